What follows belongs to an exercise in optimizing a design on an open flow for a short achievable clock period and few clock cycles per item; a production flow would make more cautious choices.
Where RTL was checked, it was by simulation tests only, not by an equivalence proof against the original.
Order is by start time. A run may have started before the one above it ended, and the first run may already hold edits.
Not every run is shown, and edits may drop behaviour that the tests do not exercise.
No functional check of the RTL was part of runs 2, 4, 9, 11, 15 and 16.
No activity file was given, so power comes from the tool's default toggle rates.

--- run.sh ---
#!/bin/bash
# synth_recipe.tcl (not shown) runs the flow's synth.tcl, then flattens the netlist and writes it again
# the make line also repeats each setting of config.mk as NAME=value (left out here)
make -C /OpenROAD-flow-scripts/flow DESIGN_CONFIG=/design/flow/config.mk WORK_HOME=/design/flow/orfs CLKGATE_MAP_FILE= SYNTH_SCRIPT=/design/flow/synth_recipe.tcl finish
--- config.mk ---
export PLATFORM = sky130hd
export DESIGN_NAME = rv_core_top
export DESIGN_NICKNAME = rv_core_top
export VERILOG_FILES = /design/flow/design.v
export SDC_FILE = /design/flow/constraint.sdc
export NUM_CORES = 4
export LEC_CHECK = 0
export CAP_MARGIN = 20
export CORE_MARGIN = 2
export CORE_UTILIZATION = 45
export PLACE_DENSITY = 0.6
export SLEW_MARGIN = 20
--- constraint.sdc ---
create_clock -name core_clock -period 8.0 [get_ports {clk}]
set_input_delay 1.6000 -clock core_clock [delete_from_list [all_inputs] [get_ports {clk}]]
set_output_delay 1.6000 -clock core_clock [all_outputs]
set_load 0.01 [all_outputs]
--- design.v ---
package rv_core_pkg;
	localparam int XLEN       = 32;
	localparam int REG_ADDR_W = 5;
	localparam logic [XLEN-1:0] RESET_PC = 32'h0000_0000;
	localparam logic [6:0] OPC_RTYPE  = 7'b0110011;
	localparam logic [6:0] OPC_ITYPE  = 7'b0010011;
	localparam logic [6:0] OPC_LUI    = 7'b0110111;
	localparam logic [6:0] OPC_LOAD   = 7'b0000011;
	localparam logic [6:0] OPC_STORE  = 7'b0100011;
	localparam logic [6:0] OPC_BRANCH = 7'b1100011;
	localparam logic [6:0] OPC_JAL    = 7'b1101111;
	localparam logic [6:0] OPC_JALR   = 7'b1100111;
	localparam int ALU_OP_W = 3;
	localparam logic [ALU_OP_W-1:0] ALU_ADD = 3'd0;
	localparam logic [ALU_OP_W-1:0] ALU_SUB = 3'd1;
	localparam logic [ALU_OP_W-1:0] ALU_AND = 3'd2;
	localparam logic [ALU_OP_W-1:0] ALU_OR  = 3'd3;
	localparam logic [ALU_OP_W-1:0] ALU_SLT = 3'd4;
	localparam logic [1:0] SRC_A_OLD_PC = 2'd0;
	localparam logic [1:0] SRC_A_RS1    = 2'd1;
	localparam logic [1:0] SRC_A_PC     = 2'd2;
	localparam logic [1:0] SRC_B_RS2  = 2'd0;
	localparam logic [1:0] SRC_B_FOUR = 2'd1;
	localparam logic [1:0] SRC_B_IMM  = 2'd2;
	localparam logic [1:0] WB_RESULT = 2'd0;
	localparam logic [1:0] WB_PC     = 2'd1;
	localparam logic [1:0] WB_MEM    = 2'd2;
	localparam logic [1:0] WB_IMM    = 2'd3;
	localparam int STG_W = 3;
	localparam logic [STG_W-1:0] STG_FETCH     = 3'd0;
	localparam logic [STG_W-1:0] STG_DECODE    = 3'd1;
	localparam logic [STG_W-1:0] STG_EXECUTE   = 3'd2;
	localparam logic [STG_W-1:0] STG_MEM       = 3'd3;
	localparam logic [STG_W-1:0] STG_WRITEBACK = 3'd4;
	typedef union packed {
		struct packed {
			logic [6:0] funct7;
			logic [4:0] rs2;
			logic [4:0] rs1;
			logic [2:0] funct3;
			logic [4:0] rd;
			logic [6:0] opcode;
		} r;
		struct packed {
			logic [11:0] imm;
			logic [4:0]  rs1;
			logic [2:0]  funct3;
			logic [4:0]  rd;
			logic [6:0]  opcode;
		} i;
		struct packed {
			logic [6:0] imm_hi;
			logic [4:0] rs2;
			logic [4:0] rs1;
			logic [2:0] funct3;
			logic [4:0] imm_lo;
			logic [6:0] opcode;
		} s;
		struct packed {
			logic [19:0] imm;
			logic [4:0]  rd;
			logic [6:0]  opcode;
		} u;
	} instr_u;
endpackage
`timescale 1ns/1ps
module alu (
	input  logic [rv_core_pkg::XLEN-1:0]     i_a,
	input  logic [rv_core_pkg::XLEN-1:0]     i_b,
	input  logic [rv_core_pkg::ALU_OP_W-1:0] i_op,
	output logic [rv_core_pkg::XLEN-1:0]     o_result,
	output logic                             o_zero
);
	always_comb begin
		case (i_op)
			rv_core_pkg::ALU_ADD: o_result = i_a + i_b;
			rv_core_pkg::ALU_SUB: o_result = i_a - i_b;
			rv_core_pkg::ALU_AND: o_result = i_a & i_b;
			rv_core_pkg::ALU_OR:  o_result = i_a | i_b;
			rv_core_pkg::ALU_SLT: begin
				o_result = '0;
				o_result[0] = ($signed(i_a) < $signed(i_b));
			end
			default: o_result = '0;
		endcase
	end
	assign o_zero = (o_result == '0);  
endmodule
`timescale 1ns/1ps
module imm_gen (
	input  rv_core_pkg::instr_u          i_instr,
	output logic [rv_core_pkg::XLEN-1:0] o_imm
);
	always_comb begin
		case (i_instr.r.opcode)
			rv_core_pkg::OPC_LOAD,
			rv_core_pkg::OPC_ITYPE,
			rv_core_pkg::OPC_JALR:
				o_imm = {{20{i_instr.i.imm[11]}}, i_instr.i.imm};
			rv_core_pkg::OPC_STORE:
				o_imm = {{20{i_instr.s.imm_hi[6]}}, i_instr.s.imm_hi, i_instr.s.imm_lo};
			rv_core_pkg::OPC_BRANCH:
				o_imm = {{20{i_instr.s.imm_hi[6]}}, i_instr.s.imm_lo[0],
					i_instr.s.imm_hi[5:0], i_instr.s.imm_lo[4:1], 1'b0};
			rv_core_pkg::OPC_JAL:
				o_imm = {{12{i_instr.u.imm[19]}}, i_instr.u.imm[7:0], i_instr.u.imm[8],
					i_instr.u.imm[18:9], 1'b0};
			rv_core_pkg::OPC_LUI:
				o_imm = {i_instr.u.imm, 12'b0};
			default:
				o_imm = '0;
		endcase
	end
endmodule
`timescale 1ns/1ps
module regfile (
	input  logic                               clk,
	input  logic                               i_we,
	input  logic [rv_core_pkg::REG_ADDR_W-1:0] i_rs1,
	input  logic [rv_core_pkg::REG_ADDR_W-1:0] i_rs2,
	input  logic [rv_core_pkg::REG_ADDR_W-1:0] i_rd,
	input  logic [rv_core_pkg::XLEN-1:0]       i_wd,
	output logic [rv_core_pkg::XLEN-1:0]       o_rd1,
	output logic [rv_core_pkg::XLEN-1:0]       o_rd2
);
	logic [rv_core_pkg::XLEN-1:0] regs [2**rv_core_pkg::REG_ADDR_W];
	assign o_rd1 = (i_rs1 == '0) ? '0 : regs[i_rs1];
	assign o_rd2 = (i_rs2 == '0) ? '0 : regs[i_rs2];
	always_ff @(posedge clk) begin
		if (i_we && i_rd != '0)
			regs[i_rd] <= i_wd;
	end
endmodule
`timescale 1ns/1ps
module control_fsm (
	input  logic                             clk,
	input  logic                             i_rst_n,
	input  rv_core_pkg::instr_u              i_instr,
	input  logic                             i_wb_ack,
	output logic                             o_wb_cyc,
	output logic                             o_wb_stb,
	output logic                             o_wb_we,
	output logic                             o_ir_we,
	output logic                             o_mdr_we,
	output logic                             o_pc_write,
	output logic                             o_branch,
	output logic [rv_core_pkg::ALU_OP_W-1:0] o_alu_op,
	output logic [1:0]                       o_src_a,
	output logic [1:0]                       o_src_b,
	output logic                             o_reg_we,
	output logic [1:0]                       o_wb_sel,
	output logic                             o_addr_result
);
	logic [rv_core_pkg::STG_W-1:0]    stage_q;
	logic                             stb_q;
	logic                             we_q;
	logic [rv_core_pkg::ALU_OP_W-1:0] r_op;
	logic [6:0]                       opcode;
	logic                             bus_done;
	assign opcode   = i_instr.r.opcode;
	assign bus_done = stb_q & i_wb_ack;
	assign o_wb_cyc = stb_q;  
	assign o_wb_stb = stb_q;
	assign o_wb_we  = we_q;
	always_comb begin
		case (i_instr.r.funct3)
			3'b000:  r_op = i_instr.r.funct7[5] ? rv_core_pkg::ALU_SUB : rv_core_pkg::ALU_ADD;
			3'b010:  r_op = rv_core_pkg::ALU_SLT;
			3'b110:  r_op = rv_core_pkg::ALU_OR;
			3'b111:  r_op = rv_core_pkg::ALU_AND;
			default: r_op = rv_core_pkg::ALU_ADD;
		endcase
	end
	always_ff @(posedge clk) begin
		if (!i_rst_n) begin
			stage_q <= rv_core_pkg::STG_FETCH;
			stb_q   <= 1'b0;
			we_q    <= 1'b0;
		end else begin
			case (stage_q)
				rv_core_pkg::STG_FETCH: begin
					if (!stb_q)
						stb_q <= 1'b1;  
					else if (i_wb_ack) begin
						stb_q   <= 1'b0;
						stage_q <= rv_core_pkg::STG_DECODE;
					end
				end
				rv_core_pkg::STG_DECODE: stage_q <= rv_core_pkg::STG_EXECUTE;
				rv_core_pkg::STG_EXECUTE: begin
					case (opcode)
						rv_core_pkg::OPC_RTYPE,
						rv_core_pkg::OPC_ITYPE: stage_q <= rv_core_pkg::STG_WRITEBACK;
						rv_core_pkg::OPC_LOAD,
						rv_core_pkg::OPC_STORE: begin
							stage_q <= rv_core_pkg::STG_MEM;
							stb_q   <= 1'b1;
							we_q    <= (opcode == rv_core_pkg::OPC_STORE);
						end
						default: begin  
							stage_q <= rv_core_pkg::STG_FETCH;
							stb_q   <= 1'b1;
						end
					endcase
				end
				rv_core_pkg::STG_MEM: begin
					if (i_wb_ack) begin
						stb_q   <= 1'b0;
						we_q    <= 1'b0;
						stage_q <= (opcode == rv_core_pkg::OPC_LOAD) ?
							rv_core_pkg::STG_WRITEBACK : rv_core_pkg::STG_FETCH;
					end
				end
				rv_core_pkg::STG_WRITEBACK: begin
					stage_q <= rv_core_pkg::STG_FETCH;
					stb_q   <= 1'b1;
				end
				default: stage_q <= rv_core_pkg::STG_FETCH;
			endcase
		end
	end
	always_comb begin
		o_ir_we       = 1'b0;
		o_mdr_we      = 1'b0;
		o_pc_write    = 1'b0;
		o_branch      = 1'b0;
		o_alu_op      = rv_core_pkg::ALU_ADD;
		o_src_a       = rv_core_pkg::SRC_A_PC;  
		o_src_b       = rv_core_pkg::SRC_B_FOUR;
		o_reg_we      = 1'b0;
		o_wb_sel      = rv_core_pkg::WB_RESULT;
		o_addr_result = 1'b0;
		case (stage_q)
			rv_core_pkg::STG_FETCH: begin
				o_ir_we    = bus_done;
				o_pc_write = bus_done;
			end
			rv_core_pkg::STG_DECODE: begin
				o_src_a = rv_core_pkg::SRC_A_OLD_PC;
				o_src_b = rv_core_pkg::SRC_B_IMM;
			end
			rv_core_pkg::STG_EXECUTE: begin
				case (opcode)
					rv_core_pkg::OPC_RTYPE: begin
						o_src_a  = rv_core_pkg::SRC_A_RS1;
						o_src_b  = rv_core_pkg::SRC_B_RS2;
						o_alu_op = r_op;
					end
					rv_core_pkg::OPC_ITYPE,
					rv_core_pkg::OPC_LOAD,
					rv_core_pkg::OPC_STORE: begin
						o_src_a = rv_core_pkg::SRC_A_RS1;
						o_src_b = rv_core_pkg::SRC_B_IMM;
					end
					rv_core_pkg::OPC_LUI: begin
						o_reg_we = 1'b1;
						o_wb_sel = rv_core_pkg::WB_IMM;
					end
					rv_core_pkg::OPC_BRANCH: begin
						o_src_a  = rv_core_pkg::SRC_A_RS1;
						o_src_b  = rv_core_pkg::SRC_B_RS2;
						o_alu_op = rv_core_pkg::ALU_SUB;
						o_branch = 1'b1;  
					end
					rv_core_pkg::OPC_JAL: begin
						o_branch   = 1'b1;
						o_pc_write = 1'b1;
						o_reg_we   = 1'b1;
						o_wb_sel   = rv_core_pkg::WB_PC;
					end
					rv_core_pkg::OPC_JALR: begin
						o_src_a    = rv_core_pkg::SRC_A_RS1;
						o_src_b    = rv_core_pkg::SRC_B_IMM;
						o_pc_write = 1'b1;
						o_reg_we   = 1'b1;
						o_wb_sel   = rv_core_pkg::WB_PC;
					end
					default: ;
				endcase
			end
			rv_core_pkg::STG_MEM: begin
				o_src_a       = rv_core_pkg::SRC_A_RS1;
				o_src_b       = rv_core_pkg::SRC_B_IMM;
				o_addr_result = 1'b1;
				o_mdr_we      = bus_done & (opcode == rv_core_pkg::OPC_LOAD);
			end
			rv_core_pkg::STG_WRITEBACK: begin
				o_reg_we = 1'b1;
				o_wb_sel = (opcode == rv_core_pkg::OPC_LOAD) ?
					rv_core_pkg::WB_MEM : rv_core_pkg::WB_RESULT;
			end
			default: ;
		endcase
	end
endmodule
`timescale 1ns/1ps
module datapath (
	input  logic                             clk,
	input  logic                             i_rst_n,
	input  logic                             i_ir_we,
	input  logic                             i_mdr_we,
	input  logic                             i_pc_write,
	input  logic                             i_branch,
	input  logic [rv_core_pkg::ALU_OP_W-1:0] i_alu_op,
	input  logic [1:0]                       i_src_a,
	input  logic [1:0]                       i_src_b,
	input  logic                             i_reg_we,
	input  logic [1:0]                       i_wb_sel,
	input  logic                             i_addr_result,
	input  logic [rv_core_pkg::XLEN-1:0]     i_wb_dat,
	output rv_core_pkg::instr_u              o_instr,
	output logic [rv_core_pkg::XLEN-1:0]     o_wb_adr,
	output logic [rv_core_pkg::XLEN-1:0]     o_wb_dat
);
	rv_core_pkg::instr_u instr_q;
	logic [rv_core_pkg::XLEN-1:0] pc_q;
	logic [rv_core_pkg::XLEN-1:0] old_pc_q;
	logic [rv_core_pkg::XLEN-1:0] a_q;
	logic [rv_core_pkg::XLEN-1:0] b_q;
	logic [rv_core_pkg::XLEN-1:0] result_q;
	logic [rv_core_pkg::XLEN-1:0] mdr_q;
	logic [rv_core_pkg::XLEN-1:0] rd1;
	logic [rv_core_pkg::XLEN-1:0] rd2;
	logic [rv_core_pkg::XLEN-1:0] imm;
	logic [rv_core_pkg::XLEN-1:0] alu_a;
	logic [rv_core_pkg::XLEN-1:0] alu_b;
	logic [rv_core_pkg::XLEN-1:0] alu_result;
	logic [rv_core_pkg::XLEN-1:0] wb_data;
	logic [rv_core_pkg::XLEN-1:0] pc_next;
	logic                         alu_zero;
	logic                         pc_en;
	assign o_instr  = instr_q;
	assign o_wb_adr = i_addr_result ? result_q : pc_q;
	assign o_wb_dat = b_q;  
	assign pc_en   = i_pc_write | (i_branch & alu_zero);
	assign pc_next = i_branch ? result_q : alu_result;
	always_ff @(posedge clk) begin
		if (!i_rst_n)
			pc_q <= rv_core_pkg::RESET_PC;
		else if (pc_en)
			pc_q <= pc_next;
	end
	always_ff @(posedge clk) begin
		if (i_ir_we) begin
			instr_q  <= i_wb_dat;
			old_pc_q <= pc_q;  
		end
		if (i_mdr_we)
			mdr_q <= i_wb_dat;
		a_q      <= rd1;
		b_q      <= rd2;
		result_q <= alu_result;
	end
	always_comb begin
		case (i_src_a)
			rv_core_pkg::SRC_A_OLD_PC: alu_a = old_pc_q;
			rv_core_pkg::SRC_A_RS1:    alu_a = a_q;
			rv_core_pkg::SRC_A_PC:     alu_a = pc_q;
			default:                   alu_a = '0;
		endcase
		case (i_src_b)
			rv_core_pkg::SRC_B_RS2:  alu_b = b_q;
			rv_core_pkg::SRC_B_FOUR: alu_b = 32'd4;
			rv_core_pkg::SRC_B_IMM:  alu_b = imm;
			default:                 alu_b = '0;
		endcase
		case (i_wb_sel)
			rv_core_pkg::WB_RESULT: wb_data = result_q;
			rv_core_pkg::WB_PC:     wb_data = pc_q;  
			rv_core_pkg::WB_MEM:    wb_data = mdr_q;
			default:                wb_data = imm;
		endcase
	end
	regfile u_rf (
		.clk   (clk),
		.i_we  (i_reg_we),
		.i_rs1 (instr_q.r.rs1),
		.i_rs2 (instr_q.r.rs2),
		.i_rd  (instr_q.r.rd),
		.i_wd  (wb_data),
		.o_rd1 (rd1),
		.o_rd2 (rd2)
	);
	alu u_alu (
		.i_a      (alu_a),
		.i_b      (alu_b),
		.i_op     (i_alu_op),
		.o_result (alu_result),
		.o_zero   (alu_zero)
	);
	imm_gen u_imm (
		.i_instr (instr_q),
		.o_imm   (imm)
	);
endmodule
`timescale 1ns/1ps
module rv_core_top (
	input  logic                         clk,
	input  logic                         i_rst_n,
	output logic                         o_wb_cyc,
	output logic                         o_wb_stb,
	output logic                         o_wb_we,
	output logic [rv_core_pkg::XLEN-1:0] o_wb_adr,
	output logic [rv_core_pkg::XLEN-1:0] o_wb_dat,
	input  logic [rv_core_pkg::XLEN-1:0] i_wb_dat,
	input  logic                         i_wb_ack
);
	rv_core_pkg::instr_u instr;
	logic                             ir_we;
	logic                             mdr_we;
	logic                             pc_write;
	logic                             branch;
	logic [rv_core_pkg::ALU_OP_W-1:0] alu_op;
	logic [1:0]                       src_a;
	logic [1:0]                       src_b;
	logic                             reg_we;
	logic [1:0]                       wb_sel;
	logic                             addr_result;
	control_fsm u_ctrl (
		.clk           (clk),
		.i_rst_n       (i_rst_n),
		.i_instr       (instr),
		.i_wb_ack      (i_wb_ack),
		.o_wb_cyc      (o_wb_cyc),
		.o_wb_stb      (o_wb_stb),
		.o_wb_we       (o_wb_we),
		.o_ir_we       (ir_we),
		.o_mdr_we      (mdr_we),
		.o_pc_write    (pc_write),
		.o_branch      (branch),
		.o_alu_op      (alu_op),
		.o_src_a       (src_a),
		.o_src_b       (src_b),
		.o_reg_we      (reg_we),
		.o_wb_sel      (wb_sel),
		.o_addr_result (addr_result)
	);
	datapath u_dp (
		.clk           (clk),
		.i_rst_n       (i_rst_n),
		.i_ir_we       (ir_we),
		.i_mdr_we      (mdr_we),
		.i_pc_write    (pc_write),
		.i_branch      (branch),
		.i_alu_op      (alu_op),
		.i_src_a       (src_a),
		.i_src_b       (src_b),
		.i_reg_we      (reg_we),
		.i_wb_sel      (wb_sel),
		.i_addr_result (addr_result),
		.i_wb_dat      (i_wb_dat),
		.o_instr       (instr),
		.o_wb_adr      (o_wb_adr),
		.o_wb_dat      (o_wb_dat)
	);
endmodule
==> out/summary.txt, run 1 <==
outcome: complete, no violations
Total Wirelength: 197,500 microns
Root Buffer: clkbuf_16
Slew Viols, Final: 0
Simple-Gate Fraction of Synth Area: 0.03973
Synthesis Warnings: 5
number of port buffers: 101
count of cell types in the netlist: 82
RSZ-0062 raised after global routing: no
most frequent cells in the layout: edfxtp_1 (1,120), mux4_2 (640), nor2_1 (162), clkbuf_16 (141), dfxtp_1 (133)
DRC Markers: 0
worst min-delay path endpoint: u_dp.pc_q[22]$_SDFFE_PN0P_
antenna cells: 0
Leak Pwr: 23.88 nW
dpl cells: 5,334
1st-iter DRT viols: 5,483
Worst Skew: 0.03269 ns
maximum clock path buffer count: 3
slew of the pin with the lowest slew margin: 1.164 ns
Post-synth EDFFs: 1,120
clk sinks: 1,253
ys flop type: edfxtp_1
CTS clock-pin slew for the worst setup and hold paths: 0.06 ns
fin crit share: 0.9307
final hold vios: 0
Switching Power: 3.358 mW
ANT nets after route: 0
CTS tree: built
main combinational cell family by area after synthesis: multiplexers
area grow syn2layout: 12.74%
switching part of the total: 0.2311
Data arrival, critical path: 8.08 ns
post-layout min period: 7.446 ns
Slew headroom: 0.2173
R2R Setup Slk: 0.55 ns
MaxCap Viol Count: 0
internal power: 11.17 mW
post-CTS setup buffer count: 0
Max VDD drop: 0.0001591 V
setup_tns: 0 ns
power per cell area: 210.4 mW/mm^2
Synth Area per Inst: 17.12 sq um
first-pass GRT wire length: 279,800 microns
Cell Area, Synth: 0.06126 sq mm
Post-CTS Hold Buffers: 0
core area: 0.1353 sq mm
vias in the first global route: 37,230
Worst Hold Depth: 2
H-Tree Depth: 4
Vias: 37,370
register area share after synthesis: 0.5925
multiplexer share of the synthesized area: 0.2586
nets@finish: 3,825
Die Footprint: 0.1391 sq mm
sequential share of power: 0.505
Worst Setup End Kind: flip-flop
share of layout cells above drive strength 1: 0.2781
IO Pins: 102
Gate power share: 0.081
worst min path class: flip-flop to flip-flop
post-detail-place hpwl: 120,100 microns
height of the die: 373.0 microns
XOR/XNOR share of the synthesized area: 0.001430
cells resized by post-CTS repair: 0
Compound-Gate Fraction of Synth Area: 0.06242
Vias/cell: 6.711
CTS Buf Count: 134
DR WL/cell: 35.47 microns
GR Util All Layers: 0.2837
Clock power frac: 0.414
pin count of the biggest net entering global routing: 135
most common cell after layout, fill and taps aside: edfxtp_1
initial antenna violation count: 4
min-delay src: u_dp.pc_q[22]$_SDFFE_PN0P_
type of origin of the critical path: flip-flop
Mapped Cells: 3,579
Row Count: 135
gpl congestion: 0.9906
drt first pass iters: 7
Clk Latency, worst-skew pair: 0.77 ns
setup violators final: 0
FFs w/ async S/R, synth: 0
R2R cell count: 22
Fmax: 134.3 MHz
GRT overflow: 0
WS Path Type: flip-flop to flip-flop
Die W: 373.0 microns
RR Endpoint: u_dp.pc_q[11]$_SDFFE_PN0P_
initial core utilization: 0.4528
Seq cells post-synth: 1,253
Final Non-Filler Cells: 5,568
CP required: 8.64 ns
R2R Path Start: u_dp.instr_q[4]$_DFFE_PP_
Crit Path Max Fanout: 18
post-synthesis adder-cell area fraction: 0.02087
[per-layer routing]
metal	vias to the layer above	GRT usage	part of all wire
met4	2	0.1002	0.036
li1	15140	-	-
met1	19840	0.3932	0.40
met3	347	0.04484	0.084
met5	-	0	0.000061
met2	2045	0.4577	0.48
[critical path, stage by stage (launching register included)]
cell      delay [ns]
edfxtp_1        0.51
nor2b_1         0.32
a21oi_1         0.13
nor3_1          0.50
a21oi_4         0.19
a222oi_1        0.57
inv_1           0.09
ha_1            0.25
fa_1            0.47
nor2b_1         0.16
o311ai_0        0.64
a21oi_1         0.29
a21boi_0        0.28
xnor2_1         0.12
a221oi_1        0.75
nand4_1         0.16
nor4_1          0.23
buf_4           0.19
nand4_1         0.13
nor4_2          0.56
nor2_4          0.24
buf_4           0.31
mux2i_1         0.16
[power groups by stage]
stage          sequential (mW)  clock (mW)  combinational [mW]
6_report                  7.34        6.02                1.18
5_1_grt                   7.33        6.35                1.25
4_1_cts                   7.33        6.12                1.17
3_5_place_dp              7.46           0                1.17
3_3_place_gp              7.47           0                1.17
2_1_floorplan             7.39           0               0.771
[synthesized netlist by cell type, types with 16 or more instances]
cell type / number / area, sq um
mux2_2: 38 / 427.9
nand2_1: 138 / 518.0
inv_1: 130 / 488.0
a211oi_1: 26 / 195.2
clkbuf_1: 191 / 716.9
o21ai_0: 71 / 355.3
dfxtp_1: 133 / 2663
o211ai_1: 45 / 337.8
edfxtp_1: 1120 / 33630
nand3_1: 22 / 110.1
a21o_1: 34 / 255.2
mux2i_1: 100 / 1001
nor2_1: 198 / 743.2
buf_1: 59 / 221.5
mux4_2: 640 / 14410
nor3_1: 25 / 125.1
a21oi_1: 107 / 535.5
nand2b_1: 33 / 206.5
ha_1: 99 / 1239
a222oi_1: 63 / 630.6
nor4_1: 16 / 100.1
a22oi_1: 30 / 225.2
nor2b_1: 16 / 100.1
[stage by stage]
step                      worst slack (ns)  utilization  power, mW  area, sq um  hold WS (ns)
after detailed placement            0.7656       0.4790      8.637        64810        0.4985
after CTS                           0.7265       0.5102      14.62        69030        0.5144
after global routing                0.2401       0.5105      14.93        69060        0.5348
final                               0.5540       0.5105      14.53        69060        0.5185
after floorplan                      1.768            -      8.157        61380        0.4660
after global placement              0.8104       0.4788      8.639        64780        0.4912
[flip-flops by register name (all words and copies together), names as in the netlist]
register,cells
u_dp.u_rf.regs,1024
u_dp.a_q,32
u_dp.b_q,32
u_dp.instr_q,32
u_dp.mdr_q,32
u_dp.old_pc_q,32
u_dp.pc_q,32
u_dp.result_q,32
u_ctrl.stage_q,3
u_ctrl.stb_q,1
u_ctrl.we_q,1
[kinds of logic after synthesis]
kind of cell             count (synthesis)
XOR/XNOR                                10
flip-flops                            1253
other                                    1
multiplexers                           778
adder cells (fa/ha/maj)                101
buffers and inverters                  389
AO/OA/AOI/OAI                          526
AND/OR/NAND/NOR                        521
[final cells by class]
| type | count | area (sq um) |
|---|---|---|
| fillers | 10990 | 66230 |
| flip-flops and latches | 1253 | 36290 |
| multi-input cells | 1968 | 23990 |
| clock buffers | 177 | 3754 |
| well taps | 1781 | 2228 |
| repair buffers | 202 | 1839 |
| inverters | 130 | 488.0 |
| clock inverters | 57 | 466.7 |
[worst max path at each step]
stage / depth (start not counted) / endpoint / startpoint / slack [ns]
detailed placement: 21 / u_dp.pc_q[11]$_SDFFE_PN0P_ / u_dp.instr_q[4]$_DFFE_PP_ / 0.77
finish: 22 / u_dp.pc_q[11]$_SDFFE_PN0P_ / u_dp.instr_q[4]$_DFFE_PP_ / 0.55
global route: 21 / u_dp.pc_q[11]$_SDFFE_PN0P_ / u_dp.instr_q[4]$_DFFE_PP_ / 0.24
CTS: 22 / u_dp.pc_q[11]$_SDFFE_PN0P_ / u_dp.instr_q[4]$_DFFE_PP_ / 0.73
floorplan: 6 / u_dp.pc_q[5]$_SDFFE_PN0P_ / i_wb_ack / 1.77
global placement: 23 / u_dp.pc_q[11]$_SDFFE_PN0P_ / u_dp.instr_q[5]$_DFFE_PP_ / 0.81
Testbench counts, summed over its fixed seeds: cycles 73,984, instrs 15,860.
==> run 2: changes to the inputs <==
==> design.v (replaced) <==
package rv_core_pkg;
	localparam int XLEN       = 32;
	localparam int REG_ADDR_W = 5;
	localparam logic [XLEN-1:0] RESET_PC = 32'h0000_0000;
	localparam logic [6:0] OPC_RTYPE  = 7'b0110011;
	localparam logic [6:0] OPC_ITYPE  = 7'b0010011;
	localparam logic [6:0] OPC_LUI    = 7'b0110111;
	localparam logic [6:0] OPC_LOAD   = 7'b0000011;
	localparam logic [6:0] OPC_STORE  = 7'b0100011;
	localparam logic [6:0] OPC_BRANCH = 7'b1100011;
	localparam logic [6:0] OPC_JAL    = 7'b1101111;
	localparam logic [6:0] OPC_JALR   = 7'b1100111;
	localparam int ALU_OP_W = 3;
	localparam logic [ALU_OP_W-1:0] ALU_ADD = 3'd0;
	localparam logic [ALU_OP_W-1:0] ALU_SUB = 3'd1;
	localparam logic [ALU_OP_W-1:0] ALU_AND = 3'd2;
	localparam logic [ALU_OP_W-1:0] ALU_OR  = 3'd3;
	localparam logic [ALU_OP_W-1:0] ALU_SLT = 3'd4;
	localparam logic [1:0] SRC_A_OLD_PC = 2'd0;
	localparam logic [1:0] SRC_A_RS1    = 2'd1;
	localparam logic [1:0] SRC_A_PC     = 2'd2;
	localparam logic [1:0] SRC_B_RS2  = 2'd0;
	localparam logic [1:0] SRC_B_FOUR = 2'd1;
	localparam logic [1:0] SRC_B_IMM  = 2'd2;
	localparam logic [1:0] WB_RESULT = 2'd0;
	localparam logic [1:0] WB_PC     = 2'd1;
	localparam logic [1:0] WB_MEM    = 2'd2;
	localparam logic [1:0] WB_IMM    = 2'd3;
	localparam int STG_W = 3;
	localparam logic [STG_W-1:0] STG_FETCH     = 3'd0;
	localparam logic [STG_W-1:0] STG_DECODE    = 3'd1;
	localparam logic [STG_W-1:0] STG_EXECUTE   = 3'd2;
	localparam logic [STG_W-1:0] STG_MEM       = 3'd3;
	localparam logic [STG_W-1:0] STG_WRITEBACK = 3'd4;
	typedef union packed {
		struct packed {
			logic [6:0] funct7;
			logic [4:0] rs2;
			logic [4:0] rs1;
			logic [2:0] funct3;
			logic [4:0] rd;
			logic [6:0] opcode;
		} r;
		struct packed {
			logic [11:0] imm;
			logic [4:0]  rs1;
			logic [2:0]  funct3;
			logic [4:0]  rd;
			logic [6:0]  opcode;
		} i;
		struct packed {
			logic [6:0] imm_hi;
			logic [4:0] rs2;
			logic [4:0] rs1;
			logic [2:0] funct3;
			logic [4:0] imm_lo;
			logic [6:0] opcode;
		} s;
		struct packed {
			logic [19:0] imm;
			logic [4:0]  rd;
			logic [6:0]  opcode;
		} u;
	} instr_u;
endpackage
`timescale 1ns/1ps
module rv_core_top (
	input  logic                         clk,
	input  logic                         i_rst_n,
	output logic                         o_wb_cyc,
	output logic                         o_wb_stb,
	output logic                         o_wb_we,
	output logic [rv_core_pkg::XLEN-1:0] o_wb_adr,
	output logic [rv_core_pkg::XLEN-1:0] o_wb_dat,
	input  logic [rv_core_pkg::XLEN-1:0] i_wb_dat,
	input  logic                         i_wb_ack
);
	logic        stb_q;
	logic        we_q;
	logic        data_q;    
	logic        boot_q;    
	logic [31:0] adr_q;
	logic [31:0] dat_q;
	logic [31:0] rpc_q;     
	logic [4:0]  ld_rd_q;
	logic        ld_q;
	assign o_wb_cyc = stb_q;
	assign o_wb_stb = stb_q;
	assign o_wb_we  = we_q;
	assign o_wb_adr = adr_q;
	assign o_wb_dat = dat_q;
	logic        f_ack;     
	logic        m_ack;     
	logic [6:0]  f_opc;
	logic        f_seq;
	logic [31:0] adr_p4;
	assign f_ack  = stb_q & i_wb_ack & ~data_q;
	assign m_ack  = stb_q & i_wb_ack & data_q;
	assign f_opc  = i_wb_dat[6:0];
	assign f_seq  = ~(f_opc == rv_core_pkg::OPC_LOAD || f_opc == rv_core_pkg::OPC_STORE || f_opc == rv_core_pkg::OPC_BRANCH ||
		f_opc == rv_core_pkg::OPC_JAL || f_opc == rv_core_pkg::OPC_JALR);
	assign adr_p4 = adr_q + 32'd4;
	logic        d_v;
	logic [31:0] d_ir;
	logic [31:0] d_pc;
	logic [31:0] d_pc4;
	logic [31:0] regs [1:31];
	logic [6:0]  d_opc;
	logic [4:0]  d_rs1, d_rs2, d_rd;
	logic [31:0] d_rv1, d_rv2;
	logic [31:0] d_imm_i, d_imm_s, d_imm_b, d_imm_j, d_imm_u;
	logic [31:0] d_jal_tgt;
	logic        d_jal;
	assign d_opc = d_ir[6:0];
	assign d_rd  = d_ir[11:7];
	assign d_rs1 = d_ir[19:15];
	assign d_rs2 = d_ir[24:20];
	assign d_imm_i = {{20{d_ir[31]}}, d_ir[31:20]};
	assign d_imm_s = {{20{d_ir[31]}}, d_ir[31:25], d_ir[11:7]};
	assign d_imm_b = {{20{d_ir[31]}}, d_ir[7], d_ir[30:25], d_ir[11:8], 1'b0};
	assign d_imm_j = {{12{d_ir[31]}}, d_ir[19:12], d_ir[20], d_ir[30:21], 1'b0};
	assign d_imm_u = {d_ir[31:12], 12'b0};
	assign d_jal_tgt = d_pc + d_imm_j;
	assign d_jal = d_v & (d_opc == rv_core_pkg::OPC_JAL);
	logic        x_v;
	logic [31:0] x_a, x_b, x_imm, x_pc4, x_btgt;
	logic        x_fa, x_fb;        
	logic        x_useimm, x_sub;
	logic [2:0]  x_fn;              
	logic        x_we;
	logic [4:0]  x_rd;
	logic        x_br, x_jalr, x_ls, x_st;
	logic        w_we;
	logic [4:0]  w_rd;
	logic [31:0] w_res;
	always_comb begin
		d_rv1 = (d_rs1 == 5'd0) ? 32'd0 : regs[d_rs1];
		d_rv2 = (d_rs2 == 5'd0) ? 32'd0 : regs[d_rs2];
		if (w_we && w_rd == d_rs1)
			d_rv1 = w_res;
		if (w_we && w_rd == d_rs2)
			d_rv2 = w_res;
	end
	logic [31:0] x_opa, x_opb, x_addb, x_sum, x_res;
	logic        x_eq, x_lt;
	assign x_opa  = x_fa ? w_res : x_a;
	assign x_opb  = x_fb ? w_res : x_b;
	assign x_addb = x_useimm ? x_imm : x_opb;
	assign x_sum  = x_opa + (x_sub ? ~x_addb : x_addb) + {31'd0, x_sub};
	assign x_eq   = (x_opa == x_opb);
	assign x_lt   = (x_opa[31] != x_opb[31]) ? x_opa[31] : x_sum[31];
	always_comb begin
		case (x_fn)
			3'd1:    x_res = {31'd0, x_lt};
			3'd2:    x_res = x_opa | x_opb;
			3'd3:    x_res = x_opa & x_opb;
			3'd4:    x_res = x_imm;
			3'd5:    x_res = x_pc4;
			default: x_res = x_sum;
		endcase
	end
	always_ff @(posedge clk) begin
		if (w_we)
			regs[w_rd] <= w_res;
	end
	always_ff @(posedge clk) begin
		d_ir  <= i_wb_dat;
		d_pc  <= adr_q;
		d_pc4 <= adr_p4;
		x_a      <= d_rv1;
		x_b      <= d_rv2;
		x_pc4    <= d_pc4;
		x_btgt   <= d_pc + d_imm_b;
		x_rd     <= d_rd;
		x_fa     <= x_we && x_rd == d_rs1;
		x_fb     <= x_we && x_rd == d_rs2;
		x_useimm <= (d_opc != rv_core_pkg::OPC_RTYPE);
		x_sub    <= (d_opc == rv_core_pkg::OPC_RTYPE) && (d_ir[14:12] == 3'b010 ||
			(d_ir[14:12] == 3'b000 && d_ir[30]));
		x_imm    <= (d_opc == rv_core_pkg::OPC_STORE) ? d_imm_s : (d_opc == rv_core_pkg::OPC_LUI) ? d_imm_u : d_imm_i;
		if (d_opc == rv_core_pkg::OPC_RTYPE)
			case (d_ir[14:12])
				3'b010:  x_fn <= 3'd1;
				3'b110:  x_fn <= 3'd2;
				3'b111:  x_fn <= 3'd3;
				default: x_fn <= 3'd0;
			endcase
		else if (d_opc == rv_core_pkg::OPC_LUI)
			x_fn <= 3'd4;
		else if (d_opc == rv_core_pkg::OPC_JAL || d_opc == rv_core_pkg::OPC_JALR)
			x_fn <= 3'd5;
		else
			x_fn <= 3'd0;
		x_br   <= (d_opc == rv_core_pkg::OPC_BRANCH);
		x_jalr <= (d_opc == rv_core_pkg::OPC_JALR);
		x_ls   <= (d_opc == rv_core_pkg::OPC_LOAD || d_opc == rv_core_pkg::OPC_STORE);
		x_st   <= (d_opc == rv_core_pkg::OPC_STORE);
		w_rd  <= m_ack ? ld_rd_q : x_rd;
		w_res <= m_ack ? i_wb_dat : x_res;
		if (!i_rst_n) begin
			d_v  <= 1'b0;
			x_v  <= 1'b0;
			x_we <= 1'b0;
			w_we <= 1'b0;
		end else begin
			d_v  <= f_ack;
			x_v  <= d_v;
			x_we <= d_v && d_rd != 5'd0 && (d_opc == rv_core_pkg::OPC_RTYPE || d_opc == rv_core_pkg::OPC_ITYPE ||
				d_opc == rv_core_pkg::OPC_LUI || d_opc == rv_core_pkg::OPC_JAL || d_opc == rv_core_pkg::OPC_JALR);
			w_we <= m_ack ? (ld_q && ld_rd_q != 5'd0) : x_we;
		end
	end
	always_ff @(posedge clk) begin
		if (!i_rst_n) begin
			stb_q  <= 1'b0;
			we_q   <= 1'b0;
			data_q <= 1'b0;
			boot_q <= 1'b1;
			adr_q  <= rv_core_pkg::RESET_PC;
		end else begin
			boot_q <= 1'b0;
			if (boot_q)
				stb_q <= 1'b1;
			if (f_ack) begin
				stb_q <= f_seq;
				adr_q <= adr_p4;
			end
			if (m_ack) begin
				stb_q  <= 1'b1;
				we_q   <= 1'b0;
				data_q <= 1'b0;
				adr_q  <= rpc_q;
			end
			if (d_jal) begin
				stb_q <= 1'b1;
				adr_q <= d_jal_tgt;
			end
			if (x_v && x_br) begin
				stb_q <= 1'b1;
				adr_q <= x_eq ? x_btgt : x_pc4;
			end
			if (x_v && x_jalr) begin
				stb_q <= 1'b1;
				adr_q <= x_sum;
			end
			if (x_v && x_ls) begin
				stb_q  <= 1'b1;
				we_q   <= x_st;
				data_q <= 1'b1;
				adr_q  <= x_sum;
			end
		end
		if (x_v && x_ls) begin
			dat_q   <= x_opb;
			rpc_q   <= x_pc4;
			ld_rd_q <= x_rd;
			ld_q    <= ~x_st;
		end
	end
endmodule
--- a/config.mk
+++ b/config.mk
@@ -6,7 +6,10 @@
 export NUM_CORES = 4
 export LEC_CHECK = 0
+export ABC_CLOCK_PERIOD_IN_PS = 2500
 export CAP_MARGIN = 20
 export CORE_MARGIN = 2
 export CORE_UTILIZATION = 45
 export PLACE_DENSITY = 0.6
+export SETUP_SLACK_MARGIN = 5
 export SLEW_MARGIN = 20
+export TNS_END_PERCENT = 100
==> out/summary.txt, run 2 <==
Commonest cells post-synth: edfxtp_1 (1,062), mux4_2 (473), dfxtp_1 (346) (was edfxtp_1 (1,120), mux4_2 (640), nor2_1 (198))
sequential share of power: 0.502 (was 0.505)
Clk Latency, worst-skew pair: 0.81 ns (was 0.77 ns)
setup_tns: 0 ns (unchanged)
CP max stage delay: 0.45 ns (was 0.75 ns)
Die Footprint: 0.1519 sq mm (was 0.1391 sq mm)
register bank with the most flops: regs (was u_dp.u_rf.regs)
Worst Hold Depth: 0 (was 2)
maximum clock path buffer count: 3 (unchanged)
Post-CTS Hold Buffers: 0 (unchanged)
clk sinks: 1,408 (was 1,253)
Critical-path top delay cell: dfxtp_4 (was a221oi_1)
count of cell types in the netlist: 94 (was 82)
power per cell area: 237.4 mW/mm^2 (was 210.4 mW/mm^2)
nets@finish: 4,932 (was 3,825)
max reg flops: 992 (was 1,024)
post-detail-place hpwl: 126,700 microns (was 120,100 microns)
GR Util All Layers: 0.2866 (was 0.2837)
Mapped Cells: 4,547 (was 3,579)
Data arrival, critical path: 4.60 ns (was 8.08 ns)
Clock power frac: 0.379 (was 0.414)
initial core utilization: 0.4533 (was 0.4528)
worst min-delay path endpoint: x_pc4[3]$_DFF_P_ (was u_dp.pc_q[22]$_SDFFE_PN0P_)
share of layout cells above drive strength 1: 0.2821 (was 0.2781)
Fmax: 257.2 MHz (was 134.3 MHz)
MaxCap Viol Count: 0 (unchanged)
min-delay src: d_pc4[3]$_DFF_P_ (was u_dp.pc_q[22]$_SDFFE_PN0P_)
CP required: 8.71 ns (was 8.64 ns)
WS Path Type: flip-flop to flip-flop (unchanged)
setup violators final: 0 (unchanged)
Synth Area per Inst: 14.72 sq um (was 17.12 sq um)
Max VDD drop: 0.0002399 V (was 0.0001591 V)
CTS clock-pin slew for the worst setup and hold paths: 0.06 ns (about the same)
Seq cells post-synth: 1,408 (was 1,253)
core area: 0.1477 sq mm (was 0.1353 sq mm)
CTS tree: built (unchanged)
most frequent cells in the layout: edfxtp_1 (1,062), mux4_2 (473), mux2i_1 (310), dfxtp_1 (261), nand2_1 (247) (was edfxtp_1 (1,120), mux4_2 (640), nor2_1 (162), clkbuf_16 (141), dfxtp_1 (133))
R2R Path Start: x_fb$_DFF_P_ (was u_dp.instr_q[4]$_DFFE_PP_)
Row Count: 141 (was 135)
Gate power share: 0.119 (was 0.081)
Slew headroom: 0.2307 (was 0.2173)
area grow syn2layout: 16.84% (was 12.74%)
outcome: complete, no violations (unchanged)
Vias/cell: 6.403 (was 6.711)
final hold vios: 0 (unchanged)
most numerous cell in the Yosys netlist: edfxtp_1 (unchanged)
Vias: 43,580 (was 37,370)
DRC Markers: 0 (unchanged)
first-pass GRT wire length: 311,300 microns (was 279,800 microns)
H-Tree Depth: 4 (unchanged)
height of the die: 389.7 microns (was 373.0 microns)
Worst Skew: 0.03820 ns (was 0.03269 ns)
gpl congestion: 0.9006 (was 0.9906)
DR WL/cell: 32.36 microns (was 35.47 microns)
GRT overflow: 0 (unchanged)
Total Wirelength: 220,200 microns (was 197,500 microns)
RSZ-0062 raised after global routing: yes (was no)
FFs w/ async S/R, synth: 0 (unchanged)
IO Pins: 102 (unchanged)
CTS Buf Count: 152 (was 134)
fin crit share: 0.4860 (was 0.9307)
Post-synth EDFFs: 1,062 (was 1,120)
Switching Power: 4.895 mW (was 3.358 mW)
Slew Viols, Final: 0 (unchanged)
Cell Area, Synth: 0.06694 sq mm (was 0.06126 sq mm)
Root Buffer: clkbuf_16 (unchanged)
post-synth top area share: 0.4764 (was 0.5490)
Leak Pwr: 27.33 nW (was 23.88 nW)
pin count of the biggest net entering global routing: 90 (was 135)
worst min path class: flip-flop to flip-flop (unchanged)
register area share after synthesis: 0.5799 (was 0.5925)
R2R Setup Slk: 4.11 ns (was 0.55 ns)
number of port buffers: 101 (unchanged)
Buf+Inv Stages, Crit Path: 1 (was 3)
drt first pass iters: 6 (was 7)
cells along the critical path: buf_4 -> mux2_2 -> mux2i_1 -> xnor2_1 -> ha_2 -> nor4_1 -> o21ai_1 -> a21o_1 -> a31o_1 -> nor2_4 -> o21ai_4 -> a211o_1 -> a2111o_1 -> a221o_1 -> o21ai_2 (was nor2b_1 -> a21oi_1 -> nor3_1 -> a21oi_4 -> a222oi_1 -> inv_1 -> ha_1 -> fa_1 -> nor2b_1 -> o311ai_0 -> a21oi_1 -> a21boi_0 -> xnor2_1 -> a221oi_1 -> nand4_1 -> nor4_1 -> buf_4 -> nand4_1 -> nor4_2 -> nor2_4 -> buf_4 -> mux2i_1)
ranking of synthesized cells by area: edfxtp_1 (48%), mux4_2 (16%), dfxtp_1 (10%), mux2i_1 (4.9%), ha_1 (2.6%) (was edfxtp_1 (55%), mux4_2 (24%), dfxtp_1 (4.3%), ha_1 (2.0%), mux2i_1 (1.6%))
switching part of the total: 0.2637 (was 0.2311)
slew of the pin with the lowest slew margin: 1.154 ns (was 1.164 ns)
CP top delay family: compound AO/OA/AOI/OAI gates (unchanged)
Die W: 389.7 microns (was 373.0 microns)
vias in the first global route: 42,570 (was 37,230)
Worst Setup End Kind: flip-flop (unchanged)
Total Power: 18.57 mW (was 14.53 mW)
initial antenna violation count: 6 (was 4)
internal power: 13.67 mW (was 11.17 mW)
most common cell after layout, fill and taps aside: edfxtp_1 (unchanged)
ys flop type: edfxtp_1 (unchanged)
type of origin of the critical path: flip-flop (unchanged)
R2R cell count: 15 (was 22)
leading area contributor after synthesis: edfxtp_1 (unchanged)
Crit Path Max Fanout: 7 (was 18)
ANT nets after route: 0 (unchanged)
1st-iter DRT viols: 5,157 (was 5,483)
RR Endpoint: w_res[31]$_DFF_P_ (was u_dp.pc_q[11]$_SDFFE_PN0P_)
post-layout min period: 3.888 ns (was 7.446 ns)
Synthesis Warnings: 1 (was 5)
-- run 2: cell types whose count changed in the layout (fill, tap and decap cells not counted), sizes merged, moves of 54 or more --
cell           previous run  this run
clkdlybuf4s50           100        34
o21ai                    74       150
mux4                    640       473
xor2                      1        55
a222oi                   63         0
a21oi                   109       254
nand2                   138       252
xnor2                     9       106
buf                     102       324
edfxtp                 1120      1062
mux2i                   100       330
dfxtp                   133       346
nor2                    199       260
-- run 2: area by class of cell --
class / instances / area [sq um]
Inverter: 102 / 384.1
Timing Repair Buffer: 367 / 3473
Sequential cell: 1408 / 39100
Antenna cell: 1 / 2.502
Clock buffer: 211 / 4230
Clock inverter: 62 / 674.4
Multi-Input combinational cell: 2725 / 27930
Fill cell: 11880 / 69450
Tap cell: 1930 / 2415
-- run 2: cells by family after synthesis --
kind of cell,after synthesis,synth area share
buffers and inverters,416,0.02448
multiplexers,837,0.2145
AND/OR/NAND/NOR,746,0.05018
AO/OA/AOI/OAI,838,0.08317
adder cells (fa/ha/maj),141,0.02669
XOR/XNOR,161,0.02106
flip-flops,1408,0.5799
-- run 2: worst max path at each step --
stage	from	to	slack (ns)	cells past startpoint
CTS	x_fb$_DFF_P_	w_res[31]$_DFF_P_	4.09	15
finish	x_fb$_DFF_P_	w_res[31]$_DFF_P_	4.11	15
global placement	x_fb$_DFF_P_	adr_q[16]$_SDFFE_PN0P_	3.47	12
floorplan	x_fb$_DFF_P_	w_res[31]$_DFF_P_	4.53	16
global route	x_fb$_DFF_P_	w_res[31]$_DFF_P_	4.06	15
detailed placement	w_res[31]$_DFF_P_	adr_q[16]$_SDFFE_PN0P_	3.37	11
-- run 2: worst register-to-register path, stage by stage, from the launching register on --
cell	delay (ns)
dfxtp_4	0.45
buf_4	0.16
mux2_2	0.41
mux2i_1	0.18
xnor2_1	0.09
ha_2	0.24
nor4_1	0.31
o21ai_1	0.13
a21o_1	0.20
a31o_1	0.21
nor2_4	0.21
o21ai_4	0.11
a211o_1	0.26
a2111o_1	0.36
a221o_1	0.35
o21ai_2	0.15
-- run 2: through the flow --
stage               cells  hold slack [ns]  utilization  area [sq um]  worst slack (ns)
floorplan            4547           0.3096            -         67110             4.534
global placement     6366           0.3104       0.4769         70430             3.473
detailed placement   6366           0.3121       0.4770         70430             3.366
CTS                  6762           0.3202       0.5232         77260             4.092
global route         6805           0.3240       0.5297         78210             4.055
finish               6806           0.3116       0.5297         78220             4.112
-- run 2: power by group through the flow --
stage,Combinational [mW],Sequential (mW),Clock (mW)
6_report,2.20,9.33,7.04
5_1_grt,2.33,9.37,7.38
4_1_cts,2.02,9.31,7.10
3_5_place_dp,1.78,9.47,0
3_3_place_gp,1.77,9.46,0
2_1_floorplan,1.20,9.15,0
-- run 2: timing repair --
| item | CTS | global route |
|---|---|---|
| cloned | 8 | 2 |
| hold endpoints to repair | 0 | 0 |
| setup endpoints to repair | 272 | 108 |
| setup buffers | 115 | 40 |
| gates resized for setup | 530 | 126 |
| pin swaps | 63 | 96 |
-- run 2: routing by layer --
metal,wire (microns),track usage,vias to the layer above
met3,17180,0.04409,422
met2,105600,0.4680,2180
li1,-,-,18390
met1,88240,0.3865,22590
met5,30,0,-
met4,9213,0.1128,4
==> run 3: changes to the inputs <==
==> design.v (replaced) <==
package rv_core_pkg;
	localparam int XLEN       = 32;
	localparam int REG_ADDR_W = 5;
	localparam logic [XLEN-1:0] RESET_PC = 32'h0000_0000;
	localparam logic [6:0] OPC_RTYPE  = 7'b0110011;
	localparam logic [6:0] OPC_ITYPE  = 7'b0010011;
	localparam logic [6:0] OPC_LUI    = 7'b0110111;
	localparam logic [6:0] OPC_LOAD   = 7'b0000011;
	localparam logic [6:0] OPC_STORE  = 7'b0100011;
	localparam logic [6:0] OPC_BRANCH = 7'b1100011;
	localparam logic [6:0] OPC_JAL    = 7'b1101111;
	localparam logic [6:0] OPC_JALR   = 7'b1100111;
	localparam int ALU_OP_W = 3;
	localparam logic [ALU_OP_W-1:0] ALU_ADD = 3'd0;
	localparam logic [ALU_OP_W-1:0] ALU_SUB = 3'd1;
	localparam logic [ALU_OP_W-1:0] ALU_AND = 3'd2;
	localparam logic [ALU_OP_W-1:0] ALU_OR  = 3'd3;
	localparam logic [ALU_OP_W-1:0] ALU_SLT = 3'd4;
	localparam logic [1:0] SRC_A_OLD_PC = 2'd0;
	localparam logic [1:0] SRC_A_RS1    = 2'd1;
	localparam logic [1:0] SRC_A_PC     = 2'd2;
	localparam logic [1:0] SRC_B_RS2  = 2'd0;
	localparam logic [1:0] SRC_B_FOUR = 2'd1;
	localparam logic [1:0] SRC_B_IMM  = 2'd2;
	localparam logic [1:0] WB_RESULT = 2'd0;
	localparam logic [1:0] WB_PC     = 2'd1;
	localparam logic [1:0] WB_MEM    = 2'd2;
	localparam logic [1:0] WB_IMM    = 2'd3;
	localparam int STG_W = 3;
	localparam logic [STG_W-1:0] STG_FETCH     = 3'd0;
	localparam logic [STG_W-1:0] STG_DECODE    = 3'd1;
	localparam logic [STG_W-1:0] STG_EXECUTE   = 3'd2;
	localparam logic [STG_W-1:0] STG_MEM       = 3'd3;
	localparam logic [STG_W-1:0] STG_WRITEBACK = 3'd4;
	typedef union packed {
		struct packed {
			logic [6:0] funct7;
			logic [4:0] rs2;
			logic [4:0] rs1;
			logic [2:0] funct3;
			logic [4:0] rd;
			logic [6:0] opcode;
		} r;
		struct packed {
			logic [11:0] imm;
			logic [4:0]  rs1;
			logic [2:0]  funct3;
			logic [4:0]  rd;
			logic [6:0]  opcode;
		} i;
		struct packed {
			logic [6:0] imm_hi;
			logic [4:0] rs2;
			logic [4:0] rs1;
			logic [2:0] funct3;
			logic [4:0] imm_lo;
			logic [6:0] opcode;
		} s;
		struct packed {
			logic [19:0] imm;
			logic [4:0]  rd;
			logic [6:0]  opcode;
		} u;
	} instr_u;
endpackage
`timescale 1ns/1ps
module rv_core_top (
	input  logic                         clk,
	input  logic                         i_rst_n,
	output logic                         o_wb_cyc,
	output logic                         o_wb_stb,
	output logic                         o_wb_we,
	output logic [rv_core_pkg::XLEN-1:0] o_wb_adr,
	output logic [rv_core_pkg::XLEN-1:0] o_wb_dat,
	input  logic [rv_core_pkg::XLEN-1:0] i_wb_dat,
	input  logic                         i_wb_ack
);
	localparam logic [6:0] OPC_RTYPE  = rv_core_pkg::OPC_RTYPE;
	localparam logic [6:0] OPC_ITYPE  = rv_core_pkg::OPC_ITYPE;
	localparam logic [6:0] OPC_LUI    = rv_core_pkg::OPC_LUI;
	localparam logic [6:0] OPC_LOAD   = rv_core_pkg::OPC_LOAD;
	localparam logic [6:0] OPC_STORE  = rv_core_pkg::OPC_STORE;
	localparam logic [6:0] OPC_BRANCH = rv_core_pkg::OPC_BRANCH;
	localparam logic [6:0] OPC_JAL    = rv_core_pkg::OPC_JAL;
	localparam logic [6:0] OPC_JALR   = rv_core_pkg::OPC_JALR;
	logic        stb_q;
	logic        we_q;
	logic        data_q;    
	logic        boot_q;    
	logic [31:0] adr_q;
	logic [31:0] dat_q;
	logic [31:0] rpc_q;     
	logic [4:0]  ld_rd_q;
	logic        ld_q;
	assign o_wb_cyc = stb_q;
	assign o_wb_stb = stb_q;
	assign o_wb_we  = we_q;
	assign o_wb_adr = adr_q;
	assign o_wb_dat = dat_q;
	logic        f_ack;     
	logic        m_ack;     
	logic [31:0] f_ir;
	logic [6:0]  f_opc;
	logic [4:0]  f_rs1, f_rs2, f_rd;
	logic        f_seq;
	logic [31:0] adr_p4;
	assign f_ack  = stb_q & i_wb_ack & ~data_q;
	assign m_ack  = stb_q & i_wb_ack & data_q;
	assign f_ir   = i_wb_dat;
	assign f_opc  = f_ir[6:0];
	assign f_rd   = f_ir[11:7];
	assign f_rs1  = f_ir[19:15];
	assign f_rs2  = f_ir[24:20];
	assign f_seq  = ~(f_opc == OPC_LOAD || f_opc == OPC_STORE || f_opc == OPC_BRANCH ||
		f_opc == OPC_JAL || f_opc == OPC_JALR);
	assign adr_p4 = adr_q + 32'd4;
	logic        e_v;
	logic [31:0] e_a, e_b, e_imm, e_timm, e_pc, e_pc4;
	logic        e_fa, e_fb;        
	logic        e_useimm, e_sub;
	logic [2:0]  e_fn;              
	logic        e_we;              
	logic [4:0]  e_rd;
	logic        e_br, e_jal, e_jalr, e_ls, e_st;
	logic        w_we;
	logic [4:0]  w_rd;
	logic [31:0] w_res;
	logic [31:0] regs [1:31];
	logic [31:0] f_rv1, f_rv2;
	always_comb begin
		f_rv1 = (f_rs1 == 5'd0) ? 32'd0 : regs[f_rs1];
		f_rv2 = (f_rs2 == 5'd0) ? 32'd0 : regs[f_rs2];
		if (w_we && w_rd == f_rs1)
			f_rv1 = w_res;
		if (w_we && w_rd == f_rs2)
			f_rv2 = w_res;
	end
	logic [31:0] e_opa, e_opb, e_addb, e_sum, e_res, e_tgt;
	logic        e_eq, e_lt;
	assign e_opa  = e_fa ? w_res : e_a;
	assign e_opb  = e_fb ? w_res : e_b;
	assign e_addb = e_useimm ? e_imm : e_opb;
	assign e_sum  = e_opa + (e_sub ? ~e_addb : e_addb) + {31'd0, e_sub};
	assign e_eq   = (e_opa == e_opb);
	assign e_lt   = (e_opa[31] != e_opb[31]) ? e_opa[31] : e_sum[31];
	assign e_tgt  = e_pc + e_timm;
	always_comb begin
		case (e_fn)
			3'd1:    e_res = {31'd0, e_lt};
			3'd2:    e_res = e_opa | e_opb;
			3'd3:    e_res = e_opa & e_opb;
			3'd4:    e_res = e_imm;
			3'd5:    e_res = e_pc4;
			default: e_res = e_sum;
		endcase
	end
	always_ff @(posedge clk) begin
		if (w_we)
			regs[w_rd] <= w_res;
	end
	always_ff @(posedge clk) begin
		e_a      <= f_rv1;
		e_b      <= f_rv2;
		e_fa     <= e_we && e_rd == f_rs1;
		e_fb     <= e_we && e_rd == f_rs2;
		e_pc     <= adr_q;
		e_pc4    <= adr_p4;
		e_rd     <= f_rd;
		e_useimm <= (f_opc != OPC_RTYPE);
		e_sub    <= (f_opc == OPC_RTYPE) && (f_ir[14:12] == 3'b010 ||
			(f_ir[14:12] == 3'b000 && f_ir[30]));
		e_imm    <= (f_opc == OPC_STORE) ? {{20{f_ir[31]}}, f_ir[31:25], f_ir[11:7]} :
			(f_opc == OPC_LUI) ? {f_ir[31:12], 12'b0} : {{20{f_ir[31]}}, f_ir[31:20]};
		e_timm   <= (f_opc == OPC_JAL) ?
			{{12{f_ir[31]}}, f_ir[19:12], f_ir[20], f_ir[30:21], 1'b0} :
			{{20{f_ir[31]}}, f_ir[7], f_ir[30:25], f_ir[11:8], 1'b0};
		if (f_opc == OPC_RTYPE)
			case (f_ir[14:12])
				3'b010:  e_fn <= 3'd1;
				3'b110:  e_fn <= 3'd2;
				3'b111:  e_fn <= 3'd3;
				default: e_fn <= 3'd0;
			endcase
		else if (f_opc == OPC_LUI)
			e_fn <= 3'd4;
		else if (f_opc == OPC_JAL || f_opc == OPC_JALR)
			e_fn <= 3'd5;
		else
			e_fn <= 3'd0;
		e_br   <= (f_opc == OPC_BRANCH);
		e_jal  <= (f_opc == OPC_JAL);
		e_jalr <= (f_opc == OPC_JALR);
		e_ls   <= (f_opc == OPC_LOAD || f_opc == OPC_STORE);
		e_st   <= (f_opc == OPC_STORE);
		w_rd  <= m_ack ? ld_rd_q : e_rd;
		w_res <= m_ack ? i_wb_dat : e_res;
		if (!i_rst_n) begin
			e_v  <= 1'b0;
			e_we <= 1'b0;
			w_we <= 1'b0;
		end else begin
			e_v  <= f_ack;
			e_we <= f_ack && f_rd != 5'd0 && (f_opc == OPC_RTYPE || f_opc == OPC_ITYPE ||
				f_opc == OPC_LUI || f_opc == OPC_JAL || f_opc == OPC_JALR);
			w_we <= m_ack ? (ld_q && ld_rd_q != 5'd0) : e_we;
		end
	end
	always_ff @(posedge clk) begin
		if (!i_rst_n) begin
			stb_q  <= 1'b0;
			we_q   <= 1'b0;
			data_q <= 1'b0;
			boot_q <= 1'b1;
			adr_q  <= rv_core_pkg::RESET_PC;
		end else begin
			boot_q <= 1'b0;
			if (boot_q)
				stb_q <= 1'b1;
			if (f_ack) begin
				stb_q <= f_seq;
				adr_q <= adr_p4;
			end
			if (m_ack) begin
				stb_q  <= 1'b1;
				we_q   <= 1'b0;
				data_q <= 1'b0;
				adr_q  <= rpc_q;
			end
			if (e_v && e_br) begin
				stb_q <= 1'b1;
				adr_q <= e_eq ? e_tgt : e_pc4;
			end
			if (e_v && e_jal) begin
				stb_q <= 1'b1;
				adr_q <= e_tgt;
			end
			if (e_v && e_jalr) begin
				stb_q <= 1'b1;
				adr_q <= e_sum;
			end
			if (e_v && e_ls) begin
				stb_q  <= 1'b1;
				we_q   <= e_st;
				data_q <= 1'b1;
				adr_q  <= e_sum;
			end
		end
		if (e_v && e_ls) begin
			dat_q   <= e_opb;
			rpc_q   <= e_pc4;
			ld_rd_q <= e_rd;
			ld_q    <= ~e_st;
		end
	end
endmodule
==> out/summary.txt, run 3 <==
Cell Area, Synth: 0.06460 sq mm (was 0.06694 sq mm)
post-layout min period: 3.777 ns (was 3.888 ns)
register area share after synthesis: 0.5773 (was 0.5799)
Total Wirelength: 220,100 microns (was 220,200 microns)
CTS clock-pin slew for the worst setup and hold paths: 0.06 ns (about the same)
initial antenna violation count: 7 (was 6)
Slew headroom: 0.2032 (was 0.2307)
maximum clock path buffer count: 3 (unchanged)
busiest grt layer: met2 (unchanged)
sequential share of power: 0.495 (was 0.502)
initial core utilization: 0.4513 (was 0.4533)
Fmax: 264.8 MHz (was 257.2 MHz)
Vias/cell: 6.590 (was 6.403)
ranking of synthesized cells by area: edfxtp_1 (49%), mux4_2 (14%), dfxtp_1 (8.4%), mux2i_1 (5.5%), ha_1 (2.4%) (was edfxtp_1 (48%), mux4_2 (16%), dfxtp_1 (10%), mux2i_1 (4.9%), ha_1 (2.6%))
Switching Power: 4.818 mW (was 4.895 mW)
antenna cells: 0 (was 1)
ANT nets after route: 0 (unchanged)
met3 Use GR: 0.06311 (was 0.04409)
fin crit share: 0.4721 (was 0.4860)
GR Util All Layers: 0.2945 (was 0.2866)
WS Path Type: flip-flop to flip-flop (unchanged)
CTS Buf Count: 146 (was 152)
power per cell area: 236.0 mW/mm^2 (was 237.4 mW/mm^2)
Clock power frac: 0.379 (about the same)
Seq cells post-synth: 1,332 (was 1,408)
met2 GRT Util: 0.4645 (was 0.4680)
internal power: 13.11 mW (was 13.67 mW)
pin count of the biggest net entering global routing: 88 (was 90)
nets@finish: 4,800 (was 4,932)
Die Footprint: 0.1466 sq mm (was 0.1519 sq mm)
Synthesis Warnings: 1 (unchanged)
final core utilization: 0.5308 (was 0.5297)
RSZ-0062 raised after global routing: yes (unchanged)
Post-synth EDFFs: 1,062 (unchanged)
Gate power share: 0.127 (was 0.119)
Row Count: 139 (was 141)
Clk Latency, worst-skew pair: 0.82 ns (was 0.81 ns)
final hold vios: 0 (unchanged)
Worst Skew: 0.03826 ns (was 0.03820 ns)
Root Buffer: clkbuf_16 (unchanged)
max reg flops: 992 (unchanged)
filler cell count in the final layout: 11,580 (was 11,880)
post-detail-place hpwl: 126,600 microns (was 126,700 microns)
post-synth top area share: 0.4936 (was 0.4764)
leading area contributor after synthesis: edfxtp_1 (unchanged)
Slew Viols, Final: 0 (unchanged)
met1 usage: 0.4004 (was 0.3865)
ys flop type: edfxtp_1 (unchanged)
drt first pass iters: 9 (was 6)
Crit Path Max Fanout: 8 (was 7)
Vias: 43,920 (was 43,580)
worst min path class: flip-flop to flip-flop (unchanged)
vias in the first global route: 43,230 (was 42,570)
outcome: complete, no violations (unchanged)
Die W: 382.9 microns (was 389.7 microns)
clk sinks: 1,332 (was 1,408)
Commonest cells post-synth: edfxtp_1 (1,062), mux4_2 (398), mux2i_1 (356) (was edfxtp_1 (1,062), mux4_2 (473), dfxtp_1 (346))
share of layout cells above drive strength 1: 0.2741 (was 0.2821)
core area: 0.1431 sq mm (was 0.1477 sq mm)
WHS: 0.3764 ns (was 0.3116 ns)
setup violators final: 0 (unchanged)
Leak Pwr: 26.74 nW (was 27.33 nW)
GRT overflow: 0 (unchanged)
first-pass GRT wire length: 310,500 microns (was 311,300 microns)
most common cell after layout, fill and taps aside: edfxtp_1 (unchanged)
DRC Markers: 0 (unchanged)
area grow syn2layout: 17.60% (was 16.84%)
Mapped Cells: 4,450 (was 4,547)
slew of the pin with the lowest slew margin: 1.195 ns (was 1.154 ns)
most frequent cells in the layout: edfxtp_1 (1,062), mux4_2 (398), mux2i_1 (337), nand2_1 (253), a21oi_1 (216) (was edfxtp_1 (1,062), mux4_2 (473), mux2i_1 (310), dfxtp_1 (261), nand2_1 (247))
FFs w/ async S/R, synth: 0 (unchanged)
count of cell types in the netlist: 88 (was 94)
H-Tree Depth: 4 (unchanged)
Data arrival, critical path: 4.48 ns (was 4.60 ns)
Total Power: 17.93 mW (was 18.57 mW)
Worst Setup End Kind: flip-flop (unchanged)
DR WL/cell: 33.03 microns (was 32.36 microns)
most numerous cell in the Yosys netlist: edfxtp_1 (unchanged)
CTS tree: built (unchanged)
register bank with the most flops: regs (unchanged)
Synth Area per Inst: 14.52 sq um (was 14.72 sq um)
MaxCap Viol Count: 0 (unchanged)
switching part of the total: 0.2687 (was 0.2637)
type of origin of the critical path: flip-flop (unchanged)
height of the die: 382.9 microns (was 389.7 microns)
setup_tns: 0 ns (unchanged)
number of port buffers: 101 (unchanged)
gpl congestion: 0.9187 (was 0.9006)
CP required: 8.71 ns (about the same)
IO Pins: 102 (unchanged)
1st-iter DRT viols: 6,045 (was 5,157)
Max VDD drop: 0.0002340 V (was 0.0002399 V)
==> run 3: path summary, 6_finish.rpt <==
path,startpoint,cells after the start,slack [ns],endpoint
max reg2reg,e_fb$_DFF_P_,15,4.22,w_res[30]$_DFF_P_
min,adr_q[1]$_SDFFE_PN0P_,0,0.38,e_pc4[1]$_DFF_P_
max,e_fb$_DFF_P_,15,4.22,w_res[30]$_DFF_P_
min reg2reg,adr_q[1]$_SDFFE_PN0P_,0,0.38,e_pc4[1]$_DFF_P_
==> run 3: through the flow <==
step                      cells  cell area, sq um  setup WS, ns
after floorplan            4450             65370         4.578
after global placement     6230             67890         3.250
after detailed placement   6231             67920         3.303
after CTS                  6641             75410         4.307
after global routing       6664             75970         4.145
final                      6664             75970         4.223
==> run 3: what timing repair did <==
action	CTS	global route
hold buffers	0	0
gates resized for setup	599	83
endpoints found under the setup margin	410	158
pin swaps	62	44
cloned	20	4
setup buffers	119	19
==> run 3: worst max-delay path: stages, from the launching register on <==
cell and delay (ns):
dfxtp_4 0.38, buf_12 0.14, buf_16 0.15, mux2_4 0.36, mux2i_2 0.18, xnor2_1 0.17
ha_1 0.33, buf_4 0.16, a21oi_2 0.17, o21ai_2 0.13, a221oi_4 0.24, o21ai_1 0.14
o41a_1 0.38, mux2i_1 0.16, o31a_1 0.32, o31ai_2 0.23
==> run 3: kinds of logic after synthesis <==
logic type / after synthesis / share of synthesized area
xor+xnor: 134 / 0.01828
simple gates: 710 / 0.04933
compound gates: 925 / 0.1004
buf+inv: 425 / 0.02837
flops: 1332 / 0.5773
fa+ha+maj: 127 / 0.02483
mux: 797 / 0.2015
==> run 3: metal layers <==
metal / up-vias / part of all wire
met1: 22790 / 0.39
li1: 18120 / -
met4: 2 / 0.038
met2: 2556 / 0.46
met3: 448 / 0.10
met5: - / 0.000059
==> run 3: area by class of cell <==
cell class              count  area, sq um  area share
flip-flops and latches   1332        37520      0.4939
multi-input cells        2694        26950      0.3547
clock buffers             214         4269     0.05619
repair buffers            360         3901     0.05135
well taps                1903         2381     0.03134
clock inverters            57        560.5    0.007378
inverters                 104        390.4    0.005138
==> run 3: power by group through the flow <==
stage               Clock [mW]  Combinational (mW)  Sequential (mW)
floorplan                    0                1.16             8.70
global placement             0                1.78             8.99
detailed placement           0                1.78             9.00
CTS                       6.85                2.15             8.84
global route              7.13                2.39             8.90
finish                    6.79                2.27             8.87
Testbench counts for the RTL of run 3, summed over its fixed seeds: cycles 37,013, instrs 15,860.
==> run 4: changes to the inputs <==
--- a/design.v
+++ b/design.v
@@ -65,4 +65,35 @@
 endpackage
 `timescale 1ns/1ps
+module ks_add (
+	input  logic [31:0] i_a,
+	input  logic [31:0] i_b,
+	input  logic        i_ci,
+	output logic [31:0] o_sum
+);
+	logic [31:0] g [0:5];
+	logic [31:0] p [0:5];
+	logic [31:0] hp;
+	always_comb begin
+		hp   = i_a ^ i_b;
+		g[0] = i_a & i_b;
+		p[0] = hp;
+		g[0][0] = (i_a[0] & i_b[0]) | (hp[0] & i_ci);
+		for (int l = 0; l < 5; l++) begin
+			for (int i = 0; i < 32; i++) begin
+				if (i >= (1 << l)) begin
+					g[l+1][i] = g[l][i] | (p[l][i] & g[l][i-(1<<l)]);
+					p[l+1][i] = p[l][i] & p[l][i-(1<<l)];
+				end else begin
+					g[l+1][i] = g[l][i];
+					p[l+1][i] = p[l][i];
+				end
+			end
+		end
+		o_sum[0] = hp[0] ^ i_ci;
+		for (int i = 1; i < 32; i++)
+			o_sum[i] = hp[i] ^ g[5][i-1];
+	end
+endmodule
+`timescale 1ns/1ps
 module rv_core_top (
 	input  logic                         clk,
@@ -98,4 +129,5 @@
 	assign o_wb_adr = adr_q;
 	assign o_wb_dat = dat_q;
+	logic        ack;       
 	logic        f_ack;     
 	logic        m_ack;     
@@ -103,8 +135,9 @@
 	logic [6:0]  f_opc;
 	logic [4:0]  f_rs1, f_rs2, f_rd;
-	logic        f_seq;
-	logic [31:0] adr_p4;
-	assign f_ack  = stb_q & i_wb_ack & ~data_q;
-	assign m_ack  = stb_q & i_wb_ack & data_q;
+	logic        f_seq, f_jal;
+	logic [31:0] adr_p4, f_jtgt;
+	assign ack    = stb_q & i_wb_ack;
+	assign f_ack  = ack & ~data_q;
+	assign m_ack  = ack & data_q;
 	assign f_ir   = i_wb_dat;
 	assign f_opc  = f_ir[6:0];
@@ -112,18 +145,30 @@
 	assign f_rs1  = f_ir[19:15];
 	assign f_rs2  = f_ir[24:20];
+	assign f_jal  = (f_opc == OPC_JAL);
 	assign f_seq  = ~(f_opc == OPC_LOAD || f_opc == OPC_STORE || f_opc == OPC_BRANCH ||
-		f_opc == OPC_JAL || f_opc == OPC_JALR);
+		f_opc == OPC_JALR);
 	assign adr_p4 = adr_q + 32'd4;
+	ks_add u_jadd (
+		.i_a   (adr_q),
+		.i_b   ({{12{f_ir[31]}}, f_ir[19:12], f_ir[20], f_ir[30:21], 1'b0}),
+		.i_ci  (1'b0),
+		.o_sum (f_jtgt)
+	);
 	logic        e_v;
-	logic [31:0] e_a, e_b, e_imm, e_timm, e_pc, e_pc4;
-	logic        e_fa, e_fb;        
-	logic        e_useimm, e_sub;
-	logic [2:0]  e_fn;              
+	logic [31:0] e_a, e_b, e_bn, e_imm, e_timm, e_pc, e_pc4;
+	logic        e_fa;              
+	logic [4:0]  e_bsel;            
+	logic        e_fb;              
+	logic        e_sub;
+	logic        e_sumsel;          
+	logic        e_sltsel;
+	logic [1:0]  e_fn;              
 	logic        e_we;              
 	logic [4:0]  e_rd;
-	logic        e_br, e_jal, e_jalr, e_ls, e_st;
+	logic        e_br, e_addr, e_ls, e_st;
+	logic        e_redir;           
 	logic        w_we;
 	logic [4:0]  w_rd;
-	logic [31:0] w_res;
+	logic [31:0] w_res, w_resn;
 	logic [31:0] regs [1:31];
 	logic [31:0] f_rv1, f_rv2;
@@ -136,23 +181,38 @@
 			f_rv2 = w_res;
 	end
-	logic [31:0] e_opa, e_opb, e_addb, e_sum, e_res, e_tgt;
+	logic [31:0] e_opa, e_opb, e_addb, e_sum, e_tgt, e_misc, e_res, e_redir_adr;
 	logic        e_eq, e_lt;
 	assign e_opa  = e_fa ? w_res : e_a;
 	assign e_opb  = e_fb ? w_res : e_b;
-	assign e_addb = e_useimm ? e_imm : e_opb;
-	assign e_sum  = e_opa + (e_sub ? ~e_addb : e_addb) + {31'd0, e_sub};
-	assign e_eq   = (e_opa == e_opb);
-	assign e_lt   = (e_opa[31] != e_opb[31]) ? e_opa[31] : e_sum[31];
-	assign e_tgt  = e_pc + e_timm;
+	assign e_addb = ({32{e_bsel[0]}} & e_b) | ({32{e_bsel[1]}} & e_bn) |
+		({32{e_bsel[2]}} & w_res) | ({32{e_bsel[3]}} & w_resn) | ({32{e_bsel[4]}} & e_imm);
+	ks_add u_add (
+		.i_a   (e_opa),
+		.i_b   (e_addb),
+		.i_ci  (e_sub),
+		.o_sum (e_sum)
+	);
+	ks_add u_tadd (
+		.i_a   (e_pc),
+		.i_b   (e_timm),
+		.i_ci  (1'b0),
+		.o_sum (e_tgt)
+	);
+	assign e_eq = (e_opa == e_opb);
+	assign e_lt = (e_opa[31] != e_opb[31]) ? e_opa[31] : e_sum[31];
 	always_comb begin
 		case (e_fn)
-			3'd1:    e_res = {31'd0, e_lt};
-			3'd2:    e_res = e_opa | e_opb;
-			3'd3:    e_res = e_opa & e_opb;
-			3'd4:    e_res = e_imm;
-			3'd5:    e_res = e_pc4;
-			default: e_res = e_sum;
+			2'd0:    e_misc = e_opa | e_opb;
+			2'd1:    e_misc = e_opa & e_opb;
+			2'd2:    e_misc = e_imm;
+			default: e_misc = e_pc4;
 		endcase
-	end
+		if (m_ack)
+			e_misc = i_wb_dat;    
+		e_res = e_sumsel ? e_sum : e_misc;
+		if (e_sltsel)
+			e_res = {31'd0, e_lt};
+	end
+	assign e_redir_adr = e_addr ? e_sum : (e_eq ? e_tgt : e_pc4);
 	always_ff @(posedge clk) begin
 		if (w_we)
@@ -162,4 +222,5 @@
 		e_a      <= f_rv1;
 		e_b      <= f_rv2;
+		e_bn     <= ~f_rv2;
 		e_fa     <= e_we && e_rd == f_rs1;
 		e_fb     <= e_we && e_rd == f_rs2;
@@ -167,43 +228,49 @@
 		e_pc4    <= adr_p4;
 		e_rd     <= f_rd;
-		e_useimm <= (f_opc != OPC_RTYPE);
 		e_sub    <= (f_opc == OPC_RTYPE) && (f_ir[14:12] == 3'b010 ||
 			(f_ir[14:12] == 3'b000 && f_ir[30]));
+		if (f_opc != OPC_RTYPE)
+			e_bsel <= 5'b10000;
+		else if (f_ir[14:12] == 3'b010 || (f_ir[14:12] == 3'b000 && f_ir[30]))
+			e_bsel <= (e_we && e_rd == f_rs2) ? 5'b01000 : 5'b00010;
+		else
+			e_bsel <= (e_we && e_rd == f_rs2) ? 5'b00100 : 5'b00001;
 		e_imm    <= (f_opc == OPC_STORE) ? {{20{f_ir[31]}}, f_ir[31:25], f_ir[11:7]} :
 			(f_opc == OPC_LUI) ? {f_ir[31:12], 12'b0} : {{20{f_ir[31]}}, f_ir[31:20]};
-		e_timm   <= (f_opc == OPC_JAL) ?
-			{{12{f_ir[31]}}, f_ir[19:12], f_ir[20], f_ir[30:21], 1'b0} :
-			{{20{f_ir[31]}}, f_ir[7], f_ir[30:25], f_ir[11:8], 1'b0};
+		e_timm   <= {{20{f_ir[31]}}, f_ir[7], f_ir[30:25], f_ir[11:8], 1'b0};
 		if (f_opc == OPC_RTYPE)
-			case (f_ir[14:12])
-				3'b010:  e_fn <= 3'd1;
-				3'b110:  e_fn <= 3'd2;
-				3'b111:  e_fn <= 3'd3;
-				default: e_fn <= 3'd0;
-			endcase
+			e_fn <= (f_ir[14:12] == 3'b111) ? 2'd1 : 2'd0;
 		else if (f_opc == OPC_LUI)
-			e_fn <= 3'd4;
-		else if (f_opc == OPC_JAL || f_opc == OPC_JALR)
-			e_fn <= 3'd5;
+			e_fn <= 2'd2;
 		else
-			e_fn <= 3'd0;
+			e_fn <= 2'd3;
 		e_br   <= (f_opc == OPC_BRANCH);
-		e_jal  <= (f_opc == OPC_JAL);
-		e_jalr <= (f_opc == OPC_JALR);
+		e_addr <= (f_opc == OPC_JALR || f_opc == OPC_LOAD || f_opc == OPC_STORE);
 		e_ls   <= (f_opc == OPC_LOAD || f_opc == OPC_STORE);
 		e_st   <= (f_opc == OPC_STORE);
-		w_rd  <= m_ack ? ld_rd_q : e_rd;
-		w_res <= m_ack ? i_wb_dat : e_res;
+		w_rd   <= m_ack ? ld_rd_q : e_rd;
+		w_res  <= e_res;
+		w_resn <= ~e_res;
 		if (!i_rst_n) begin
-			e_v  <= 1'b0;
-			e_we <= 1'b0;
-			w_we <= 1'b0;
+			e_v      <= 1'b0;
+			e_we     <= 1'b0;
+			e_sumsel <= 1'b0;
+			e_sltsel <= 1'b0;
+			e_redir  <= 1'b0;
+			w_we     <= 1'b0;
 		end else begin
-			e_v  <= f_ack;
-			e_we <= f_ack && f_rd != 5'd0 && (f_opc == OPC_RTYPE || f_opc == OPC_ITYPE ||
+			e_v      <= f_ack;
+			e_we     <= f_ack && f_rd != 5'd0 && (f_opc == OPC_RTYPE || f_opc == OPC_ITYPE ||
 				f_opc == OPC_LUI || f_opc == OPC_JAL || f_opc == OPC_JALR);
-			w_we <= m_ack ? (ld_q && ld_rd_q != 5'd0) : e_we;
+			e_sumsel <= f_ack && ((f_opc == OPC_RTYPE && (f_ir[14:12] != 3'b010 &&
+				f_ir[14:12] != 3'b110 && f_ir[14:12] != 3'b111)) || f_opc == OPC_ITYPE);
+			e_sltsel <= f_ack && (f_opc == OPC_RTYPE) && (f_ir[14:12] == 3'b010);
+			e_redir  <= f_ack && (f_opc == OPC_BRANCH || f_opc == OPC_JALR ||
+				f_opc == OPC_LOAD || f_opc == OPC_STORE);
+			w_we     <= m_ack ? (ld_q && ld_rd_q != 5'd0) : e_we;
 		end
 	end
+	logic [31:0] ack_adr;
+	assign ack_adr = data_q ? rpc_q : (f_jal ? f_jtgt : adr_p4);
 	always_ff @(posedge clk) begin
 		if (!i_rst_n) begin
@@ -215,36 +282,19 @@
 		end else begin
 			boot_q <= 1'b0;
-			if (boot_q)
-				stb_q <= 1'b1;
-			if (f_ack) begin
-				stb_q <= f_seq;
-				adr_q <= adr_p4;
-			end
-			if (m_ack) begin
-				stb_q  <= 1'b1;
+			if (ack)
+				adr_q <= ack_adr;
+			else if (!stb_q && e_redir)
+				adr_q <= e_redir_adr;
+			if (ack) begin
+				stb_q  <= data_q | f_seq;
 				we_q   <= 1'b0;
 				data_q <= 1'b0;
-				adr_q  <= rpc_q;
-			end
-			if (e_v && e_br) begin
-				stb_q <= 1'b1;
-				adr_q <= e_eq ? e_tgt : e_pc4;
-			end
-			if (e_v && e_jal) begin
-				stb_q <= 1'b1;
-				adr_q <= e_tgt;
-			end
-			if (e_v && e_jalr) begin
-				stb_q <= 1'b1;
-				adr_q <= e_sum;
-			end
-			if (e_v && e_ls) begin
+			end else if (!stb_q && (e_redir || boot_q)) begin
 				stb_q  <= 1'b1;
-				we_q   <= e_st;
-				data_q <= 1'b1;
-				adr_q  <= e_sum;
+				we_q   <= e_redir && e_st;
+				data_q <= e_redir && e_ls;
 			end
 		end
-		if (e_v && e_ls) begin
+		if (e_redir && e_ls) begin
 			dat_q   <= e_opb;
 			rpc_q   <= e_pc4;
==> out/summary.txt, run 4 <==
setup violators final: 0 (unchanged)
Seq cells post-synth: 1,386 (was 1,332)
nets@finish: 4,944 (was 4,800)
type of origin of the critical path: flip-flop (unchanged)
CTS tree: built (unchanged)
RR Endpoint: adr_q[30]$_SDFFE_PN0P_ (was w_res[30]$_DFF_P_)
register bank with the most flops: regs (unchanged)
most common cell after layout, fill and taps aside: edfxtp_1 (unchanged)
R2R Setup Slk: 3.98 ns (was 4.22 ns)
FFs w/ async S/R, synth: 0 (unchanged)
most numerous cell in the Yosys netlist: edfxtp_1 (unchanged)
Synthesis Warnings: 4 (was 1)
clk sinks: 1,386 (was 1,332)
main combinational cell family by area after synthesis: multiplexers (unchanged)
max reg flops: 992 (unchanged)
Total Wirelength: 242,000 microns (was 220,100 microns)
vias in the first global route: 44,330 (was 43,230)
multiplexer share of the synthesized area: 0.2236 (was 0.2015)
ANT nets after route: 0 (unchanged)
CTS Buf Count: 148 (was 146)
ranking of synthesized cells by area: edfxtp_1 (47%), mux4_2 (19%), dfxtp_1 (9.6%), mux2i_1 (3.3%), ha_1 (2.9%) (was edfxtp_1 (49%), mux4_2 (14%), dfxtp_1 (8.4%), mux2i_1 (5.5%), ha_1 (2.4%))
R2R cell count: 18 (was 15)
slew of the pin with the lowest slew margin: 1.096 ns (was 1.195 ns)
post-detail-place hpwl: 131,700 microns (was 126,600 microns)
Slew headroom: 0.2694 (was 0.2032)
area grow syn2layout: 20.49% (was 17.60%)
1st-iter DRT viols: 6,486 (was 6,045)
IO Pins: 102 (unchanged)
Post-synth EDFFs: 1,062 (unchanged)
Place WS: 3.056 ns (was 3.303 ns)
fin crit share: 0.5031 (was 0.4721)
power per cell area: 214.2 mW/mm^2 (was 236.0 mW/mm^2)
Vias: 45,820 (was 43,920)
initial core utilization: 0.4515 (was 0.4513)
Data arrival, critical path: 4.75 ns (was 4.48 ns)
DR WL/cell: 35.46 microns (was 33.03 microns)
initial antenna violation count: 9 (was 7)
share of layout cells above drive strength 1: 0.3298 (was 0.2741)
Crit Path Max Fanout: 6 (was 8)
Die W: 391.0 microns (was 382.9 microns)
Synth Area per Inst: 15.13 sq um (was 14.52 sq um)
Clk Latency, worst-skew pair: 0.81 ns (was 0.82 ns)
CP required: 8.73 ns (was 8.71 ns)
Row Count: 142 (was 139)
post-synthesis adder-cell area fraction: 0.02997 (was 0.02483)
Root Buffer: clkbuf_16 (unchanged)
post-layout min period: 4.025 ns (was 3.777 ns)
post-synth top area share: 0.4733 (was 0.4936)
GR Util All Layers: 0.3103 (was 0.2945)
outcome: complete, no violations (unchanged)
setup_tns: 0 ns (unchanged)
Cell Area, Synth: 0.06739 sq mm (was 0.06460 sq mm)
GRT overflow: 0 (unchanged)
ys flop type: edfxtp_1 (unchanged)
DRC Markers: 0 (unchanged)
setup ws final: 3.975 ns (was 4.223 ns)
Commonest cells post-synth: edfxtp_1 (1,062), mux4_2 (569), dfxtp_1 (324) (was edfxtp_1 (1,062), mux4_2 (398), mux2i_1 (356))
Mapped Cells: 4,455 (was 4,450)
first-pass GRT wire length: 334,600 microns (was 310,500 microns)
Simple-Gate Fraction of Synth Area: 0.04848 (was 0.04933)
maximum clock path buffer count: 3 (unchanged)
Compound-Gate Fraction of Synth Area: 0.08355 (was 0.1004)
Worst Setup End Kind: flip-flop (unchanged)
count of cell types in the netlist: 97 (was 88)
RSZ-0062 raised after global routing: yes (unchanged)
Leak Pwr: 28.34 nW (was 26.74 nW)
pin count of the biggest net entering global routing: 73 (was 88)
Slew Viols, Final: 0 (unchanged)
worst min path class: flip-flop to flip-flop (unchanged)
Worst setup endpoint: adr_q[30]$_SDFFE_PN0P_ (was w_res[30]$_DFF_P_)
leading area contributor after synthesis: edfxtp_1 (unchanged)
Fmax: 248.5 MHz (was 264.8 MHz)
register area share after synthesis: 0.5695 (was 0.5773)
core area: 0.1492 sq mm (was 0.1431 sq mm)
number of port buffers: 101 (unchanged)
R2R Path Start: e_bsel[0]$_SDFF_PP0_ (was e_fb$_DFF_P_)
H-Tree Depth: 4 (unchanged)
final hold vios: 0 (unchanged)
Vias/cell: 6.714 (was 6.590)
Max VDD drop: 0.0001590 V (was 0.0002340 V)
filler cell count in the final layout: 11,800 (was 11,580)
Setup crit start: e_bsel[0]$_SDFF_PP0_ (was e_fb$_DFF_P_)
Die Footprint: 0.1529 sq mm (was 0.1466 sq mm)
Multi-input gate area: 0.02926 sq mm (was 0.02695 sq mm)
CTS clock-pin slew for the worst setup and hold paths: 0.06 ns (about the same)
gpl congestion: 0.9525 (was 0.9187)
height of the die: 391.0 microns (was 382.9 microns)
drt first pass iters: 9 (unchanged)
Post-CTS Hold Buffers: 0 (unchanged)
FF+latch area: 0.03860 sq mm (was 0.03752 sq mm)
MaxCap Viol Count: 0 (unchanged)
XOR/XNOR share of the synthesized area: 0.01595 (was 0.01828)
WS Path Type: flip-flop to flip-flop (unchanged)
Worst Skew: 0.04009 ns (was 0.03826 ns)
most frequent cells in the layout: edfxtp_1 (1,062), mux4_2 (569), dfxtp_1 (258), nand2_1 (220), buf_4 (209) (was edfxtp_1 (1,062), mux4_2 (398), mux2i_1 (337), nand2_1 (253), a21oi_1 (216))
-- run 4: cell count changes after synthesis, moves of 54 or more --
cell / delta
mux4_2: +171
a22oi_1: -55
a32o_1: -62
dfxtp_1: +54
mux2i_1: -134
a21oi_1: -56
inv_1: +61
-- run 4: kinds of logic after synthesis --
logic type                 count (synthesis)
adders and majority gates                159
and+or+nand+nor                          710
buffers and inverters                    476
xor gates and xnor gates                 121
DFF                                     1386
AOI/OAI and AO/OA                        809
muxes                                    794
-- run 4: worst min path at each step --
stage	from	endpoint	slack, ns	depth (start not counted)
floorplan	adr_q[0]$_SDFFE_PN0P_	e_pc4[0]$_DFF_P_	0.35	0
global placement	adr_q[0]$_SDFFE_PN0P_	e_pc4[0]$_DFF_P_	0.44	0
detailed placement	adr_q[0]$_SDFFE_PN0P_	e_pc4[0]$_DFF_P_	0.43	0
CTS	adr_q[6]$_SDFFE_PN0P_	e_pc[6]$_DFF_P_	0.39	0
global route	adr_q[6]$_SDFFE_PN0P_	e_pc[6]$_DFF_P_	0.40	0
finish	adr_q[6]$_SDFFE_PN0P_	e_pc[6]$_DFF_P_	0.39	0
-- run 4: cell type report --
type / instances / share of cell area
Tap cell: 1944 / 0.02996
Sequential cell: 1386 / 0.4755
Timing Repair Buffer: 453 / 0.06648
Clock buffer: 202 / 0.05181
Inverter: 165 / 0.007659
Multi-Input combinational cell: 2596 / 0.3603
Clock inverter: 74 / 0.008183
Antenna cell: 5 / 0.0001541
-- run 4: report_power, final --
| part | switching, mW | internal, mW |
|---|---|---|
| combinational | 1.32 | 1.07 |
| clock | 2.94 | 3.99 |
| sequential | 0.199 | 7.88 |
-- run 4: per-layer routing --
metal | GRT usage | vias to the layer above | routed length, microns
li1 | - | 18490 | -
met1 | 0.4195 | 23810 | 92290
met2 | 0.4774 | 2910 | 109400
met3 | 0.06601 | 613 | 26100
met4 | 0.1535 | 6 | 14150
met5 | 0 | - | 29
-- run 4: per-stage QoR --
step / power [mW] / hold slack (ns) / cells / utilization / cell area, sq um
floorplan: 9.416 / 0.3515 / 4455 / - / 68970
global placement: 10.02 / 0.4401 / 6287 / 0.4766 / 71120
detailed placement: 10.03 / 0.4338 / 6287 / 0.4766 / 71130
CTS: 17.22 / 0.3944 / 6739 / 0.5336 / 79640
global route: 17.83 / 0.4048 / 6821 / 0.5440 / 81190
finish: 17.40 / 0.3943 / 6825 / 0.5440 / 81200
-- run 4: repair_timing --
item | CTS | global route
pin swaps | 149 | 82
gates cloned | 35 | 21
gates resized for setup | 661 | 139
setup buffers | 141 | 60
setup endpoints to repair | 455 | 210
-- run 4: worst max-delay path, stage by stage (launching register included) --
cell	delay, ns
dfxtp_4	0.35
buf_12	0.14
a222oi_1	0.35
inv_1	0.09
a221oi_2	0.25
fa_2	0.28
inv_2	0.04
fa_2	0.38
a211oi_2	0.25
o211ai_1	0.11
buf_4	0.19
nand3_4	0.09
a31oi_4	0.14
a21oi_4	0.30
o21ai_2	0.10
xnor2_2	0.16
buf_6	0.15
a2111oi_4	0.41
a311o_1	0.18
==> run 5: changes to the inputs <==
--- a/design.v
+++ b/design.v
@@ -65,32 +65,56 @@
 endpackage
 `timescale 1ns/1ps
-module ks_add (
+module ks_carry (
 	input  logic [31:0] i_a,
 	input  logic [31:0] i_b,
-	input  logic        i_ci,
-	output logic [31:0] o_sum
+	output logic [31:0] o_c
 );
 	logic [31:0] g [0:5];
-	logic [31:0] p [0:5];
-	logic [31:0] hp;
+	logic [31:0] t [0:5];
 	always_comb begin
-		hp   = i_a ^ i_b;
 		g[0] = i_a & i_b;
-		p[0] = hp;
-		g[0][0] = (i_a[0] & i_b[0]) | (hp[0] & i_ci);
+		t[0] = i_a | i_b;
 		for (int l = 0; l < 5; l++) begin
 			for (int i = 0; i < 32; i++) begin
 				if (i >= (1 << l)) begin
-					g[l+1][i] = g[l][i] | (p[l][i] & g[l][i-(1<<l)]);
-					p[l+1][i] = p[l][i] & p[l][i-(1<<l)];
+					g[l+1][i] = g[l][i] | (t[l][i] & g[l][i-(1<<l)]);
+					t[l+1][i] = t[l][i] & t[l][i-(1<<l)];
 				end else begin
 					g[l+1][i] = g[l][i];
-					p[l+1][i] = p[l][i];
+					t[l+1][i] = t[l][i];
 				end
 			end
 		end
-		o_sum[0] = hp[0] ^ i_ci;
-		for (int i = 1; i < 32; i++)
-			o_sum[i] = hp[i] ^ g[5][i-1];
+		o_c[0] = 1'b0;
+		o_c[1] = ~(~i_a[0] | ~i_b[0]);
+		for (int i = 2; i < 32; i++)
+			o_c[i] = g[5][i-1];
+	end
+endmodule
+module ks_add (
+	input  logic [31:0] i_a,
+	input  logic [31:0] i_b,
+	output logic [31:0] o_sum
+);
+	logic [31:0] c;
+	ks_carry u_c (.i_a(i_a), .i_b(i_b), .o_c(c));
+	assign o_sum = (i_a ^ c) ^ i_b;
+endmodule
+module inc4 (
+	input  logic [31:0] i_a,
+	output logic [31:0] o_sum
+);
+	logic [31:0] p [0:5];
+	logic [31:0] c;
+	always_comb begin
+		p[0] = i_a;
+		for (int l = 0; l < 5; l++)
+			for (int i = 0; i < 32; i++)
+				p[l+1][i] = (i >= 2 + (1 << l)) ? (p[l][i] & p[l][i-(1<<l)]) : p[l][i];
+		c = '0;
+		c[2] = 1'b1;
+		for (int i = 3; i < 32; i++)
+			c[i] = p[5][i-1];
+		o_sum = i_a ^ c;
 	end
 endmodule
@@ -135,6 +159,6 @@
 	logic [6:0]  f_opc;
 	logic [4:0]  f_rs1, f_rs2, f_rd;
-	logic        f_seq, f_jal;
-	logic [31:0] adr_p4, f_jtgt;
+	logic        f_seq;
+	logic [31:0] adr_p4;
 	assign ack    = stb_q & i_wb_ack;
 	assign f_ack  = ack & ~data_q;
@@ -145,20 +169,13 @@
 	assign f_rs1  = f_ir[19:15];
 	assign f_rs2  = f_ir[24:20];
-	assign f_jal  = (f_opc == OPC_JAL);
 	assign f_seq  = ~(f_opc == OPC_LOAD || f_opc == OPC_STORE || f_opc == OPC_BRANCH ||
-		f_opc == OPC_JALR);
-	assign adr_p4 = adr_q + 32'd4;
-	ks_add u_jadd (
-		.i_a   (adr_q),
-		.i_b   ({{12{f_ir[31]}}, f_ir[19:12], f_ir[20], f_ir[30:21], 1'b0}),
-		.i_ci  (1'b0),
-		.o_sum (f_jtgt)
-	);
+		f_opc == OPC_JAL || f_opc == OPC_JALR);
+	inc4 u_inc (.i_a(adr_q), .o_sum(adr_p4));
 	logic        e_v;
-	logic [31:0] e_a, e_b, e_bn, e_imm, e_timm, e_pc, e_pc4;
+	logic [31:0] e_a, e_an, e_b, e_imm, e_timm, e_pc, e_pc4;
 	logic        e_fa;              
-	logic [4:0]  e_bsel;            
+	logic [2:0]  e_bsel;            
+	logic [3:0]  e_asel;            
 	logic        e_fb;              
-	logic        e_sub;
 	logic        e_sumsel;          
 	logic        e_sltsel;
@@ -166,5 +183,5 @@
 	logic        e_we;              
 	logic [4:0]  e_rd;
-	logic        e_br, e_addr, e_ls, e_st;
+	logic        e_br, e_jal, e_addr, e_ls, e_st;
 	logic        e_redir;           
 	logic        w_we;
@@ -181,20 +198,21 @@
 			f_rv2 = w_res;
 	end
-	logic [31:0] e_opa, e_opb, e_addb, e_sum, e_tgt, e_misc, e_res, e_redir_adr;
+	logic [31:0] e_opa, e_opb, e_addb, e_acy, e_cy, e_sum, e_tgt, e_misc, e_res, e_redir_adr;
 	logic        e_eq, e_lt;
 	assign e_opa  = e_fa ? w_res : e_a;
 	assign e_opb  = e_fb ? w_res : e_b;
-	assign e_addb = ({32{e_bsel[0]}} & e_b) | ({32{e_bsel[1]}} & e_bn) |
-		({32{e_bsel[2]}} & w_res) | ({32{e_bsel[3]}} & w_resn) | ({32{e_bsel[4]}} & e_imm);
-	ks_add u_add (
-		.i_a   (e_opa),
-		.i_b   (e_addb),
-		.i_ci  (e_sub),
-		.o_sum (e_sum)
+	assign e_addb = ({32{e_bsel[0]}} & e_b) | ({32{e_bsel[1]}} & w_res) |
+		({32{e_bsel[2]}} & e_imm);
+	assign e_acy  = ({32{e_asel[0]}} & e_a) | ({32{e_asel[1]}} & e_an) |
+		({32{e_asel[2]}} & w_res) | ({32{e_asel[3]}} & w_resn);
+	ks_carry u_add (
+		.i_a (e_acy),
+		.i_b (e_addb),
+		.o_c (e_cy)
 	);
+	assign e_sum = (e_opa ^ e_cy) ^ e_addb;
 	ks_add u_tadd (
 		.i_a   (e_pc),
 		.i_b   (e_timm),
-		.i_ci  (1'b0),
 		.o_sum (e_tgt)
 	);
@@ -203,6 +221,6 @@
 	always_comb begin
 		case (e_fn)
-			2'd0:    e_misc = e_opa | e_opb;
-			2'd1:    e_misc = e_opa & e_opb;
+			2'd0:    e_misc = e_opa | e_addb;
+			2'd1:    e_misc = e_opa & e_addb;
 			2'd2:    e_misc = e_imm;
 			default: e_misc = e_pc4;
@@ -214,5 +232,5 @@
 			e_res = {31'd0, e_lt};
 	end
-	assign e_redir_adr = e_addr ? e_sum : (e_eq ? e_tgt : e_pc4);
+	assign e_redir_adr = e_addr ? e_sum : ((e_eq | e_jal) ? e_tgt : e_pc4);
 	always_ff @(posedge clk) begin
 		if (w_we)
@@ -222,5 +240,5 @@
 		e_a      <= f_rv1;
 		e_b      <= f_rv2;
-		e_bn     <= ~f_rv2;
+		e_an     <= ~f_rv1;
 		e_fa     <= e_we && e_rd == f_rs1;
 		e_fb     <= e_we && e_rd == f_rs2;
@@ -228,15 +246,17 @@
 		e_pc4    <= adr_p4;
 		e_rd     <= f_rd;
-		e_sub    <= (f_opc == OPC_RTYPE) && (f_ir[14:12] == 3'b010 ||
-			(f_ir[14:12] == 3'b000 && f_ir[30]));
 		if (f_opc != OPC_RTYPE)
-			e_bsel <= 5'b10000;
-		else if (f_ir[14:12] == 3'b010 || (f_ir[14:12] == 3'b000 && f_ir[30]))
-			e_bsel <= (e_we && e_rd == f_rs2) ? 5'b01000 : 5'b00010;
+			e_bsel <= 3'b100;
+		else
+			e_bsel <= (e_we && e_rd == f_rs2) ? 3'b010 : 3'b001;
+		if (f_opc == OPC_RTYPE && (f_ir[14:12] == 3'b010 || (f_ir[14:12] == 3'b000 && f_ir[30])))
+			e_asel <= (e_we && e_rd == f_rs1) ? 4'b1000 : 4'b0010;
 		else
-			e_bsel <= (e_we && e_rd == f_rs2) ? 5'b00100 : 5'b00001;
+			e_asel <= (e_we && e_rd == f_rs1) ? 4'b0100 : 4'b0001;
 		e_imm    <= (f_opc == OPC_STORE) ? {{20{f_ir[31]}}, f_ir[31:25], f_ir[11:7]} :
 			(f_opc == OPC_LUI) ? {f_ir[31:12], 12'b0} : {{20{f_ir[31]}}, f_ir[31:20]};
-		e_timm   <= {{20{f_ir[31]}}, f_ir[7], f_ir[30:25], f_ir[11:8], 1'b0};
+		e_timm   <= (f_opc == OPC_JAL) ?
+			{{12{f_ir[31]}}, f_ir[19:12], f_ir[20], f_ir[30:21], 1'b0} :
+			{{20{f_ir[31]}}, f_ir[7], f_ir[30:25], f_ir[11:8], 1'b0};
 		if (f_opc == OPC_RTYPE)
 			e_fn <= (f_ir[14:12] == 3'b111) ? 2'd1 : 2'd0;
@@ -246,4 +266,5 @@
 			e_fn <= 2'd3;
 		e_br   <= (f_opc == OPC_BRANCH);
+		e_jal  <= (f_opc == OPC_JAL);
 		e_addr <= (f_opc == OPC_JALR || f_opc == OPC_LOAD || f_opc == OPC_STORE);
 		e_ls   <= (f_opc == OPC_LOAD || f_opc == OPC_STORE);
@@ -266,5 +287,5 @@
 				f_ir[14:12] != 3'b110 && f_ir[14:12] != 3'b111)) || f_opc == OPC_ITYPE);
 			e_sltsel <= f_ack && (f_opc == OPC_RTYPE) && (f_ir[14:12] == 3'b010);
-			e_redir  <= f_ack && (f_opc == OPC_BRANCH || f_opc == OPC_JALR ||
+			e_redir  <= f_ack && (f_opc == OPC_BRANCH || f_opc == OPC_JAL || f_opc == OPC_JALR ||
 				f_opc == OPC_LOAD || f_opc == OPC_STORE);
 			w_we     <= m_ack ? (ld_q && ld_rd_q != 5'd0) : e_we;
@@ -272,5 +293,5 @@
 	end
 	logic [31:0] ack_adr;
-	assign ack_adr = data_q ? rpc_q : (f_jal ? f_jtgt : adr_p4);
+	assign ack_adr = data_q ? rpc_q : adr_p4;
 	always_ff @(posedge clk) begin
 		if (!i_rst_n) begin
==> out/summary.txt, run 5 <==
Post-CTS Hold Buffers: 0 (unchanged)
post-detail-place hpwl: 134,700 microns (was 131,700 microns)
setup violators final: 0 (unchanged)
first-pass GRT wire length: 342,200 microns (was 334,600 microns)
area grow syn2layout: 22.26% (was 20.49%)
Clk Latency, worst-skew pair: 0.82 ns (was 0.81 ns)
1st-iter DRT viols: 7,242 (was 6,486)
CTS tree: built (unchanged)
drt first pass iters: 7 (was 9)
final hold vios: 0 (unchanged)
initial antenna violation count: 11 (was 9)
clk sinks: 1,399 (was 1,386)
RSZ-0062 raised after global routing: yes (unchanged)
ys flop type: edfxtp_1 (unchanged)
Vias: 47,770 (was 45,820)
Root Buffer: clkbuf_16 (unchanged)
number of port buffers: 101 (unchanged)
most frequent cells in the layout: edfxtp_1 (1,062), mux4_2 (469), buf_4 (292), mux2i_1 (265), dfxtp_1 (260) (was edfxtp_1 (1,062), mux4_2 (569), dfxtp_1 (258), nand2_1 (220), buf_4 (209))
Crit Path Max Fanout: 20 (was 6)
DRC Markers: 0 (unchanged)
Synthesis Warnings: 6 (was 4)
slew of the pin with the lowest slew margin: 1.116 ns (was 1.096 ns)
setup_tns: 0 ns (unchanged)
H-Tree Depth: 4 (unchanged)
leading area contributor after synthesis: edfxtp_1 (unchanged)
GRT overflow: 0 (unchanged)
Total Wirelength: 251,600 microns (was 242,000 microns)
vias in the first global route: 45,350 (was 44,330)
DR WL/cell: 36.00 microns (was 35.46 microns)
most numerous cell in the Yosys netlist: edfxtp_1 (unchanged)
Fmax: 284.5 MHz (was 248.5 MHz)
initial core utilization: 0.4519 (was 0.4515)
maximum clock path buffer count: 3 (unchanged)
nets@finish: 4,973 (was 4,944)
register area share after synthesis: 0.5811 (was 0.5695)
gpl congestion: 0.9196 (was 0.9525)
filler cell count in the final layout: 11,540 (was 11,800)
post-layout min period: 3.515 ns (was 4.025 ns)
share of layout cells above drive strength 1: 0.3321 (was 0.3298)
Leak Pwr: 28.81 nW (was 28.34 nW)
final core utilization: 0.5525 (was 0.5440)
MaxCap Viol Count: 0 (unchanged)
IO Pins: 102 (unchanged)
power per cell area: 211.0 mW/mm^2 (was 214.2 mW/mm^2)
register bank with the most flops: regs (unchanged)
ANT nets after route: 0 (unchanged)
Commonest cells post-synth: edfxtp_1 (1,062), mux4_2 (469), dfxtp_1 (337) (was edfxtp_1 (1,062), mux4_2 (569), dfxtp_1 (324))
Worst Setup End Kind: flip-flop (unchanged)
count of cell types in the netlist: 91 (was 97)
Seq cells post-synth: 1,399 (was 1,386)
worst min path class: flip-flop to flip-flop (unchanged)
WS Path Type: flip-flop to flip-flop (unchanged)
Row Count: 141 (was 142)
CTS clock-pin slew for the worst setup and hold paths: 0.07 ns (was 0.06 ns)
Vias/cell: 6.836 (was 6.714)
Max VDD drop: 0.0002541 V (was 0.0001590 V)
FFs w/ async S/R, synth: 0 (unchanged)
Die W: 388.4 microns (was 391.0 microns)
ranking of synthesized cells by area: edfxtp_1 (48%), mux4_2 (16%), dfxtp_1 (10%), mux2i_1 (4.3%), xnor2_1 (1.6%) (was edfxtp_1 (47%), mux4_2 (19%), dfxtp_1 (9.6%), mux2i_1 (3.3%), ha_1 (2.9%))
Data arrival, critical path: 4.21 ns (was 4.75 ns)
Cell Area, Synth: 0.06649 sq mm (was 0.06739 sq mm)
CTS Buf Count: 152 (was 148)
core area: 0.1471 sq mm (was 0.1492 sq mm)
Synth Area per Inst: 14.65 sq um (was 15.13 sq um)
post-synth top area share: 0.4796 (was 0.4733)
Mapped Cells: 4,538 (was 4,455)
CP required: 8.69 ns (was 8.73 ns)
type of origin of the critical path: flip-flop (unchanged)
fin crit share: 0.4394 (was 0.5031)
GR Util All Layers: 0.3193 (was 0.3103)
max reg flops: 992 (unchanged)
Post-synth EDFFs: 1,062 (unchanged)
outcome: complete, no violations (unchanged)
pin count of the biggest net entering global routing: 72 (was 73)
Slew headroom: 0.2562 (was 0.2694)
Slew Viols, Final: 0 (unchanged)
Die Footprint: 0.1508 sq mm (was 0.1529 sq mm)
most common cell after layout, fill and taps aside: edfxtp_1 (unchanged)
Worst Skew: 0.03501 ns (was 0.04009 ns)
height of the die: 388.4 microns (was 391.0 microns)
run 5: cell types whose count changed after synthesis, sizes merged, moves of 35 or more:
cell    previous run  this run
mux2i            222       286
a22oi             32        73
o21ai            118       175
o221ai             3        38
a32oi              0        36
mux4             569       469
mux2               3        74
maj3               0        36
inv              165       113
xnor2             73       123
ha               155         4
a211oi           145        47
run 5: kinds of logic (layout without fill, tap and decap cells):
logic type               count (synthesis)  after routing  share of synthesized area
other                                    0              2                          0
buffers and inverters                  455            972                    0.02704
multiplexers                           829            829                     0.2145
adder cells (fa/ha/maj)                 41             41                   0.006586
flip-flops                            1399           1399                     0.5811
XOR/XNOR                               180            180                    0.02392
AO/OA/AOI/OAI                          922            922                    0.09710
AND/OR/NAND/NOR                        712            713                    0.04979
run 5: final cells by class:
cell class              instances  area (sq um)  area share
flip-flops and latches       1399         38890      0.4784
well taps                    1930          2415     0.02971
multi-input cells            2685         28020      0.3447
diodes                          2         5.005  0.00006157
clock buffers                 219          4313     0.05306
inverters                     115         450.4    0.005541
repair buffers                580          6619     0.08142
clock inverters                58         576.8    0.007096
run 5: where the power goes:
part           switching, mW  internal, mW  leakage, nW
sequential             0.240          7.89         12.9
combinational           1.12         0.905         13.6
clock                   2.96          4.04         2.40
run 5: critical path: stages (launching register included):
cell,delay (ns)
dfxtp_4,0.57
a222oi_1,0.19
buf_4,0.18
buf_4,0.15
a21oi_4,0.19
a21o_1,0.15
a21oi_1,0.07
maj3_1,0.37
o21a_1,0.13
o31a_4,0.14
o21a_4,0.23
maj3_2,0.33
or4_4,0.44
a31o_1,0.23
run 5: repair_timing:
item,CTS,global route
cloned,30,15
gates resized for setup,672,193
setup buffers,227,96
setup endpoints to repair,409,294
pin swaps,88,128
run 5: worst paths after layout:
path,start,end,slack (ns),depth (start not counted)
hold / removal,adr_q[9]$_SDFFE_PN0P_,e_pc[9]$_DFF_P_,0.40,0
hold reg to reg,adr_q[9]$_SDFFE_PN0P_,e_pc[9]$_DFF_P_,0.40,0
setup reg to reg,w_res[17]$_DFF_P_,w_resn[26]$_DFF_P_,4.49,13
setup / recovery,w_res[17]$_DFF_P_,w_resn[26]$_DFF_P_,4.49,13
run 5: stage by stage:
step | hold WS [ns] | worst slack (ns) | cell area, sq um | std cells | total power, mW
2_1_floorplan | 0.3514 | 4.588 | 67580 | 4538 | 9.230
3_3_place_gp | 0.3950 | 3.144 | 69940 | 6341 | 9.770
3_5_place_dp | 0.3941 | 3.064 | 69940 | 6341 | 9.779
4_1_cts | 0.3948 | 4.514 | 79150 | 6875 | 16.96
5_1_grt | 0.4007 | 4.385 | 81280 | 6986 | 17.55
6_report | 0.3975 | 4.485 | 81290 | 6988 | 17.16
run 5: routing by layer:
layer  part of all wire  vias up  track usage  routed length [microns]
met5            0.00023        -            0                       59
met4              0.059       10       0.1531                    14900
met3               0.12      704      0.08105                    31310
met2               0.44     3374       0.4891                   111600
met1               0.37    24650       0.4267                    93670
li1                   -    19030            -                        -
Testbench counts for the RTL of run 5, summed over its fixed seeds: cycles 37,013, instrs 15,860.
==> run 6: changes to the inputs <==
==> flow/run.sh (new file) <==
#!/bin/bash
# The standard layout, with real buffers (not delay cells) on the ports.
set -euo pipefail
bash standard.sh "BUFFER_PORTS_ARGS=-buffer_cell sky130_fd_sc_hd__buf_4" finish > standard_make.log 2>&1
==> standard.sh (new file) <==
#!/bin/bash
# synth_recipe.tcl (not shown) runs the flow's synth.tcl, then flattens the netlist and writes it again
# the make line also repeats each setting of config.mk as NAME=value (left out here)
make -C /OpenROAD-flow-scripts/flow DESIGN_CONFIG=/design/flow/config.mk WORK_HOME=/design/flow/orfs CLKGATE_MAP_FILE= SYNTH_SCRIPT=/design/flow/synth_recipe.tcl "${@:-finish}"
removed: run.sh
==> out/summary.txt, run 6 <==
CP required: 8.70 ns (was 8.69 ns)
register bank with the most flops: regs (unchanged)
drt first pass iters: 10 (was 7)
Leak Pwr: 28.20 nW (was 28.81 nW)
outcome: complete, no violations (unchanged)
initial antenna violation count: 5 (was 11)
setup_tns: 0 ns (unchanged)
Slew headroom: 0.2689 (was 0.2562)
H-Tree Depth: 4 (unchanged)
first-pass GRT wire length: 332,900 microns (was 342,200 microns)
ys flop type: edfxtp_1 (unchanged)
final core utilization: 0.5438 (was 0.5525)
Crit Path Max Fanout: 5 (was 20)
setup ws final: 4.563 ns (was 4.485 ns)
maximum clock path buffer count: 3 (unchanged)
Slew Viols, Final: 0 (unchanged)
Mapped Cells: 4,538 (unchanged)
ranking of synthesized cells by area: edfxtp_1 (48%), mux4_2 (16%), dfxtp_1 (10%), mux2i_1 (4.3%), xnor2_1 (1.6%) (unchanged)
FFs w/ async S/R, synth: 0 (unchanged)
Data arrival, critical path: 4.14 ns (was 4.21 ns)
vias in the first global route: 44,450 (was 45,350)
Max VDD drop: 0.0002226 V (was 0.0002541 V)
post-synth top area share: 0.4796 (unchanged)
RSZ-0062 raised after global routing: yes (unchanged)
Post-CTS Hold Buffers: 0 (unchanged)
DP Area: 0.06978 sq mm (was 0.06994 sq mm)
setup violators final: 0 (unchanged)
Die W: 388.4 microns (unchanged)
nets@finish: 4,868 (was 4,973)
clk sinks: 1,399 (unchanged)
Seq cells post-synth: 1,399 (unchanged)
fin crit share: 0.4296 (was 0.4394)
GR Util All Layers: 0.3089 (was 0.3193)
leading area contributor after synthesis: edfxtp_1 (unchanged)
count of cell types in the netlist: 91 (unchanged)
CTS clock-pin slew for the worst setup and hold paths: 0.06 ns (was 0.07 ns)
worst min path class: flip-flop to flip-flop (unchanged)
most common cell after layout, fill and taps aside: edfxtp_1 (unchanged)
most numerous cell in the Yosys netlist: edfxtp_1 (unchanged)
DRC Markers: 0 (unchanged)
slew of the pin with the lowest slew margin: 1.097 ns (was 1.116 ns)
MaxCap Viol Count: 0 (unchanged)
Vias: 46,510 (was 47,770)
gpl congestion: 0.9129 (was 0.9196)
post-layout min period: 3.437 ns (was 3.515 ns)
number of port buffers: 101 (unchanged)
area grow syn2layout: 20.34% (was 22.26%)
DR WL/cell: 35.14 microns (was 36.00 microns)
max reg flops: 992 (unchanged)
power per cell area: 213.4 mW/mm^2 (was 211.0 mW/mm^2)
Synth Area per Inst: 14.65 sq um (unchanged)
most frequent cells in the layout: edfxtp_1 (1,062), mux4_2 (469), buf_4 (324), dfxtp_1 (269), mux2i_1 (266) (was edfxtp_1 (1,062), mux4_2 (469), buf_4 (292), mux2i_1 (265), dfxtp_1 (260))
Row Count: 141 (unchanged)
Worst Setup End Kind: flip-flop (unchanged)
core area: 0.1471 sq mm (unchanged)
Place WS: 3.219 ns (was 3.064 ns)
Fmax: 291.0 MHz (was 284.5 MHz)
Synthesis Warnings: 6 (unchanged)
initial core utilization: 0.4519 (unchanged)
WHS: 0.4009 ns (was 0.3975 ns)
Cell Area, Synth: 0.06649 sq mm (unchanged)
Die Footprint: 0.1508 sq mm (unchanged)
1st-iter DRT viols: 6,843 (was 7,242)
height of the die: 388.4 microns (unchanged)
pin count of the biggest net entering global routing: 66 (was 72)
Total Wirelength: 241,800 microns (was 251,600 microns)
share of layout cells above drive strength 1: 0.3200 (was 0.3321)
register area share after synthesis: 0.5811 (unchanged)
CTS tree: built (unchanged)
post-detail-place hpwl: 134,900 microns (was 134,700 microns)
Worst Skew: 0.03741 ns (was 0.03501 ns)
WS Path Type: flip-flop to flip-flop (unchanged)
post-route cell area: 0.08001 sq mm (was 0.08129 sq mm)
ANT nets after route: 0 (unchanged)
IO Pins: 102 (unchanged)
CTS Buf Count: 151 (was 152)
Post-synth EDFFs: 1,062 (unchanged)
Vias/cell: 6.758 (was 6.836)
Clk Latency, worst-skew pair: 0.81 ns (was 0.82 ns)
final hold vios: 0 (unchanged)
type of origin of the critical path: flip-flop (unchanged)
GRT overflow: 0 (unchanged)
Root Buffer: clkbuf_16 (unchanged)
Commonest cells post-synth: edfxtp_1 (1,062), mux4_2 (469), dfxtp_1 (337) (unchanged)
==> run 6: cell count changes in the layout (fill, tap and decap cells not counted), sizes merged <==
| cell | previous run | this run |
|---|---|---|
| clkdlybuf4s50 | 21 | 0 |
| clkinv | 46 | 61 |
| bufinv | 9 | 12 |
| buf | 525 | 447 |
| clkdlybuf4s15 | 1 | 0 |
| inv | 116 | 119 |
| dlygate4sd2 | 2 | 0 |
| clkbuf | 234 | 202 |
| nor2 | 234 | 233 |
| dlymetal6s2s | 1 | 0 |
| clkinvlp | 2 | 9 |
| diode | 2 | 1 |
| bufbuf | 15 | 17 |
==> run 6: power breakdown <==
| part | leakage (nW) | internal, mW | switching [mW] |
|---|---|---|---|
| Clock | 2.43 | 4.08 | 2.97 |
| Combinational | 12.9 | 0.835 | 1.07 |
| Sequential | 12.8 | 7.89 | 0.229 |
==> run 6: what timing repair did <==
action,in CTS,in global routing
setup buffers,182,39
gates cloned,29,13
endpoints found under the setup margin,377,248
pin swaps,95,91
gates resized for setup,336,152
==> run 6: layout make-up <==
| type | count | area, sq um |
|---|---|---|
| Fill cell | 11740 | 67120 |
| Sequential cell | 1399 | 38830 |
| Multi-Input combinational cell | 2684 | 27780 |
| Timing Repair Buffer | 477 | 5579 |
| Clock buffer | 189 | 4150 |
| Tap cell | 1930 | 2415 |
| Clock inverter | 86 | 804.5 |
| Inverter | 115 | 454.2 |
| Antenna cell | 1 | 2.502 |
==> run 6: final timing paths <==
| check | start | endpoint | slack [ns] | depth (start not counted) |
|---|---|---|---|---|
| setup / recovery | e_bsel[2]$_SDFF_PN1_ | w_resn[26]$_DFF_P_ | 4.56 | 13 |
| hold / removal | adr_q[30]$_SDFFE_PN0P_ | e_pc[30]$_DFF_P_ | 0.40 | 0 |
| setup reg to reg | e_bsel[2]$_SDFF_PN1_ | w_resn[26]$_DFF_P_ | 4.56 | 13 |
| hold reg to reg | adr_q[30]$_SDFFE_PN0P_ | e_pc[30]$_DFF_P_ | 0.40 | 0 |
==> run 6: cells by family after synthesis <==
family	count (synthesis)	synth area share
AO/OA/AOI/OAI	922	0.09710
XOR/XNOR	180	0.02392
adder cells (fa/ha/maj)	41	0.006586
buffers and inverters	455	0.02704
flip-flops	1399	0.5811
multiplexers	829	0.2145
AND/OR/NAND/NOR	712	0.04979
==> run 6: worst max-delay path, stage by stage, from the launching register on <==
cell      delay (ns)
dfxtp_4         0.39
buf_12          0.13
buf_4           0.16
a222oi_1        0.10
buf_4           0.19
and3_1          0.22
nor2_4          0.18
nor4b_4         0.28
a21oi_4         0.12
o31a_4          0.33
o21a_4          0.24
maj3_2          0.34
or4_4           0.43
a31o_1          0.22
==> run 6: through the flow <==
stage	total power, mW	cells
after CTS	16.97	6828
after global routing	17.49	6880
after detailed placement	9.768	6342
after floorplan	9.230	4538
after global placement	9.759	6341
final	17.07	6881
==> run 6: metal layers <==
layer / GRT usage / part of all wire / vias up / routed length, microns
met2: 0.4774 / 0.45 / 3096 / 109400
met5: 0 / 0.00017 / - / 41
met3: 0.06681 / 0.11 / 620 / 27700
met1: 0.4203 / 0.38 / 23980 / 91300
li1: - / - / 18800 / -
met4: 0.1397 / 0.055 / 6 / 13300
==> run 7: changes to the inputs <==
--- a/design.v
+++ b/design.v
@@ -159,5 +159,6 @@
 	logic [6:0]  f_opc;
 	logic [4:0]  f_rs1, f_rs2, f_rd;
-	logic        f_seq;
+	logic        f_seq, f_sub, f_useimm, f_fa, f_fb;
+	logic [31:0] f_imm;
 	logic [31:0] adr_p4;
 	assign ack    = stb_q & i_wb_ack;
@@ -171,21 +172,25 @@
 	assign f_seq  = ~(f_opc == OPC_LOAD || f_opc == OPC_STORE || f_opc == OPC_BRANCH ||
 		f_opc == OPC_JAL || f_opc == OPC_JALR);
+	assign f_sub  = (f_opc == OPC_RTYPE) && (f_ir[14:12] == 3'b010 ||
+		(f_ir[14:12] == 3'b000 && f_ir[30]));
+	assign f_useimm = (f_opc != OPC_RTYPE);
+	assign f_imm  = (f_opc == OPC_STORE) ? {{20{f_ir[31]}}, f_ir[31:25], f_ir[11:7]} :
+		(f_opc == OPC_LUI) ? {f_ir[31:12], 12'b0} : {{20{f_ir[31]}}, f_ir[31:20]};
 	inc4 u_inc (.i_a(adr_q), .o_sum(adr_p4));
 	logic        e_v;
-	logic [31:0] e_a, e_an, e_b, e_imm, e_timm, e_pc, e_pc4;
-	logic        e_fa;              
-	logic [2:0]  e_bsel;            
-	logic [3:0]  e_asel;            
-	logic        e_fb;              
+	logic [31:0] e_a, e_b;          
+	logic [31:0] e_acy;             
+	logic [31:0] e_bop;             
+	logic [31:0] e_timm, e_pc, e_pc4;
 	logic        e_sumsel;          
-	logic        e_sltsel;
+	logic        e_sltsel;          
 	logic [1:0]  e_fn;              
 	logic        e_we;              
 	logic [4:0]  e_rd;
-	logic        e_br, e_jal, e_addr, e_ls, e_st;
+	logic        e_jal, e_addr, e_ls, e_st;
 	logic        e_redir;           
 	logic        w_we;
 	logic [4:0]  w_rd;
-	logic [31:0] w_res, w_resn;
+	logic [31:0] w_res;
 	logic [31:0] regs [1:31];
 	logic [31:0] f_rv1, f_rv2;
@@ -198,18 +203,14 @@
 			f_rv2 = w_res;
 	end
-	logic [31:0] e_opa, e_opb, e_addb, e_acy, e_cy, e_sum, e_tgt, e_misc, e_res, e_redir_adr;
+	assign f_fa = e_we && e_rd == f_rs1;
+	assign f_fb = e_we && e_rd == f_rs2;
+	logic [31:0] e_cy, e_sum, e_tgt, e_misc, e_res, e_redir_adr;
 	logic        e_eq, e_lt;
-	assign e_opa  = e_fa ? w_res : e_a;
-	assign e_opb  = e_fb ? w_res : e_b;
-	assign e_addb = ({32{e_bsel[0]}} & e_b) | ({32{e_bsel[1]}} & w_res) |
-		({32{e_bsel[2]}} & e_imm);
-	assign e_acy  = ({32{e_asel[0]}} & e_a) | ({32{e_asel[1]}} & e_an) |
-		({32{e_asel[2]}} & w_res) | ({32{e_asel[3]}} & w_resn);
 	ks_carry u_add (
 		.i_a (e_acy),
-		.i_b (e_addb),
+		.i_b (e_bop),
 		.o_c (e_cy)
 	);
-	assign e_sum = (e_opa ^ e_cy) ^ e_addb;
+	assign e_sum = (e_a ^ e_cy) ^ e_bop;
 	ks_add u_tadd (
 		.i_a   (e_pc),
@@ -217,11 +218,11 @@
 		.o_sum (e_tgt)
 	);
-	assign e_eq = (e_opa == e_opb);
-	assign e_lt = (e_opa[31] != e_opb[31]) ? e_opa[31] : e_sum[31];
+	assign e_eq = (e_a == e_b);
+	assign e_lt = (e_a[31] != e_b[31]) ? e_a[31] : e_sum[31];
 	always_comb begin
 		case (e_fn)
-			2'd0:    e_misc = e_opa | e_addb;
-			2'd1:    e_misc = e_opa & e_addb;
-			2'd2:    e_misc = e_imm;
+			2'd0:    e_misc = e_a | e_bop;
+			2'd1:    e_misc = e_a & e_bop;
+			2'd2:    e_misc = e_bop;
 			default: e_misc = e_pc4;
 		endcase
@@ -238,23 +239,12 @@
 	end
 	always_ff @(posedge clk) begin
-		e_a      <= f_rv1;
-		e_b      <= f_rv2;
-		e_an     <= ~f_rv1;
-		e_fa     <= e_we && e_rd == f_rs1;
-		e_fb     <= e_we && e_rd == f_rs2;
-		e_pc     <= adr_q;
-		e_pc4    <= adr_p4;
-		e_rd     <= f_rd;
-		if (f_opc != OPC_RTYPE)
-			e_bsel <= 3'b100;
-		else
-			e_bsel <= (e_we && e_rd == f_rs2) ? 3'b010 : 3'b001;
-		if (f_opc == OPC_RTYPE && (f_ir[14:12] == 3'b010 || (f_ir[14:12] == 3'b000 && f_ir[30])))
-			e_asel <= (e_we && e_rd == f_rs1) ? 4'b1000 : 4'b0010;
-		else
-			e_asel <= (e_we && e_rd == f_rs1) ? 4'b0100 : 4'b0001;
-		e_imm    <= (f_opc == OPC_STORE) ? {{20{f_ir[31]}}, f_ir[31:25], f_ir[11:7]} :
-			(f_opc == OPC_LUI) ? {f_ir[31:12], 12'b0} : {{20{f_ir[31]}}, f_ir[31:20]};
-		e_timm   <= (f_opc == OPC_JAL) ?
+		e_a    <= f_fa ? e_res : f_rv1;
+		e_b    <= f_fb ? e_res : f_rv2;
+		e_acy  <= (f_fa ? e_res : f_rv1) ^ {32{f_sub}};
+		e_bop  <= f_useimm ? f_imm : (f_fb ? e_res : f_rv2);
+		e_pc   <= adr_q;
+		e_pc4  <= adr_p4;
+		e_rd   <= f_rd;
+		e_timm <= (f_opc == OPC_JAL) ?
 			{{12{f_ir[31]}}, f_ir[19:12], f_ir[20], f_ir[30:21], 1'b0} :
 			{{20{f_ir[31]}}, f_ir[7], f_ir[30:25], f_ir[11:8], 1'b0};
@@ -265,12 +255,10 @@
 		else
 			e_fn <= 2'd3;
-		e_br   <= (f_opc == OPC_BRANCH);
 		e_jal  <= (f_opc == OPC_JAL);
 		e_addr <= (f_opc == OPC_JALR || f_opc == OPC_LOAD || f_opc == OPC_STORE);
 		e_ls   <= (f_opc == OPC_LOAD || f_opc == OPC_STORE);
 		e_st   <= (f_opc == OPC_STORE);
-		w_rd   <= m_ack ? ld_rd_q : e_rd;
-		w_res  <= e_res;
-		w_resn <= ~e_res;
+		w_rd  <= m_ack ? ld_rd_q : e_rd;
+		w_res <= e_res;
 		if (!i_rst_n) begin
 			e_v      <= 1'b0;
@@ -318,5 +306,5 @@
 		end
 		if (e_redir && e_ls) begin
-			dat_q   <= e_opb;
+			dat_q   <= e_b;
 			rpc_q   <= e_pc4;
 			ld_rd_q <= e_rd;
==> out/summary.txt, run 7 <==
MaxCap Viol Count: 0 (unchanged)
Multi-input gate area: 0.02782 sq mm (was 0.02778 sq mm)
ys flop type: edfxtp_1 (unchanged)
max reg flops: 992 (unchanged)
CTS Buf Count: 145 (was 151)
Die W: 382.4 microns (was 388.4 microns)
type of origin of the critical path: primary input (was flip-flop)
height of the die: 382.4 microns (was 388.4 microns)
Synth Area per Inst: 14.93 sq um (was 14.65 sq um)
Leak Pwr: 27.99 nW (was 28.20 nW)
Worst Setup End Kind: flip-flop (unchanged)
outcome: complete, no violations (unchanged)
post-layout min period: 3.396 ns (was 3.437 ns)
most common cell after layout, fill and taps aside: edfxtp_1 (unchanged)
number of port buffers: 101 (unchanged)
IO Pins: 102 (unchanged)
slew of the pin with the lowest slew margin: 1.190 ns (was 1.097 ns)
setup_tns: 0 ns (unchanged)
Mapped Cells: 4,317 (was 4,538)
initial core utilization: 0.4540 (was 0.4519)
min-delay src: adr_q[1]$_SDFFE_PN0P_ (was adr_q[30]$_SDFFE_PN0P_)
CP max stage delay: 0.49 ns (was 0.43 ns)
pin count of the biggest net entering global routing: 64 (was 66)
Data arrival, critical path: 4.05 ns (was 4.14 ns)
Setup crit start: i_wb_dat[20] (was e_bsel[2]$_SDFF_PN1_)
Root Buffer: clkbuf_16 (unchanged)
Row Count: 138 (was 141)
Synthesis Warnings: 6 (unchanged)
Worst Hold Depth: 0 (unchanged)
worst min-delay path endpoint: e_pc4[1]$_DFF_P_ (was e_pc[30]$_DFF_P_)
GR Util All Layers: 0.3041 (was 0.3089)
fin crit share: 0.4244 (was 0.4296)
1st-iter DRT viols: 6,356 (was 6,843)
DRC Markers: 0 (unchanged)
most frequent cells in the layout: edfxtp_1 (1,062), mux4_2 (535), nor2_1 (365), buf_4 (295), dfxtp_1 (202) (was edfxtp_1 (1,062), mux4_2 (469), buf_4 (324), dfxtp_1 (269), mux2i_1 (266))
most numerous cell in the Yosys netlist: edfxtp_1 (unchanged)
CTS tree: built (unchanged)
register bank with the most flops: regs (unchanged)
R2R Setup Slk: 4.67 ns (was 4.56 ns)
Post-synth EDFFs: 1,062 (unchanged)
DP Area: 0.06733 sq mm (was 0.06978 sq mm)
Total Power: 16.98 mW (was 17.07 mW)
Critical Path Most Common Cell: buf_16 (was buf_4)
H-Tree Depth: 4 (unchanged)
first-pass GRT wire length: 315,200 microns (was 332,900 microns)
Worst Skew: 0.02886 ns (was 0.03741 ns)
Max VDD drop: 0.0002693 V (was 0.0002226 V)
Slew headroom: 0.2067 (was 0.2689)
CP top delay family: multiplexers (was simple AND/OR/NAND/NOR gates)
R2R Path Start: e_pc4[1]$_DFF_P_ (was e_bsel[2]$_SDFF_PN1_)
Die Footprint: 0.1462 sq mm (was 0.1508 sq mm)
RSZ-0062 raised after global routing: yes (unchanged)
CTS clock-pin slew for the worst setup and hold paths: 0.06 ns (about the same)
DR WL/cell: 33.84 microns (was 35.14 microns)
Critical-path top delay cell: mux4_2 (was or4_4)
setup ws final: 4.604 ns (was 4.563 ns)
maximum clock path buffer count: 3 (unchanged)
gpl congestion: 0.9028 (was 0.9129)
antenna cells: 0 (was 1)
Slew Viols, Final: 0 (unchanged)
core area: 0.1419 sq mm (was 0.1471 sq mm)
post-route cell area: 0.08041 sq mm (was 0.08001 sq mm)
worst min path class: flip-flop to flip-flop (unchanged)
Total Wirelength: 225,600 microns (was 241,800 microns)
filler cell count in the final layout: 10,910 (was 11,740)
Buf+Inv Stages, Crit Path: 6 (was 3)
Crit Path Max Fanout: 8 (was 5)
Vias/cell: 6.571 (was 6.758)
final hold vios: 0 (unchanged)
register area share after synthesis: 0.5874 (was 0.5811)
WHS: 0.3940 ns (was 0.4009 ns)
post-detail-place hpwl: 122,800 microns (was 134,900 microns)
cells along the critical path: buf_16 -> buf_16 -> buf_8 -> buf_12 -> buf_16 -> buf_6 -> mux2i_1 -> a21oi_1 -> mux4_2 -> mux2i_4 -> nor2_2 -> a21oi_2 -> a21oi_2 -> nor2_1 -> a21oi_1 (was buf_12 -> buf_4 -> a222oi_1 -> buf_4 -> and3_1 -> nor2_4 -> nor4b_4 -> a21oi_4 -> o31a_4 -> o21a_4 -> maj3_2 -> or4_4 -> a31o_1)
critical path depth: 15 (was 13)
initial antenna violation count: 1 (was 5)
RR Endpoint: adr_q[16]$_SDFFE_PN0P_ (was w_resn[26]$_DFF_P_)
FF+latch area: 0.03804 sq mm (was 0.03883 sq mm)
FFs w/ async S/R, synth: 0 (unchanged)
vias in the first global route: 42,210 (was 44,450)
Commonest cells post-synth: edfxtp_1 (1,062), mux4_2 (535), nor2_1 (442) (was edfxtp_1 (1,062), mux4_2 (469), dfxtp_1 (337))
Cell Area, Synth: 0.06444 sq mm (was 0.06649 sq mm)
Seq cells post-synth: 1,360 (was 1,399)
ANT nets after route: 0 (unchanged)
Place WS: 2.757 ns (was 3.219 ns)
nets@finish: 4,701 (was 4,868)
GRT overflow: 0 (unchanged)
WS Path Type: primary input to flip-flop (was flip-flop to flip-flop)
power per cell area: 211.2 mW/mm^2 (was 213.4 mW/mm^2)
leading area contributor after synthesis: edfxtp_1 (unchanged)
share of layout cells above drive strength 1: 0.3809 (was 0.3200)
ranking of synthesized cells by area: edfxtp_1 (49%), mux4_2 (19%), dfxtp_1 (9.3%), mux2i_1 (3.2%), nor2_1 (2.6%) (was edfxtp_1 (48%), mux4_2 (16%), dfxtp_1 (10%), mux2i_1 (4.3%), xnor2_1 (1.6%))
area grow syn2layout: 24.77% (was 20.34%)
count of cell types in the netlist: 85 (was 91)
drt first pass iters: 6 (was 10)
post-synth top area share: 0.4949 (was 0.4796)
Vias: 43,800 (was 46,510)
setup violators final: 0 (unchanged)
R2R cell count: 15 (was 13)
Clk Latency, worst-skew pair: 0.80 ns (was 0.81 ns)
Fmax: 294.5 MHz (was 291.0 MHz)
clk sinks: 1,360 (was 1,399)
CP required: 8.66 ns (was 8.70 ns)
## run 7: cell families after synthesis
family / count (synthesis) / share of synthesized area
AO/OA/AOI/OAI: 731 / 0.07502
XOR/XNOR: 218 / 0.02963
adder cells (fa/ha/maj): 29 / 0.004893
buffers and inverters: 375 / 0.02343
flip-flops: 1360 / 0.5874
multiplexers: 754 / 0.2213
AND/OR/NAND/NOR: 850 / 0.05832
## run 7: per-layer routing
layer	GRT usage	wire (microns)
met5	0	0
met2	0.4870	106300
met3	0.06436	23480
met4	0.1309	11110
met1	0.4027	84700
## run 7: worst register-to-register path, delay by kind of cell, from the launching register on
family                   cells  cell delay, ns
buffers and inverters        3            0.44
XOR/XNOR                     1            0.13
AO/OA/AOI/OAI                8            1.52
flip-flops                   1            0.36
adder cells (fa/ha/maj)      3            0.80
## run 7: area by class of cell
type | count | share of cell area
clock buffer | 195 | 0.05165
clock inverter | 67 | 0.008839
inverter | 38 | 0.001821
multi-input combinational | 2587 | 0.3460
sequential | 1360 | 0.4731
tap | 1890 | 0.02941
timing repair buffer | 528 | 0.08920
timing repair inverter | 1 | 0.00006224
## run 7: power by group
| part | internal (mW) | switching, mW |
|---|---|---|
| sequential | 7.71 | 0.254 |
| combinational | 1.01 | 1.08 |
| clock | 4.09 | 2.83 |
## run 7: worst max-delay path by stage
stage	endpoint	slack [ns]
floorplan	e_bop[21]$_DFF_P_	4.28
global placement	e_bop[27]$_DFF_P_	2.78
detailed placement	e_bop[27]$_DFF_P_	2.76
CTS	adr_q[21]$_SDFFE_PN0P_	4.67
global route	adr_q[16]$_SDFFE_PN0P_	4.53
finish	e_bop[4]$_DFF_P_	4.60
## run 7: stage by stage
step | utilization | cells
CTS | 0.5531 | 6581
global placement | 0.4743 | 6059
finish | 0.5665 | 6666
global route | 0.5665 | 6666
floorplan | - | 4317
detailed placement | 0.4744 | 6059
## run 7: timing repair
| action | in CTS | in global routing |
|---|---|---|
| pin swaps | 132 | 119 |
| hold buffers | 0 | 0 |
| endpoints found under the setup margin | 581 | 215 |
| setup buffers | 181 | 79 |
| hold endpoints to repair | 0 | 0 |
| resized for setup | 569 | 257 |
| cloned | 79 | 6 |
Testbench counts for the RTL of run 7, summed over its fixed seeds: cycles 37,013, instrs 15,860.
==> run 8: changes to the inputs <==
==> run.sh (new file) <==
#!/bin/bash
# synth_recipe.tcl (not shown) runs the flow's synth.tcl, then flattens the netlist and writes it again
# the make line also repeats each setting of config.mk as NAME=value (left out here)
make -C /OpenROAD-flow-scripts/flow DESIGN_CONFIG=/design/flow/config.mk WORK_HOME=/design/flow/orfs CLKGATE_MAP_FILE= SYNTH_SCRIPT=/design/flow/synth_recipe.tcl finish
removed: flow/run.sh
removed: standard.sh
==> out/summary.txt, run 8 <==
FFs w/ async S/R, synth: 0 (unchanged)
clk sinks: 1,360 (unchanged)
CTS tree: built (unchanged)
Critical-path top delay cell: mux4_2 (unchanged)
Slew Viols, Final: 0 (unchanged)
ANT nets after route: 0 (unchanged)
CTS Buf Count: 145 (unchanged)
met2 GRT Util: 0.4818 (was 0.4870)
pin count of the biggest net entering global routing: 65 (was 64)
Seq cells post-synth: 1,360 (unchanged)
number of port buffers: 101 (unchanged)
Synthesis Warnings: 6 (unchanged)
leading area contributor after synthesis: edfxtp_1 (unchanged)
most common cell after layout, fill and taps aside: edfxtp_1 (unchanged)
count of cell types in the netlist: 85 (unchanged)
Slew headroom: 0.2229 (was 0.2067)
height of the die: 382.4 microns (unchanged)
Post-synth EDFFs: 1,062 (unchanged)
WS Path Type: primary input to flip-flop (unchanged)
gpl congestion: 0.9235 (was 0.9028)
Mapped Cells: 4,317 (unchanged)
post-synth top area share: 0.4949 (unchanged)
most frequent cells in the layout: edfxtp_1 (1,062), mux4_2 (535), nor2_1 (371), buf_4 (250), dfxtp_1 (195) (was edfxtp_1 (1,062), mux4_2 (535), nor2_1 (365), buf_4 (295), dfxtp_1 (202))
final hold vios: 0 (unchanged)
Compound-Gate Fraction of Synth Area: 0.07502 (unchanged)
Total Wirelength: 230,500 microns (was 225,600 microns)
setup_tns: 0 ns (unchanged)
post-route cell area: 0.08036 sq mm (was 0.08041 sq mm)
slew of the pin with the lowest slew margin: 1.164 ns (was 1.190 ns)
met1 usage: 0.4180 (was 0.4027)
ys flop type: edfxtp_1 (unchanged)
ranking of synthesized cells by area: edfxtp_1 (49%), mux4_2 (19%), dfxtp_1 (9.3%), mux2i_1 (3.2%), nor2_1 (2.6%) (unchanged)
Vias/cell: 6.632 (was 6.571)
worst min path class: flip-flop to flip-flop (unchanged)
Commonest cells post-synth: edfxtp_1 (1,062), mux4_2 (535), nor2_1 (442) (unchanged)
DR WL/cell: 34.43 microns (was 33.84 microns)
core area: 0.1419 sq mm (unchanged)
filler cell count in the final layout: 10,920 (was 10,910)
Critical Path Most Common Cell: buf_12 (was buf_16)
share of layout cells above drive strength 1: 0.3764 (was 0.3809)
first-pass GRT wire length: 319,500 microns (was 315,200 microns)
type of origin of the critical path: primary input (unchanged)
CTS clock-pin slew for the worst setup and hold paths: 0.06 ns (about the same)
power per cell area: 209.2 mW/mm^2 (was 211.2 mW/mm^2)
CP max stage delay: 0.51 ns (was 0.49 ns)
post-layout min period: 3.351 ns (was 3.396 ns)
Crit Path Max Fanout: 7 (was 8)
most numerous cell in the Yosys netlist: edfxtp_1 (unchanged)
Clk Latency, worst-skew pair: 0.80 ns (about the same)
RR Endpoint: adr_q[29]$_SDFFE_PN0P_ (was adr_q[16]$_SDFFE_PN0P_)
Synth Area per Inst: 14.93 sq um (unchanged)
R2R cell count: 15 (unchanged)
GR Util All Layers: 0.3089 (was 0.3041)
Worst Setup End Kind: flip-flop (unchanged)
XOR/XNOR share of the synthesized area: 0.02963 (unchanged)
post-detail-place hpwl: 120,900 microns (was 122,800 microns)
CP required: 8.68 ns (was 8.66 ns)
MaxCap Viol Count: 0 (unchanged)
Worst Hold Depth: 0 (unchanged)
area grow syn2layout: 24.70% (was 24.77%)
post-synthesis adder-cell area fraction: 0.004893 (unchanged)
Leak Pwr: 28.08 nW (was 27.99 nW)
met3 Use GR: 0.06498 (was 0.06436)
WHS: 0.3867 ns (was 0.3940 ns)
Total Power: 16.81 mW (was 16.98 mW)
Max VDD drop: 0.0002487 V (was 0.0002693 V)
register bank with the most flops: regs (unchanged)
initial antenna violation count: 6 (was 1)
DP Area: 0.06764 sq mm (was 0.06733 sq mm)
R2R Path Start: e_pc4[1]$_DFF_P_ (unchanged)
final core utilization: 0.5662 (was 0.5665)
Cell Area, Synth: 0.06444 sq mm (unchanged)
Simple-Gate Fraction of Synth Area: 0.05832 (unchanged)
worst min-delay path endpoint: e_pc[9]$_DFF_P_ (was e_pc4[1]$_DFF_P_)
register area share after synthesis: 0.5874 (unchanged)
maximum clock path buffer count: 3 (unchanged)
1st-iter DRT viols: 6,529 (was 6,356)
Die W: 382.4 microns (unchanged)
max reg flops: 992 (unchanged)
Data arrival, critical path: 4.03 ns (was 4.05 ns)
min-delay src: adr_q[9]$_SDFFE_PN0P_ (was adr_q[1]$_SDFFE_PN0P_)
nets@finish: 4,726 (was 4,701)
IO Pins: 102 (unchanged)
fin crit share: 0.4189 (was 0.4244)
Fmax: 298.4 MHz (was 294.5 MHz)
initial core utilization: 0.4540 (unchanged)
Row Count: 138 (unchanged)
main combinational cell family by area after synthesis: multiplexers (unchanged)
busiest grt layer: met2 (unchanged)
R2R Setup Slk: 4.69 ns (was 4.67 ns)
vias in the first global route: 42,110 (was 42,210)
multiplexer share of the synthesized area: 0.2213 (unchanged)
Worst Skew: 0.02529 ns (was 0.02886 ns)
outcome: complete, no violations (unchanged)
drt first pass iters: 8 (was 6)
Root Buffer: clkbuf_16 (unchanged)
Die Footprint: 0.1462 sq mm (unchanged)
Vias: 44,400 (was 43,800)
H-Tree Depth: 4 (unchanged)
DRC Markers: 0 (unchanged)
GRT overflow: 0 (unchanged)
RSZ-0062 raised after global routing: yes (unchanged)
setup violators final: 0 (unchanged)
cells along the critical path: buf_16 -> buf_12 -> buf_12 -> buf_12 -> buf_16 -> mux4_2 -> mux4_2 -> mux2i_4 -> nor2_4 -> a21oi_2 -> a21oi_2 -> a21o_1 (was buf_16 -> buf_16 -> buf_8 -> buf_12 -> buf_16 -> buf_6 -> mux2i_1 -> a21oi_1 -> mux4_2 -> mux2i_4 -> nor2_2 -> a21oi_2 -> a21oi_2 -> nor2_1 -> a21oi_1)
-- run 8: cell counts after synthesis --
Identical to the previous run, type by type.
-- run 8: cells by family (layout without fill, tap and decap cells) --
family          Yosys count  in the layout
buf+inv                 375            859
flops                  1360           1360
compound gates          731            731
fa+ha+maj                29             29
simple gates            850            852
mux                     754            754
other cells               0              2
xor+xnor                218            218
-- run 8: repair_timing --
item                       in CTS  in global routing
setup buffers                 191                 83
pin swaps                     119                119
gates resized for setup       854                204
hold buffers                    0                  0
setup endpoints to repair     389                400
gates cloned                   80                 10
-- run 8: final cells by class --
type,count,area (sq um),area share
antenna,2,5.005,0.00006228
clock buffer,189,3975,0.04947
clock inverter,75,739.5,0.009202
inverter,38,148.9,0.001853
multi-input combinational,2584,27540,0.3428
sequential,1360,38110,0.4742
tap,1890,2365,0.02943
timing repair buffer,557,7472,0.09298
-- run 8: per-layer routing --
metal | share of wire | wire (microns)
met5 | 0.000056 | 13
met1 | 0.38 | 87540
met2 | 0.47 | 107800
met4 | 0.047 | 10740
met3 | 0.11 | 24380
-- run 8: worst max-delay path by stage --
stage                     cells past startpoint                     end  slack, ns             start
after floorplan                              10       e_bop[21]$_DFF_P_       4.28      i_wb_dat[20]
after global placement                        9       e_bop[18]$_DFF_P_       2.81      i_wb_dat[20]
after detailed placement                      9       e_bop[18]$_DFF_P_       2.80      i_wb_dat[20]
after CTS                                    12        e_bop[5]$_DFF_P_       4.69      i_wb_dat[20]
after global routing                         15  adr_q[24]$_SDFFE_PN0P_       4.59  e_pc4[1]$_DFF_P_
final                                        12        e_bop[5]$_DFF_P_       4.65      i_wb_dat[20]
-- run 8: worst max-delay path, delay by kind of cell --
kind	cells	cell delay (ns)
buffers and inverters	5	0.63
multiplexers	3	1.33
AND/OR/NAND/NOR	1	0.07
AO/OA/AOI/OAI	3	0.37
-- run 8: where the power goes --
part | total, mW | internal (mW) | switching, mW
clock | 6.78 | 3.88 | 2.90
sequential | 7.94 | 7.70 | 0.241
combinational | 2.09 | 1.01 | 1.08
-- run 8: through the flow --
step	cells	setup WS [ns]
after floorplan	4317	4.280
after global placement	6064	2.814
after detailed placement	6065	2.798
after CTS	6600	4.693
after global routing	6693	4.593
final	6695	4.649
==> run 9: changes to the inputs <==
--- a/design.v
+++ b/design.v
@@ -120,4 +120,17 @@
 endmodule
 `timescale 1ns/1ps
+module rf_read (
+	input  logic [31*32-1:0] i_regs,    
+	input  logic [4:0]       i_idx,
+	output logic [31:0]      o_data
+);
+	always_comb begin
+		o_data = '0;
+		for (int r = 1; r < 32; r++)
+			if (i_idx == 5'(r))
+				o_data = i_regs[(r-1)*32 +: 32];
+	end
+endmodule
+`timescale 1ns/1ps
 module rv_core_top (
 	input  logic                         clk,
@@ -194,13 +207,13 @@
 	logic [31:0] w_res;
 	logic [31:0] regs [1:31];
-	logic [31:0] f_rv1, f_rv2;
-	always_comb begin
-		f_rv1 = (f_rs1 == 5'd0) ? 32'd0 : regs[f_rs1];
-		f_rv2 = (f_rs2 == 5'd0) ? 32'd0 : regs[f_rs2];
-		if (w_we && w_rd == f_rs1)
-			f_rv1 = w_res;
-		if (w_we && w_rd == f_rs2)
-			f_rv2 = w_res;
-	end
+	logic [31*32-1:0] regs_flat;
+	logic [31:0]      f_rd1, f_rd2, f_rv1, f_rv2;
+	always_comb
+		for (int r = 1; r < 32; r++)
+			regs_flat[(r-1)*32 +: 32] = regs[r];
+	rf_read u_rd1 (.i_regs(regs_flat), .i_idx(f_rs1), .o_data(f_rd1));
+	rf_read u_rd2 (.i_regs(regs_flat), .i_idx(f_rs2), .o_data(f_rd2));
+	assign f_rv1 = (w_we && w_rd == f_rs1) ? w_res : f_rd1;
+	assign f_rv2 = (w_we && w_rd == f_rs2) ? w_res : f_rd2;
 	assign f_fa = e_we && e_rd == f_rs1;
 	assign f_fb = e_we && e_rd == f_rs2;
--- a/config.mk
+++ b/config.mk
@@ -9,7 +9,9 @@
 export CAP_MARGIN = 20
 export CORE_MARGIN = 2
-export CORE_UTILIZATION = 45
-export PLACE_DENSITY = 0.6
+export CORE_UTILIZATION = 60
+export PLACE_DENSITY = 0.75
 export SETUP_SLACK_MARGIN = 5
 export SLEW_MARGIN = 20
+export SYNTH_HIERARCHICAL = 1
+export SYNTH_MINIMUM_KEEP_SIZE = 1000
 export TNS_END_PERCENT = 100
==> out/summary.txt, run 9 <==
outcome: stopped before the end (was complete, no violations)
Place WS: 2.152 ns (was 2.798 ns)
register area share after synthesis: 0.5584 (was 0.5874)
clk sinks: 1,360 (unchanged)
Commonest cells post-synth: edfxtp_1 (1,062), o21ai_0 (494), nand2_1 (466) (was edfxtp_1 (1,062), mux4_2 (535), nor2_1 (442))
DP Area: 0.07086 sq mm (was 0.06764 sq mm)
pin count of the biggest net entering global routing: 72
gpl congestion: 1.100 (was 0.9235)
Row Count: 123 (was 138)
Synthesis Warnings: 13 (was 6)
leading area contributor after synthesis: edfxtp_1 (unchanged)
ranking of synthesized cells by area: edfxtp_1 (47%), dfxtp_1 (8.8%), mux2i_1 (4.1%), o21ai_0 (3.6%), a21oi_1 (3.4%) (was edfxtp_1 (49%), mux4_2 (19%), dfxtp_1 (9.3%), mux2i_1 (3.2%), nor2_1 (2.6%))
height of the die: 340.2 microns (was 382.4 microns)
initial core utilization: 0.6035 (was 0.4540)
CTS Buf Count: 146 (was 145)
Die W: 340.2 microns (was 382.4 microns)
post-synth top area share: 0.4704 (was 0.4949)
ys flop type: edfxtp_1 (unchanged)
count of cell types in the netlist: 115 (was 85)
Root Buffer: clkbuf_16 (unchanged)
IO Pins: 102 (unchanged)
maximum clock path buffer count: 3 (unchanged)
GRT overflow: 25
post-detail-place hpwl: 189,000 microns (was 120,900 microns)
Synth Area per Inst: 11.07 sq um (was 14.93 sq um)
Mapped Cells: 6,127 (was 4,317)
failing step: global routing (5_1_grt)
error msg: [ERROR GRT-0232] Routing congestion too high. Check the congestion heatmap in the GUI.
number of port buffers: 101 (unchanged)
H-Tree Depth: 4 (unchanged)
GR Util All Layers: 0.7063
Post-synth EDFFs: 1,062 (unchanged)
Seq cells post-synth: 1,360 (unchanged)
Cell Area, Synth: 0.06780 sq mm (was 0.06444 sq mm)
FFs w/ async S/R, synth: 0 (unchanged)
most numerous cell in the Yosys netlist: edfxtp_1 (unchanged)
-- run 9: cell types whose count changed after synthesis, sizes merged, moves of 45 or more --
cell and change:
mux4 -514, o21ai +440, nand2 +302, a21oi +222
o22ai +165, buf +132, a22oi +109, mux2 +101
nand3 +83, mux2i +75, a31oi +65, nor3 +63
o221ai +45
-- run 9: cell families after synthesis --
group | share of synthesized area
compound gates | 0.2041
xor+xnor | 0.02827
fa+ha+maj | 0.004097
buf+inv | 0.03691
flops | 0.5584
mux | 0.06760
simple gates | 0.1006
-- run 9: timing repair --
action / CTS
setup buffers: 516
endpoints found under the setup margin: 250
hold buffers: 0
gates cloned: 85
pin swaps: 421
gates resized for setup: 1638
-- run 9: per-stage QoR --
step | std cells | util
floorplan | 6127 | -
detailed placement | 7444 | 0.6307
CTS | 8317 | 0.7891
global placement | 7444 | 0.6307
-- run 9: worst min-delay path by stage --
stage	end	slack (ns)
3_3_place_gp	e_pc4[0]$_DFF_P_	0.38
2_1_floorplan	e_pc4[0]$_DFF_P_	0.35
3_5_place_dp	e_pc4[0]$_DFF_P_	0.38
4_1_cts	e_pc4[0]$_DFF_P_	0.39
-- run 9: routing by layer --
| metal | GRT usage | overflow |
|---|---|---|
| met3 | 0.6106 | 16 |
| met2 | 0.8167 | 0 |
| met1 | 0.7656 | 1 |
| met4 | 0.5430 | 6 |
| met5 | 0.4273 | 2 |
-- run 9: power by group through the flow --
stage | logic (mW) | registers (mW) | clock network (mW)
floorplan | 1.26 | 7.97 | 0
global placement | 1.98 | 8.11 | 0
detailed placement | 1.99 | 8.11 | 0
CTS | 2.92 | 7.95 | 6.82
-- run 9: per-module statistics from Yosys, one instance, submodules excluded --
module,flip-flops and latches,cells inside
rv_core_top,1360,3089
rf_read,0,1519
==> run 10: changes to the inputs <==
--- a/design.v
+++ b/design.v
@@ -120,17 +120,4 @@
 endmodule
 `timescale 1ns/1ps
-module rf_read (
-	input  logic [31*32-1:0] i_regs,    
-	input  logic [4:0]       i_idx,
-	output logic [31:0]      o_data
-);
-	always_comb begin
-		o_data = '0;
-		for (int r = 1; r < 32; r++)
-			if (i_idx == 5'(r))
-				o_data = i_regs[(r-1)*32 +: 32];
-	end
-endmodule
-`timescale 1ns/1ps
 module rv_core_top (
 	input  logic                         clk,
@@ -207,13 +194,13 @@
 	logic [31:0] w_res;
 	logic [31:0] regs [1:31];
-	logic [31*32-1:0] regs_flat;
-	logic [31:0]      f_rd1, f_rd2, f_rv1, f_rv2;
-	always_comb
-		for (int r = 1; r < 32; r++)
-			regs_flat[(r-1)*32 +: 32] = regs[r];
-	rf_read u_rd1 (.i_regs(regs_flat), .i_idx(f_rs1), .o_data(f_rd1));
-	rf_read u_rd2 (.i_regs(regs_flat), .i_idx(f_rs2), .o_data(f_rd2));
-	assign f_rv1 = (w_we && w_rd == f_rs1) ? w_res : f_rd1;
-	assign f_rv2 = (w_we && w_rd == f_rs2) ? w_res : f_rd2;
+	logic [31:0] f_rv1, f_rv2;
+	always_comb begin
+		f_rv1 = (f_rs1 == 5'd0) ? 32'd0 : regs[f_rs1];
+		f_rv2 = (f_rs2 == 5'd0) ? 32'd0 : regs[f_rs2];
+		if (w_we && w_rd == f_rs1)
+			f_rv1 = w_res;
+		if (w_we && w_rd == f_rs2)
+			f_rv2 = w_res;
+	end
 	assign f_fa = e_we && e_rd == f_rs1;
 	assign f_fb = e_we && e_rd == f_rs2;
--- a/config.mk
+++ b/config.mk
@@ -13,5 +13,3 @@
 export SETUP_SLACK_MARGIN = 5
 export SLEW_MARGIN = 20
-export SYNTH_HIERARCHICAL = 1
-export SYNTH_MINIMUM_KEEP_SIZE = 1000
 export TNS_END_PERCENT = 100
==> out/summary.txt, run 10 <==
Worst Setup End Kind: flip-flop
dpl cells: 5,577 (was 7,444)
Critical Path Most Common Cell: buf_16
Commonest cells post-synth: edfxtp_1 (1,062), mux4_2 (535), nor2_1 (442) (was edfxtp_1 (1,062), o21ai_0 (494), nand2_1 (466))
share of layout cells above drive strength 1: 0.3714
final hold vios: 0
worst min-delay path endpoint: e_pc4[1]$_DFF_P_
post-layout min period: 3.457 ns
outcome: complete, no violations (was stopped before the end)
Simple-Gate Fraction of Synth Area: 0.05832 (was 0.1006)
cells along the critical path: buf_16 -> buf_16 -> buf_12 -> buf_16 -> mux4_2 -> mux4_2 -> mux2i_4 -> nor2_2 -> a21oi_2 -> a21oi_2 -> a21o_1
CP required: 8.69 ns
DRC Markers: 0
Clk Latency, worst-skew pair: 0.81 ns
Worst Skew: 0.04859 ns
Fmax: 289.3 MHz
number of port buffers: 101 (unchanged)
post-detail-place hpwl: 113,400 microns (was 189,000 microns)
post-synth top area share: 0.4949 (was 0.4704)
Die W: 331.7 microns (was 340.2 microns)
Post-CTS Hold Buffers: 0 (unchanged)
initial antenna violation count: 7
worst min path class: flip-flop to flip-flop
Max VDD drop: 0.0002233 V
Compound-Gate Fraction of Synth Area: 0.07502 (was 0.2041)
IO Pins: 102 (unchanged)
WS Path Type: primary input to flip-flop
register area share after synthesis: 0.5874 (was 0.5584)
Post-synth EDFFs: 1,062 (unchanged)
leading area contributor after synthesis: edfxtp_1 (unchanged)
Cell Area, Synth: 0.06444 sq mm (was 0.06780 sq mm)
Switching Power: 4.308 mW
pin count of the biggest net entering global routing: 65
initial core utilization: 0.6037 (was 0.6035)
Final Non-Filler Cells: 6,181
Synth Area per Inst: 14.93 sq um (was 11.07 sq um)
GRT overflow: 0
Mapped Cells: 4,317 (was 6,127)
most numerous cell in the Yosys netlist: edfxtp_1 (unchanged)
R2R Path Start: e_pc4[1]$_DFF_P_
CP top delay family: multiplexers
Synthesis Warnings: 6 (was 13)
max reg flops: 992
Buf+Inv Stages, Crit Path: 4
nets@finish: 4,708
CP max stage delay: 0.56 ns
most frequent cells in the layout: edfxtp_1 (1,062), mux4_2 (535), nor2_1 (367), buf_4 (220), dfxtp_1 (209)
ANT nets after route: 0
slew of the pin with the lowest slew margin: 1.210 ns
DR WL/cell: 39.95 microns
most common cell after layout, fill and taps aside: edfxtp_1
setup_tns: 0 ns
Total Power: 16.78 mW
Root Buffer: clkbuf_16 (unchanged)
Gate power share: 0.129
main combinational cell family by area after synthesis: multiplexers (was compound AO/OA/AOI/OAI gates)
FFs w/ async S/R, synth: 0 (unchanged)
count of cell types in the netlist: 85 (was 115)
power per cell area: 210.6 mW/mm^2
fin crit share: 0.4321
final core utilization: 0.7464
Worst Hold Depth: 0
ranking of synthesized cells by area: edfxtp_1 (49%), mux4_2 (19%), dfxtp_1 (9.3%), mux2i_1 (3.2%), nor2_1 (2.6%) (was edfxtp_1 (47%), dfxtp_1 (8.8%), mux2i_1 (4.1%), o21ai_0 (3.6%), a21oi_1 (3.4%))
Seq cells post-synth: 1,360 (unchanged)
sequential share of power: 0.473
CTS tree: built
type of origin of the critical path: primary input
Die Footprint: 0.1100 sq mm
RR Endpoint: adr_q[29]$_SDFFE_PN0P_
height of the die: 331.7 microns (was 340.2 microns)
RSZ-0062 raised after global routing: yes
Vias: 48,290
1st-iter DRT viols: 9,157
post-synthesis adder-cell area fraction: 0.004893 (was 0.004097)
R2R Setup Slk: 4.60 ns
Data arrival, critical path: 4.15 ns
H-Tree Depth: 4 (unchanged)
register bank with the most flops: regs
maximum clock path buffer count: 3 (unchanged)
Leak Pwr: 27.86 nW
ys flop type: edfxtp_1 (unchanged)
XOR/XNOR share of the synthesized area: 0.02963 (was 0.02827)
Clock power frac: 0.399
Vias/cell: 7.813
area grow syn2layout: 23.65%
setup violators final: 0
WHS: 0.3870 ns
core area: 0.1068 sq mm
clk sinks: 1,360 (unchanged)
CTS clock-pin slew for the worst setup and hold paths: 0.06 ns
min-delay src: adr_q[1]$_SDFFE_PN0P_
CTS Buf Count: 139 (was 146)
drt first pass iters: 10
Row Count: 120 (was 123)
internal power: 12.47 mW
Slew headroom: 0.1925
GR Util All Layers: 0.4288
vias in the first global route: 46,430
Slew Viols, Final: 0
R2R cell count: 16
MaxCap Viol Count: 0
multiplexer share of the synthesized area: 0.2213 (was 0.06760)
Crit Path Max Fanout: 8
Total Wirelength: 246,900 microns
filler cell count in the final layout: 5,836
switching part of the total: 0.2567
critical path depth: 11
first-pass GRT wire length: 335,300 microns
gpl congestion: 0.9555 (was 1.100)
Critical-path top delay cell: mux4_2
run 10: kinds of logic (layout without fill, tap and decap cells):
kind of cell,Yosys count,in the layout
AOI/OAI and AO/OA,731,732
xor gates and xnor gates,218,218
adders and majority gates,29,29
buffers and inverters,375,826
DFF,1360,1360
muxes,754,754
other,0,1
and+or+nand+nor,850,858
run 10: cell type report:
cell class | instances | area, sq um | share of cell area
clock inverter | 60 | 494.2 | 0.006203
inverter | 38 | 145.1 | 0.001821
clock buffer | 190 | 4046 | 0.05078
multi-input combinational | 2591 | 27740 | 0.3481
timing repair buffer | 538 | 7427 | 0.09321
antenna | 1 | 2.502 | 0.00003141
tap | 1403 | 1755 | 0.02203
sequential | 1360 | 38080 | 0.4778
run 10: power groups by stage:
stage	Sequential [mW]	Combinational, mW	Clock, mW
final	7.94	2.16	6.69
after global routing	7.95	2.21	6.89
after CTS	7.92	1.94	6.54
after detailed placement	8.08	1.45	0
after global placement	8.07	1.44	0
after floorplan	7.97	1.10	0
run 10: per-stage QoR:
stage | cell area [sq um] | setup WS, ns
after global routing | 79680 | 4.395
after floorplan | 65210 | 4.280
after detailed placement | 66980 | 2.771
final | 79680 | 4.543
after global placement | 66950 | 2.802
after CTS | 77920 | 4.622
run 10: repair_timing:
action | 4_1_cts | 5_1_grt
setup buffers | 177 | 83
gates cloned | 84 | 8
resized for setup | 842 | 223
endpoints found under the setup margin | 313 | 245
pin swaps | 104 | 124
run 10: how the worst max path moves through the flow:
stage                                  end             start  slack, ns
detailed placement        e_bop[6]$_DFF_P_      i_wb_dat[20]       2.77
CTS                 adr_q[29]$_SDFFE_PN0P_  e_pc4[1]$_DFF_P_       4.62
finish                    e_bop[5]$_DFF_P_      i_wb_dat[20]       4.54
floorplan                e_bop[21]$_DFF_P_      i_wb_dat[20]       4.28
global route        adr_q[24]$_SDFFE_PN0P_  e_pc[15]$_DFF_P_       4.39
global placement          e_bop[6]$_DFF_P_      i_wb_dat[20]       2.80
run 10: layer usage:
layer / global-route usage / share of wire / vias up
met5: 0.002605 / 0.00094 / -
met1: 0.5305 / 0.31 / 23520
li1: - / - / 17890
met4: 0.3073 / 0.094 / 18
met3: 0.1343 / 0.16 / 1577
met2: 0.6448 / 0.44 / 5290
Testbench counts for the RTL of run 10, summed over its fixed seeds: cycles 37,013, instrs 15,860.
==> run 11: changes to the inputs <==
--- a/design.v
+++ b/design.v
@@ -119,4 +119,38 @@
 	end
 endmodule
+module ks_addc #(
+	parameter int W = 12
+) (
+	input  logic [W-1:0] i_a,
+	input  logic [W-1:0] i_b,
+	output logic [W-1:0] o_sum,
+	output logic         o_co
+);
+	localparam int L = $clog2(W);
+	logic [W-1:0] g [0:L];
+	logic [W-1:0] t [0:L];
+	logic [W:0]   c;
+	always_comb begin
+		g[0] = i_a & i_b;
+		t[0] = i_a | i_b;
+		for (int l = 0; l < L; l++) begin
+			for (int i = 0; i < W; i++) begin
+				if (i >= (1 << l)) begin
+					g[l+1][i] = g[l][i] | (t[l][i] & g[l][i-(1<<l)]);
+					t[l+1][i] = t[l][i] & t[l][i-(1<<l)];
+				end else begin
+					g[l+1][i] = g[l][i];
+					t[l+1][i] = t[l][i];
+				end
+			end
+		end
+		c[0] = 1'b0;
+		c[1] = ~(~i_a[0] | ~i_b[0]);
+		for (int i = 2; i <= W; i++)
+			c[i] = g[L][i-1];
+		o_sum = (i_a ^ c[W-1:0]) ^ i_b;
+		o_co  = c[W];
+	end
+endmodule
 `timescale 1ns/1ps
 module rv_core_top (
@@ -180,7 +214,11 @@
 	logic        e_v;
 	logic [31:0] e_a, e_b;          
-	logic [31:0] e_acy;             
+	logic        e_sub;             
 	logic [31:0] e_bop;             
-	logic [31:0] e_timm, e_pc, e_pc4;
+	logic [31:0] e_pc, e_pc4;
+	logic [11:0] e_bimm;            
+	logic [19:0] e_jimm;            
+	logic [18:0] e_bhi_p1, e_bhi_m1;
+	logic [10:0] e_jhi_p1, e_jhi_m1;
 	logic        e_sumsel;          
 	logic        e_sltsel;          
@@ -205,17 +243,41 @@
 	assign f_fa = e_we && e_rd == f_rs1;
 	assign f_fb = e_we && e_rd == f_rs2;
-	logic [31:0] e_cy, e_sum, e_tgt, e_misc, e_res, e_redir_adr;
+	logic [31:0] e_cy, e_sum, e_tgt, e_misc, e_res;
 	logic        e_eq, e_lt;
 	ks_carry u_add (
-		.i_a (e_acy),
+		.i_a (e_a ^ {32{e_sub}}),
 		.i_b (e_bop),
 		.o_c (e_cy)
 	);
 	assign e_sum = (e_a ^ e_cy) ^ e_bop;
-	ks_add u_tadd (
-		.i_a   (e_pc),
-		.i_b   (e_timm),
-		.o_sum (e_tgt)
+	logic [11:0] e_blo;
+	logic [19:0] e_jlo;
+	logic        e_bco, e_jco;
+	logic [31:0] e_btgt, e_jtgt;
+	ks_addc #(.W(12)) u_badd (
+		.i_a   (e_pc[12:1]),
+		.i_b   (e_bimm),
+		.o_sum (e_blo),
+		.o_co  (e_bco)
+	);
+	ks_addc #(.W(20)) u_jadd (
+		.i_a   (e_pc[20:1]),
+		.i_b   (e_jimm),
+		.o_sum (e_jlo),
+		.o_co  (e_jco)
 	);
+	always_comb begin
+		if (e_bimm[11])
+			e_btgt[31:13] = e_bco ? e_pc[31:13] : e_bhi_m1;
+		else
+			e_btgt[31:13] = e_bco ? e_bhi_p1 : e_pc[31:13];
+		e_btgt[12:0] = {e_blo, e_pc[0]};
+		if (e_jimm[19])
+			e_jtgt[31:21] = e_jco ? e_pc[31:21] : e_jhi_m1;
+		else
+			e_jtgt[31:21] = e_jco ? e_jhi_p1 : e_pc[31:21];
+		e_jtgt[20:0] = {e_jlo, e_pc[0]};
+	end
+	assign e_tgt = e_jal ? e_jtgt : e_btgt;
 	assign e_eq = (e_a == e_b);
 	assign e_lt = (e_a[31] != e_b[31]) ? e_a[31] : e_sum[31];
@@ -233,5 +295,4 @@
 			e_res = {31'd0, e_lt};
 	end
-	assign e_redir_adr = e_addr ? e_sum : ((e_eq | e_jal) ? e_tgt : e_pc4);
 	always_ff @(posedge clk) begin
 		if (w_we)
@@ -241,12 +302,15 @@
 		e_a    <= f_fa ? e_res : f_rv1;
 		e_b    <= f_fb ? e_res : f_rv2;
-		e_acy  <= (f_fa ? e_res : f_rv1) ^ {32{f_sub}};
+		e_sub  <= f_sub;
 		e_bop  <= f_useimm ? f_imm : (f_fb ? e_res : f_rv2);
 		e_pc   <= adr_q;
 		e_pc4  <= adr_p4;
 		e_rd   <= f_rd;
-		e_timm <= (f_opc == OPC_JAL) ?
-			{{12{f_ir[31]}}, f_ir[19:12], f_ir[20], f_ir[30:21], 1'b0} :
-			{{20{f_ir[31]}}, f_ir[7], f_ir[30:25], f_ir[11:8], 1'b0};
+		e_bimm   <= {f_ir[31], f_ir[7], f_ir[30:25], f_ir[11:8]};
+		e_jimm   <= {f_ir[31], f_ir[19:12], f_ir[20], f_ir[30:21]};
+		e_bhi_p1 <= adr_q[31:13] + 19'd1;
+		e_bhi_m1 <= adr_q[31:13] - 19'd1;
+		e_jhi_p1 <= adr_q[31:21] + 11'd1;
+		e_jhi_m1 <= adr_q[31:21] - 11'd1;
 		if (f_opc == OPC_RTYPE)
 			e_fn <= (f_ir[14:12] == 3'b111) ? 2'd1 : 2'd0;
@@ -280,6 +344,23 @@
 		end
 	end
-	logic [31:0] ack_adr;
-	assign ack_adr = data_q ? rpc_q : adr_p4;
+	logic [31:0] ack_adr, adr_base, adr_n;
+	logic        redir_now, sel_sum, sel_tgt;
+	assign ack_adr   = data_q ? rpc_q : adr_p4;
+	assign redir_now = i_rst_n && !stb_q && e_redir;
+	assign sel_sum   = redir_now && e_addr;
+	assign sel_tgt   = redir_now && !e_addr && (e_jal || e_eq);
+	always_comb begin
+		if (!i_rst_n)
+			adr_base = rv_core_pkg::RESET_PC;
+		else if (ack)
+			adr_base = ack_adr;
+		else if (redir_now)
+			adr_base = e_pc4;
+		else
+			adr_base = adr_q;
+		adr_n = sel_sum ? e_sum : (sel_tgt ? e_tgt : adr_base);
+	end
+	always_ff @(posedge clk)
+		adr_q <= adr_n;
 	always_ff @(posedge clk) begin
 		if (!i_rst_n) begin
@@ -288,11 +369,6 @@
 			data_q <= 1'b0;
 			boot_q <= 1'b1;
-			adr_q  <= rv_core_pkg::RESET_PC;
 		end else begin
 			boot_q <= 1'b0;
-			if (ack)
-				adr_q <= ack_adr;
-			else if (!stb_q && e_redir)
-				adr_q <= e_redir_adr;
 			if (ack) begin
 				stb_q  <= data_q | f_seq;
--- a/config.mk
+++ b/config.mk
@@ -9,6 +9,6 @@
 export CAP_MARGIN = 20
 export CORE_MARGIN = 2
-export CORE_UTILIZATION = 60
-export PLACE_DENSITY = 0.75
+export CORE_UTILIZATION = 45
+export PLACE_DENSITY = 0.6
 export SETUP_SLACK_MARGIN = 5
 export SLEW_MARGIN = 20
==> out/summary.txt, run 11 <==
Slew Viols, Final: 0 (unchanged)
IO Pins: 102 (unchanged)
cells along the critical path: buf_4 -> and2_1 -> o21ai_0 -> a22o_4 -> a221oi_4 -> nand3_4 -> buf_6 -> a211o_1 -> a21oi_4 -> a21boi_2 -> nor3_2 -> buf_4 -> a22oi_2 -> mux2_4 (was buf_16 -> buf_16 -> buf_12 -> buf_16 -> mux4_2 -> mux4_2 -> mux2i_4 -> nor2_2 -> a21oi_2 -> a21oi_2 -> a21o_1)
CTS tree: built (unchanged)
drt first pass iters: 8 (was 10)
clk sinks: 1,388 (was 1,360)
leading area contributor after synthesis: edfxtp_1 (unchanged)
R2R cell count: 14 (was 16)
Critical Path Most Common Cell: buf_4 (was buf_16)
Vias: 49,370 (was 48,290)
height of the die: 392.5 microns (was 331.7 microns)
CTS clock-pin slew for the worst setup and hold paths: 0.06 ns (about the same)
register bank with the most flops: regs (unchanged)
Data arrival, critical path: 4.22 ns (was 4.15 ns)
type of origin of the critical path: flip-flop (was primary input)
Slew headroom: 0.2413 (was 0.1925)
RSZ-0062 raised after global routing: yes (unchanged)
Worst Skew: 0.03751 ns (was 0.04859 ns)
vias in the first global route: 46,630 (was 46,430)
Leak Pwr: 28.90 nW (was 27.86 nW)
Die W: 392.5 microns (was 331.7 microns)
DR WL/cell: 36.27 microns (was 39.95 microns)
slew of the pin with the lowest slew margin: 1.137 ns (was 1.210 ns)
H-Tree Depth: 4 (unchanged)
Seq cells post-synth: 1,388 (was 1,360)
Clk Latency, worst-skew pair: 0.82 ns (was 0.81 ns)
ys flop type: edfxtp_1 (unchanged)
CP max stage delay: 0.48 ns (was 0.56 ns)
setup ws final: 4.532 ns (was 4.543 ns)
WS Path Type: flip-flop to flip-flop (was primary input to flip-flop)
RR Endpoint: e_bop[31]$_DFF_P_ (was adr_q[29]$_SDFFE_PN0P_)
Worst Setup End Kind: flip-flop (unchanged)
R2R Path Start: e_a[3]$_DFF_P_ (was e_pc4[1]$_DFF_P_)
Mapped Cells: 4,842 (was 4,317)
Post-synth EDFFs: 1,094 (was 1,062)
Setup crit start: e_a[3]$_DFF_P_ (was i_wb_dat[20])
max reg flops: 992 (unchanged)
core area: 0.1498 sq mm (was 0.1068 sq mm)
Crit Path Max Fanout: 5 (was 8)
1st-iter DRT viols: 7,634 (was 9,157)
Worst setup endpoint: e_bop[31]$_DFF_P_ (was e_bop[5]$_DFF_P_)
worst min path class: flip-flop to flip-flop (unchanged)
maximum clock path buffer count: 3 (unchanged)
power per cell area: 217.5 mW/mm^2 (was 210.6 mW/mm^2)
first-pass GRT wire length: 361,000 microns (was 335,300 microns)
Commonest cells post-synth: edfxtp_1 (1,094), mux4_2 (501), nor2_1 (344) (was edfxtp_1 (1,062), mux4_2 (535), nor2_1 (442))
nets@finish: 5,214 (was 4,708)
DRC Markers: 0 (unchanged)
Cell Area, Synth: 0.06793 sq mm (was 0.06444 sq mm)
area grow syn2layout: 24.08% (was 23.65%)
Vias/cell: 6.755 (was 7.813)
final hold vios: 0 (unchanged)
post-synth top area share: 0.4836 (was 0.4949)
ranking of synthesized cells by area: edfxtp_1 (48%), mux4_2 (17%), dfxtp_1 (8.7%), mux2i_1 (3.0%), a21oi_1 (2.3%) (was edfxtp_1 (49%), mux4_2 (19%), dfxtp_1 (9.3%), mux2i_1 (3.2%), nor2_1 (2.6%))
most frequent cells in the layout: edfxtp_1 (1,094), mux4_2 (501), nor2_1 (278), buf_4 (273), a21oi_1 (246) (was edfxtp_1 (1,062), mux4_2 (535), nor2_1 (367), buf_4 (220), dfxtp_1 (209))
MaxCap Viol Count: 0 (unchanged)
CP required: 8.76 ns (was 8.69 ns)
Fmax: 288.3 MHz (was 289.3 MHz)
initial core utilization: 0.4535 (was 0.6037)
share of layout cells above drive strength 1: 0.3574 (was 0.3714)
register area share after synthesis: 0.5703 (was 0.5874)
setup violators final: 0 (unchanged)
pin count of the biggest net entering global routing: 62 (was 65)
Synth Area per Inst: 14.03 sq um (was 14.93 sq um)
initial antenna violation count: 8 (was 7)
Root Buffer: clkbuf_16 (unchanged)
gpl congestion: 0.9946 (was 0.9555)
GRT overflow: 0 (unchanged)
Place WS: 2.546 ns (was 2.771 ns)
most common cell after layout, fill and taps aside: edfxtp_1 (unchanged)
R2R Setup Slk: 4.53 ns (was 4.60 ns)
number of port buffers: 101 (unchanged)
FFs w/ async S/R, synth: 0 (unchanged)
GR Util All Layers: 0.3366 (was 0.4288)
WHS: 0.4796 ns (was 0.3870 ns)
Total Wirelength: 265,100 microns (was 246,900 microns)
count of cell types in the netlist: 99 (was 85)
Critical-path top delay cell: dfxtp_4 (was mux4_2)
CTS Buf Count: 149 (was 139)
ANT nets after route: 0 (unchanged)
post-detail-place hpwl: 143,600 microns (was 113,400 microns)
outcome: complete, no violations (unchanged)
post-layout min period: 3.468 ns (was 3.457 ns)
Die Footprint: 0.1541 sq mm (was 0.1100 sq mm)
most numerous cell in the Yosys netlist: edfxtp_1 (unchanged)
fin crit share: 0.4335 (was 0.4321)
Synthesis Warnings: 12 (was 6)
setup_tns: 0 ns (unchanged)
Max VDD drop: 0.0002110 V (was 0.0002233 V)
Row Count: 142 (was 120)
## run 11: cell count changes in the layout (fill, tap and decap cells not counted), moves of 35 or more
cell      change
nor2_1       -89
a21oi_1      +87
o22ai_1      +56
buf_4        +53
nand2_1      +51
nand2b_1     +49
a211oi_1     +42
a21oi_2      -40
buf_2        +38
dfxtp_2      +35
## run 11: kinds of logic (layout without fill, tap and decap cells)
kind of cell / after synthesis / after routing / share of synthesized area
AOI/OAI and AO/OA: 1029 / 1031 / 0.1002
and+or+nand+nor: 975 / 981 / 0.06778
adders and majority gates: 32 / 32 / 0.005489
xor gates and xnor gates: 225 / 225 / 0.02901
other: 0 / 5 / 0
buffers and inverters: 471 / 909 / 0.02824
muxes: 722 / 722 / 0.1990
DFF: 1388 / 1388 / 0.5703
## run 11: how the worst min path moves through the flow
stage,start,cells after the start,end
finish,ld_rd_q[1]$_DFFE_PP_,2,w_rd[1]$_DFF_P_
global route,ld_rd_q[1]$_DFFE_PP_,2,w_rd[1]$_DFF_P_
CTS,ld_rd_q[1]$_DFFE_PP_,2,w_rd[1]$_DFF_P_
detailed placement,adr_q[0]$_DFFE_PP_,0,e_pc4[0]$_DFF_P_
global placement,adr_q[0]$_DFFE_PP_,0,e_pc4[0]$_DFF_P_
floorplan,adr_q[1]$_DFFE_PP_,0,e_pc4[1]$_DFF_P_
## run 11: critical path, delay by kind of cell, from the launching register on
| family | cells | cell delay [ns] |
|---|---|---|
| AO/OA/AOI/OAI | 7 | 1.80 |
| buffers and inverters | 3 | 0.54 |
| flip-flops | 1 | 0.48 |
| multiplexers | 1 | 0.21 |
| AND/OR/NAND/NOR | 3 | 0.36 |
## run 11: metrics by stage
step | util | power, mW | instance area (sq um) | std cells
after global placement | 0.4746 | 10.59 | 71090 | 6653
after global routing | 0.5627 | 18.76 | 84270 | 7304
final | 0.5627 | 18.33 | 84280 | 7309
after detailed placement | 0.4746 | 10.61 | 71090 | 6653
after floorplan | - | 9.793 | 68900 | 4842
after CTS | 0.5463 | 18.06 | 81820 | 7208
## run 11: per-layer routing
layer,wire length [microns],up-vias,GRT usage
met5,12,-,0
met4,19150,2,0.1978
met3,30560,764,0.07577
met2,117900,3471,0.5093
met1,97480,25240,0.4465
li1,-,19900,-
## run 11: final cells by class
class	instances	area, sq um
Antenna cell	5	12.51
Sequential cell	1388	38970
Clock inverter	64	583.1
Multi-Input combinational cell	2991	30610
Inverter	61	236.5
Fill cell	11730	65490
Clock buffer	207	4223
Timing Repair Buffer	577	7129
Tap cell	2016	2522
## run 11: repair_timing
action | in CTS | in global routing
gates resized for setup | 913 | 285
hold buffers | 0 | 0
pin swaps | 142 | 123
setup buffers | 228 | 76
cloned | 56 | 19
endpoints found under the setup margin | 279 | 286
## run 11: power by group
part           internal (mW)  switching (mW)
combinational           1.31            1.59
clock                   3.96            2.95
sequential              8.06           0.463
total                   13.3            5.01
==> run 12: changes to the inputs <==
--- a/design.v
+++ b/design.v
@@ -65,93 +65,4 @@
 endpackage
 `timescale 1ns/1ps
-module ks_carry (
-	input  logic [31:0] i_a,
-	input  logic [31:0] i_b,
-	output logic [31:0] o_c
-);
-	logic [31:0] g [0:5];
-	logic [31:0] t [0:5];
-	always_comb begin
-		g[0] = i_a & i_b;
-		t[0] = i_a | i_b;
-		for (int l = 0; l < 5; l++) begin
-			for (int i = 0; i < 32; i++) begin
-				if (i >= (1 << l)) begin
-					g[l+1][i] = g[l][i] | (t[l][i] & g[l][i-(1<<l)]);
-					t[l+1][i] = t[l][i] & t[l][i-(1<<l)];
-				end else begin
-					g[l+1][i] = g[l][i];
-					t[l+1][i] = t[l][i];
-				end
-			end
-		end
-		o_c[0] = 1'b0;
-		o_c[1] = ~(~i_a[0] | ~i_b[0]);
-		for (int i = 2; i < 32; i++)
-			o_c[i] = g[5][i-1];
-	end
-endmodule
-module ks_add (
-	input  logic [31:0] i_a,
-	input  logic [31:0] i_b,
-	output logic [31:0] o_sum
-);
-	logic [31:0] c;
-	ks_carry u_c (.i_a(i_a), .i_b(i_b), .o_c(c));
-	assign o_sum = (i_a ^ c) ^ i_b;
-endmodule
-module inc4 (
-	input  logic [31:0] i_a,
-	output logic [31:0] o_sum
-);
-	logic [31:0] p [0:5];
-	logic [31:0] c;
-	always_comb begin
-		p[0] = i_a;
-		for (int l = 0; l < 5; l++)
-			for (int i = 0; i < 32; i++)
-				p[l+1][i] = (i >= 2 + (1 << l)) ? (p[l][i] & p[l][i-(1<<l)]) : p[l][i];
-		c = '0;
-		c[2] = 1'b1;
-		for (int i = 3; i < 32; i++)
-			c[i] = p[5][i-1];
-		o_sum = i_a ^ c;
-	end
-endmodule
-module ks_addc #(
-	parameter int W = 12
-) (
-	input  logic [W-1:0] i_a,
-	input  logic [W-1:0] i_b,
-	output logic [W-1:0] o_sum,
-	output logic         o_co
-);
-	localparam int L = $clog2(W);
-	logic [W-1:0] g [0:L];
-	logic [W-1:0] t [0:L];
-	logic [W:0]   c;
-	always_comb begin
-		g[0] = i_a & i_b;
-		t[0] = i_a | i_b;
-		for (int l = 0; l < L; l++) begin
-			for (int i = 0; i < W; i++) begin
-				if (i >= (1 << l)) begin
-					g[l+1][i] = g[l][i] | (t[l][i] & g[l][i-(1<<l)]);
-					t[l+1][i] = t[l][i] & t[l][i-(1<<l)];
-				end else begin
-					g[l+1][i] = g[l][i];
-					t[l+1][i] = t[l][i];
-				end
-			end
-		end
-		c[0] = 1'b0;
-		c[1] = ~(~i_a[0] | ~i_b[0]);
-		for (int i = 2; i <= W; i++)
-			c[i] = g[L][i-1];
-		o_sum = (i_a ^ c[W-1:0]) ^ i_b;
-		o_co  = c[W];
-	end
-endmodule
-`timescale 1ns/1ps
 module rv_core_top (
 	input  logic                         clk,
@@ -211,14 +122,11 @@
 	assign f_imm  = (f_opc == OPC_STORE) ? {{20{f_ir[31]}}, f_ir[31:25], f_ir[11:7]} :
 		(f_opc == OPC_LUI) ? {f_ir[31:12], 12'b0} : {{20{f_ir[31]}}, f_ir[31:20]};
-	inc4 u_inc (.i_a(adr_q), .o_sum(adr_p4));
+	assign adr_p4 = adr_q + 32'd4;
 	logic        e_v;
 	logic [31:0] e_a, e_b;          
+	logic [31:0] e_acy;             
 	logic        e_sub;             
 	logic [31:0] e_bop;             
-	logic [31:0] e_pc, e_pc4;
-	logic [11:0] e_bimm;            
-	logic [19:0] e_jimm;            
-	logic [18:0] e_bhi_p1, e_bhi_m1;
-	logic [10:0] e_jhi_p1, e_jhi_m1;
+	logic [31:0] e_timm, e_pc, e_pc4;
 	logic        e_sumsel;          
 	logic        e_sltsel;          
@@ -243,41 +151,8 @@
 	assign f_fa = e_we && e_rd == f_rs1;
 	assign f_fb = e_we && e_rd == f_rs2;
-	logic [31:0] e_cy, e_sum, e_tgt, e_misc, e_res;
+	logic [31:0] e_sum, e_tgt, e_misc, e_res, e_redir_adr;
 	logic        e_eq, e_lt;
-	ks_carry u_add (
-		.i_a (e_a ^ {32{e_sub}}),
-		.i_b (e_bop),
-		.o_c (e_cy)
-	);
-	assign e_sum = (e_a ^ e_cy) ^ e_bop;
-	logic [11:0] e_blo;
-	logic [19:0] e_jlo;
-	logic        e_bco, e_jco;
-	logic [31:0] e_btgt, e_jtgt;
-	ks_addc #(.W(12)) u_badd (
-		.i_a   (e_pc[12:1]),
-		.i_b   (e_bimm),
-		.o_sum (e_blo),
-		.o_co  (e_bco)
-	);
-	ks_addc #(.W(20)) u_jadd (
-		.i_a   (e_pc[20:1]),
-		.i_b   (e_jimm),
-		.o_sum (e_jlo),
-		.o_co  (e_jco)
-	);
-	always_comb begin
-		if (e_bimm[11])
-			e_btgt[31:13] = e_bco ? e_pc[31:13] : e_bhi_m1;
-		else
-			e_btgt[31:13] = e_bco ? e_bhi_p1 : e_pc[31:13];
-		e_btgt[12:0] = {e_blo, e_pc[0]};
-		if (e_jimm[19])
-			e_jtgt[31:21] = e_jco ? e_pc[31:21] : e_jhi_m1;
-		else
-			e_jtgt[31:21] = e_jco ? e_jhi_p1 : e_pc[31:21];
-		e_jtgt[20:0] = {e_jlo, e_pc[0]};
-	end
-	assign e_tgt = e_jal ? e_jtgt : e_btgt;
+	assign e_sum = (e_acy + e_bop) ^ {32{e_sub}};
+	assign e_tgt = e_pc + e_timm;
 	assign e_eq = (e_a == e_b);
 	assign e_lt = (e_a[31] != e_b[31]) ? e_a[31] : e_sum[31];
@@ -295,4 +170,5 @@
 			e_res = {31'd0, e_lt};
 	end
+	assign e_redir_adr = e_addr ? e_sum : ((e_eq | e_jal) ? e_tgt : e_pc4);
 	always_ff @(posedge clk) begin
 		if (w_we)
@@ -302,4 +178,5 @@
 		e_a    <= f_fa ? e_res : f_rv1;
 		e_b    <= f_fb ? e_res : f_rv2;
+		e_acy  <= (f_fa ? e_res : f_rv1) ^ {32{f_sub}};
 		e_sub  <= f_sub;
 		e_bop  <= f_useimm ? f_imm : (f_fb ? e_res : f_rv2);
@@ -307,10 +184,7 @@
 		e_pc4  <= adr_p4;
 		e_rd   <= f_rd;
-		e_bimm   <= {f_ir[31], f_ir[7], f_ir[30:25], f_ir[11:8]};
-		e_jimm   <= {f_ir[31], f_ir[19:12], f_ir[20], f_ir[30:21]};
-		e_bhi_p1 <= adr_q[31:13] + 19'd1;
-		e_bhi_m1 <= adr_q[31:13] - 19'd1;
-		e_jhi_p1 <= adr_q[31:21] + 11'd1;
-		e_jhi_m1 <= adr_q[31:21] - 11'd1;
+		e_timm <= (f_opc == OPC_JAL) ?
+			{{12{f_ir[31]}}, f_ir[19:12], f_ir[20], f_ir[30:21], 1'b0} :
+			{{20{f_ir[31]}}, f_ir[7], f_ir[30:25], f_ir[11:8], 1'b0};
 		if (f_opc == OPC_RTYPE)
 			e_fn <= (f_ir[14:12] == 3'b111) ? 2'd1 : 2'd0;
@@ -344,23 +218,6 @@
 		end
 	end
-	logic [31:0] ack_adr, adr_base, adr_n;
-	logic        redir_now, sel_sum, sel_tgt;
-	assign ack_adr   = data_q ? rpc_q : adr_p4;
-	assign redir_now = i_rst_n && !stb_q && e_redir;
-	assign sel_sum   = redir_now && e_addr;
-	assign sel_tgt   = redir_now && !e_addr && (e_jal || e_eq);
-	always_comb begin
-		if (!i_rst_n)
-			adr_base = rv_core_pkg::RESET_PC;
-		else if (ack)
-			adr_base = ack_adr;
-		else if (redir_now)
-			adr_base = e_pc4;
-		else
-			adr_base = adr_q;
-		adr_n = sel_sum ? e_sum : (sel_tgt ? e_tgt : adr_base);
-	end
-	always_ff @(posedge clk)
-		adr_q <= adr_n;
+	logic [31:0] ack_adr;
+	assign ack_adr = data_q ? rpc_q : adr_p4;
 	always_ff @(posedge clk) begin
 		if (!i_rst_n) begin
@@ -369,6 +226,11 @@
 			data_q <= 1'b0;
 			boot_q <= 1'b1;
+			adr_q  <= rv_core_pkg::RESET_PC;
 		end else begin
 			boot_q <= 1'b0;
+			if (ack)
+				adr_q <= ack_adr;
+			else if (!stb_q && e_redir)
+				adr_q <= e_redir_adr;
 			if (ack) begin
 				stb_q  <= data_q | f_seq;
==> out/summary.txt, run 12 <==
outcome: complete, no violations (unchanged)
fin crit share: 0.4146 (was 0.4335)
setup ws final: 4.683 ns (was 4.532 ns)
Synthesis Warnings: 1 (was 12)
DR WL/cell: 35.75 microns (was 36.27 microns)
Critical-path top delay cell: mux4_2 (was dfxtp_4)
share of layout cells above drive strength 1: 0.3432 (was 0.3574)
Worst Skew: 0.02419 ns (was 0.03751 ns)
ANT nets after route: 0 (unchanged)
IO Pins: 102 (unchanged)
Row Count: 139 (was 142)
CTS tree: built (unchanged)
pin count of the biggest net entering global routing: 66 (was 62)
Seq cells post-synth: 1,362 (was 1,388)
count of cell types in the netlist: 74 (was 99)
post-layout min period: 3.317 ns (was 3.468 ns)
Vias: 44,960 (was 49,370)
Post-synth EDFFs: 1,062 (was 1,094)
H-Tree Depth: 4 (unchanged)
FFs w/ async S/R, synth: 0 (unchanged)
post-detail-place hpwl: 129,400 microns (was 143,600 microns)
slew of the pin with the lowest slew margin: 1.140 ns (was 1.137 ns)
Commonest cells post-synth: edfxtp_1 (1,062), mux4_2 (484), dfxtp_1 (300) (was edfxtp_1 (1,094), mux4_2 (501), nor2_1 (344))
GR Util All Layers: 0.3207 (was 0.3366)
GRT overflow: 0 (unchanged)
gpl congestion: 0.9281 (was 0.9946)
DRC Markers: 0 (unchanged)
post-route cell area: 0.07977 sq mm (was 0.08428 sq mm)
Slew headroom: 0.2390 (was 0.2413)
Place WS: 2.754 ns (was 2.546 ns)
MaxCap Viol Count: 0 (unchanged)
most numerous cell in the Yosys netlist: edfxtp_1 (unchanged)
CP top delay family: multiplexers (was compound AO/OA/AOI/OAI gates)
Leak Pwr: 28.00 nW (was 28.90 nW)
DP Area: 0.06804 sq mm (was 0.07109 sq mm)
Buf+Inv Stages, Crit Path: 4 (was 3)
Max VDD drop: 0.0002488 V (was 0.0002110 V)
leading area contributor after synthesis: edfxtp_1 (unchanged)
final core utilization: 0.5573 (was 0.5627)
register bank with the most flops: regs (unchanged)
core area: 0.1431 sq mm (was 0.1498 sq mm)
Die Footprint: 0.1469 sq mm (was 0.1541 sq mm)
Vias/cell: 6.698 (was 6.755)
initial core utilization: 0.4521 (was 0.4535)
maximum clock path buffer count: 3 (unchanged)
CTS clock-pin slew for the worst setup and hold paths: 0.07 ns (was 0.06 ns)
setup violators final: 0 (unchanged)
nets@finish: 4,788 (was 5,214)
type of origin of the critical path: primary input (was flip-flop)
CTS Buf Count: 145 (was 149)
Post-CTS Hold Buffers: 0 (unchanged)
Mapped Cells: 4,308 (was 4,842)
area grow syn2layout: 23.26% (was 24.08%)
initial antenna violation count: 5 (was 8)
most frequent cells in the layout: edfxtp_1 (1,062), mux4_2 (484), buf_4 (249), dfxtp_1 (235), nor2_1 (195) (was edfxtp_1 (1,094), mux4_2 (501), nor2_1 (278), buf_4 (273), a21oi_1 (246))
clk sinks: 1,362 (was 1,388)
post-synth top area share: 0.4928 (was 0.4836)
Synth Area per Inst: 15.02 sq um (was 14.03 sq um)
height of the die: 383.2 microns (was 392.5 microns)
CP max stage delay: 0.54 ns (was 0.48 ns)
Worst Setup End Kind: flip-flop (unchanged)
Total Power: 16.71 mW (was 18.33 mW)
number of port buffers: 101 (unchanged)
worst min path class: flip-flop to flip-flop (unchanged)
power per cell area: 209.5 mW/mm^2 (was 217.5 mW/mm^2)
Clk Latency, worst-skew pair: 0.81 ns (was 0.82 ns)
drt first pass iters: 6 (was 8)
setup_tns: 0 ns (unchanged)
Die W: 383.2 microns (was 392.5 microns)
Cell Area, Synth: 0.06472 sq mm (was 0.06793 sq mm)
vias in the first global route: 43,410 (was 46,630)
Data arrival, critical path: 4.02 ns (was 4.22 ns)
CP required: 8.70 ns (was 8.76 ns)
max reg flops: 992 (unchanged)
first-pass GRT wire length: 331,500 microns (was 361,000 microns)
WHS: 0.4031 ns (was 0.4796 ns)
WS Path Type: primary input to flip-flop (was flip-flop to flip-flop)
cells along the critical path: buf_16 -> buf_6 -> buf_12 -> buf_16 -> mux4_2 -> mux4_2 -> mux2i_4 -> o211ai_1 -> o21a_1 -> a221o_1 (was buf_4 -> and2_1 -> o21ai_0 -> a22o_4 -> a221oi_4 -> nand3_4 -> buf_6 -> a211o_1 -> a21oi_4 -> a21boi_2 -> nor3_2 -> buf_4 -> a22oi_2 -> mux2_4)
1st-iter DRT viols: 6,624 (was 7,634)
Root Buffer: clkbuf_16 (unchanged)
Final Non-Filler Cells: 6,712 (was 7,309)
Fmax: 301.5 MHz (was 288.3 MHz)
dpl cells: 6,113 (was 6,653)
Total Wirelength: 240,000 microns (was 265,100 microns)
register area share after synthesis: 0.5856 (was 0.5703)
most common cell after layout, fill and taps aside: edfxtp_1 (unchanged)
final hold vios: 0 (unchanged)
Slew Viols, Final: 0 (unchanged)
ranking of synthesized cells by area: edfxtp_1 (49%), mux4_2 (17%), dfxtp_1 (9.3%), mux2i_1 (3.4%), a21oi_1 (1.7%) (was edfxtp_1 (48%), mux4_2 (17%), dfxtp_1 (8.7%), mux2i_1 (3.0%), a21oi_1 (2.3%))
RSZ-0062 raised after global routing: yes (unchanged)
ys flop type: edfxtp_1 (unchanged)
Crit Path Max Fanout: 9 (was 5)
-- run 12: changes by cell type after synthesis, sizes merged, moves of 38 or more --
| cell | previous run | this run |
|---|---|---|
| nor2 | 344 | 247 |
| clkbuf | 278 | 176 |
| ha | 9 | 62 |
| nand2 | 226 | 185 |
| nand2b | 73 | 16 |
| a21oi | 309 | 225 |
| o22ai | 80 | 42 |
| nor3 | 63 | 23 |
-- run 12: repair_timing --
action / 4_1_cts / 5_1_grt
gates cloned: 70 / 12
gates resized for setup: 775 / 185
endpoints found under the setup margin: 440 / 143
hold endpoints to repair: 0 / 0
setup buffers: 176 / 73
pin swaps: 85 / 95
-- run 12: layout make-up --
class / instances / area (sq um)
Antenna cell: 2 / 5.005
Clock buffer: 178 / 3887
Clock inverter: 87 / 814.5
Fill cell: 11030 / 63370
Inverter: 49 / 203.9
Multi-Input combinational cell: 2587 / 27440
Sequential cell: 1362 / 38050
Tap cell: 1903 / 2381
Timing Repair Buffer: 542 / 6969
Timing Repair inverter: 2 / 16.27
-- run 12: path summary, 6_finish.rpt --
check	start	endpoint	slack (ns)	cells past startpoint
worst max-delay path	i_wb_dat[20]	e_bop[14]$_DFF_P_	4.68	10
worst min-delay path	adr_q[15]$_SDFFE_PN0P_	e_pc[15]$_DFF_P_	0.40	0
worst max register to register	e_bop[0]$_DFF_P_	e_bop[28]$_DFF_P_	4.78	15
worst min register to register	adr_q[15]$_SDFFE_PN0P_	e_pc[15]$_DFF_P_	0.40	0
-- run 12: cell families after synthesis --
logic type	Yosys count	synth area share
flops	1362	0.5856
mux	742	0.2090
compound gates	886	0.09230
buf+inv	363	0.02533
xor+xnor	188	0.02544
simple gates	702	0.04957
fa+ha+maj	65	0.01276
-- run 12: routing by layer --
metal | GRT usage | vias up | wire length [microns]
li1 | - | 18180 | -
met1 | 0.4188 | 23130 | 88420
met2 | 0.5066 | 2978 | 111800
met3 | 0.06500 | 669 | 24810
met4 | 0.1697 | 6 | 14880
met5 | 0 | - | 40
-- run 12: report_power, final --
group | internal [mW] | leakage, nW | switching [mW]
sequential | 7.69 | 12.1 | 0.155
combinational | 0.927 | 13.6 | 1.12
clock | 3.86 | 2.33 | 2.96
total | 12.5 | 28.0 | 4.23
-- run 12: worst register-to-register path, cell delays in order, from the launching register on --
cell	delay, ns
dfxtp_2	0.36
ha_4	0.15
inv_2	0.03
fa_2	0.35
nand3b_1	0.21
a21oi_2	0.19
and3_4	0.25
o31ai_4	0.07
buf_12	0.14
o211ai_1	0.17
buf_4	0.17
mux2i_4	0.25
a211oi_2	0.09
buf_4	0.19
a2bb2oi_1	0.17
a221o_1	0.29
Testbench counts for the RTL of run 12, summed over its fixed seeds: cycles 37,013, instrs 15,860.
==> run 13: changes to the inputs <==
==> flow/run.sh (new file) <==
#!/bin/bash
# The standard layout, with real buffers (not delay cells) on the ports.
set -euo pipefail
bash standard.sh "BUFFER_PORTS_ARGS=-buffer_cell sky130_fd_sc_hd__buf_4" finish > standard_make.log 2>&1
==> standard.sh (new file) <==
#!/bin/bash
# synth_recipe.tcl (not shown) runs the flow's synth.tcl, then flattens the netlist and writes it again
# the make line also repeats each setting of config.mk as NAME=value (left out here)
make -C /OpenROAD-flow-scripts/flow DESIGN_CONFIG=/design/flow/config.mk WORK_HOME=/design/flow/orfs CLKGATE_MAP_FILE= SYNTH_SCRIPT=/design/flow/synth_recipe.tcl "${@:-finish}"
removed: run.sh
==> out/summary.txt, run 13 <==
CP top delay family: multiplexers (unchanged)
FFs w/ async S/R, synth: 0 (unchanged)
most numerous cell in the Yosys netlist: edfxtp_1 (unchanged)
Clk Latency, worst-skew pair: 0.80 ns (was 0.81 ns)
Compound-Gate Fraction of Synth Area: 0.09230 (unchanged)
first-pass GRT wire length: 320,900 microns (was 331,500 microns)
area grow syn2layout: 22.17% (was 23.26%)
main combinational cell family by area after synthesis: multiplexers (unchanged)
gpl congestion: 0.9104 (was 0.9281)
maximum clock path buffer count: 3 (unchanged)
Synth Area per Inst: 15.02 sq um (unchanged)
WS Path Type: primary input to flip-flop (unchanged)
CTS clock-pin slew for the worst setup and hold paths: 0.06 ns (was 0.07 ns)
drt first pass iters: 6 (unchanged)
initial antenna violation count: 7 (was 5)
post-route cell area: 0.07907 sq mm (was 0.07977 sq mm)
Post-synth EDFFs: 1,062 (unchanged)
max reg flops: 992 (unchanged)
H-Tree Depth: 4 (unchanged)
most common cell after layout, fill and taps aside: edfxtp_1 (unchanged)
cells along the critical path: buf_16 -> buf_4 -> mux4_2 -> mux4_2 -> mux2i_4 -> o21ai_2 -> mux2_2 -> a221o_1 (was buf_16 -> buf_6 -> buf_12 -> buf_16 -> mux4_2 -> mux4_2 -> mux2i_4 -> o211ai_1 -> o21a_1 -> a221o_1)
Vias: 44,610 (was 44,960)
FF+latch area: 0.03800 sq mm (was 0.03805 sq mm)
GR Util All Layers: 0.3098 (was 0.3207)
fin crit share: 0.4114 (was 0.4146)
1st-iter DRT viols: 5,901 (was 6,624)
R2R Path Start: e_bop[0]$_DFF_P_ (unchanged)
Commonest cells post-synth: edfxtp_1 (1,062), mux4_2 (484), dfxtp_1 (300) (unchanged)
share of layout cells above drive strength 1: 0.3369 (was 0.3432)
XOR/XNOR share of the synthesized area: 0.02544 (unchanged)
register area share after synthesis: 0.5856 (unchanged)
outcome: complete, no violations (unchanged)
MaxCap Viol Count: 0 (unchanged)
post-layout min period: 3.291 ns (was 3.317 ns)
Setup crit start: i_wb_dat[20] (unchanged)
Multi-input gate area: 0.02743 sq mm (was 0.02744 sq mm)
height of the die: 383.2 microns (unchanged)
IO Pins: 102 (unchanged)
R2R cell count: 15 (unchanged)
Final Non-Filler Cells: 6,666 (was 6,712)
initial core utilization: 0.4521 (unchanged)
DP Area: 0.06769 sq mm (was 0.06804 sq mm)
DRC Markers: 0 (unchanged)
Data arrival, critical path: 3.96 ns (was 4.02 ns)
CP required: 8.67 ns (was 8.70 ns)
Worst setup endpoint: e_bop[15]$_DFF_P_ (was e_bop[14]$_DFF_P_)
Place WS: 2.598 ns (was 2.754 ns)
dpl cells: 6,099 (was 6,113)
setup_tns: 0 ns (unchanged)
Vias/cell: 6.692 (was 6.698)
Synthesis Warnings: 1 (unchanged)
count of cell types in the netlist: 74 (unchanged)
slew of the pin with the lowest slew margin: 1.174 ns (was 1.140 ns)
Slew Viols, Final: 0 (unchanged)
post-detail-place hpwl: 128,100 microns (was 129,400 microns)
Leak Pwr: 27.49 nW (was 28.00 nW)
Slew headroom: 0.2166 (was 0.2390)
nets@finish: 4,741 (was 4,788)
RR Endpoint: e_bop[30]$_DFF_P_ (was e_bop[28]$_DFF_P_)
Simple-Gate Fraction of Synth Area: 0.04957 (unchanged)
power per cell area: 207.8 mW/mm^2 (was 209.5 mW/mm^2)
Critical-path top delay cell: mux4_2 (unchanged)
Buf+Inv Stages, Crit Path: 2 (was 4)
Worst Setup End Kind: flip-flop (unchanged)
setup ws final: 4.709 ns (was 4.683 ns)
RSZ-0062 raised after global routing: yes (unchanged)
leading area contributor after synthesis: edfxtp_1 (unchanged)
post-synth top area share: 0.4928 (unchanged)
post-synthesis adder-cell area fraction: 0.01276 (unchanged)
Post-CTS Hold Buffers: 0 (unchanged)
Seq cells post-synth: 1,362 (unchanged)
worst min path class: flip-flop to flip-flop (unchanged)
Die W: 383.2 microns (unchanged)
CTS tree: built (unchanged)
register bank with the most flops: regs (unchanged)
core area: 0.1431 sq mm (unchanged)
pin count of the biggest net entering global routing: 65 (was 66)
R2R Setup Slk: 4.86 ns (was 4.78 ns)
Mapped Cells: 4,308 (unchanged)
most frequent cells in the layout: edfxtp_1 (1,062), mux4_2 (484), buf_4 (301), dfxtp_1 (240), mux2i_1 (195) (was edfxtp_1 (1,062), mux4_2 (484), buf_4 (249), dfxtp_1 (235), nor2_1 (195))
Total Wirelength: 235,900 microns (was 240,000 microns)
critical path depth: 8 (was 10)
clk sinks: 1,362 (unchanged)
Critical Path Most Common Cell: mux4_2
Crit Path Max Fanout: 6 (was 9)
ANT nets after route: 0 (unchanged)
Fmax: 303.9 MHz (was 301.5 MHz)
WHS: 0.3974 ns (was 0.4031 ns)
GRT overflow: 0 (unchanged)
DR WL/cell: 35.39 microns (was 35.75 microns)
Max VDD drop: 0.0002692 V (was 0.0002488 V)
ranking of synthesized cells by area: edfxtp_1 (49%), mux4_2 (17%), dfxtp_1 (9.3%), mux2i_1 (3.4%), a21oi_1 (1.7%) (unchanged)
CP max stage delay: 0.51 ns (was 0.54 ns)
multiplexer share of the synthesized area: 0.2090 (unchanged)
type of origin of the critical path: primary input (unchanged)
Root Buffer: clkbuf_16 (unchanged)
Die Footprint: 0.1469 sq mm (unchanged)
Worst Skew: 0.03619 ns (was 0.02419 ns)
vias in the first global route: 42,590 (was 43,410)
CTS Buf Count: 143 (was 145)
setup violators final: 0 (unchanged)
Row Count: 139 (unchanged)
final hold vios: 0 (unchanged)
Cell Area, Synth: 0.06472 sq mm (unchanged)
filler cell count in the final layout: 11,130 (was 11,030)
number of port buffers: 101 (unchanged)
ys flop type: edfxtp_1 (unchanged)
[run 13: what timing repair did]
item,in CTS,in global routing
cloned,59,19
setup buffers,129,93
pin swaps,65,78
gates resized for setup,446,194
endpoints found under the setup margin,462,133
[run 13: cells by family after synthesis]
group                    Yosys count
flip-flops                      1362
AO/OA/AOI/OAI                    886
multiplexers                     742
AND/OR/NAND/NOR                  702
buffers and inverters            363
XOR/XNOR                         188
adder cells (fa/ha/maj)           65
[run 13: stage by stage]
stage / util / power, mW
finish: 0.5524 / 16.43
global route: 0.5523 / 16.86
CTS: 0.5374 / 16.30
detailed placement: 0.4729 / 9.502
global placement: 0.4729 / 9.497
floorplan: - / 9.017
[run 13: worst register-to-register path, delay by kind of cell, from the launching register on]
family,cells,cell delay [ns]
fa+ha+maj,2,0.50
compound gates,7,1.21
simple gates,2,0.47
flops,1,0.36
buf+inv,4,0.49
[run 13: worst min-delay path by stage]
stage / startpoint / to / slack [ns] / cells past startpoint
after floorplan: adr_q[1]$_SDFFE_PN0P_ / e_pc4[1]$_DFF_P_ / 0.34 / 0
after global placement: adr_q[1]$_SDFFE_PN0P_ / e_pc4[1]$_DFF_P_ / 0.39 / 0
final: adr_q[30]$_SDFFE_PN0P_ / e_pc[30]$_DFF_P_ / 0.40 / 0
after global routing: adr_q[1]$_SDFFE_PN0P_ / e_pc4[1]$_DFF_P_ / 0.40 / 0
after detailed placement: adr_q[1]$_SDFFE_PN0P_ / e_pc4[1]$_DFF_P_ / 0.38 / 0
after CTS: adr_q[1]$_SDFFE_PN0P_ / e_pc4[1]$_DFF_P_ / 0.39 / 0
[run 13: cell type report]
type | instances | share of cell area
Inverter | 49 | 0.002532
Clock inverter | 69 | 0.006931
Antenna cell | 5 | 0.0001582
Timing Repair inverter | 1 | 0.0001108
Sequential cell | 1362 | 0.4806
Multi-Input combinational cell | 2593 | 0.3469
Clock buffer | 192 | 0.05053
Timing Repair Buffer | 492 | 0.08216
Tap cell | 1903 | 0.03011
[run 13: per-layer routing]
metal / track usage / wire length, microns / up-vias
li1: - / - / 18150
met3: 0.07200 / 25850 / 587
met4: 0.1317 / 12090 / 6
met5: 0 / 41 / -
met1: 0.4082 / 87430 / 23000
met2: 0.4933 / 110500 / 2869
[run 13: power breakdown]
part,internal (mW),switching [mW]
sequential,7.70,0.163
combinational,0.910,1.10
clock,3.73,2.82
==> run 14: changes to the inputs <==
==> run.sh (new file) <==
#!/bin/bash
# synth_recipe.tcl (not shown) runs the flow's synth.tcl, then flattens the netlist and writes it again
# the make line also repeats each setting of config.mk as NAME=value (left out here)
make -C /OpenROAD-flow-scripts/flow DESIGN_CONFIG=/design/flow/config.mk WORK_HOME=/design/flow/orfs CLKGATE_MAP_FILE= SYNTH_SCRIPT=/design/flow/synth_recipe.tcl finish
--- a/config.mk
+++ b/config.mk
@@ -10,5 +10,6 @@
 export CORE_MARGIN = 2
 export CORE_UTILIZATION = 45
-export PLACE_DENSITY = 0.6
+export GPL_ROUTABILITY_DRIVEN = 0
+export PLACE_DENSITY = 0.7
 export SETUP_SLACK_MARGIN = 5
 export SLEW_MARGIN = 20
removed: flow/run.sh
removed: standard.sh
==> out/summary.txt, run 14 <==
outcome: complete, no violations (unchanged)
ys flop type: edfxtp_1 (unchanged)
Synth Area per Inst: 15.02 sq um (unchanged)
most common cell after layout, fill and taps aside: edfxtp_1 (unchanged)
FFs w/ async S/R, synth: 0 (unchanged)
Cell Area, Synth: 0.06472 sq mm (unchanged)
critical path depth: 9 (was 8)
post-synthesis adder-cell area fraction: 0.01276 (unchanged)
first-pass GRT wire length: 324,000 microns (was 320,900 microns)
Worst Setup End Kind: flip-flop (unchanged)
Synthesis Warnings: 1 (unchanged)
most frequent cells in the layout: edfxtp_1 (1,062), mux4_2 (484), dfxtp_1 (237), buf_4 (231), nor2_1 (192) (was edfxtp_1 (1,062), mux4_2 (484), buf_4 (301), dfxtp_1 (240), mux2i_1 (195))
type of origin of the critical path: primary input (unchanged)
cells along the critical path: buf_16 -> buf_16 -> buf_6 -> mux4_2 -> mux4_2 -> mux2_4 -> a221oi_4 -> a41oi_2 -> a221o_1 (was buf_16 -> buf_4 -> mux4_2 -> mux4_2 -> mux2i_4 -> o21ai_2 -> mux2_2 -> a221o_1)
post-layout min period: 3.435 ns (was 3.291 ns)
Vias/cell: 6.940 (was 6.692)
CTS tree: built (unchanged)
Commonest cells post-synth: edfxtp_1 (1,062), mux4_2 (484), dfxtp_1 (300) (unchanged)
Fmax: 291.1 MHz (was 303.9 MHz)
setup_tns: 0 ns (unchanged)
height of the die: 383.2 microns (unchanged)
filler cell count in the final layout: 10,600 (was 11,130)
R2R Setup Slk: 4.78 ns (was 4.86 ns)
Data arrival, critical path: 4.11 ns (was 3.96 ns)
Worst Skew: 0.03363 ns (was 0.03619 ns)
register area share after synthesis: 0.5856 (unchanged)
register bank with the most flops: regs (unchanged)
Row Count: 139 (unchanged)
Max VDD drop: 0.0002100 V (was 0.0002692 V)
Die Footprint: 0.1469 sq mm (unchanged)
Compound-Gate Fraction of Synth Area: 0.09230 (unchanged)
dpl cells: 6,100 (was 6,099)
post-synth top area share: 0.4928 (unchanged)
WHS: 0.3820 ns (was 0.3974 ns)
Critical-path top delay cell: mux4_2 (unchanged)
Final Non-Filler Cells: 6,706 (was 6,666)
RSZ-0062 raised after global routing: yes (unchanged)
clk sinks: 1,362 (unchanged)
most numerous cell in the Yosys netlist: edfxtp_1 (unchanged)
Crit Path Max Fanout: 7 (was 6)
final hold vios: 0 (unchanged)
GR Util All Layers: 0.3076 (was 0.3098)
fin crit share: 0.4294 (was 0.4114)
drt first pass iters: 7 (was 6)
MaxCap Viol Count: 0 (unchanged)
Setup crit start: i_wb_dat[20] (unchanged)
core area: 0.1431 sq mm (unchanged)
R2R Path Start: e_bop[0]$_DFF_P_ (unchanged)
Post-synth EDFFs: 1,062 (unchanged)
Root Buffer: clkbuf_16 (unchanged)
initial antenna violation count: 2 (was 7)
ANT nets after route: 0 (unchanged)
Slew headroom: 0.1673 (was 0.2166)
Buf+Inv Stages, Crit Path: 3 (was 2)
maximum clock path buffer count: 3 (unchanged)
DR WL/cell: 34.70 microns (was 35.39 microns)
CTS clock-pin slew for the worst setup and hold paths: 0.06 ns (about the same)
setup violators final: 0 (unchanged)
Leak Pwr: 27.85 nW (was 27.49 nW)
DP Area: 0.06790 sq mm (was 0.06769 sq mm)
ranking of synthesized cells by area: edfxtp_1 (49%), mux4_2 (17%), dfxtp_1 (9.3%), mux2i_1 (3.4%), a21oi_1 (1.7%) (unchanged)
WS Path Type: primary input to flip-flop (unchanged)
area grow syn2layout: 24.01% (was 22.17%)
Seq cells post-synth: 1,362 (unchanged)
CTS Buf Count: 144 (was 143)
H-Tree Depth: 4 (unchanged)
Mapped Cells: 4,308 (unchanged)
Simple-Gate Fraction of Synth Area: 0.04957 (unchanged)
R2R cell count: 14 (was 15)
CP required: 8.68 ns (was 8.67 ns)
XOR/XNOR share of the synthesized area: 0.02544 (unchanged)
post-detail-place hpwl: 122,800 microns (was 128,100 microns)
worst min path class: flip-flop to flip-flop (unchanged)
Clk Latency, worst-skew pair: 0.80 ns (about the same)
post-route cell area: 0.08025 sq mm (was 0.07907 sq mm)
share of layout cells above drive strength 1: 0.3534 (was 0.3369)
Die W: 383.2 microns (unchanged)
CP top delay family: multiplexers (unchanged)
GRT overflow: 0 (unchanged)
DRC Markers: 0 (unchanged)
nets@finish: 4,784 (was 4,741)
slew of the pin with the lowest slew margin: 1.247 ns (was 1.174 ns)
Slew Viols, Final: 0 (unchanged)
power per cell area: 208.6 mW/mm^2 (was 207.8 mW/mm^2)
main combinational cell family by area after synthesis: multiplexers (unchanged)
vias in the first global route: 44,750 (was 42,590)
min-delay src: adr_q[1]$_SDFFE_PN0P_ (was adr_q[30]$_SDFFE_PN0P_)
multiplexer share of the synthesized area: 0.2090 (unchanged)
count of cell types in the netlist: 74 (unchanged)
pin count of the biggest net entering global routing: 64 (was 65)
RR Endpoint: e_bop[26]$_DFF_P_ (was e_bop[30]$_DFF_P_)
Total Wirelength: 232,700 microns (was 235,900 microns)
number of port buffers: 101 (unchanged)
1st-iter DRT viols: 7,795 (was 5,901)
final core utilization: 0.5607 (was 0.5524)
CP max stage delay: 0.51 ns (about the same)
leading area contributor after synthesis: edfxtp_1 (unchanged)
initial core utilization: 0.4521 (unchanged)
Worst setup endpoint: e_bop[21]$_DFF_P_ (was e_bop[15]$_DFF_P_)
max reg flops: 992 (unchanged)
Vias: 46,540 (was 44,610)
IO Pins: 102 (unchanged)
## run 14: how the worst min path moves through the flow
| stage | slack, ns | endpoint | depth (start not counted) |
|---|---|---|---|
| after floorplan | 0.34 | e_pc4[1]$_DFF_P_ | 0 |
| after global placement | 0.39 | e_pc[30]$_DFF_P_ | 0 |
| after detailed placement | 0.39 | e_pc[30]$_DFF_P_ | 0 |
| after CTS | 0.38 | e_pc4[1]$_DFF_P_ | 0 |
| after global routing | 0.38 | e_pc4[1]$_DFF_P_ | 0 |
| final | 0.38 | e_pc4[1]$_DFF_P_ | 0 |
## run 14: through the flow
stage	power (mW)	setup WS [ns]
3_5_place_dp	9.488	2.902
5_1_grt	17.08	4.559
6_report	16.74	4.565
4_1_cts	16.51	4.643
3_3_place_gp	9.472	2.920
2_1_floorplan	9.017	4.157
## run 14: logic make-up after synthesis
logic type | count (synthesis)
adders and majority gates | 65
xor gates and xnor gates | 188
muxes | 742
DFF | 1362
AOI/OAI and AO/OA | 886
and+or+nand+nor | 702
buffers and inverters | 363
## run 14: layout make-up
| type | count | area (sq um) | area share |
|---|---|---|---|
| Inverter | 49 | 200.2 | 0.002495 |
| Clock buffer | 179 | 3890 | 0.04847 |
| Tap cell | 1903 | 2381 | 0.02967 |
| Multi-Input combinational cell | 2591 | 27770 | 0.3461 |
| Sequential cell | 1362 | 38060 | 0.4742 |
| Antenna cell | 1 | 2.502 | 0.00003118 |
| Timing Repair Buffer | 536 | 7112 | 0.08862 |
| Timing Repair inverter | 1 | 5.005 | 0.00006236 |
| Clock inverter | 84 | 833.3 | 0.01038 |
## run 14: timing repair
item	CTS	global route
pin swaps	95	117
gates cloned	71	8
setup endpoints to repair	555	163
setup buffers	175	88
resized for setup	805	225
hold buffers	0	0
## run 14: layer usage
metal	global-route usage	share of wire	vias to the layer above
li1	-	-	18190
met1	0.3984	0.34	23240
met2	0.4734	0.45	4139
met3	0.07848	0.14	967
met4	0.1721	0.072	4
met5	0	0.00015	-
## run 14: report_power, final
group / internal [mW] / leakage [nW] / total (mW) / switching (mW)
Combinational: 0.952 / 13.5 / 2.09 / 1.14
Sequential: 7.69 / 12.1 / 7.85 / 0.156
Clock: 3.87 / 2.31 / 6.80 / 2.93
==> run 15: changes to the inputs <==
--- a/design.v
+++ b/design.v
@@ -127,4 +127,6 @@
 	logic [31:0] e_acy;             
 	logic        e_sub;             
+	logic [31:0] e_imm;             
+	logic        e_useimm;
 	logic [31:0] e_bop;             
 	logic [31:0] e_timm, e_pc, e_pc4;
@@ -153,5 +155,9 @@
 	logic [31:0] e_sum, e_tgt, e_misc, e_res, e_redir_adr;
 	logic        e_eq, e_lt;
-	assign e_sum = (e_acy + e_bop) ^ {32{e_sub}};
+	logic [31:0] e_sumi, e_sumr;
+	assign e_bop  = e_useimm ? e_imm : e_b;
+	assign e_sumi = e_acy + e_imm;
+	assign e_sumr = (e_acy + e_b) ^ {32{e_sub}};
+	assign e_sum  = e_useimm ? e_sumi : e_sumr;
 	assign e_tgt = e_pc + e_timm;
 	assign e_eq = (e_a == e_b);
@@ -180,5 +186,6 @@
 		e_acy  <= (f_fa ? e_res : f_rv1) ^ {32{f_sub}};
 		e_sub  <= f_sub;
-		e_bop  <= f_useimm ? f_imm : (f_fb ? e_res : f_rv2);
+		e_imm    <= f_imm;
+		e_useimm <= f_useimm;
 		e_pc   <= adr_q;
 		e_pc4  <= adr_p4;
--- a/config.mk
+++ b/config.mk
@@ -10,6 +10,5 @@
 export CORE_MARGIN = 2
 export CORE_UTILIZATION = 45
-export GPL_ROUTABILITY_DRIVEN = 0
-export PLACE_DENSITY = 0.7
+export PLACE_DENSITY = 0.6
 export SETUP_SLACK_MARGIN = 5
 export SLEW_MARGIN = 20
==> out/summary.txt, run 15 <==
Synthesis Warnings: 1 (unchanged)
Final Non-Filler Cells: 7,086 (was 6,706)
number of port buffers: 101 (unchanged)
Post-synth EDFFs: 1,062 (unchanged)
Synth Area per Inst: 14.38 sq um (was 15.02 sq um)
H-Tree Depth: 4 (unchanged)
Seq cells post-synth: 1,361 (was 1,362)
area grow syn2layout: 24.29% (was 24.01%)
R2R cell count: 12 (was 14)
max reg flops: 992 (unchanged)
Max VDD drop: 0.0002352 V (was 0.0002100 V)
most common cell after layout, fill and taps aside: edfxtp_1 (unchanged)
dpl cells: 6,445 (was 6,100)
initial core utilization: 0.4527 (was 0.4521)
GRT overflow: 0 (unchanged)
Die Footprint: 0.1515 sq mm (was 0.1469 sq mm)
Multi-input gate area: 0.03036 sq mm (was 0.02777 sq mm)
R2R Path Start: e_acy[7]$_DFF_P_ (was e_bop[0]$_DFF_P_)
Leak Pwr: 29.50 nW (was 27.85 nW)
Worst Hold Depth: 0 (unchanged)
Slew headroom: 0.1821 (was 0.1673)
first-pass GRT wire length: 356,000 microns (was 324,000 microns)
Row Count: 141 (was 139)
leading area contributor after synthesis: edfxtp_1 (unchanged)
vias in the first global route: 45,830 (was 44,750)
nets@finish: 5,166 (was 4,784)
final core utilization: 0.5627 (was 0.5607)
Fmax: 288.0 MHz (was 291.1 MHz)
WHS: 0.4045 ns (was 0.3820 ns)
Mapped Cells: 4,643 (was 4,308)
post-detail-place hpwl: 144,200 microns (was 122,800 microns)
slew of the pin with the lowest slew margin: 1.225 ns (was 1.247 ns)
CTS Buf Count: 147 (was 144)
count of cell types in the netlist: 94 (was 74)
Vias: 47,950 (was 46,540)
Post-CTS Hold Buffers: 0 (unchanged)
CP max stage delay: 0.42 ns (was 0.51 ns)
DP Area: 0.06995 sq mm (was 0.06790 sq mm)
Cell Area, Synth: 0.06677 sq mm (was 0.06472 sq mm)
FF+latch area: 0.03815 sq mm (was 0.03806 sq mm)
Crit Path Max Fanout: 5 (was 7)
Worst Skew: 0.04058 ns (was 0.03363 ns)
ys flop type: edfxtp_1 (unchanged)
CTS clock-pin slew for the worst setup and hold paths: 0.06 ns (about the same)
Data arrival, critical path: 4.15 ns (was 4.11 ns)
pin count of the biggest net entering global routing: 61 (was 64)
most frequent cells in the layout: edfxtp_1 (1,062), mux4_2 (497), a21oi_1 (273), nor2_1 (272), buf_4 (265) (was edfxtp_1 (1,062), mux4_2 (484), dfxtp_1 (237), buf_4 (231), nor2_1 (192))
RR Endpoint: e_acy[28]$_DFF_P_ (was e_bop[26]$_DFF_P_)
register area share after synthesis: 0.5673 (was 0.5856)
post-synth top area share: 0.4776 (was 0.4928)
1st-iter DRT viols: 7,505 (was 7,795)
min-delay src: adr_q[26]$_SDFFE_PN0P_ (was adr_q[1]$_SDFFE_PN0P_)
worst min-delay path endpoint: e_pc[26]$_DFF_P_ (was e_pc4[1]$_DFF_P_)
share of layout cells above drive strength 1: 0.3608 (was 0.3534)
Clk Latency, worst-skew pair: 0.81 ns (was 0.80 ns)
setup violators final: 0 (unchanged)
maximum clock path buffer count: 3 (unchanged)
Commonest cells post-synth: edfxtp_1 (1,062), mux4_2 (497), nor2_1 (346) (was edfxtp_1 (1,062), mux4_2 (484), dfxtp_1 (300))
final hold vios: 0 (unchanged)
initial antenna violation count: 11 (was 2)
register bank with the most flops: regs (unchanged)
worst min path class: flip-flop to flip-flop (unchanged)
MaxCap Viol Count: 0 (unchanged)
most numerous cell in the Yosys netlist: edfxtp_1 (unchanged)
ranking of synthesized cells by area: edfxtp_1 (48%), mux4_2 (17%), dfxtp_1 (9.0%), mux2i_1 (3.7%), a21oi_1 (2.5%) (was edfxtp_1 (49%), mux4_2 (17%), dfxtp_1 (9.3%), mux2i_1 (3.4%), a21oi_1 (1.7%))
Worst Setup End Kind: flip-flop (unchanged)
ANT nets after route: 0 (unchanged)
cells along the critical path: ha_2 -> a21o_1 -> nor2b_2 -> nand4b_1 -> a211o_1 -> a211oi_4 -> o21ai_2 -> mux2i_2 -> buf_4 -> a32o_2 -> a2bb2oi_2 -> xnor2_1 (was buf_16 -> buf_16 -> buf_6 -> mux4_2 -> mux4_2 -> mux2_4 -> a221oi_4 -> a41oi_2 -> a221o_1)
Slew Viols, Final: 0 (unchanged)
R2R Setup Slk: 4.53 ns (was 4.78 ns)
power per cell area: 216.0 mW/mm^2 (was 208.6 mW/mm^2)
type of origin of the critical path: flip-flop (was primary input)
post-layout min period: 3.473 ns (was 3.435 ns)
GR Util All Layers: 0.3352 (was 0.3076)
RSZ-0062 raised after global routing: yes (unchanged)
clk sinks: 1,361 (was 1,362)
IO Pins: 102 (unchanged)
Vias/cell: 6.766 (was 6.940)
WS Path Type: flip-flop to flip-flop (was primary input to flip-flop)
CP required: 8.67 ns (was 8.68 ns)
DRC Markers: 0 (unchanged)
Critical-path top delay cell: a211o_1 (was mux4_2)
post-route cell area: 0.08299 sq mm (was 0.08025 sq mm)
filler cell count in the final layout: 11,570 (was 10,600)
gpl congestion: 0.9855
outcome: complete, no violations (unchanged)
core area: 0.1475 sq mm (was 0.1431 sq mm)
height of the die: 389.2 microns (was 383.2 microns)
setup_tns: 0 ns (unchanged)
Root Buffer: clkbuf_16 (unchanged)
Total Wirelength: 262,600 microns (was 232,700 microns)
Die W: 389.2 microns (was 383.2 microns)
CTS tree: built (unchanged)
fin crit share: 0.4341 (was 0.4294)
FFs w/ async S/R, synth: 0 (unchanged)
drt first pass iters: 5 (was 7)
DR WL/cell: 37.06 microns (was 34.70 microns)
==> run 15: cell types whose count changed in the layout (fill, tap and decap cells not counted), sizes merged, moves of 32 or more <==
cell    change
buf        +35
nor2       +99
xnor2      +44
nand3      -41
nand2      +83
o211ai     -32
a21oi     +110
==> run 15: cell families (layout without fill, tap and decap cells) <==
family,Yosys count,in the layout,share of synthesized area
XOR/XNOR,211,211,0.02779
adder cells (fa/ha/maj),127,127,0.02297
other,0,3,0
AND/OR/NAND/NOR,893,897,0.05980
multiplexers,790,790,0.2125
AO/OA/AOI/OAI,885,887,0.08522
flip-flops,1361,1361,0.5673
buffers and inverters,376,880,0.02447
==> run 15: cell type report <==
class / count / share of cell area
Antenna cell: 3 / 0.00009046
Clock buffer: 198 / 0.04948
Clock inverter: 69 / 0.007493
Inverter: 44 / 0.002231
Multi-Input combinational cell: 2912 / 0.3659
Sequential cell: 1361 / 0.4597
Tap cell: 1930 / 0.02910
Timing Repair Buffer: 568 / 0.08589
Timing Repair inverter: 1 / 0.0001055
==> run 15: how the worst max path moves through the flow <==
stage                                start                     end  cells after the start
after global placement        i_wb_dat[15]       e_acy[21]$_DFF_P_                      9
after detailed placement      i_wb_dat[19]       e_acy[21]$_DFF_P_                      9
after global routing        e_b[0]$_DFF_P_       e_acy[28]$_DFF_P_                     14
final                     e_acy[7]$_DFF_P_       e_acy[28]$_DFF_P_                     12
after CTS                   e_b[0]$_DFF_P_  adr_q[24]$_SDFFE_PN0P_                     13
after floorplan               i_wb_dat[15]       e_acy[18]$_DFF_P_                      8
==> run 15: worst max-delay path: cells and delay by family, from the launching register on <==
| kind | cells | cell delay (ns) |
|---|---|---|
| AOI/OAI and AO/OA | 6 | 1.69 |
| DFF | 1 | 0.41 |
| and+or+nand+nor | 2 | 0.39 |
| adders and majority gates | 1 | 0.36 |
| muxes | 1 | 0.16 |
| buffers and inverters | 1 | 0.16 |
| xor gates and xnor gates | 1 | 0.15 |
==> run 15: routing by layer <==
layer  GRT usage  share of wire  vias up
li1            -              -    19290
met4      0.1727          0.064        6
met2      0.5136           0.45     3363
met5           0        0.00014        -
met3     0.08303           0.12      780
met1      0.4440           0.37    24510
==> run 15: where the power goes <==
group	switching (mW)	total (mW)	internal, mW	leakage, nW
Sequential	0.291	8.04	7.75	12.4
Clock	2.95	6.79	3.85	2.33
Combinational	1.68	3.10	1.41	14.7
==> run 15: per-stage QoR <==
step / setup WS (ns) / power [mW]
2_1_floorplan: 4.311 / 9.517
3_3_place_gp: 2.719 / 10.29
3_5_place_dp: 2.654 / 10.30
5_1_grt: 4.548 / 18.36
6_report: 4.527 / 17.92
4_1_cts: 4.607 / 17.59
==> run 15: timing repair <==
item                                   in CTS  in global routing
setup endpoints to repair                 611                321
endpoints found under the hold margin       0                  0
pin swaps                                 130                141
gates resized for setup                   950                242
gates cloned                               57                 22
setup buffers                             167                125
==> run 16: changes to the inputs <==
--- a/design.v
+++ b/design.v
@@ -104,5 +104,6 @@
 	logic [6:0]  f_opc;
 	logic [4:0]  f_rs1, f_rs2, f_rd;
-	logic        f_seq, f_sub, f_useimm, f_fa, f_fb;
+	logic        f_seq, f_jal, f_sub, f_useimm, f_fa, f_fb;
+	logic [31:0] f_jtgt;
 	logic [31:0] f_imm;
 	logic [31:0] adr_p4;
@@ -116,5 +117,7 @@
 	assign f_rs2  = f_ir[24:20];
 	assign f_seq  = ~(f_opc == OPC_LOAD || f_opc == OPC_STORE || f_opc == OPC_BRANCH ||
-		f_opc == OPC_JAL || f_opc == OPC_JALR);
+		f_opc == OPC_JALR);
+	assign f_jal  = (f_opc == OPC_JAL);
+	assign f_jtgt = adr_q + {{12{f_ir[31]}}, f_ir[19:12], f_ir[20], f_ir[30:21], 1'b0};
 	assign f_sub  = (f_opc == OPC_RTYPE) && (f_ir[14:12] == 3'b010 ||
 		(f_ir[14:12] == 3'b000 && f_ir[30]));
@@ -127,6 +130,4 @@
 	logic [31:0] e_acy;             
 	logic        e_sub;             
-	logic [31:0] e_imm;             
-	logic        e_useimm;
 	logic [31:0] e_bop;             
 	logic [31:0] e_timm, e_pc, e_pc4;
@@ -136,5 +137,5 @@
 	logic        e_we;              
 	logic [4:0]  e_rd;
-	logic        e_jal, e_addr, e_ls, e_st;
+	logic        e_addr, e_ls, e_st;
 	logic        e_redir;           
 	logic        w_we;
@@ -155,9 +156,5 @@
 	logic [31:0] e_sum, e_tgt, e_misc, e_res, e_redir_adr;
 	logic        e_eq, e_lt;
-	logic [31:0] e_sumi, e_sumr;
-	assign e_bop  = e_useimm ? e_imm : e_b;
-	assign e_sumi = e_acy + e_imm;
-	assign e_sumr = (e_acy + e_b) ^ {32{e_sub}};
-	assign e_sum  = e_useimm ? e_sumi : e_sumr;
+	assign e_sum = (e_acy + e_bop) ^ {32{e_sub}};
 	assign e_tgt = e_pc + e_timm;
 	assign e_eq = (e_a == e_b);
@@ -176,5 +173,5 @@
 			e_res = {31'd0, e_lt};
 	end
-	assign e_redir_adr = e_addr ? e_sum : ((e_eq | e_jal) ? e_tgt : e_pc4);
+	assign e_redir_adr = e_addr ? e_sum : (e_eq ? e_tgt : e_pc4);
 	always_ff @(posedge clk) begin
 		if (w_we)
@@ -186,12 +183,9 @@
 		e_acy  <= (f_fa ? e_res : f_rv1) ^ {32{f_sub}};
 		e_sub  <= f_sub;
-		e_imm    <= f_imm;
-		e_useimm <= f_useimm;
+		e_bop  <= f_useimm ? f_imm : (f_fb ? e_res : f_rv2);
 		e_pc   <= adr_q;
 		e_pc4  <= adr_p4;
 		e_rd   <= f_rd;
-		e_timm <= (f_opc == OPC_JAL) ?
-			{{12{f_ir[31]}}, f_ir[19:12], f_ir[20], f_ir[30:21], 1'b0} :
-			{{20{f_ir[31]}}, f_ir[7], f_ir[30:25], f_ir[11:8], 1'b0};
+		e_timm <= {{20{f_ir[31]}}, f_ir[7], f_ir[30:25], f_ir[11:8], 1'b0};
 		if (f_opc == OPC_RTYPE)
 			e_fn <= (f_ir[14:12] == 3'b111) ? 2'd1 : 2'd0;
@@ -200,5 +194,4 @@
 		else
 			e_fn <= 2'd3;
-		e_jal  <= (f_opc == OPC_JAL);
 		e_addr <= (f_opc == OPC_JALR || f_opc == OPC_LOAD || f_opc == OPC_STORE);
 		e_ls   <= (f_opc == OPC_LOAD || f_opc == OPC_STORE);
@@ -220,5 +213,5 @@
 				f_ir[14:12] != 3'b110 && f_ir[14:12] != 3'b111)) || f_opc == OPC_ITYPE);
 			e_sltsel <= f_ack && (f_opc == OPC_RTYPE) && (f_ir[14:12] == 3'b010);
-			e_redir  <= f_ack && (f_opc == OPC_BRANCH || f_opc == OPC_JAL || f_opc == OPC_JALR ||
+			e_redir  <= f_ack && (f_opc == OPC_BRANCH || f_opc == OPC_JALR ||
 				f_opc == OPC_LOAD || f_opc == OPC_STORE);
 			w_we     <= m_ack ? (ld_q && ld_rd_q != 5'd0) : e_we;
@@ -226,5 +219,5 @@
 	end
 	logic [31:0] ack_adr;
-	assign ack_adr = data_q ? rpc_q : adr_p4;
+	assign ack_adr = data_q ? rpc_q : (f_jal ? f_jtgt : adr_p4);
 	always_ff @(posedge clk) begin
 		if (!i_rst_n) begin
==> out/summary.txt, run 16 <==
outcome: complete, no violations (unchanged)
H-Tree Depth: 4 (unchanged)
number of port buffers: 101 (unchanged)
CP required: 8.71 ns (was 8.67 ns)
register area share after synthesis: 0.5737 (was 0.5673)
Worst Setup End Kind: flip-flop (unchanged)
initial core utilization: 0.4515 (was 0.4527)
maximum clock path buffer count: 3 (unchanged)
ys flop type: edfxtp_1 (unchanged)
critical path depth: 14 (was 12)
setup violators final: 0 (unchanged)
vias in the first global route: 44,940 (was 45,830)
GRT overflow: 0 (unchanged)
RR Endpoint: e_bop[30]$_DFF_P_ (was e_acy[28]$_DFF_P_)
worst min path class: flip-flop to flip-flop (unchanged)
RSZ-0062 raised after global routing: yes (unchanged)
power per cell area: 206.1 mW/mm^2 (was 216.0 mW/mm^2)
Worst Skew: 0.02138 ns (was 0.04058 ns)
most frequent cells in the layout: edfxtp_1 (1,062), mux4_2 (525), buf_4 (271), nor2_1 (219), dfxtp_1 (215) (was edfxtp_1 (1,062), mux4_2 (497), a21oi_1 (273), nor2_1 (272), buf_4 (265))
DR WL/cell: 36.36 microns (was 37.06 microns)
Data arrival, critical path: 4.11 ns (was 4.15 ns)
R2R Setup Slk: 4.73 ns (was 4.53 ns)
CTS Buf Count: 149 (was 147)
Vias: 46,960 (was 47,950)
Fmax: 294.1 MHz (was 288.0 MHz)
Critical-path top delay cell: o311ai_4 (was a211o_1)
Buf+Inv Stages, Crit Path: 3 (was 1)
fin crit share: 0.4251 (was 0.4341)
height of the die: 385.7 microns (was 389.2 microns)
DRC Markers: 0 (unchanged)
filler cell count in the final layout: 10,930 (was 11,570)
area grow syn2layout: 26.91% (was 24.29%)
register bank with the most flops: regs (unchanged)
Final Non-Filler Cells: 6,918 (was 7,086)
Synthesis Warnings: 1 (unchanged)
Row Count: 140 (was 141)
most numerous cell in the Yosys netlist: edfxtp_1 (unchanged)
Die Footprint: 0.1488 sq mm (was 0.1515 sq mm)
Synth Area per Inst: 14.96 sq um (was 14.38 sq um)
Clk Latency, worst-skew pair: 0.82 ns (was 0.81 ns)
drt first pass iters: 8 (was 5)
slew of the pin with the lowest slew margin: 1.219 ns (was 1.225 ns)
share of layout cells above drive strength 1: 0.3799 (was 0.3608)
Leak Pwr: 29.45 nW (was 29.50 nW)
post-layout min period: 3.401 ns (was 3.473 ns)
Seq cells post-synth: 1,348 (was 1,361)
Worst setup endpoint: adr_q[19]$_SDFFE_PN0P_ (was e_acy[28]$_DFF_P_)
Root Buffer: clkbuf_16 (unchanged)
Place WS: 2.669 ns (was 2.654 ns)
first-pass GRT wire length: 344,100 microns (was 356,000 microns)
most common cell after layout, fill and taps aside: edfxtp_1 (unchanged)
leading area contributor after synthesis: edfxtp_1 (unchanged)
Vias/cell: 6.787 (was 6.766)
initial antenna violation count: 5 (was 11)
MaxCap Viol Count: 0 (unchanged)
dpl cells: 6,201 (was 6,445)
Slew headroom: 0.1863 (was 0.1821)
R2R Path Start: e_bop[17]$_DFF_P_ (was e_acy[7]$_DFF_P_)
final hold vios: 0 (unchanged)
Slew Viols, Final: 0 (unchanged)
min-delay src: adr_q[0]$_SDFFE_PN0P_ (was adr_q[26]$_SDFFE_PN0P_)
setup ws final: 4.599 ns (was 4.527 ns)
Cell Area, Synth: 0.06556 sq mm (was 0.06677 sq mm)
Crit Path Max Fanout: 4 (was 5)
Commonest cells post-synth: edfxtp_1 (1,062), mux4_2 (525), dfxtp_1 (286) (was edfxtp_1 (1,062), mux4_2 (497), nor2_1 (346))
post-detail-place hpwl: 127,200 microns (was 144,200 microns)
gpl congestion: 0.9523 (was 0.9855)
count of cell types in the netlist: 86 (was 94)
type of origin of the critical path: primary input (was flip-flop)
ranking of synthesized cells by area: edfxtp_1 (49%), mux4_2 (18%), dfxtp_1 (8.7%), mux2i_1 (2.7%), a21oi_1 (2.1%) (was edfxtp_1 (48%), mux4_2 (17%), dfxtp_1 (9.0%), mux2i_1 (3.7%), a21oi_1 (2.5%))
Die W: 385.7 microns (was 389.2 microns)
1st-iter DRT viols: 7,356 (was 7,505)
GR Util All Layers: 0.3316 (was 0.3352)
Mapped Cells: 4,382 (was 4,643)
max reg flops: 992 (unchanged)
WS Path Type: primary input to flip-flop (was flip-flop to flip-flop)
IO Pins: 102 (unchanged)
CTS clock-pin slew for the worst setup and hold paths: 0.06 ns (about the same)
setup_tns: 0 ns (unchanged)
CP top delay family: compound AO/OA/AOI/OAI gates (unchanged)
Setup crit start: i_wb_dat[21] (was e_acy[7]$_DFF_P_)
post-synth top area share: 0.4864 (was 0.4776)
ANT nets after route: 0 (unchanged)
CP max stage delay: 0.43 ns (was 0.42 ns)
clk sinks: 1,348 (was 1,361)
R2R cell count: 10 (was 12)
core area: 0.1452 sq mm (was 0.1475 sq mm)
Total Wirelength: 251,500 microns (was 262,600 microns)
CTS tree: built (unchanged)
Max VDD drop: 0.0002598 V (was 0.0002352 V)
pin count of the biggest net entering global routing: 51 (was 61)
FFs w/ async S/R, synth: 0 (unchanged)
final core utilization: 0.5730 (was 0.5627)
Post-synth EDFFs: 1,062 (unchanged)
nets@finish: 4,999 (was 5,166)
cells along the critical path: buf_16 -> ha_4 -> inv_2 -> fa_2 -> nor2b_4 -> o31a_1 -> o311ai_4 -> buf_4 -> a31oi_4 -> or3_4 -> a21oi_4 -> o31ai_1 -> a31oi_1 -> a21oi_1 (was ha_2 -> a21o_1 -> nor2b_2 -> nand4b_1 -> a211o_1 -> a211oi_4 -> o21ai_2 -> mux2i_2 -> buf_4 -> a32o_2 -> a2bb2oi_2 -> xnor2_1)
-- run 16: report_power, final --
group          leakage [nW]  internal [mW]  switching (mW)
clock                  2.37           3.88            2.98
sequential             12.2           7.68           0.215
combinational          14.9           1.12            1.27
total                  29.5           12.7            4.46
-- run 16: final cells by class --
class                   instances  area, sq um  share of cell area
clock buffers                 192         4060             0.04880
diodes                          7        17.52           0.0002105
multi-input cells            2679        29160              0.3505
well taps                    1917         2399             0.02883
inverters                      49        216.5            0.002602
repair buffers                642         8773              0.1054
clock inverters                84        779.5            0.009368
flip-flops and latches       1348        37800              0.4543
-- run 16: cell families (layout without fill, tap and decap cells) --
family | after synthesis | after routing | share of synthesized area
AOI/OAI and AO/OA | 914 | 914 | 0.09349
xor gates and xnor gates | 209 | 209 | 0.02792
DFF | 1348 | 1348 | 0.5737
muxes | 721 | 721 | 0.2106
buffers and inverters | 358 | 967 | 0.02361
and+or+nand+nor | 736 | 739 | 0.05198
other | 0 | 7 | 0
adders and majority gates | 96 | 96 | 0.01863
-- run 16: routing by layer --
metal	global-route usage	share of wire
met1	0.4428	0.37
met4	0.1761	0.060
met3	0.07525	0.11
met5	0	0.000060
met2	0.5073	0.45
-- run 16: worst min path at each step --
stage                             to  slack, ns  depth (start not counted)
floorplan           e_pc4[0]$_DFF_P_       0.35                          0
global placement    e_pc4[0]$_DFF_P_       0.42                          0
detailed placement  e_pc4[0]$_DFF_P_       0.41                          0
CTS                 e_pc4[0]$_DFF_P_       0.40                          0
global route        e_pc4[0]$_DFF_P_       0.40                          0
finish              e_pc4[0]$_DFF_P_       0.40                          0
-- run 16: metrics by stage --
| stage | instance area (sq um) | hold slack (ns) | total power, mW |
|---|---|---|---|
| 5_1_grt | 83190 | 0.3982 | 17.56 |
| 2_1_floorplan | 66720 | 0.3515 | 9.166 |
| 4_1_cts | 81300 | 0.3992 | 16.97 |
| 3_3_place_gp | 69010 | 0.4188 | 9.694 |
| 3_5_place_dp | 69010 | 0.4126 | 9.702 |
| 6_report | 83200 | 0.4050 | 17.15 |
-- run 16: timing repair --
item | in CTS | in global routing
cloned | 99 | 12
setup endpoints to repair | 293 | 162
gates resized for setup | 933 | 221
pin swaps | 119 | 113
hold buffers | 0 | 0
setup buffers | 250 | 73

re-timing with driven ports:
In the flow no input, the clock included, has a driving cell. The finished layouts below were timed again as built, in two steps. Step 1, drivers: a clkbuf_16 drives clk and a buf_2 each remaining input, both assumed. Step 2 moves the port delays by t, midway between the first and last clock arrival at a register: inputs arrive t later, outputs are due t later. That takes back most of the time a late clock gives input paths. a / b / c = ideal / step 1 / step 2; a / b = the first two.
run	t, ns	setup slack, ns	worst setup path after step 2	worst register clock-pin slew, ns	pins driven straight from the clock port
run 1	0.833	0.554 / 0.554 / 0.554	register to register	0.07 / 0.07	1
run 2	0.879	4.112 / 4.112 / 4.004	input to register	0.07 / 0.07	1
run 3	0.879	4.223 / 4.223 / 3.934	input to register	0.07 / 0.07	1
run 4	0.878	3.975 / 3.975 / 3.390	input to register	0.07 / 0.07	1
run 5	0.885	4.485 / 4.485 / 3.878	input to register	0.07 / 0.07	1
run 6	0.877	4.563 / 4.563 / 3.958	input to register	0.07 / 0.07	1
run 7	0.864	4.604 / 4.407 / 3.543	input to register	0.07 / 0.07	1
run 8	0.877	4.649 / 4.258 / 3.381	input to register	0.07 / 0.07	1
run 10	0.859	4.543 / 4.010 / 3.151	input to register	0.08 / 0.08	1
run 11	0.889	4.532 / 4.382 / 3.493	input to register	0.07 / 0.07	1
run 12	0.877	4.683 / 4.120 / 3.243	input to register	0.07 / 0.07	1
run 13	0.857	4.709 / 4.248 / 3.391	input to register	0.07 / 0.07	1
run 14	0.869	4.565 / 4.369 / 3.500	input to register	0.07 / 0.07	1
run 15	0.872	4.527 / 4.327 / 3.455	input to register	0.07 / 0.07	1
run 16	0.897	4.599 / 4.129 / 3.232	input to register	0.07 / 0.07	1
After both steps every run listed still meets setup and hold. For run 12, which loses most, drivers alone change the setup slack by -0.563 ns; drivers and shift together by -1.440 ns.
